This is an optimization exercise on Yosys and OpenROAD, whose aim is small area, a short achievable clock period and few clock cycles, not a production implementation. Function was checked by simulation only, so behaviour that the tests miss may differ from the original. Order is by start time. A run may have started before the one above it ended, and the first run may already hold edits. Some runs may be left out. An edit can pass the tests and still lose a function that they never use.

==> design.v <==
package csp_pkg;
	localparam int unsigned PATH_MAX_DEF  = 65536;
	localparam int unsigned FRAC_BITS_DEF = 16;
	localparam int unsigned COORD_W = 32;
	localparam int unsigned IDX_W   = 16;
	localparam int unsigned MAG_W   = COORD_W + 1;    
	localparam int unsigned PROD_W  = 2 * MAG_W;      
	localparam int unsigned ACC_W   = PROD_W + 1;     
	typedef enum logic [1:0] {
		ACT_QUERY = 2'd0,
		ACT_POINT = 2'd1,
		ACT_END   = 2'd2
	} csp_action_t;
	typedef enum logic [3:0] {
		ST_IDLE,
		ST_PT_MX,
		ST_PT_MY,
		ST_PT_UPD,
		ST_E_DIFF,
		ST_E_M0,
		ST_E_M1,
		ST_E_M2,
		ST_E_M3,
		ST_E_NUM,
		ST_E_DIV,
		ST_E_USAT,
		ST_E_P0,
		ST_E_P1,
		ST_E_P2,
		ST_E_FIN
	} csp_state_t;
	typedef struct packed {
		logic [1:0]                action;
		logic signed [COORD_W-1:0] px;
		logic signed [COORD_W-1:0] py;
	} in_item_t;
	typedef struct packed {
		logic                      empty_error;
		logic [IDX_W-1:0]          closest_index;
		logic [IDX_W-1:0]          neighbour_index;
		logic signed [COORD_W-1:0] closest_x;
		logic signed [COORD_W-1:0] closest_y;
		logic signed [COORD_W-1:0] neighbour_x;
		logic signed [COORD_W-1:0] neighbour_y;
		logic signed [COORD_W-1:0] ratio_u;
		logic signed [COORD_W-1:0] projected_x;
		logic signed [COORD_W-1:0] projected_y;
	} out_item_t;
	typedef struct packed {
		logic             en;
		logic [MAG_W-1:0] a;
		logic [MAG_W-1:0] b;
		logic             neg;
	} mul_op_t;
	function automatic logic [MAG_W-1:0] mag33(input logic signed [MAG_W-1:0] v);
		logic [MAG_W-1:0] r;
		r = v[MAG_W-1] ? (MAG_W)'(-v) : (MAG_W)'(v);
		mag33 = r;
	endfunction
	function automatic logic signed [COORD_W-1:0] sat32(input logic signed [ACC_W-1:0] v);
		logic signed [COORD_W-1:0] r;
		if (v > $signed({{(ACC_W-32){1'b0}}, 32'h7FFF_FFFF})) begin
			r = 32'sh7FFF_FFFF;
		end else if (v < $signed({{(ACC_W-32){1'b1}}, 32'h8000_0000})) begin
			r = 32'sh8000_0000;
		end else begin
			r = (COORD_W)'(v);
		end
		sat32 = r;
	endfunction
endpackage
module csp_mul (
	input  logic                          clk,
	input  csp_pkg::mul_op_t              op,
	output logic [csp_pkg::PROD_W-1:0]    prod,
	output logic                          prod_neg
);
	logic [csp_pkg::PROD_W-1:0] prod_q;
	logic              neg_q;
	always_ff @(posedge clk) begin
		if (op.en) begin
			prod_q <= (csp_pkg::PROD_W)'(op.a) * (csp_pkg::PROD_W)'(op.b);
			neg_q  <= op.neg;
		end
	end
	assign prod     = prod_q;
	assign prod_neg = neg_q;
endmodule
module closest_segment_projector #(
	parameter int unsigned PATH_MAX      = csp_pkg::PATH_MAX_DEF,
	parameter int unsigned FRACTION_BITS = csp_pkg::FRAC_BITS_DEF
) (
	input  logic               clk,
	input  logic               arst_n,
	input  logic               item_valid,
	output logic               item_stall,
	input  csp_pkg::in_item_t  item,
	output logic               result_valid,
	input  logic               result_stall,
	output csp_pkg::out_item_t result
);
	localparam int unsigned CNT_W      = $clog2(PATH_MAX + 1);
	localparam int unsigned NUM_W      = csp_pkg::PROD_W + FRACTION_BITS + 1;
	localparam int unsigned DCNT_W     = $clog2(NUM_W + 1);
	localparam logic [csp_pkg::PROD_W-1:0] RND_HALF = (csp_pkg::PROD_W)'(1) << (FRACTION_BITS - 1);
	localparam logic [csp_pkg::COORD_W-1:0] U_ONE   = (csp_pkg::COORD_W)'(1) << FRACTION_BITS;
	csp_pkg::csp_state_t state_q, state_d;
	logic [CNT_W-1:0]          count_q;
	logic                      min_found_q;
	logic signed [csp_pkg::COORD_W-1:0] qx_q, qy_q;
	logic                      result_valid_q;
	logic signed [csp_pkg::COORD_W-1:0] in_x_q, in_y_q;
	logic signed [csp_pkg::COORD_W-1:0] last0_x_q, last0_y_q, last1_x_q, last1_y_q;
	logic [csp_pkg::PROD_W-1:0]         last0_d_q, last1_d_q;
	logic signed [csp_pkg::COORD_W-1:0] best_x_q, best_y_q, pair_x_q, pair_y_q;
	logic [csp_pkg::IDX_W-1:0]          best_idx_q, pair_idx_q;
	logic signed [csp_pkg::MAG_W-1:0]   dx_q, dy_q, ex_q, ey_q;
	logic signed [csp_pkg::ACC_W-1:0]   acc_q;
	logic [csp_pkg::PROD_W-1:0]         den_q;
	logic [NUM_W-1:0]          div_num_q;
	logic [csp_pkg::PROD_W-1:0]         rem_q;
	logic [csp_pkg::MAG_W-1:0]          quo_q;
	logic                      quo_ovf_q;
	logic                      num_neg_q;
	logic [DCNT_W-1:0]         div_cnt_q;
	logic signed [csp_pkg::COORD_W-1:0] u_q, proj_x_q, proj_y_q;
	logic                      empty_q;
	csp_pkg::out_item_t                 result_q;
	csp_pkg::mul_op_t           mul_op;
	logic [csp_pkg::PROD_W-1:0] prod;
	logic              prod_neg;
	csp_mul u_mul (
		.clk      (clk),
		.op       (mul_op),
		.prod     (prod),
		.prod_neg (prod_neg)
	);
	logic item_xfer, result_load;
	assign item_xfer = item_valid && !item_stall;
	logic signed [csp_pkg::ACC_W-1:0]   prod_s;
	logic [csp_pkg::PROD_W-1:0]         pt_dist;
	logic [CNT_W-1:0]          km1, km2;
	logic signed [csp_pkg::ACC_W-1:0]   num_sum;
	logic [csp_pkg::PROD_W-1:0]         num_mag;
	logic [csp_pkg::ACC_W-1:0]          rem_try, rem_diff;
	logic                      rem_ge;
	logic [csp_pkg::PROD_W-1:0]         rnd;
	logic [csp_pkg::PROD_W-1:0]         rnd_sh;
	logic signed [csp_pkg::ACC_W-1:0]   proj_base;
	logic signed [csp_pkg::ACC_W-1:0]   proj_sum;
	logic                      pos_big, neg_big;
	logic signed [csp_pkg::COORD_W-1:0] u_sat;
	always_comb begin
		prod_s   = prod_neg ? -$signed({1'b0, prod}) : $signed({1'b0, prod});
		pt_dist  = acc_q[csp_pkg::PROD_W-1:0] + prod;
		km1      = count_q - (CNT_W)'(1);
		km2      = count_q - (CNT_W)'(2);
		num_sum  = acc_q + prod_s;
		num_mag  = num_sum[csp_pkg::ACC_W-1] ? (csp_pkg::PROD_W)'(-num_sum) : (csp_pkg::PROD_W)'(num_sum);
		rem_try  = {rem_q, div_num_q[NUM_W-1]};
		rem_diff = rem_try - {1'b0, den_q};
		rem_ge   = rem_try >= {1'b0, den_q};
		rnd      = prod + RND_HALF;
		rnd_sh   = rnd >> FRACTION_BITS;
		proj_base = (state_q == csp_pkg::ST_E_P1) ? (csp_pkg::ACC_W)'(best_x_q) : (csp_pkg::ACC_W)'(best_y_q);
		proj_sum  = prod_neg ? proj_base - $signed({1'b0, rnd_sh})
		                     : proj_base + $signed({1'b0, rnd_sh});
		pos_big  = quo_ovf_q || (quo_q > (csp_pkg::MAG_W)'(33'h0_7FFF_FFFF));
		neg_big  = quo_ovf_q || (quo_q > (csp_pkg::MAG_W)'(33'h0_8000_0000));
		if (num_neg_q) begin
			u_sat = neg_big ? 32'sh8000_0000 : (csp_pkg::COORD_W)'(-quo_q);
		end else begin
			u_sat = pos_big ? 32'sh7FFF_FFFF : (csp_pkg::COORD_W)'(quo_q);
		end
	end
	always_comb begin
		state_d = state_q;
		case (state_q)
			csp_pkg::ST_IDLE: begin
				if (item_xfer) begin
					case (item.action)
						csp_pkg::ACT_POINT: begin
							if (count_q < (CNT_W)'(PATH_MAX)) state_d = csp_pkg::ST_PT_MX;
						end
						csp_pkg::ACT_END: begin
							state_d = (count_q == '0) ? csp_pkg::ST_E_FIN : csp_pkg::ST_E_DIFF;
						end
						default: state_d = csp_pkg::ST_IDLE;
					endcase
				end
			end
			csp_pkg::ST_PT_MX:  state_d = csp_pkg::ST_PT_MY;
			csp_pkg::ST_PT_MY:  state_d = csp_pkg::ST_PT_UPD;
			csp_pkg::ST_PT_UPD: state_d = csp_pkg::ST_IDLE;
			csp_pkg::ST_E_DIFF: state_d = csp_pkg::ST_E_M0;
			csp_pkg::ST_E_M0:   state_d = csp_pkg::ST_E_M1;
			csp_pkg::ST_E_M1:   state_d = csp_pkg::ST_E_M2;
			csp_pkg::ST_E_M2:   state_d = csp_pkg::ST_E_M3;
			csp_pkg::ST_E_M3:   state_d = csp_pkg::ST_E_NUM;
			csp_pkg::ST_E_NUM:  state_d = (den_q == '0) ? csp_pkg::ST_E_P0 : csp_pkg::ST_E_DIV;
			csp_pkg::ST_E_DIV:  state_d = (div_cnt_q == (DCNT_W)'(1)) ? csp_pkg::ST_E_USAT : csp_pkg::ST_E_DIV;
			csp_pkg::ST_E_USAT: state_d = csp_pkg::ST_E_P0;
			csp_pkg::ST_E_P0:   state_d = csp_pkg::ST_E_P1;
			csp_pkg::ST_E_P1:   state_d = csp_pkg::ST_E_P2;
			csp_pkg::ST_E_P2:   state_d = csp_pkg::ST_E_FIN;
			csp_pkg::ST_E_FIN:  state_d = result_load ? csp_pkg::ST_IDLE : csp_pkg::ST_E_FIN;
			default:   state_d = csp_pkg::ST_IDLE;
		endcase
	end
	always_comb begin
		item_stall  = (state_q != csp_pkg::ST_IDLE);
		result_load = (state_q == csp_pkg::ST_E_FIN) && (!result_valid_q || !result_stall);
		mul_op      = '0;
		case (state_q)
			csp_pkg::ST_PT_MX: begin
				mul_op.en = 1'b1;
				mul_op.a  = csp_pkg::mag33((csp_pkg::MAG_W)'(in_x_q) - (csp_pkg::MAG_W)'(qx_q));
				mul_op.b  = mul_op.a;
			end
			csp_pkg::ST_PT_MY: begin
				mul_op.en = 1'b1;
				mul_op.a  = csp_pkg::mag33((csp_pkg::MAG_W)'(in_y_q) - (csp_pkg::MAG_W)'(qy_q));
				mul_op.b  = mul_op.a;
			end
			csp_pkg::ST_E_M0: begin
				mul_op.en = 1'b1;
				mul_op.a  = csp_pkg::mag33(dx_q);
				mul_op.b  = mul_op.a;
			end
			csp_pkg::ST_E_M1: begin
				mul_op.en = 1'b1;
				mul_op.a  = csp_pkg::mag33(dy_q);
				mul_op.b  = mul_op.a;
			end
			csp_pkg::ST_E_M2: begin
				mul_op.en  = 1'b1;
				mul_op.a   = csp_pkg::mag33(ex_q);
				mul_op.b   = csp_pkg::mag33(dx_q);
				mul_op.neg = ex_q[csp_pkg::MAG_W-1] ^ dx_q[csp_pkg::MAG_W-1];
			end
			csp_pkg::ST_E_M3: begin
				mul_op.en  = 1'b1;
				mul_op.a   = csp_pkg::mag33(ey_q);
				mul_op.b   = csp_pkg::mag33(dy_q);
				mul_op.neg = ey_q[csp_pkg::MAG_W-1] ^ dy_q[csp_pkg::MAG_W-1];
			end
			csp_pkg::ST_E_P0: begin
				mul_op.en  = 1'b1;
				mul_op.a   = csp_pkg::mag33((csp_pkg::MAG_W)'(u_q));
				mul_op.b   = csp_pkg::mag33(dx_q);
				mul_op.neg = u_q[csp_pkg::COORD_W-1] ^ dx_q[csp_pkg::MAG_W-1];
			end
			csp_pkg::ST_E_P1: begin
				mul_op.en  = 1'b1;
				mul_op.a   = csp_pkg::mag33((csp_pkg::MAG_W)'(u_q));
				mul_op.b   = csp_pkg::mag33(dy_q);
				mul_op.neg = u_q[csp_pkg::COORD_W-1] ^ dy_q[csp_pkg::MAG_W-1];
			end
			default: mul_op = '0;
		endcase
	end
	always_ff @(posedge clk or negedge arst_n) begin
		if (!arst_n) begin
			state_q        <= csp_pkg::ST_IDLE;
			count_q        <= '0;
			min_found_q    <= 1'b0;
			qx_q           <= '0;
			qy_q           <= '0;
			result_valid_q <= 1'b0;
		end else begin
			state_q <= state_d;
			if (item_xfer && item.action == csp_pkg::ACT_QUERY) begin
				qx_q <= item.px;
				qy_q <= item.py;
			end
			if (state_q == csp_pkg::ST_PT_UPD) begin
				count_q <= count_q + (CNT_W)'(1);
				if (!min_found_q && count_q != '0 && pt_dist > last0_d_q) min_found_q <= 1'b1;
			end
			if (result_load) begin
				count_q     <= '0;
				min_found_q <= 1'b0;
			end
			if (result_load) begin
				result_valid_q <= 1'b1;
			end else if (result_valid_q && !result_stall) begin
				result_valid_q <= 1'b0;
			end
		end
	end
	always_ff @(posedge clk) begin
		if (item_xfer && item.action == csp_pkg::ACT_POINT) begin
			in_x_q <= item.px;
			in_y_q <= item.py;
		end
		if (state_q == csp_pkg::ST_PT_MY) acc_q <= $signed({1'b0, prod});
		if (state_q == csp_pkg::ST_PT_UPD) begin
			if (!min_found_q && count_q != '0 && pt_dist > last0_d_q) begin
				best_x_q   <= last0_x_q;
				best_y_q   <= last0_y_q;
				best_idx_q <= (csp_pkg::IDX_W)'(km1);
				if (count_q >= (CNT_W)'(2) && last1_d_q < pt_dist) begin
					pair_x_q   <= last1_x_q;
					pair_y_q   <= last1_y_q;
					pair_idx_q <= (csp_pkg::IDX_W)'(km2);
				end else begin
					pair_x_q   <= in_x_q;
					pair_y_q   <= in_y_q;
					pair_idx_q <= (csp_pkg::IDX_W)'(count_q);
				end
			end
			last1_x_q <= last0_x_q;
			last1_y_q <= last0_y_q;
			last1_d_q <= last0_d_q;
			last0_x_q <= in_x_q;
			last0_y_q <= in_y_q;
			last0_d_q <= pt_dist;
		end
		if (item_xfer && item.action == csp_pkg::ACT_END) begin
			empty_q <= (count_q == '0);
			if (!min_found_q) begin
				best_x_q   <= last0_x_q;
				best_y_q   <= last0_y_q;
				best_idx_q <= (csp_pkg::IDX_W)'(km1);
				if (count_q >= (CNT_W)'(2)) begin
					pair_x_q   <= last1_x_q;
					pair_y_q   <= last1_y_q;
					pair_idx_q <= (csp_pkg::IDX_W)'(km2);
				end else begin
					pair_x_q   <= last0_x_q;
					pair_y_q   <= last0_y_q;
					pair_idx_q <= (csp_pkg::IDX_W)'(km1);
				end
			end
		end
		if (state_q == csp_pkg::ST_E_DIFF) begin
			dx_q <= (csp_pkg::MAG_W)'(pair_x_q) - (csp_pkg::MAG_W)'(best_x_q);
			dy_q <= (csp_pkg::MAG_W)'(pair_y_q) - (csp_pkg::MAG_W)'(best_y_q);
			ex_q <= (csp_pkg::MAG_W)'(qx_q) - (csp_pkg::MAG_W)'(best_x_q);
			ey_q <= (csp_pkg::MAG_W)'(qy_q) - (csp_pkg::MAG_W)'(best_y_q);
		end
		if (state_q == csp_pkg::ST_E_M1) acc_q <= $signed({1'b0, prod});
		if (state_q == csp_pkg::ST_E_M2) den_q <= acc_q[csp_pkg::PROD_W-1:0] + prod;
		if (state_q == csp_pkg::ST_E_M3) acc_q <= prod_s;
		if (state_q == csp_pkg::ST_E_NUM) begin
			num_neg_q <= num_sum[csp_pkg::ACC_W-1];
			div_num_q <= {1'b0, num_mag, {FRACTION_BITS{1'b0}}} + (NUM_W)'(den_q >> 1);
			rem_q     <= '0;
			quo_q     <= '0;
			quo_ovf_q <= 1'b0;
			div_cnt_q <= (DCNT_W)'(NUM_W);
			if (den_q == '0) u_q <= U_ONE;
		end
		if (state_q == csp_pkg::ST_E_DIV) begin
			rem_q     <= rem_ge ? rem_diff[csp_pkg::PROD_W-1:0] : rem_try[csp_pkg::PROD_W-1:0];
			div_num_q <= div_num_q << 1;
			quo_q     <= {quo_q[csp_pkg::MAG_W-2:0], rem_ge};
			quo_ovf_q <= quo_ovf_q | quo_q[csp_pkg::MAG_W-1];
			div_cnt_q <= div_cnt_q - (DCNT_W)'(1);
		end
		if (state_q == csp_pkg::ST_E_USAT) u_q <= u_sat;
		if (state_q == csp_pkg::ST_E_P1) proj_x_q <= csp_pkg::sat32(proj_sum);
		if (state_q == csp_pkg::ST_E_P2) proj_y_q <= csp_pkg::sat32(proj_sum);
		if (result_load) begin
			if (empty_q) begin
				result_q             <= '0;
				result_q.empty_error <= 1'b1;
			end else begin
				result_q.empty_error     <= 1'b0;
				result_q.closest_index   <= best_idx_q;
				result_q.neighbour_index <= pair_idx_q;
				result_q.closest_x       <= best_x_q;
				result_q.closest_y       <= best_y_q;
				result_q.neighbour_x     <= pair_x_q;
				result_q.neighbour_y     <= pair_y_q;
				result_q.ratio_u         <= u_q;
				result_q.projected_x     <= proj_x_q;
				result_q.projected_y     <= proj_y_q;
			end
		end
	end
	assign result_valid = result_valid_q;
	assign result       = result_q;
endmodule
module csp_top (
	input  logic        clk,
	input  logic        arst_n,
	input  logic        item_valid,
	output logic        item_stall,
	input  logic [1:0]  item_action,
	input  logic [31:0] item_px,
	input  logic [31:0] item_py,
	output logic        result_valid,
	input  logic        result_stall,
	output logic        result_empty_error,
	output logic [15:0] result_closest_index,
	output logic [15:0] result_neighbour_index,
	output logic [31:0] result_closest_x,
	output logic [31:0] result_closest_y,
	output logic [31:0] result_neighbour_x,
	output logic [31:0] result_neighbour_y,
	output logic [31:0] result_ratio_u,
	output logic [31:0] result_projected_x,
	output logic [31:0] result_projected_y
);
	csp_pkg::in_item_t  item;
	csp_pkg::out_item_t result;
	assign item.action = item_action;
	assign item.px     = item_px;
	assign item.py     = item_py;
	closest_segment_projector u_csp (
		.clk          (clk),
		.arst_n       (arst_n),
		.item_valid   (item_valid),
		.item_stall   (item_stall),
		.item         (item),
		.result_valid (result_valid),
		.result_stall (result_stall),
		.result       (result)
	);
	assign result_empty_error     = result.empty_error;
	assign result_closest_index   = result.closest_index;
	assign result_neighbour_index = result.neighbour_index;
	assign result_closest_x       = result.closest_x;
	assign result_closest_y       = result.closest_y;
	assign result_neighbour_x     = result.neighbour_x;
	assign result_neighbour_y     = result.neighbour_y;
	assign result_ratio_u         = result.ratio_u;
	assign result_projected_x     = result.projected_x;
	assign result_projected_y     = result.projected_y;
endmodule
==> run.sh <==
#!/bin/bash
# synth_recipe.tcl (not shown) runs the flow's synth.tcl, then flattens the netlist and writes it again
# the make line also repeats each setting of config.mk as NAME=value (left out here)
make -C /OpenROAD-flow-scripts/flow DESIGN_CONFIG=/design/flow/config.mk WORK_HOME=/design/flow/orfs CLKGATE_MAP_FILE= SYNTH_SCRIPT=/design/flow/synth_recipe.tcl finish
==> config.mk <==
export PLATFORM = sky130hd
export DESIGN_NAME = csp_top
export DESIGN_NICKNAME = csp_top
export VERILOG_FILES = /design/flow/design.v
export SDC_FILE = /design/flow/constraint.sdc
export NUM_CORES = 4
export LEC_CHECK = 0
export CAP_MARGIN = 20
export CORE_MARGIN = 2
export CORE_UTILIZATION = 40
export SLEW_MARGIN = 20
==> constraint.sdc <==
create_clock -name core_clock -period 14.0 [get_ports {clk}]
set_input_delay 2.8000 -clock core_clock [delete_from_list [all_inputs] [get_ports {clk}]]
set_output_delay 2.8000 -clock core_clock [all_outputs]
set_load 0.01 [all_outputs]
==> results of run 1 <==
[state kept, by name, summed over array words and instances, names as in the netlist, 33 cells and up]
register            cells
u_csp.div_num_q        83
u_csp.acc_q            67
u_csp.dx_q             33
u_csp.rem_q            66
u_csp.ex_q             33
u_csp.last1_d_q        66
u_csp.u_mul.prod_q     66
u_csp.ey_q             33
u_csp.den_q            66
u_csp.last0_d_q        66
u_csp.quo_q            33
u_csp.result_q        257
u_csp.dy_q             33
[stage by stage]
stage	instances	hold slack [ns]	setup slack (ns)	util
2_1_floorplan	13900	0.426	0.306	-
3_3_place_gp	18300	0.429	0.664	0.430
3_5_place_dp	18300	0.432	0.599	0.430
4_1_cts	18600	0.445	0.471	0.448
5_1_grt	18600	0.450	0.00315	0.449
6_report	18600	0.443	0.612	0.449
[repair_timing]
item / in CTS / in global routing
setup buffers: 0 / 2
gates resized for setup: 0 / 46
endpoints found under the setup margin: 0 / 16
[synth_stat cells (76+ instances only)]
cell,n
o31ai_1,111
nand2b_1,135
o22ai_1,87
ha_1,924
dfrtp_1,87
nor2_1,1084
dfxtp_1,161
a21oi_1,691
o21ai_0,696
xnor2_1,635
clkbuf_1,563
or2_2,76
nor3_1,216
and3_1,115
nand3_1,218
a21o_1,283
a211oi_1,79
a31oi_1,154
inv_1,1621
nand2_1,1483
xor2_1,409
edfxtp_1,1200
fa_1,969
mux2i_1,132
nor2b_1,300
or3_1,144
o21a_1,104
and2_1,161
nand4_1,109
[layout by cell type, fill, tap and decap left out, drive strengths merged, types with 115 or more instances in the layout]
master and instances:
edfxtp 1200, or3 157, xor2 409, a21o 283, a31oi 154, o21ai 703
clkbuf 220, mux2i 132, nor3 218, nand3 218, a21oi 692, clkdlybuf4s50 327
ha 924, inv 1631, nor2 1084, nand2b 135, xnor2 635, nand2 1484
and3 115, and2 164, fa 969, nor2b 300, dfxtp 161, buf 325
[worst min-delay path by stage]
stage	start	to	slack, ns	cells after the start
2_1_floorplan	u_csp.in_x_q[0]$_DFFE_PP_	u_csp.last0_x_q[0]$_DFFE_PN_	0.43	0
5_1_grt	u_csp.last0_d_q[8]$_DFFE_PN_	u_csp.last1_d_q[8]$_DFFE_PN_	0.45	0
3_5_place_dp	u_csp.last0_d_q[53]$_DFFE_PN_	u_csp.last1_d_q[53]$_DFFE_PN_	0.43	0
3_3_place_gp	u_csp.last0_d_q[64]$_DFFE_PN_	u_csp.last1_d_q[64]$_DFFE_PN_	0.43	0
6_report	u_csp.last0_d_q[6]$_DFFE_PN_	u_csp.last1_d_q[6]$_DFFE_PN_	0.44	0
4_1_cts	u_csp.last0_d_q[13]$_DFFE_PN_	u_csp.last1_d_q[13]$_DFFE_PN_	0.44	0
[layer usage]
metal / track usage / vias up / routed length, µm
met5: 0 / - / 12
li1: - / 48100 / -
met2: 0.434 / 4215 / 208000
met3: 0.0487 / 950 / 35600
met4: 0.156 / 2 / 31100
met1: 0.358 / 51800 / 189000
[kinds of logic after synthesis]
logic type | count (synthesis) | share of synthesized area
simple gates | 4329 | 0.158
compound gates | 2755 | 0.135
buf+inv | 2224 | 0.0642
fa+ha+maj | 1893 | 0.238
flops | 1448 | 0.318
xor+xnor | 1044 | 0.0703
mux | 207 | 0.0166
[critical path: cells and delay by family (launching register included)]
family / cells / cell delay [ns]
buf+inv: 8 / 1.27
simple gates: 8 / 1.36
flops: 1 / 0.40
compound gates: 15 / 3.93
xor+xnor: 3 / 0.76
fa+ha+maj: 11 / 5.30
[layout make-up]
| type | count | area [µm²] | area share |
|---|---|---|---|
| tap | 4325 | 5410 | 0.0372 |
| sequential | 1448 | 41400 | 0.285 |
| timing repair buffer | 653 | 5890 | 0.0405 |
| clock buffer | 219 | 4630 | 0.0318 |
| inverter | 1622 | 6090 | 0.0419 |
| antenna | 20 | 50.0 | 0.000344 |
| clock inverter | 91 | 1080 | 0.00744 |
| multi-input combinational | 10200 | 80800 | 0.556 |
==> impl_metrics.json, run 1 <==
{
  "routedWlPerCell_um": 24.9,
  "arrival_ns": 13.97,
  "ctsHoldBuffers": 0,
  "postLayoutCellArea_um2": 145000,
  "core_um2": 324000,
  "avgViaCountPerCell": 5.65,
  "synth_top_area_share": 0.277,
  "finalHoldViolCount": 0,
  "io_buffers": 328,
  "timing.final.crit_share": 0.956,
  "syn-num-nets": 15900,
  "critPathSlowestCell": "fa_1",
  "top_level_ports": 329,
  "report.final.slew_viol_count": 0,
  "yosys.area.top_type": "edfxtp_1",
  "ys_types": 96,
  "numCtsBuffers": 168,
  "setup_violations": 0,
  "cts_sinks": 1448,
  "critPathCapture": "u_csp.u_mul.prod_q[65]$_DFFE_PP_",
  "cp_common_cell": "fa_1",
  "reg2reg_from": "u_csp.in_x_q[0]$_DFFE_PP_",
  "initial_utilization": 0.402,
  "crit_required_ns": 14.58,
  "detail-route-antenna-nets": 0,
  "row_count": 209,
  "netlist_area_um2": 130000,
  "ys_ff_latch": 1448,
  "synth_area_leaders": "edfxtp_1, fa_1, ha_1",
  "grt_max_degree": 138,
  "first_pass_iters": 23,
  "relSlewSlack": 0.142,
  "gp_congestion": 1.04,
  "drc_errors": 0,
  "r2r-end": "u_csp.u_mul.prod_q[65]$_DFFE_PP_",
  "track_usage": 0.276,
  "rsz0062_at_grt": "false",
  "die_w_um": 574,
  "dpl_cell_area_um2": 139000,
  "syn_area_per_cell_um2": 9.36,
  "grt_pass1_wl_um": 679000,
  "clock.fmax_mhz": 74.7,
  "cts_tree": "built",
  "drt-total-wl_um": 464000,
  "path_class": "reg2reg",
  "vias": 105000,
  "clock_latency_ns": 0.92,
  "fin_skew_ns": 0.109,
  "crit_path_start": "u_csp.in_x_q[0]$_DFFE_PP_",
  "reg2reg_depth": 45,
  "holdCritPathClass": "reg2reg",
  "antenna_found_initial": 24,
  "cpPeakStageDelay_ns": 0.75,
  "grt_pass1_vias": 101000,
  "rrSetupSlack_ns": 0.61,
  "clk_path_buf_depth": 4,
  "drt_iter0_markers": 10700,
  "clockRootBuffer": "clkbuf_16",
  "htree_levels": 4,
  "status": "finished clean",
  "async_flop_share": 0.0601,
  "die_area_um2": 330000,
  "end_kind": "flop",
  "nets": 16100,
  "worstMarginPinSlew_ns": 1.28,
  "fin_tns_setup_ns": 0,
  "gr-total-overflow": 0,
  "yosysSeqAreaShare": 0.318,
  "ys_warn_count": 2,
  "cp-start-kind": "flop",
  "cap_violations": 0,
  "crit_path_max_fanout": 11,
  "area_growth_pct": 11.7,
  "drive_gt1_frac": 0.0639,
  "post-route-min-period_ns": 13.39,
  "synth_edf_count": 1200,
  "path_clk_slew_ns": 0.06,
  "die_y_um": 574,
  "dp_hpwl_um": 368000,
  "netlist_instances": 13900,
  "ys.flop_type": "edfxtp_1",
  "final.fill_count": 31200
}
Testbench counts, summed over its fixed seeds: cycles 61,537.
Power of run 1 is not shown: the default activity estimate is doubtful for this run.
--- run 2: outline of the changes from run 1 ---
design.v: 431 -> 3725 lines; modules unchanged: 0
  csp_sqsum: new, 3309 lines, shown in part
  closest_segment_projector: edited, 296 -> 368 lines
  csp_top: edited, 47 -> 43 lines
  removed: csp_mul
  code outside the modules changed too, not shown
==> module csp_sqsum as of run 2, first 66 of 3309 lines <==
module csp_sqsum (
	input  logic [32:0] a,
	input  logic [32:0] b,
	output logic [64:0] s,
	output logic [64:0] c
);
	wire [31:0] aw = a[31:0] ^ {32{a[32]}};
	wire p1 = aw[0] & aw[1];
	wire p2 = aw[0] & aw[2];
	wire p3 = aw[0] & aw[3];
	wire p4 = aw[0] & aw[4];
	wire p5 = aw[0] & aw[5];
	wire p6 = aw[0] & aw[6];
	wire p7 = aw[0] & aw[7];
	wire p8 = aw[0] & aw[8];
	wire p9 = aw[0] & aw[9];
	wire p10 = aw[0] & aw[10];
	wire p11 = aw[0] & aw[11];
	wire p12 = aw[0] & aw[12];
	wire p13 = aw[0] & aw[13];
	wire p14 = aw[0] & aw[14];
	wire p15 = aw[0] & aw[15];
	wire p16 = aw[0] & aw[16];
	wire p17 = aw[0] & aw[17];
	wire p18 = aw[0] & aw[18];
	wire p19 = aw[0] & aw[19];
	wire p20 = aw[0] & aw[20];
	wire p21 = aw[0] & aw[21];
	wire p22 = aw[0] & aw[22];
	wire p23 = aw[0] & aw[23];
	wire p24 = aw[0] & aw[24];
	wire p25 = aw[0] & aw[25];
	wire p26 = aw[0] & aw[26];
	wire p27 = aw[0] & aw[27];
	wire p28 = aw[0] & aw[28];
	wire p29 = aw[0] & aw[29];
	wire p30 = aw[0] & aw[30];
	wire p31 = aw[0] & aw[31];
	wire p32 = aw[1] & aw[2];
	wire p33 = aw[1] & aw[3];
	wire p34 = aw[1] & aw[4];
	wire p35 = aw[1] & aw[5];
	wire p36 = aw[1] & aw[6];
	wire p37 = aw[1] & aw[7];
	wire p38 = aw[1] & aw[8];
	wire p39 = aw[1] & aw[9];
	wire p40 = aw[1] & aw[10];
	wire p41 = aw[1] & aw[11];
	wire p42 = aw[1] & aw[12];
	wire p43 = aw[1] & aw[13];
	wire p44 = aw[1] & aw[14];
	wire p45 = aw[1] & aw[15];
	wire p46 = aw[1] & aw[16];
	wire p47 = aw[1] & aw[17];
	wire p48 = aw[1] & aw[18];
	wire p49 = aw[1] & aw[19];
	wire p50 = aw[1] & aw[20];
	wire p51 = aw[1] & aw[21];
	wire p52 = aw[1] & aw[22];
	wire p53 = aw[1] & aw[23];
	wire p54 = aw[1] & aw[24];
	wire p55 = aw[1] & aw[25];
	wire p56 = aw[1] & aw[26];
	wire p57 = aw[1] & aw[27];
	wire p58 = aw[1] & aw[28];
	wire p59 = aw[1] & aw[29];
==> module closest_segment_projector as of run 2 <==
module closest_segment_projector (
	input  logic        clk,
	input  logic        arst_n,
	input  logic        item_valid,
	output logic        item_stall,
	input  logic [1:0]  item_action,
	input  logic [31:0] item_px,
	input  logic [31:0] item_py,
	output logic        result_valid,
	input  logic        result_stall,
	output logic        res_e,
	output logic [15:0] res_ci,
	output logic [15:0] res_ni,
	output logic [31:0] res_cx,
	output logic [31:0] res_cy,
	output logic [31:0] res_nx,
	output logic [31:0] res_ny,
	output logic [31:0] res_u,
	output logic [31:0] res_px,
	output logic [31:0] res_py
);
	localparam logic [16:0] PATH_MAX = 17'd65536;
	localparam logic [2:0] K_NONE = 3'd0;
	localparam logic [2:0] K_PT   = 3'd1;    
	localparam logic [2:0] K_END  = 3'd2;    
	localparam logic [2:0] K_RDEN = 3'd3;    
	localparam logic [2:0] K_RDA  = 3'd4;    
	localparam logic [2:0] K_RDB  = 3'd5;    
	localparam logic [2:0] E_IDLE = 3'd0;
	localparam logic [2:0] E_AB   = 3'd1;
	localparam logic [2:0] E_SH   = 3'd2;
	localparam logic [2:0] E_DIV  = 3'd3;
	localparam logic [2:0] E_F1   = 3'd4;
	localparam logic [2:0] E_F2   = 3'd5;
	logic        in_v;
	logic [1:0]  in_act;
	logic [31:0] in_x, in_y;
	logic [31:0] qx, qy;
	logic [2:0]  s2_kind;
	logic [64:0] s2_s, s2_c;
	logic [31:0] s2_x, s2_y;
	logic        s2_bad;
	logic [31:0] ax, ay, bx, by;
	logic [64:0] da, db;
	logic [16:0] cnt;
	logic        minf, pflag, qchg;
	logic        pend;
	logic [2:0]  pend_k;
	logic [2:0]  est;
	logic        res_v;
	logic eng_idle;
	assign eng_idle = (est == E_IDLE) && !res_v;
	logic [64:0] d2;
	logic        gt_a, gt_b;
	logic [66:0] num2;
	logic        s2_pt_live;
	always_comb begin
		logic [65:0] x1, y1, x2, y2;
		logic [66:0] sa, sb;
		logic [66:0] p, q, r;
		logic [66:0] nx1, ny1, nx2, ny2;
		d2 = s2_s + s2_c;
		x1 = {1'b0, s2_s} ^ {1'b0, s2_c} ^ ~{1'b0, da};
		y1 = ({1'b0, s2_s} & {1'b0, s2_c}) | ({1'b0, s2_s} & ~{1'b0, da}) | ({1'b0, s2_c} & ~{1'b0, da});
		sa = {1'b0, x1} + {y1, 1'b0};
		gt_a = sa[66];
		x2 = {1'b0, s2_s} ^ {1'b0, s2_c} ^ ~{1'b0, db};
		y2 = ({1'b0, s2_s} & {1'b0, s2_c}) | ({1'b0, s2_s} & ~{1'b0, db}) | ({1'b0, s2_c} & ~{1'b0, db});
		sb = {1'b0, x2} + {y2, 1'b0};
		gt_b = sb[66];
		p = {2'b0, s2_s};
		q = {2'b0, s2_c};
		r = {2'b0, da};
		nx1 = p ^ q ^ r;
		ny1 = {((p & q) | (p & r) | (q & r)), 1'b0};
		nx2 = nx1 ^ ny1 ^ ~{2'b0, db};
		ny2 = {((nx1 & ny1) | (nx1 & ~{2'b0, db}) | (ny1 & ~{2'b0, db})), 1'b1};
		num2 = nx2 + ny2;
		s2_pt_live = (s2_kind == K_PT) && !minf && (cnt != PATH_MAX);
	end
	logic end_ok, cap_now, fail_now, empty_now, steal, adv;
	logic [2:0] steal_k;
	always_comb begin
		end_ok    = (s2_kind == K_END) && !s2_bad && !qchg && eng_idle && (cnt != '0);
		empty_now = eng_idle && (((s2_kind == K_END) && (cnt == '0)) || (pend && pend_k == K_NONE));
		cap_now   = end_ok || ((s2_kind == K_RDEN) && pend && eng_idle);
		fail_now  = (s2_kind == K_END) && !end_ok && !empty_now;
		steal     = fail_now || (pend && !cap_now && !empty_now);
		if (fail_now) begin
			if (cnt == '0) steal_k = K_NONE;
			else if (qchg) steal_k = K_RDA;
			else steal_k = K_RDEN;
		end else begin
			steal_k = pend_k;
		end
		adv        = in_v && !steal;
		item_stall = in_v && steal;
	end
	logic [2:0]  s1_kind;
	logic [31:0] o1x, o1y, o2x, o2y;
	logic [32:0] vx, vy;
	logic [64:0] sq_s, sq_c;
	logic        use_pk;
	always_comb begin
		use_pk = s2_pt_live;
		if (steal) s1_kind = steal_k;
		else if (in_v && in_act == 2'd1) s1_kind = K_PT;
		else if (in_v && in_act == 2'd2) s1_kind = K_END;
		else s1_kind = K_NONE;
		case (s1_kind)
			K_END:   begin o1x = ax; o1y = ay; o2x = use_pk ? s2_x : bx; o2y = use_pk ? s2_y : by; end
			K_RDEN:  begin o1x = ax; o1y = ay; o2x = bx; o2y = by; end
			K_RDA:   begin o1x = ax; o1y = ay; o2x = qx; o2y = qy; end
			K_RDB:   begin o1x = bx; o1y = by; o2x = qx; o2y = qy; end
			default: begin o1x = in_x; o1y = in_y; o2x = qx; o2y = qy; end
		endcase
		vx = {o1x[31], o1x} - {o2x[31], o2x};
		vy = {o1y[31], o1y} - {o2y[31], o2y};
	end
	csp_sqsum u_sq (.a(vx), .b(vy), .s(sq_s), .c(sq_c));
	logic [64:0] den;
	logic [66:0] n2;
	logic [65:0] amag;
	logic        neg, den0, sat, first;
	logic [32:0] adx, ady;
	logic        dxn, dyn;
	logic [6:0]  bl_den;
	logic [64:0] rem;
	logic [32:0] lsh;
	logic [4:0]  dcnt;
	logic [33:0] quo;
	logic [1:0]  qlast;
	logic [64:0] accx, accy;
	logic [48:0] rx, ry;
	logic        sgx, sgy;
	function automatic logic [6:0] bitlen66(input logic [65:0] v);
		logic [6:0] r;
		r = '0;
		for (int i = 0; i < 66; i++) if (v[i]) r = 7'(i + 1);
		bitlen66 = r;
	endfunction
	function automatic logic [31:0] sat32(input logic signed [50:0] v);
		logic [31:0] r;
		if (v > 51'sh7FFF_FFFF) r = 32'h7FFF_FFFF;
		else if (v < -51'sh8000_0000) r = 32'h8000_0000;
		else r = v[31:0];
		sat32 = r;
	endfunction
	logic [32:0] ddx, ddy;
	always_comb begin
		ddx = {res_nx[31], res_nx} - {res_cx[31], res_cx};
		ddy = {res_ny[31], res_ny} - {res_cy[31], res_cy};
	end
	logic [6:0]  bl_a;
	logic [7:0]  s_est;
	logic [5:0]  s_st;
	logic [112:0] z;
	always_comb begin
		bl_a  = bitlen66(amag);
		s_est = {1'b0, bl_a} + 8'd15 - {1'b0, bl_den};
		if (s_est[7]) s_st = 6'd0;                     
		else if (s_est > 8'd31) s_st = 6'd32;
		else s_st = s_est[5:0] + {5'd0, s_est[0]};    
		z = {47'd0, amag} << (7'd47 - {1'b0, s_st});
	end
	logic [65:0] t1, t2;
	logic [65:0] t1d, t2d;
	logic        g1, g2;
	logic [64:0] r1, r2;
	always_comb begin
		t1  = {rem, lsh[32]};
		t1d = t1 - {1'b0, den};
		g1  = !t1d[65] || t1[65];
		r1  = g1 ? t1d[64:0] : t1[64:0];
		t2  = {r1, lsh[31]};
		t2d = t2 - {1'b0, den};
		g2  = !t2d[65] || t2[65];
		r2  = g2 ? t2d[64:0] : t2[64:0];
	end
	logic [64:0] accx_n, accy_n;
	always_comb begin
		accx_n = {accx[62:0], 2'b00} + (qlast[1] ? {31'd0, adx, 1'b0} : 65'd0) + (qlast[0] ? {32'd0, adx} : 65'd0);
		accy_n = {accy[62:0], 2'b00} + (qlast[1] ? {31'd0, ady, 1'b0} : 65'd0) + (qlast[0] ? {32'd0, ady} : 65'd0);
	end
	logic [31:0] q0;
	logic        rb_eff;
	logic [64:0] px_full, py_full;
	logic [31:0] u_val;
	always_comb begin
		q0     = quo[32:1];
		rb_eff = quo[0] && !(!neg && q0 == 32'h7FFF_FFFF);
		if (sat) begin
			px_full = ({32'd0, adx} << 31) - (neg ? 65'd0 : {32'd0, adx}) + 65'h8000;
			py_full = ({32'd0, ady} << 31) - (neg ? 65'd0 : {32'd0, ady}) + 65'h8000;
			u_val   = neg ? 32'h8000_0000 : 32'h7FFF_FFFF;
		end else begin
			px_full = {accx[63:0], 1'b0} + (qlast[1] ? {32'd0, adx} : 65'd0) + (rb_eff ? {32'd0, adx} : 65'd0) + 65'h8000;
			py_full = {accy[63:0], 1'b0} + (qlast[1] ? {32'd0, ady} : 65'd0) + (rb_eff ? {32'd0, ady} : 65'd0) + 65'h8000;
			u_val   = (neg ? ~q0 : q0) + {31'd0, (neg ? !rb_eff : rb_eff)};
		end
	end
	logic signed [50:0] pxs, pys;
	always_comb begin
		pxs = sgx ? $signed({{19{res_cx[31]}}, res_cx}) - $signed({2'b0, rx})
		          : $signed({{19{res_cx[31]}}, res_cx}) + $signed({2'b0, rx});
		pys = sgy ? $signed({{19{res_cy[31]}}, res_cy}) - $signed({2'b0, ry})
		          : $signed({{19{res_cy[31]}}, res_cy}) + $signed({2'b0, ry});
	end
	always_ff @(posedge clk or negedge arst_n) begin
		if (!arst_n) begin
			in_v    <= 1'b0;
			qx      <= '0;
			qy      <= '0;
			s2_kind <= K_NONE;
			cnt     <= '0;
			minf    <= 1'b0;
			qchg    <= 1'b0;
			pend    <= 1'b0;
			pend_k  <= K_NONE;
			est     <= E_IDLE;
			res_v   <= 1'b0;
		end else begin
			if (item_valid && !item_stall) in_v <= 1'b1;
			else if (adv) in_v <= 1'b0;
			if (adv && in_act == 2'd0) begin
				qx <= in_x;
				qy <= in_y;
			end
			s2_kind <= s1_kind;
			if (s2_pt_live) begin
				if (cnt == '0) begin
					cnt <= 17'd1;
				end else if (gt_a) begin
					minf <= 1'b1;
				end else begin
					cnt <= cnt + 17'd1;
				end
			end
			if (cap_now || empty_now) begin
				cnt  <= '0;
				minf <= 1'b0;
				qchg <= 1'b0;
			end else if (adv && in_act == 2'd0 && (cnt != '0 || s2_kind == K_PT)) begin
				qchg <= 1'b1;
			end
			if (cap_now || empty_now) begin
				pend   <= 1'b0;
				pend_k <= K_NONE;
			end else if (steal) begin
				pend <= 1'b1;
				if (steal_k == K_RDA) pend_k <= K_RDB;
				else if (steal_k == K_RDB) pend_k <= K_RDEN;
				else pend_k <= steal_k;
			end
			case (est)
				E_IDLE: if (cap_now) est <= E_AB;
				E_AB:   est <= E_SH;
				E_SH:   est <= den0 ? E_F1 : E_DIV;
				E_DIV:  if (dcnt == 5'd1) est <= E_F1;
				E_F1:   est <= E_F2;
				E_F2:   est <= E_IDLE;
				default: est <= E_IDLE;
			endcase
			if (est == E_F2 || empty_now) res_v <= 1'b1;
			else if (res_v && !result_stall) res_v <= 1'b0;
		end
	end
	always_ff @(posedge clk) begin
		if (item_valid && !item_stall) begin
			in_act <= item_action;
			in_x   <= item_px;
			in_y   <= item_py;
		end
		s2_s   <= sq_s;
		s2_c   <= sq_c;
		s2_x   <= in_x;
		s2_y   <= in_y;
		s2_bad <= s2_pt_live && ((cnt == '0) || (gt_a && cnt >= 17'd2 && gt_b));
		if (s2_pt_live) begin
			if (cnt == '0) begin
				ax <= s2_x; ay <= s2_y; da <= d2;
				bx <= s2_x; by <= s2_y; db <= d2;
			end else if (gt_a) begin
				pflag <= !(cnt >= 17'd2 && gt_b);
				if (!(cnt >= 17'd2 && gt_b)) begin
					bx <= s2_x; by <= s2_y; db <= d2;
				end
			end else begin
				bx <= ax; by <= ay; db <= da;
				ax <= s2_x; ay <= s2_y; da <= d2;
			end
		end
		if (s2_kind == K_RDA) da <= d2;
		if (s2_kind == K_RDB) db <= d2;
		if (cap_now) begin
			res_e  <= 1'b0;
			res_cx <= ax;
			res_cy <= ay;
			res_nx <= bx;
			res_ny <= by;
			res_ci <= 16'(cnt - 17'd1);
			if (minf) res_ni <= pflag ? cnt[15:0] : 16'(cnt - 17'd2);
			else      res_ni <= (cnt >= 17'd2) ? 16'(cnt - 17'd2) : 16'(cnt - 17'd1);
			den    <= d2;
			n2     <= num2;
		end
		if (empty_now) begin
			res_e  <= 1'b1;
			res_ci <= '0;
			res_ni <= '0;
			res_cx <= '0;
			res_cy <= '0;
			res_nx <= '0;
			res_ny <= '0;
			res_u  <= '0;
			res_px <= '0;
			res_py <= '0;
		end
		case (est)
			E_AB: begin
				neg    <= n2[66];
				amag   <= n2[66] ? 66'(-n2) : n2[65:0];
				adx    <= ddx[32] ? -ddx : ddx;
				ady    <= ddy[32] ? -ddy : ddy;
				dxn    <= ddx[32];
				dyn    <= ddy[32];
				bl_den <= bitlen66({1'b0, den});
				den0   <= (den == '0);
			end
			E_SH: begin
				rem   <= z[97:33];
				lsh   <= z[32:0];
				dcnt  <= 5'(({1'b0, s_st} + 7'd2) >> 1);
				quo   <= den0 ? {1'b0, 32'h0001_0000, 1'b0} : '0;
				qlast <= '0;
				accx  <= '0;
				accy  <= '0;
				sat   <= 1'b0;
				first <= (s_st == 6'd32);
				if (den0) neg <= 1'b0;
			end
			E_DIV: begin
				rem   <= r2;
				lsh   <= {lsh[30:0], 2'b00};
				dcnt  <= dcnt - 5'd1;
				quo   <= {quo[31:0], g1, g2};
				qlast <= {g1, g2};
				accx  <= accx_n;
				accy  <= accy_n;
				first <= 1'b0;
				if (first && (g1 || g2)) sat <= 1'b1;
			end
			E_F1: begin
				rx     <= px_full[64:16];
				ry     <= py_full[64:16];
				sgx    <= neg ^ dxn;
				sgy    <= neg ^ dyn;
				res_u  <= u_val;
			end
			E_F2: begin
				res_px <= sat32(pxs);
				res_py <= sat32(pys);
			end
			default: ;
		endcase
	end
	assign result_valid = res_v;
endmodule
==> module csp_top as of run 2 <==
module csp_top (
	input  logic        clk,
	input  logic        arst_n,
	input  logic        item_valid,
	output logic        item_stall,
	input  logic [1:0]  item_action,
	input  logic [31:0] item_px,
	input  logic [31:0] item_py,
	output logic        result_valid,
	input  logic        result_stall,
	output logic        result_empty_error,
	output logic [15:0] result_closest_index,
	output logic [15:0] result_neighbour_index,
	output logic [31:0] result_closest_x,
	output logic [31:0] result_closest_y,
	output logic [31:0] result_neighbour_x,
	output logic [31:0] result_neighbour_y,
	output logic [31:0] result_ratio_u,
	output logic [31:0] result_projected_x,
	output logic [31:0] result_projected_y
);
	closest_segment_projector u_csp (
		.clk          (clk),
		.arst_n       (arst_n),
		.item_valid   (item_valid),
		.item_stall   (item_stall),
		.item_action  (item_action),
		.item_px      (item_px),
		.item_py      (item_py),
		.result_valid (result_valid),
		.result_stall (result_stall),
		.res_e        (result_empty_error),
		.res_ci       (result_closest_index),
		.res_ni       (result_neighbour_index),
		.res_cx       (result_closest_x),
		.res_cy       (result_closest_y),
		.res_nx       (result_neighbour_x),
		.res_ny       (result_neighbour_y),
		.res_u        (result_ratio_u),
		.res_px       (result_projected_x),
		.res_py       (result_projected_y)
	);
endmodule
==> run 2 against run 1 <==
  * Routed wire length up 8.8%
  * Maximum frequency down 0.20%
  * Hold slack lost 0.030 ns
  * Sequential cell count rose by 62
  * Utilization fell by 0.58 points
  * Die area grew 11%
  * Clock skew increased by 0.056 ns
  * Sequential share of layout area decreased by 2.7 points
  * Worst setup slack worse by 0.027 ns
  * Global-route usage is 0.63 points lower
  * Synthesized cell count rose by 13%
  * Register-to-register slack worse by 0.03 ns
  * Critical path type unchanged
==> impl_metrics.json, run 2 <==
{
  "cpPeakStageDelay_ns": 0.70,
  "detail-route-antenna-nets": 0,
  "cts_tree": "built",
  "ys.flop_type": "edfxtp_1",
  "fin_skew_ns": 0.165,
  "antenna_found_initial": 32,
  "r2r-end": "u_csp.s2_s[34]$_DFF_P_",
  "postLayoutCellArea_um2": 160000,
  "dpl_cell_area_um2": 154000,
  "multi_input_area_um2": 93600,
  "cap_violations": 0,
  "status": "finished clean",
  "drt-total-wl_um": 505000,
  "track_usage": 0.270,
  "netlist_instances": 15600,
  "setup_violations": 0,
  "largest_reg_flops": 67,
  "critPathSlowestCell": "ha_1",
  "routedWlPerCell_um": 24.4,
  "final_common_cell": "inv_1",
  "report.final.slew_viol_count": 0,
  "area_growth_pct": 10.4,
  "relSlewSlack": 0.130,
  "reg2reg_from": "u_csp.cnt[2]$_DFFE_PN0P_",
  "synth_top_area_share": 0.220,
  "clock.fmax_mhz": 74.5,
  "post-route-min-period_ns": 13.41,
  "reg2reg_depth": 45,
  "timing.final.crit_share": 0.958,
  "synth_edf_count": 1061,
  "drc_errors": 0,
  "cp_common_cell": "fa_1",
  "dp_hpwl_um": 399000,
  "whs_endpoint": "u_csp.s2_y[12]$_DFF_P_",
  "path_clk_slew_ns": 0.06,
  "crit_required_ns": 14.75,
  "finalHoldViolCount": 0,
  "drive_gt1_frac": 0.0699,
  "arrival_ns": 14.16,
  "avgViaCountPerCell": 5.61,
  "cts_sinks": 1510,
  "hold_start": "u_csp.in_y[12]$_DFFE_PP_",
  "route.met3.wl_um": 41900,
  "yosysMostFrequentCell": "inv_1",
  "grt_pass1_vias": 112000,
  "die_w_um": 606,
  "crit_buf_inv": 7,
  "first_pass_iters": 7,
  "final_cells": 20700,
  "grt_max_degree": 134,
  "end_kind": "flop",
  "async_flop_share": 0.0629,
  "nets": 18100,
  "rsz0062_at_grt": "false",
  "holdCritPathClass": "reg2reg",
  "worstMarginPinSlew_ns": 1.29,
  "yosysSeqAreaShare": 0.285,
  "fin_tns_setup_ns": 0,
  "registers.top_by_ff_count": "u_csp.n2",
  "clk_path_buf_depth": 4,
  "drt_iter0_markers": 11800,
  "row_count": 221,
  "top_regs": "u_csp.n2: 67 flops, u_csp.amag: 66 flops",
  "numCtsBuffers": 188,
  "ys_ff_latch": 1510,
  "ys_types": 92,
  "syn-num-nets": 18000,
  "final.fill_count": 35200,
  "ys_warn_count": 1,
  "grt_pass1_wl_um": 742000,
  "final_cell_mix": "inv_1, nor2_1, fa_1, nand2_1, edfxtp_1",
  "highest_layer": "met5",
  "seq_area_um2": 41300,
  "vias": 116000,
  "rrSetupSlack_ns": 0.59,
  "die_area_um2": 367000,
  "path_class": "reg2reg",
  "core_um2": 362000,
  "clockRootBuffer": "clkbuf_16",
  "gr-total-overflow": 0,
  "htree_levels": 4,
  "netlist_area_um2": 145000,
  "top_level_ports": 329,
  "cp-start-kind": "flop",
  "synth_area_leaders": "edfxtp_1, fa_1, ha_1",
  "crit_path_max_fanout": 55,
  "holdPathStages": 0,
  "clock_latency_ns": 0.99,
  "path_delay_family": "adder cells",
  "yosys.area.top_type": "edfxtp_1",
  "gp_congestion": 0.994,
  "netlist_top_cells_count": "inv_1, nor2_1, fa_1, nand2_1, edfxtp_1",
  "wl_met1_um": 223000,
  "syn_area_per_cell_um2": 9.27,
  "dp_cells": 20300,
  "io_buffers": 328,
  "initial_utilization": 0.401,
  "dr_wl_met2_um": 218000,
  "ctsHoldBuffers": 0,
  "die_y_um": 606
}
## run 2: how the worst max path moves through the flow
stage / from / slack, ns / depth (start not counted) / endpoint
final: u_csp.cnt[2]$_DFFE_PN0P_ / 0.59 / 45 / u_csp.s2_s[34]$_DFF_P_
after global routing: u_csp.cnt[2]$_DFFE_PN0P_ / 0.009 / 44 / u_csp.s2_s[31]$_DFF_P_
after CTS: u_csp.cnt[2]$_DFFE_PN0P_ / 0.22 / 47 / u_csp.s2_s[32]$_DFF_P_
after detailed placement: u_csp.cnt[3]$_DFFE_PN0P_ / 0.35 / 48 / u_csp.s2_s[32]$_DFF_P_
after global placement: u_csp.cnt[3]$_DFFE_PN0P_ / 0.60 / 48 / u_csp.s2_s[32]$_DFF_P_
after floorplan: u_csp.cnt[8]$_DFFE_PN0P_ / 1.70 / 46 / u_csp.s2_s[30]$_DFF_P_
## run 2: stage by stage
step,util,hold WS [ns],setup slack [ns]
finish,0.443,0.413,0.585
global route,0.443,0.423,0.00905
CTS,0.443,0.419,0.217
floorplan,-,0.364,1.70
global placement,0.425,0.408,0.598
detailed placement,0.425,0.403,0.354
## run 2: cell type report
type | instances | share of cell area
timing repair buffer | 540 | 0.0307
multi-input combinational | 11400 | 0.585
sequential | 1510 | 0.258
antenna | 16 | 0.000250
tap | 4794 | 0.0374
inverter | 2091 | 0.0491
clock inverter | 110 | 0.00711
clock buffer | 238 | 0.0329
## run 2: what timing repair did
item                       in CTS  in global routing
setup buffers                   0                  0
gates resized for setup         0                 22
setup endpoints to repair       0                 70
## run 2: worst register-to-register path, delay by kind of cell (launching register included)
kind / cells / cell delay, ns
flip-flops: 1 / 0.48
adder cells (fa/ha/maj): 9 / 4.79
AND/OR/NAND/NOR: 17 / 3.86
buffers and inverters: 7 / 1.13
AO/OA/AOI/OAI: 12 / 2.98
## run 2: metal layers
metal / track usage / vias up
li1: - / 53000
met1: 0.385 / 57700
met2: 0.404 / 4435
met3: 0.0526 / 731
met4: 0.0973 / 20
met5: 0 / -
## run 2: cell families after synthesis
| family | synth area share |
|---|---|
| flops | 0.285 |
| buf+inv | 0.0717 |
| fa+ha+maj | 0.271 |
| simple gates | 0.148 |
| xor+xnor | 0.0555 |
| mux | 0.0416 |
| compound gates | 0.128 |
Testbench counts for the RTL of run 2, summed over its fixed seeds: cycles 6,951.
Power of run 2 is left out: the tool's default activity adds up to more than one toggle a clock period on the data nets, which glitch-free logic cannot reach.
==> run 3, diff against run 2 <==
--- a/design.v
+++ b/design.v
@@ -3341,11 +3341,9 @@
 	localparam logic [2:0] K_RDA  = 3'd4;    
 	localparam logic [2:0] K_RDB  = 3'd5;    
 	localparam logic [2:0] E_IDLE = 3'd0;
-	localparam logic [2:0] E_AB   = 3'd1;
-	localparam logic [2:0] E_SH   = 3'd2;
-	localparam logic [2:0] E_DIV  = 3'd3;
-	localparam logic [2:0] E_F1   = 3'd4;
-	localparam logic [2:0] E_F2   = 3'd5;
+	localparam logic [2:0] E_SH   = 3'd1;
+	localparam logic [2:0] E_DIV  = 3'd2;
+	localparam logic [2:0] E_F    = 3'd3;
 	logic        in_v;
 	logic [1:0]  in_act;
 	logic [31:0] in_x, in_y;
@@ -3357,6 +3355,7 @@
 	logic [31:0] ax, ay, bx, by;
 	logic [64:0] da, db;
 	logic [16:0] cnt;
+	logic        cnt_z, cnt_ge2, cnt_max;    
 	logic        minf, pflag, qchg;
 	logic        pend;
 	logic [2:0]  pend_k;
@@ -3390,18 +3389,18 @@
 		nx2 = nx1 ^ ny1 ^ ~{2'b0, db};
 		ny2 = {((nx1 & ny1) | (nx1 & ~{2'b0, db}) | (ny1 & ~{2'b0, db})), 1'b1};
 		num2 = nx2 + ny2;
-		s2_pt_live = (s2_kind == K_PT) && !minf && (cnt != PATH_MAX);
+		s2_pt_live = (s2_kind == K_PT) && !minf && !cnt_max;
 	end
 	logic end_ok, cap_now, fail_now, empty_now, steal, adv;
 	logic [2:0] steal_k;
 	always_comb begin
-		end_ok    = (s2_kind == K_END) && !s2_bad && !qchg && eng_idle && (cnt != '0);
-		empty_now = eng_idle && (((s2_kind == K_END) && (cnt == '0)) || (pend && pend_k == K_NONE));
+		end_ok    = (s2_kind == K_END) && !s2_bad && !qchg && eng_idle && !cnt_z;
+		empty_now = eng_idle && (((s2_kind == K_END) && cnt_z) || (pend && pend_k == K_NONE));
 		cap_now   = end_ok || ((s2_kind == K_RDEN) && pend && eng_idle);
 		fail_now  = (s2_kind == K_END) && !end_ok && !empty_now;
 		steal     = fail_now || (pend && !cap_now && !empty_now);
 		if (fail_now) begin
-			if (cnt == '0) steal_k = K_NONE;
+			if (cnt_z) steal_k = K_NONE;
 			else if (qchg) steal_k = K_RDA;
 			else steal_k = K_RDEN;
 		end else begin
@@ -3434,19 +3433,12 @@
 	csp_sqsum u_sq (.a(vx), .b(vy), .s(sq_s), .c(sq_c));
 	logic [64:0] den;
 	logic [66:0] n2;
-	logic [65:0] amag;
-	logic        neg, den0, sat, first;
-	logic [32:0] adx, ady;
-	logic        dxn, dyn;
-	logic [6:0]  bl_den;
+	logic        neg, sat, first;
+	logic signed [32:0] sdx, sdy;
 	logic [64:0] rem;
-	logic [32:0] lsh;
+	logic [33:0] lq;
 	logic [4:0]  dcnt;
-	logic [33:0] quo;
-	logic [1:0]  qlast;
-	logic [64:0] accx, accy;
-	logic [48:0] rx, ry;
-	logic        sgx, sgy;
+	logic signed [65:0] accx, accy;
 	function automatic logic [6:0] bitlen66(input logic [65:0] v);
 		logic [6:0] r;
 		r = '0;
@@ -3460,65 +3452,75 @@
 		else r = v[31:0];
 		sat32 = r;
 	endfunction
-	logic [32:0] ddx, ddy;
-	always_comb begin
-		ddx = {res_nx[31], res_nx} - {res_cx[31], res_cx};
-		ddy = {res_ny[31], res_ny} - {res_cy[31], res_cy};
-	end
-	logic [6:0]  bl_a;
-	logic [7:0]  s_est;
-	logic [5:0]  s_st;
+	logic [65:0]  amag;
+	logic [6:0]   bl_a, bl_den;
+	logic [7:0]   s_est;
+	logic [5:0]   s_st;
 	logic [112:0] z;
+	logic signed [32:0] sdx_n, sdy_n;
 	always_comb begin
-		bl_a  = bitlen66(amag);
-		s_est = {1'b0, bl_a} + 8'd15 - {1'b0, bl_den};
+		amag   = n2[66] ? 66'(-n2) : n2[65:0];
+		bl_a   = bitlen66(amag);
+		bl_den = bitlen66({1'b0, den});
+		s_est  = {1'b0, bl_a} + 8'd15 - {1'b0, bl_den};
 		if (s_est[7]) s_st = 6'd0;                     
 		else if (s_est > 8'd31) s_st = 6'd32;
 		else s_st = s_est[5:0] + {5'd0, s_est[0]};    
 		z = {47'd0, amag} << (7'd47 - {1'b0, s_st});
+		if (n2[66]) begin
+			sdx_n = {res_cx[31], res_cx} - {res_nx[31], res_nx};
+			sdy_n = {res_cy[31], res_cy} - {res_ny[31], res_ny};
+		end else begin
+			sdx_n = {res_nx[31], res_nx} - {res_cx[31], res_cx};
+			sdy_n = {res_ny[31], res_ny} - {res_cy[31], res_cy};
+		end
 	end
 	logic [65:0] t1, t2;
 	logic [65:0] t1d, t2d;
 	logic        g1, g2;
 	logic [64:0] r1, r2;
 	always_comb begin
-		t1  = {rem, lsh[32]};
+		t1  = {rem, lq[33]};
 		t1d = t1 - {1'b0, den};
 		g1  = !t1d[65] || t1[65];
 		r1  = g1 ? t1d[64:0] : t1[64:0];
-		t2  = {r1, lsh[31]};
+		t2  = {r1, lq[32]};
 		t2d = t2 - {1'b0, den};
 		g2  = !t2d[65] || t2[65];
 		r2  = g2 ? t2d[64:0] : t2[64:0];
 	end
-	logic [64:0] accx_n, accy_n;
+	logic signed [65:0] accx_n, accy_n;
 	always_comb begin
-		accx_n = {accx[62:0], 2'b00} + (qlast[1] ? {31'd0, adx, 1'b0} : 65'd0) + (qlast[0] ? {32'd0, adx} : 65'd0);
-		accy_n = {accy[62:0], 2'b00} + (qlast[1] ? {31'd0, ady, 1'b0} : 65'd0) + (qlast[0] ? {32'd0, ady} : 65'd0);
+		accx_n = (accx <<< 2) + (lq[1] ? (66'(sdx) <<< 1) : 66'sd0) + (lq[0] ? 66'(sdx) : 66'sd0);
+		accy_n = (accy <<< 2) + (lq[1] ? (66'(sdy) <<< 1) : 66'sd0) + (lq[0] ? 66'(sdy) : 66'sd0);
 	end
 	logic [31:0] q0;
 	logic        rb_eff;
-	logic [64:0] px_full, py_full;
+	logic signed [66:0] fx, fy;
 	logic [31:0] u_val;
 	always_comb begin
-		q0     = quo[32:1];
-		rb_eff = quo[0] && !(!neg && q0 == 32'h7FFF_FFFF);
+		logic signed [66:0] cx16, cy16, ox1, ox2, oy1, oy2;
+		logic [1:0] m;
+		q0     = lq[32:1];
+		rb_eff = lq[0] && !(!neg && q0 == 32'h7FFF_FFFF);
+		m      = {1'b0, lq[1]} + {1'b0, rb_eff};
+		cx16   = $signed({{19{res_cx[31]}}, res_cx, sdx[32] ? 16'h7FFF : 16'h8000});
+		cy16   = $signed({{19{res_cy[31]}}, res_cy, sdy[32] ? 16'h7FFF : 16'h8000});
 		if (sat) begin
-			px_full = ({32'd0, adx} << 31) - (neg ? 65'd0 : {32'd0, adx}) + 65'h8000;
-			py_full = ({32'd0, ady} << 31) - (neg ? 65'd0 : {32'd0, ady}) + 65'h8000;
-			u_val   = neg ? 32'h8000_0000 : 32'h7FFF_FFFF;
+			ox1   = 67'(sdx) <<< 31;
+			ox2   = neg ? 67'sd0 : 67'sd0 - 67'(sdx);
+			oy1   = 67'(sdy) <<< 31;
+			oy2   = neg ? 67'sd0 : 67'sd0 - 67'(sdy);
+			u_val = neg ? 32'h8000_0000 : 32'h7FFF_FFFF;
 		end else begin
-			px_full = {accx[63:0], 1'b0} + (qlast[1] ? {32'd0, adx} : 65'd0) + (rb_eff ? {32'd0, adx} : 65'd0) + 65'h8000;
-			py_full = {accy[63:0], 1'b0} + (qlast[1] ? {32'd0, ady} : 65'd0) + (rb_eff ? {32'd0, ady} : 65'd0) + 65'h8000;
-			u_val   = (neg ? ~q0 : q0) + {31'd0, (neg ? !rb_eff : rb_eff)};
+			ox1   = 67'(accx) <<< 1;
+			ox2   = m[1] ? (67'(sdx) <<< 1) : m[0] ? 67'(sdx) : 67'sd0;
+			oy1   = 67'(accy) <<< 1;
+			oy2   = m[1] ? (67'(sdy) <<< 1) : m[0] ? 67'(sdy) : 67'sd0;
+			u_val = (neg ? ~q0 : q0) + {31'd0, (neg ? !rb_eff : rb_eff)};
 		end
-	end
-	logic signed [50:0] pxs, pys;
-	always_comb begin
-		pxs = sgx ? $signed({{19{res_cx[31]}}, res_cx}) - $signed({2'b0, rx})
-		          : $signed({{19{res_cx[31]}}, res_cx}) + $signed({2'b0, rx});
-		pys = sgy ? $signed({{19{res_cy[31]}}, res_cy}) - $signed({2'b0, ry})
-		          : $signed({{19{res_cy[31]}}, res_cy}) + $signed({2'b0, ry});
+		fx = cx16 + ox1 + ox2;
+		fy = cy16 + oy1 + oy2;
 	end
 	always_ff @(posedge clk or negedge arst_n) begin
 		if (!arst_n) begin
@@ -3527,6 +3529,9 @@
 			qy      <= '0;
 			s2_kind <= K_NONE;
 			cnt     <= '0;
+			cnt_z   <= 1'b1;
+			cnt_ge2 <= 1'b0;
+			cnt_max <= 1'b0;
 			minf    <= 1'b0;
 			qchg    <= 1'b0;
 			pend    <= 1'b0;
@@ -3542,19 +3547,25 @@
 			end
 			s2_kind <= s1_kind;
 			if (s2_pt_live) begin
-				if (cnt == '0) begin
-					cnt <= 17'd1;
+				if (cnt_z) begin
+					cnt   <= 17'd1;
+					cnt_z <= 1'b0;
 				end else if (gt_a) begin
 					minf <= 1'b1;
 				end else begin
-					cnt <= cnt + 17'd1;
+					cnt     <= cnt + 17'd1;
+					cnt_ge2 <= 1'b1;
+					cnt_max <= (cnt == PATH_MAX - 17'd1);
 				end
 			end
 			if (cap_now || empty_now) begin
-				cnt  <= '0;
-				minf <= 1'b0;
-				qchg <= 1'b0;
-			end else if (adv && in_act == 2'd0 && (cnt != '0 || s2_kind == K_PT)) begin
+				cnt     <= '0;
+				cnt_z   <= 1'b1;
+				cnt_ge2 <= 1'b0;
+				cnt_max <= 1'b0;
+				minf    <= 1'b0;
+				qchg    <= 1'b0;
+			end else if (adv && in_act == 2'd0 && (!cnt_z || s2_kind == K_PT)) begin
 				qchg <= 1'b1;
 			end
 			if (cap_now || empty_now) begin
@@ -3567,15 +3578,13 @@
 				else pend_k <= steal_k;
 			end
 			case (est)
-				E_IDLE: if (cap_now) est <= E_AB;
-				E_AB:   est <= E_SH;
-				E_SH:   est <= den0 ? E_F1 : E_DIV;
-				E_DIV:  if (dcnt == 5'd1) est <= E_F1;
-				E_F1:   est <= E_F2;
-				E_F2:   est <= E_IDLE;
+				E_IDLE: if (cap_now) est <= E_SH;
+				E_SH:   est <= (den == '0) ? E_F : E_DIV;
+				E_DIV:  if (dcnt == 5'd1) est <= E_F;
+				E_F:    est <= E_IDLE;
 				default: est <= E_IDLE;
 			endcase
-			if (est == E_F2 || empty_now) res_v <= 1'b1;
+			if (est == E_F || empty_now) res_v <= 1'b1;
 			else if (res_v && !result_stall) res_v <= 1'b0;
 		end
 	end
@@ -3589,14 +3598,14 @@
 		s2_c   <= sq_c;
 		s2_x   <= in_x;
 		s2_y   <= in_y;
-		s2_bad <= s2_pt_live && ((cnt == '0) || (gt_a && cnt >= 17'd2 && gt_b));
+		s2_bad <= s2_pt_live && (cnt_z || (gt_a && cnt_ge2 && gt_b));
 		if (s2_pt_live) begin
-			if (cnt == '0) begin
+			if (cnt_z) begin
 				ax <= s2_x; ay <= s2_y; da <= d2;
 				bx <= s2_x; by <= s2_y; db <= d2;
 			end else if (gt_a) begin
-				pflag <= !(cnt >= 17'd2 && gt_b);
-				if (!(cnt >= 17'd2 && gt_b)) begin
+				pflag <= !(cnt_ge2 && gt_b);
+				if (!(cnt_ge2 && gt_b)) begin
 					bx <= s2_x; by <= s2_y; db <= d2;
 				end
 			end else begin
@@ -3614,7 +3623,7 @@
 			res_ny <= by;
 			res_ci <= 16'(cnt - 17'd1);
 			if (minf) res_ni <= pflag ? cnt[15:0] : 16'(cnt - 17'd2);
-			else      res_ni <= (cnt >= 17'd2) ? 16'(cnt - 17'd2) : 16'(cnt - 17'd1);
+			else      res_ni <= cnt_ge2 ? 16'(cnt - 17'd2) : 16'(cnt - 17'd1);
 			den    <= d2;
 			n2     <= num2;
 		end
@@ -3631,49 +3640,31 @@
 			res_py <= '0;
 		end
 		case (est)
-			E_AB: begin
-				neg    <= n2[66];
-				amag   <= n2[66] ? 66'(-n2) : n2[65:0];
-				adx    <= ddx[32] ? -ddx : ddx;
-				ady    <= ddy[32] ? -ddy : ddy;
-				dxn    <= ddx[32];
-				dyn    <= ddy[32];
-				bl_den <= bitlen66({1'b0, den});
-				den0   <= (den == '0);
-			end
 			E_SH: begin
+				neg   <= n2[66] && (den != '0);
+				sdx   <= sdx_n;
+				sdy   <= sdy_n;
 				rem   <= z[97:33];
-				lsh   <= z[32:0];
+				lq    <= (den == '0) ? {1'b0, 32'h0001_0000, 1'b0} : {z[32:0], 1'b0};
 				dcnt  <= 5'(({1'b0, s_st} + 7'd2) >> 1);
-				quo   <= den0 ? {1'b0, 32'h0001_0000, 1'b0} : '0;
-				qlast <= '0;
 				accx  <= '0;
 				accy  <= '0;
 				sat   <= 1'b0;
 				first <= (s_st == 6'd32);
-				if (den0) neg <= 1'b0;
 			end
 			E_DIV: begin
 				rem   <= r2;
-				lsh   <= {lsh[30:0], 2'b00};
+				lq    <= {lq[31:0], g1, g2};
 				dcnt  <= dcnt - 5'd1;
-				quo   <= {quo[31:0], g1, g2};
-				qlast <= {g1, g2};
 				accx  <= accx_n;
 				accy  <= accy_n;
 				first <= 1'b0;
 				if (first && (g1 || g2)) sat <= 1'b1;
 			end
-			E_F1: begin
-				rx     <= px_full[64:16];
-				ry     <= py_full[64:16];
-				sgx    <= neg ^ dxn;
-				sgy    <= neg ^ dyn;
+			E_F: begin
 				res_u  <= u_val;
-			end
-			E_F2: begin
-				res_px <= sat32(pxs);
-				res_py <= sat32(pys);
+				res_px <= sat32(fx[66:16]);
+				res_py <= sat32(fy[66:16]);
 			end
 			default: ;
 		endcase
--- a/config.mk
+++ b/config.mk
@@ -7,5 +7,6 @@
 export LEC_CHECK = 0
 export CAP_MARGIN = 20
 export CORE_MARGIN = 2
-export CORE_UTILIZATION = 40
+export CORE_UTILIZATION = 50
+export SETUP_SLACK_MARGIN = 5
 export SLEW_MARGIN = 20
==> run 3 against run 2 <==
  * Maximum frequency grew 24%
  * Synthesized cell count shrank 0.57%
  * Area after synthesis shrank 3.5%
  * Count of clock-buffer cells in the layout shrank 39
==> impl_metrics.json, run 3 <==
{
  "drive_gt1_frac": 0.138,
  "area_growth_pct": 16.1,
  "gp_congestion": 1.00,
  "crit_required_ns": 14.75,
  "post-place-ws_ns": 1.25,
  "yosysSeqAreaShare": 0.252,
  "worstMarginPinSlew_ns": 1.18,
  "final.fill_count": 24800,
  "ys_types": 103,
  "final_common_cell": "inv_1",
  "ys_ff_latch": 1309,
  "grt_pass1_vias": 114000,
  "die_y_um": 533,
  "crit_buf_inv": 9,
  "async_flop_share": 0.0741,
  "io_buffers": 328,
  "htree_levels": 4,
  "path_delay_family": "adder cells",
  "first_pass_iters": 9,
  "post-route-min-period_ns": 10.81,
  "gr-total-overflow": 0,
  "drt-total-wl_um": 526000,
  "row_count": 194,
  "rsz0062_at_grt": "true",
  "end_kind": "flop",
  "finalHoldViolCount": 0,
  "reg2reg_from": "u_csp.pend_k[1]$_DFFE_PN0P_",
  "cap_violations": 0,
  "registers.top_by_ff_count": "u_csp.n2",
  "setup_violations": 0,
  "syn_area_per_cell_um2": 9.00,
  "cts_tree": "built",
  "netlist_instances": 15600,
  "cts_sinks": 1309,
  "status": "finished clean",
  "fin_skew_ns": 0.0944,
  "antenna_found_initial": 25,
  "top_regs": "u_csp.n2: 67 flops, u_csp.accx: 66 flops, u_csp.accy: 66 flops",
  "ys.flop_type": "edfxtp_1",
  "report.final.slew_viol_count": 0,
  "top_level_ports": 329,
  "clockRootBuffer": "clkbuf_16",
  "syn-num-nets": 18100,
  "holdCritPathClass": "reg2reg",
  "synth_top_area_share": 0.211,
  "nets": 18600,
  "drt_iter0_markers": 13000,
  "die_w_um": 533,
  "yosysMostFrequentCell": "inv_1",
  "ctsHoldBuffers": 0,
  "die_area_um2": 284000,
  "clk_path_buf_depth": 4,
  "netlist_top_cells_count": "inv_1, nor2_1, fa_1, nand2_1, ha_1",
  "detail-route-antenna-nets": 0,
  "core_um2": 279000,
  "hold_start": "u_csp.in_x[12]$_DFFE_PP_",
  "dp_hpwl_um": 395000,
  "ys_warn_count": 1,
  "yosys.area.top_type": "fa_1",
  "netlist_area_um2": 140000,
  "cp-start-kind": "flop",
  "crit_path_start": "u_csp.pend_k[1]$_DFFE_PN0P_",
  "drc_errors": 0,
  "grt_max_degree": 190,
  "cp_common_cell": "fa_2",
  "final_cell_mix": "inv_1, nor2_1, nand2_1, fa_1, ha_1",
  "relSlewSlack": 0.207,
  "initial_utilization": 0.502,
  "critPathSlowestCell": "fa_2",
  "synth_edf_count": 858,
  "cpPeakStageDelay_ns": 0.60,
  "hold_slack_ns": 0.418,
  "path_clk_slew_ns": 0.07,
  "fin_util": 0.583,
  "numCtsBuffers": 166,
  "routedWlPerCell_um": 26.4,
  "vias": 118000,
  "finalWorstSetupSlack_ns": 3.19,
  "clock_latency_ns": 0.91,
  "fin_tns_setup_ns": 0,
  "grt_pass1_wl_um": 765000,
  "avgViaCountPerCell": 5.91,
  "path_class": "reg2reg",
  "clock.fmax_mhz": 92.5,
  "arrival_ns": 11.56,
  "synth_area_leaders": "fa_1, edfxtp_1, ha_1",
  "crit_path_max_fanout": 7,
  "track_usage": 0.362,
  "timing.final.crit_share": 0.772,
  "largest_reg_flops": 67
}
-- run 3: changes by cell type in the layout (fill, tap and decap cells not counted), sizes merged, moves of 74 or more --
cell / before / now
edfxtp: 1061 / 858
nor2: 1809 / 1666
o21ai: 549 / 730
mux2: 292 / 218
xnor2: 623 / 431
nand2: 1146 / 1342
inv: 2105 / 2357
fa: 1349 / 1479
a21o: 300 / 386
buf: 213 / 705
nand3: 252 / 157
-- run 3: through the flow --
step	cells	cell area [µm²]
global route	19900	163000
floorplan	15600	141000
CTS	19800	160000
detailed placement	19100	147000
global placement	19100	147000
finish	19900	163000
-- run 3: path summary, 6_finish.rpt --
| kind | to | slack [ns] | depth (start not counted) |
|---|---|---|---|
| worst max register to register | u_csp.s2_s[31]$_DFF_P_ | 3.19 | 46 |
| worst min-delay path | u_csp.s2_x[12]$_DFF_P_ | 0.42 | 0 |
| min in group asynchronous | u_csp.cnt[3]$_DFFE_PN0P_ | 1.93 | 1 |
| max in group asynchronous | u_csp.qy[29]$_DFFE_PN0P_ | 10.66 | 2 |
| worst max-delay path | u_csp.s2_s[31]$_DFF_P_ | 3.19 | 46 |
| worst min register to register | u_csp.s2_x[12]$_DFF_P_ | 0.42 | 0 |
-- run 3: cell families after synthesis --
family / share of synthesized area
buf+inv: 0.0828
compound gates: 0.144
fa+ha+maj: 0.301
simple gates: 0.136
mux: 0.0366
flops: 0.252
xor+xnor: 0.0473
-- run 3: per-layer routing --
layer | track usage | up-vias | wire, µm
met5 | 0 | - | 149
met4 | 0.180 | 20 | 32300
met3 | 0.0801 | 1267 | 53600
met2 | 0.517 | 5672 | 217000
met1 | 0.516 | 58000 | 223000
li1 | - | 52800 | -
-- run 3: what timing repair did --
action / 4_1_cts / 5_1_grt
resized for setup: 875 / 392
pin swaps: 442 / 265
setup buffers: 420 / 95
gates cloned: 26 / 1
endpoints found under the setup margin: 286 / 276
-- run 3: area by class of cell --
| type | instances | area, µm² | area share |
|---|---|---|---|
| antenna | 5 | 12.5 | 0.0000770 |
| clock buffer | 199 | 4440 | 0.0273 |
| clock inverter | 100 | 948 | 0.00583 |
| inverter | 2353 | 8880 | 0.0546 |
| multi-input combinational | 11200 | 96700 | 0.595 |
| sequential | 1309 | 35300 | 0.217 |
| tap | 3724 | 4660 | 0.0287 |
| timing repair buffer | 1049 | 11600 | 0.0714 |
| timing repair inverter | 1 | 5.00 | 0.0000308 |
Testbench counts for the RTL of run 3, summed over its fixed seeds: cycles 6,345.
Power of run 3 is left out for the same reason.
==> run 4, diff against run 3 <==
--- a/design.v
+++ b/design.v
@@ -3337,9 +3337,14 @@
 	localparam logic [2:0] K_NONE = 3'd0;
 	localparam logic [2:0] K_PT   = 3'd1;    
 	localparam logic [2:0] K_END  = 3'd2;    
-	localparam logic [2:0] K_RDEN = 3'd3;    
-	localparam logic [2:0] K_RDA  = 3'd4;    
-	localparam logic [2:0] K_RDB  = 3'd5;    
+	localparam logic [2:0] K_DEN  = 3'd3;    
+	localparam logic [2:0] K_RDEN = 3'd4;    
+	localparam logic [2:0] K_RDA  = 3'd5;    
+	localparam logic [2:0] K_RDB  = 3'd6;    
+	localparam logic [1:0] P_EMPTY = 2'd0;
+	localparam logic [1:0] P_RDA   = 2'd1;
+	localparam logic [1:0] P_RDB   = 2'd2;
+	localparam logic [1:0] P_RDEN  = 2'd3;
 	localparam logic [2:0] E_IDLE = 3'd0;
 	localparam logic [2:0] E_SH   = 3'd1;
 	localparam logic [2:0] E_DIV  = 3'd2;
@@ -3347,95 +3352,123 @@
 	logic        in_v;
 	logic [1:0]  in_act;
 	logic [31:0] in_x, in_y;
+	logic [32:0] in_vx, in_vy;
 	logic [31:0] qx, qy;
+	logic        started, qchg, hold_q;
 	logic [2:0]  s2_kind;
 	logic [64:0] s2_s, s2_c;
 	logic [31:0] s2_x, s2_y;
 	logic        s2_bad;
+	logic [32:0] evx, evy;
 	logic [31:0] ax, ay, bx, by;
 	logic [64:0] da, db;
 	logic [16:0] cnt;
 	logic        cnt_z, cnt_ge2, cnt_max;    
-	logic        minf, pflag, qchg;
+	logic        minf, pflag;
 	logic        pend;
-	logic [2:0]  pend_k;
+	logic [1:0]  pstep;
 	logic [2:0]  est;
 	logic        res_v;
-	logic eng_idle;
+	logic [31:0] jcx, jcy, jnx, jny;
+	logic [15:0] jci, jni;
+	logic eng_idle, eng_free, f_go;
 	assign eng_idle = (est == E_IDLE) && !res_v;
+	assign eng_free = (est == E_IDLE) || (est == E_F && !res_v);
+	assign f_go     = (est == E_F) && (!res_v || !result_stall);
 	logic [64:0] d2;
 	logic        gt_a, gt_b;
-	logic [66:0] num2;
+	logic [65:0] nmag;
+	logic        nsgn;
 	logic        s2_pt_live;
+	function automatic logic gt3(input logic [64:0] a, input logic [64:0] b, input logic [64:0] d);
+		logic [65:0] x, y;
+		logic [66:0] t;
+		x = {1'b0, a} ^ {1'b0, b} ^ ~{1'b0, d};
+		y = ({1'b0, a} & {1'b0, b}) | ({1'b0, a} & ~{1'b0, d}) | ({1'b0, b} & ~{1'b0, d});
+		t = {1'b0, x} + {y, 1'b0};
+		gt3 = t[66];
+	endfunction
+	function automatic logic [66:0] add4(input logic [66:0] a, input logic [66:0] b,
+	                                     input logic [66:0] c, input logic [66:0] d,
+	                                     input logic [2:0] k);
+		logic [66:0] x1, y1, x2, y2;
+		x1 = a ^ b ^ c;
+		y1 = {((a & b) | (a & c) | (b & c)), k[1]};
+		x2 = x1 ^ y1 ^ d;
+		y2 = {((x1 & y1) | (x1 & d) | (y1 & d)), k[0]};
+		add4 = x2 + y2 + {66'd0, k[2]};
+	endfunction
 	always_comb begin
-		logic [65:0] x1, y1, x2, y2;
-		logic [66:0] sa, sb;
-		logic [66:0] p, q, r;
-		logic [66:0] nx1, ny1, nx2, ny2;
-		d2 = s2_s + s2_c;
-		x1 = {1'b0, s2_s} ^ {1'b0, s2_c} ^ ~{1'b0, da};
-		y1 = ({1'b0, s2_s} & {1'b0, s2_c}) | ({1'b0, s2_s} & ~{1'b0, da}) | ({1'b0, s2_c} & ~{1'b0, da});
-		sa = {1'b0, x1} + {y1, 1'b0};
-		gt_a = sa[66];
-		x2 = {1'b0, s2_s} ^ {1'b0, s2_c} ^ ~{1'b0, db};
-		y2 = ({1'b0, s2_s} & {1'b0, s2_c}) | ({1'b0, s2_s} & ~{1'b0, db}) | ({1'b0, s2_c} & ~{1'b0, db});
-		sb = {1'b0, x2} + {y2, 1'b0};
-		gt_b = sb[66];
-		p = {2'b0, s2_s};
-		q = {2'b0, s2_c};
-		r = {2'b0, da};
-		nx1 = p ^ q ^ r;
-		ny1 = {((p & q) | (p & r) | (q & r)), 1'b0};
-		nx2 = nx1 ^ ny1 ^ ~{2'b0, db};
-		ny2 = {((nx1 & ny1) | (nx1 & ~{2'b0, db}) | (ny1 & ~{2'b0, db})), 1'b1};
-		num2 = nx2 + ny2;
+		logic [66:0] es, ec, ea, eb, pn, nn;
+		es   = {2'b00, s2_s};
+		ec   = {2'b00, s2_c};
+		ea   = {2'b00, da};
+		eb   = {2'b00, db};
+		d2   = s2_s + s2_c;
+		gt_a = gt3(s2_s, s2_c, da);
+		gt_b = gt3(s2_s, s2_c, db);
+		pn   = add4(es, ec, ea, ~eb, 3'b001);           
+		nn   = add4(~es, ~ec, ~ea, eb, 3'b111);         
+		nsgn = pn[66];
+		nmag = pn[66] ? nn[65:0] : pn[65:0];
 		s2_pt_live = (s2_kind == K_PT) && !minf && !cnt_max;
 	end
-	logic end_ok, cap_now, fail_now, empty_now, steal, adv;
+	logic s2_end, fast, empty_now, cap_now, go_slow, steal, hold, in_pe, adv, take;
 	logic [2:0] steal_k;
 	always_comb begin
-		end_ok    = (s2_kind == K_END) && !s2_bad && !qchg && eng_idle && !cnt_z;
-		empty_now = eng_idle && (((s2_kind == K_END) && cnt_z) || (pend && pend_k == K_NONE));
-		cap_now   = end_ok || ((s2_kind == K_RDEN) && pend && eng_idle);
-		fail_now  = (s2_kind == K_END) && !end_ok && !empty_now;
-		steal     = fail_now || (pend && !cap_now && !empty_now);
-		if (fail_now) begin
-			if (cnt_z) steal_k = K_NONE;
-			else if (qchg) steal_k = K_RDA;
-			else steal_k = K_RDEN;
-		end else begin
-			steal_k = pend_k;
-		end
-		adv        = in_v && !steal;
-		item_stall = in_v && steal;
+		s2_end    = (s2_kind == K_END);
+		fast      = s2_end && !s2_bad && !hold_q && !cnt_z && eng_free;
+		empty_now = eng_idle && ((s2_end && cnt_z) || (pend && pstep == P_EMPTY));
+		cap_now   = (s2_kind == K_DEN) || ((s2_kind == K_RDEN) && pend && eng_free);
+		go_slow   = s2_end && !fast && !empty_now;
+		steal     = fast || (pend && pstep != P_EMPTY && !cap_now);
+		case (pstep)
+			P_RDA:   steal_k = K_RDA;
+			P_RDB:   steal_k = K_RDB;
+			P_RDEN:  steal_k = K_RDEN;
+			default: steal_k = K_NONE;
+		endcase
+		if (fast) steal_k = K_DEN;
+		hold      = go_slow || (pend && !cap_now && !empty_now);
+		in_pe     = in_v && (in_act == 2'd1 || in_act == 2'd2);
+		adv       = in_pe && !steal && !hold;
+		item_stall = hold_q || (in_pe && !adv);
+		take      = item_valid && !item_stall;
 	end
 	logic [2:0]  s1_kind;
-	logic [31:0] o1x, o1y, o2x, o2y;
-	logic [32:0] vx, vy;
+	logic [32:0] tvx, tvy;
 	logic [64:0] sq_s, sq_c;
-	logic        use_pk;
 	always_comb begin
-		use_pk = s2_pt_live;
 		if (steal) s1_kind = steal_k;
-		else if (in_v && in_act == 2'd1) s1_kind = K_PT;
-		else if (in_v && in_act == 2'd2) s1_kind = K_END;
+		else if (adv) s1_kind = (in_act == 2'd1) ? K_PT : K_END;
 		else s1_kind = K_NONE;
-		case (s1_kind)
-			K_END:   begin o1x = ax; o1y = ay; o2x = use_pk ? s2_x : bx; o2y = use_pk ? s2_y : by; end
-			K_RDEN:  begin o1x = ax; o1y = ay; o2x = bx; o2y = by; end
-			K_RDA:   begin o1x = ax; o1y = ay; o2x = qx; o2y = qy; end
-			K_RDB:   begin o1x = bx; o1y = by; o2x = qx; o2y = qy; end
-			default: begin o1x = in_x; o1y = in_y; o2x = qx; o2y = qy; end
-		endcase
-		vx = {o1x[31], o1x} - {o2x[31], o2x};
-		vy = {o1y[31], o1y} - {o2y[31], o2y};
+		tvx = steal ? evx : in_vx;
+		tvy = steal ? evy : in_vy;
+	end
+	csp_sqsum u_sq (.a(tvx), .b(tvy), .s(sq_s), .c(sq_c));
+	logic        ev_load;
+	logic [31:0] e1x, e1y, e2x, e2y;
+	always_comb begin
+		ev_load = 1'b1;
+		if (adv && in_act == 2'd2) begin
+			e1x = ax; e1y = ay;
+			e2x = s2_pt_live ? s2_x : bx;
+			e2y = s2_pt_live ? s2_y : by;
+		end else if (go_slow && hold_q) begin
+			e1x = ax; e1y = ay; e2x = qx; e2y = qy;
+		end else if (pend && pstep == P_RDA) begin
+			e1x = bx; e1y = by; e2x = qx; e2y = qy;
+		end else begin
+			ev_load = go_slow || (pend && pstep == P_RDB);
+			e1x = ax; e1y = ay; e2x = bx; e2y = by;
+		end
 	end
-	csp_sqsum u_sq (.a(vx), .b(vy), .s(sq_s), .c(sq_c));
 	logic [64:0] den;
-	logic [66:0] n2;
+	logic [66:0] den3;   
+	logic [65:0] rem;    
+	logic        nneg;   
 	logic        neg, sat, first;
 	logic signed [32:0] sdx, sdy;
-	logic [64:0] rem;
 	logic [33:0] lq;
 	logic [4:0]  dcnt;
 	logic signed [65:0] accx, accy;
@@ -3459,7 +3492,7 @@
 	logic [112:0] z;
 	logic signed [32:0] sdx_n, sdy_n;
 	always_comb begin
-		amag   = n2[66] ? 66'(-n2) : n2[65:0];
+		amag   = rem;
 		bl_a   = bitlen66(amag);
 		bl_den = bitlen66({1'b0, den});
 		s_est  = {1'b0, bl_a} + 8'd15 - {1'b0, bl_den};
@@ -3467,83 +3500,109 @@
 		else if (s_est > 8'd31) s_st = 6'd32;
 		else s_st = s_est[5:0] + {5'd0, s_est[0]};    
 		z = {47'd0, amag} << (7'd47 - {1'b0, s_st});
-		if (n2[66]) begin
-			sdx_n = {res_cx[31], res_cx} - {res_nx[31], res_nx};
-			sdy_n = {res_cy[31], res_cy} - {res_ny[31], res_ny};
+		if (nneg) begin
+			sdx_n = {jcx[31], jcx} - {jnx[31], jnx};
+			sdy_n = {jcy[31], jcy} - {jny[31], jny};
 		end else begin
-			sdx_n = {res_nx[31], res_nx} - {res_cx[31], res_cx};
-			sdy_n = {res_ny[31], res_ny} - {res_cy[31], res_cy};
+			sdx_n = {jnx[31], jnx} - {jcx[31], jcx};
+			sdy_n = {jny[31], jny} - {jcy[31], jcy};
 		end
 	end
-	logic [65:0] t1, t2;
-	logic [65:0] t1d, t2d;
-	logic        g1, g2;
-	logic [64:0] r1, r2;
-	always_comb begin
-		t1  = {rem, lq[33]};
-		t1d = t1 - {1'b0, den};
-		g1  = !t1d[65] || t1[65];
-		r1  = g1 ? t1d[64:0] : t1[64:0];
-		t2  = {r1, lq[32]};
-		t2d = t2 - {1'b0, den};
-		g2  = !t2d[65] || t2[65];
-		r2  = g2 ? t2d[64:0] : t2[64:0];
-	end
-	logic signed [65:0] accx_n, accy_n;
+	logic [66:0] tq;
+	logic [67:0] u1, u2, u3;
+	logic        c1, c2, c3, g1, g2;
+	logic [64:0] r2;
 	always_comb begin
-		accx_n = (accx <<< 2) + (lq[1] ? (66'(sdx) <<< 1) : 66'sd0) + (lq[0] ? 66'(sdx) : 66'sd0);
-		accy_n = (accy <<< 2) + (lq[1] ? (66'(sdy) <<< 1) : 66'sd0) + (lq[0] ? 66'(sdy) : 66'sd0);
+		tq = {rem[64:0], lq[33], lq[32]};
+		u1 = {1'b0, tq} - {3'b000, den};
+		u2 = {1'b0, tq} - {2'b00, den, 1'b0};
+		u3 = {1'b0, tq} - {1'b0, den3};
+		c1 = !u1[67];
+		c2 = !u2[67];
+		c3 = !u3[67];
+		g1 = c2;
+		g2 = c3 || (c1 && !c2);
+		if (c3) r2 = u3[64:0];
+		else if (c2) r2 = u2[64:0];
+		else if (c1) r2 = u1[64:0];
+		else r2 = tq[64:0];
 	end
 	logic [31:0] q0;
 	logic        rb_eff;
+	logic [1:0]  m;
 	logic signed [66:0] fx, fy;
 	logic [31:0] u_val;
 	always_comb begin
-		logic signed [66:0] cx16, cy16, ox1, ox2, oy1, oy2;
-		logic [1:0] m;
+		logic signed [66:0] x1, x2, x3, y1, y2, y3;
+		logic [15:0] rcx, rcy;
 		q0     = lq[32:1];
 		rb_eff = lq[0] && !(!neg && q0 == 32'h7FFF_FFFF);
 		m      = {1'b0, lq[1]} + {1'b0, rb_eff};
-		cx16   = $signed({{19{res_cx[31]}}, res_cx, sdx[32] ? 16'h7FFF : 16'h8000});
-		cy16   = $signed({{19{res_cy[31]}}, res_cy, sdy[32] ? 16'h7FFF : 16'h8000});
-		if (sat) begin
-			ox1   = 67'(sdx) <<< 31;
-			ox2   = neg ? 67'sd0 : 67'sd0 - 67'(sdx);
-			oy1   = 67'(sdy) <<< 31;
-			oy2   = neg ? 67'sd0 : 67'sd0 - 67'(sdy);
-			u_val = neg ? 32'h8000_0000 : 32'h7FFF_FFFF;
+		rcx    = (sdx[32] ? 16'h7FFF : 16'h8000) + {15'd0, sat && !neg};
+		rcy    = (sdy[32] ? 16'h7FFF : 16'h8000) + {15'd0, sat && !neg};
+		if (est == E_F) begin
+			x1 = $signed({{19{jcx[31]}}, jcx, rcx});
+			y1 = $signed({{19{jcy[31]}}, jcy, rcy});
+			if (sat) begin
+				x2 = 67'(sdx) <<< 31;
+				x3 = neg ? 67'sd0 : ~(67'(sdx));
+				y2 = 67'(sdy) <<< 31;
+				y3 = neg ? 67'sd0 : ~(67'(sdy));
+			end else begin
+				x2 = 67'(accx) <<< 1;
+				x3 = m[1] ? (67'(sdx) <<< 1) : m[0] ? 67'(sdx) : 67'sd0;
+				y2 = 67'(accy) <<< 1;
+				y3 = m[1] ? (67'(sdy) <<< 1) : m[0] ? 67'(sdy) : 67'sd0;
+			end
 		end else begin
-			ox1   = 67'(accx) <<< 1;
-			ox2   = m[1] ? (67'(sdx) <<< 1) : m[0] ? 67'(sdx) : 67'sd0;
-			oy1   = 67'(accy) <<< 1;
-			oy2   = m[1] ? (67'(sdy) <<< 1) : m[0] ? 67'(sdy) : 67'sd0;
-			u_val = (neg ? ~q0 : q0) + {31'd0, (neg ? !rb_eff : rb_eff)};
+			x1 = lq[1] ? (67'(sdx) <<< 1) : 67'sd0;
+			x2 = 67'(accx) <<< 2;
+			x3 = lq[0] ? 67'(sdx) : 67'sd0;
+			y1 = lq[1] ? (67'(sdy) <<< 1) : 67'sd0;
+			y2 = 67'(accy) <<< 2;
+			y3 = lq[0] ? 67'(sdy) : 67'sd0;
 		end
-		fx = cx16 + ox1 + ox2;
-		fy = cy16 + oy1 + oy2;
+		fx = x1 + x2 + x3;
+		fy = y1 + y2 + y3;
+		if (sat) u_val = neg ? 32'h8000_0000 : 32'h7FFF_FFFF;
+		else     u_val = (neg ? ~q0 : q0) + {31'd0, (neg ? !rb_eff : rb_eff)};
 	end
 	always_ff @(posedge clk or negedge arst_n) begin
 		if (!arst_n) begin
 			in_v    <= 1'b0;
 			qx      <= '0;
 			qy      <= '0;
+			started <= 1'b0;
+			qchg    <= 1'b0;
+			hold_q  <= 1'b0;
 			s2_kind <= K_NONE;
 			cnt     <= '0;
 			cnt_z   <= 1'b1;
 			cnt_ge2 <= 1'b0;
 			cnt_max <= 1'b0;
 			minf    <= 1'b0;
-			qchg    <= 1'b0;
 			pend    <= 1'b0;
-			pend_k  <= K_NONE;
+			pstep   <= P_EMPTY;
 			est     <= E_IDLE;
 			res_v   <= 1'b0;
 		end else begin
-			if (item_valid && !item_stall) in_v <= 1'b1;
-			else if (adv) in_v <= 1'b0;
-			if (adv && in_act == 2'd0) begin
-				qx <= in_x;
-				qy <= in_y;
+			if (take) in_v <= 1'b1;
+			else if (!in_pe || adv) in_v <= 1'b0;
+			if (take) begin
+				case (item_action)
+					2'd0: begin
+						qx <= item_px;
+						qy <= item_py;
+						if (started) qchg <= 1'b1;
+					end
+					2'd1: started <= 1'b1;
+					2'd2: begin
+						started <= 1'b0;
+						qchg    <= 1'b0;
+						if (qchg) hold_q <= 1'b1;
+					end
+					default: ;
+				endcase
 			end
 			s2_kind <= s1_kind;
 			if (s2_pt_live) begin
@@ -3564,41 +3623,48 @@
 				cnt_ge2 <= 1'b0;
 				cnt_max <= 1'b0;
 				minf    <= 1'b0;
-				qchg    <= 1'b0;
-			end else if (adv && in_act == 2'd0 && (!cnt_z || s2_kind == K_PT)) begin
-				qchg <= 1'b1;
+				hold_q  <= 1'b0;
 			end
 			if (cap_now || empty_now) begin
-				pend   <= 1'b0;
-				pend_k <= K_NONE;
-			end else if (steal) begin
+				pend <= 1'b0;
+			end else if (go_slow) begin
 				pend <= 1'b1;
-				if (steal_k == K_RDA) pend_k <= K_RDB;
-				else if (steal_k == K_RDB) pend_k <= K_RDEN;
-				else pend_k <= steal_k;
+				if (cnt_z) pstep <= P_EMPTY;
+				else if (hold_q) pstep <= P_RDA;
+				else pstep <= P_RDEN;
+			end else if (pend && pstep == P_RDA) begin
+				pstep <= P_RDB;
+			end else if (pend && pstep == P_RDB) begin
+				pstep <= P_RDEN;
 			end
 			case (est)
 				E_IDLE: if (cap_now) est <= E_SH;
 				E_SH:   est <= (den == '0) ? E_F : E_DIV;
 				E_DIV:  if (dcnt == 5'd1) est <= E_F;
-				E_F:    est <= E_IDLE;
+				E_F:    if (f_go) est <= cap_now ? E_SH : E_IDLE;
 				default: est <= E_IDLE;
 			endcase
-			if (est == E_F || empty_now) res_v <= 1'b1;
+			if (f_go || empty_now) res_v <= 1'b1;
 			else if (res_v && !result_stall) res_v <= 1'b0;
 		end
 	end
 	always_ff @(posedge clk) begin
-		if (item_valid && !item_stall) begin
+		if (take) begin
 			in_act <= item_action;
 			in_x   <= item_px;
 			in_y   <= item_py;
+			in_vx  <= {item_px[31], item_px} - {qx[31], qx};
+			in_vy  <= {item_py[31], item_py} - {qy[31], qy};
 		end
 		s2_s   <= sq_s;
 		s2_c   <= sq_c;
 		s2_x   <= in_x;
 		s2_y   <= in_y;
 		s2_bad <= s2_pt_live && (cnt_z || (gt_a && cnt_ge2 && gt_b));
+		if (ev_load) begin
+			evx <= {e1x[31], e1x} - {e2x[31], e2x};
+			evy <= {e1y[31], e1y} - {e2y[31], e2y};
+		end
 		if (s2_pt_live) begin
 			if (cnt_z) begin
 				ax <= s2_x; ay <= s2_y; da <= d2;
@@ -3616,16 +3682,16 @@
 		if (s2_kind == K_RDA) da <= d2;
 		if (s2_kind == K_RDB) db <= d2;
 		if (cap_now) begin
-			res_e  <= 1'b0;
-			res_cx <= ax;
-			res_cy <= ay;
-			res_nx <= bx;
-			res_ny <= by;
-			res_ci <= 16'(cnt - 17'd1);
-			if (minf) res_ni <= pflag ? cnt[15:0] : 16'(cnt - 17'd2);
-			else      res_ni <= cnt_ge2 ? 16'(cnt - 17'd2) : 16'(cnt - 17'd1);
-			den    <= d2;
-			n2     <= num2;
+			jcx <= ax;
+			jcy <= ay;
+			jnx <= bx;
+			jny <= by;
+			jci <= 16'(cnt - 17'd1);
+			if (minf) jni <= pflag ? cnt[15:0] : 16'(cnt - 17'd2);
+			else      jni <= cnt_ge2 ? 16'(cnt - 17'd2) : 16'(cnt - 17'd1);
+			den  <= d2;
+			rem  <= nmag;
+			nneg <= nsgn;
 		end
 		if (empty_now) begin
 			res_e  <= 1'b1;
@@ -3641,10 +3707,11 @@
 		end
 		case (est)
 			E_SH: begin
-				neg   <= n2[66] && (den != '0);
+				neg   <= nneg && (den != '0);
+				den3  <= {2'b00, den} + {1'b0, den, 1'b0};
 				sdx   <= sdx_n;
 				sdy   <= sdy_n;
-				rem   <= z[97:33];
+				rem   <= {1'b0, z[97:33]};
 				lq    <= (den == '0) ? {1'b0, 32'h0001_0000, 1'b0} : {z[32:0], 1'b0};
 				dcnt  <= 5'(({1'b0, s_st} + 7'd2) >> 1);
 				accx  <= '0;
@@ -3653,15 +3720,22 @@
 				first <= (s_st == 6'd32);
 			end
 			E_DIV: begin
-				rem   <= r2;
+				rem   <= {1'b0, r2};
 				lq    <= {lq[31:0], g1, g2};
 				dcnt  <= dcnt - 5'd1;
-				accx  <= accx_n;
-				accy  <= accy_n;
+				accx  <= fx[65:0];
+				accy  <= fy[65:0];
 				first <= 1'b0;
-				if (first && (g1 || g2)) sat <= 1'b1;
+				if (first && c1) sat <= 1'b1;
 			end
-			E_F: begin
+			E_F: if (f_go) begin
+				res_e  <= 1'b0;
+				res_ci <= jci;
+				res_ni <= jni;
+				res_cx <= jcx;
+				res_cy <= jcy;
+				res_nx <= jnx;
+				res_ny <= jny;
 				res_u  <= u_val;
 				res_px <= sat32(fx[66:16]);
 				res_py <= sat32(fy[66:16]);
==> run 4 against run 3 <==
  * Critical path depth fell by 13
  * First-iteration DRC count rose by 11%
  * Die area rose by 11%
  * Hold slack got worse by 0.081 ns
  * Global-route usage fell by 0.77 points
  * Maximum frequency rose by 19%
  * Still clean
  * Register-to-register slack improved by 1.8 ns
  * Critical endpoint is now u_csp.rem[47]$_DFFE_PP_
  * Critical path type unchanged
  * Via count rose by 9.2%
==> impl_metrics.json, run 4 <==
{
  "finalHoldViolCount": 0,
  "numCtsBuffers": 195,
  "gp_congestion": 1.02,
  "yosysMostFrequentCell": "inv_1",
  "rsz0062_at_grt": "true",
  "die_w_um": 563,
  "crit_path_max_fanout": 8,
  "holdCritPathClass": "reg2reg",
  "cts_sinks": 1604,
  "post-route-min-period_ns": 9.06,
  "drt-total-wl_um": 574000,
  "ys.flop_type": "edfxtp_1",
  "io_buffers": 328,
  "final_common_cell": "inv_1",
  "drive_gt1_frac": 0.0699,
  "netlist_area_um2": 156000,
  "netlist_top_cells_count": "inv_1, nor2_1, fa_1, ha_1, edfxtp_1",
  "path_clk_slew_ns": 0.07,
  "route.met3.wl_um": 56900,
  "ys_types": 106,
  "first_pass_iters": 6,
  "cts_tree": "built",
  "critPathSlowestCell": "edfxtp_1",
  "row_count": 205,
  "yosysSeqAreaShare": 0.276,
  "synth_xor_area_frac": 0.0399,
  "crit_required_ns": 14.65,
  "cpPeakStageDelay_ns": 0.65,
  "cp-start-kind": "flop",
  "dr_wl_met2_um": 239000,
  "report.final.slew_viol_count": 0,
  "htree_levels": 4,
  "vias": 129000,
  "cp_common_cell": "o31ai_1",
  "final.fill_count": 28700,
  "track_usage": 0.354,
  "async_flop_share": 0.0611,
  "fin_tns_setup_ns": 0,
  "synth.area.mux_share": 0.0392,
  "antenna_found_initial": 40,
  "grt_pass1_vias": 122000,
  "clock_latency_ns": 0.94,
  "ctsHoldBuffers": 0,
  "routedWlPerCell_um": 27.1,
  "netlist_instances": 16800,
  "dpl_cell_area_um2": 164000,
  "crit_buf_inv": 3,
  "status": "finished clean",
  "fin_skew_ns": 0.124,
  "synth_top_area_share": 0.203,
  "setup_violations": 0,
  "timing.final.crit_share": 0.647,
  "nets": 19600,
  "synth_comb_area_leader": "adder cells",
  "postLayoutCellArea_um2": 172000,
  "syn-num-nets": 19500,
  "clock.fmax_mhz": 110,
  "relSlewSlack": 0.165,
  "worstMarginPinSlew_ns": 1.25,
  "multi_input_area_um2": 103000,
  "synth_edf_count": 1056,
  "gr-total-overflow": 0,
  "synthAdderAreaFrac": 0.282,
  "path_class": "reg2reg",
  "detail-route-antenna-nets": 0,
  "initial_utilization": 0.502,
  "grt_max_degree": 171,
  "dp_hpwl_um": 444000,
  "grt_pass1_wl_um": 832000,
  "highest_layer": "met5",
  "avgViaCountPerCell": 6.08,
  "die_y_um": 563,
  "cap_violations": 0,
  "end_kind": "flop",
  "path_delay_family": "compound AO/OA/AOI/OAI gates",
  "fin_util": 0.552,
  "area_growth_pct": 10.0,
  "drc_errors": 0,
  "core_um2": 311000,
  "ys_warn_count": 1,
  "ys_ff_latch": 1604,
  "arrival_ns": 9.71,
  "clockRootBuffer": "clkbuf_16",
  "yosys.area.top_type": "edfxtp_1",
  "registers.top_by_ff_count": "u_csp.den3",
  "seq_area_um2": 43200,
  "top_level_ports": 329,
  "syn_area_per_cell_um2": 9.30,
  "die_area_um2": 317000,
  "drt_iter0_markers": 14400,
  "clk_path_buf_depth": 4,
  "wl_met1_um": 251000,
  "synth_area_leaders": "edfxtp_1, fa_1, ha_1",
  "final_cell_mix": "inv_1, nor2_1, fa_1, ha_1, edfxtp_1",
  "synth-simple-area-share": 0.126,
  "synth_compound_area_frac": 0.165,
  "largest_reg_flops": 67
}
-- run 4: cell count changes in the layout (fill, tap and decap cells not counted), sizes merged, moves of 96 or more --
cell    before   now
nor2      1666  1817
o21ai      730   991
buf        705   231
dfxtp      354   450
edfxtp     858  1056
nand2     1342   942
ha        1003  1246
mux2i      237   363
a21o       386   484
inv       2357  2184
nand3      157   355
-- run 4: worst paths after layout --
kind / from / slack (ns) / depth (start not counted) / end
min in group asynchronous: arst_n / 1.86 / 1 / u_csp.res_v$_DFFE_PN0P_
max in group asynchronous: arst_n / 10.56 / 3 / u_csp.qy[7]$_DFFE_PN0P_
hold reg to reg: u_csp.in_x[16]$_DFFE_PP_ / 0.34 / 0 / u_csp.s2_x[16]$_DFF_P_
setup reg to reg: u_csp.rem[6]$_DFFE_PP_ / 4.94 / 33 / u_csp.rem[47]$_DFFE_PP_
setup / recovery: u_csp.rem[6]$_DFFE_PP_ / 4.94 / 33 / u_csp.rem[47]$_DFFE_PP_
hold / removal: u_csp.in_x[16]$_DFFE_PP_ / 0.34 / 0 / u_csp.s2_x[16]$_DFF_P_
-- run 4: repair_timing --
item,in CTS,in global routing
cloned,4,5
setup buffers,6,37
resized for setup,71,175
endpoints found under the setup margin,148,184
pin swaps,11,26
-- run 4: per-stage QoR --
| step | hold slack, ns | setup WS (ns) | cells |
|---|---|---|---|
| 2_1_floorplan | 0.323 | 4.98 | 16800 |
| 5_1_grt | 0.345 | 4.87 | 21100 |
| 3_3_place_gp | 0.324 | 3.23 | 20700 |
| 4_1_cts | 0.339 | 4.99 | 21100 |
| 6_report | 0.336 | 4.94 | 21200 |
| 3_5_place_dp | 0.327 | 3.19 | 20700 |
-- run 4: metal layers --
metal / track usage / vias to the layer above
met4: 0.137 / 16
met1: 0.518 / 63900
met3: 0.0714 / 1126
met5: 0 / -
met2: 0.514 / 5725
li1: - / 57800
-- run 4: logic make-up after synthesis --
group / count (synthesis)
DFF: 1604
and+or+nand+nor: 4334
xor gates and xnor gates: 712
adders and majority gates: 2668
muxes: 582
AOI/OAI and AO/OA: 3996
buffers and inverters: 2905
-- run 4: area by class of cell --
class,instances,area share
timing repair inverter,5,0.000685
multi-input combinational,12300,0.602
timing repair buffer,564,0.0307
sequential,1604,0.251
clock buffer,264,0.0318
antenna,10,0.000146
tap,4140,0.0301
clock inverter,98,0.00543
inverter,2173,0.0477
Testbench counts for the RTL of run 4, summed over its fixed seeds: cycles 6,031.
Power of run 4 is left out for the same reason.
==> run 5, diff against run 4 <==
--- a/design.v
+++ b/design.v
@@ -3371,9 +3371,17 @@
 	logic        res_v;
 	logic [31:0] jcx, jcy, jnx, jny;
 	logic [15:0] jci, jni;
-	logic eng_idle, eng_free, f_go;
+	logic        qv;
+	logic [31:0] qcx, qcy, qnx, qny;
+	logic [15:0] qci, qni;
+	logic [64:0] qden;
+	logic [65:0] qmag;
+	logic        qneg;
+	logic        take_q;
+	logic eng_idle, eng_free, eng_soon, f_go;
 	assign eng_idle = (est == E_IDLE) && !res_v;
 	assign eng_free = (est == E_IDLE) || (est == E_F && !res_v);
+	assign take_q   = qv && eng_free;
 	assign f_go     = (est == E_F) && (!res_v || !result_stall);
 	logic [64:0] d2;
 	logic        gt_a, gt_b;
@@ -3417,9 +3425,9 @@
 	logic [2:0] steal_k;
 	always_comb begin
 		s2_end    = (s2_kind == K_END);
-		fast      = s2_end && !s2_bad && !hold_q && !cnt_z && eng_free;
-		empty_now = eng_idle && ((s2_end && cnt_z) || (pend && pstep == P_EMPTY));
-		cap_now   = (s2_kind == K_DEN) || ((s2_kind == K_RDEN) && pend && eng_free);
+		fast      = s2_end && !s2_bad && !hold_q && !cnt_z && (!qv || eng_soon);
+		empty_now = eng_idle && !qv && ((s2_end && cnt_z) || (pend && pstep == P_EMPTY));
+		cap_now   = (s2_kind == K_DEN) || ((s2_kind == K_RDEN) && pend && (!qv || eng_free));
 		go_slow   = s2_end && !fast && !empty_now;
 		steal     = fast || (pend && pstep != P_EMPTY && !cap_now);
 		case (pstep)
@@ -3472,6 +3480,7 @@
 	logic [33:0] lq;
 	logic [4:0]  dcnt;
 	logic signed [65:0] accx, accy;
+	assign eng_soon = eng_free || (est == E_DIV && dcnt == 5'd1 && !res_v);
 	function automatic logic [6:0] bitlen66(input logic [65:0] v);
 		logic [6:0] r;
 		r = '0;
@@ -3585,6 +3594,7 @@
 			pstep   <= P_EMPTY;
 			est     <= E_IDLE;
 			res_v   <= 1'b0;
+			qv      <= 1'b0;
 		end else begin
 			if (take) in_v <= 1'b1;
 			else if (!in_pe || adv) in_v <= 1'b0;
@@ -3638,12 +3648,14 @@
 				pstep <= P_RDEN;
 			end
 			case (est)
-				E_IDLE: if (cap_now) est <= E_SH;
+				E_IDLE: if (take_q) est <= E_SH;
 				E_SH:   est <= (den == '0) ? E_F : E_DIV;
 				E_DIV:  if (dcnt == 5'd1) est <= E_F;
-				E_F:    if (f_go) est <= cap_now ? E_SH : E_IDLE;
+				E_F:    if (f_go) est <= take_q ? E_SH : E_IDLE;
 				default: est <= E_IDLE;
 			endcase
+			if (cap_now) qv <= 1'b1;
+			else if (take_q) qv <= 1'b0;
 			if (f_go || empty_now) res_v <= 1'b1;
 			else if (res_v && !result_stall) res_v <= 1'b0;
 		end
@@ -3682,16 +3694,27 @@
 		if (s2_kind == K_RDA) da <= d2;
 		if (s2_kind == K_RDB) db <= d2;
 		if (cap_now) begin
-			jcx <= ax;
-			jcy <= ay;
-			jnx <= bx;
-			jny <= by;
-			jci <= 16'(cnt - 17'd1);
-			if (minf) jni <= pflag ? cnt[15:0] : 16'(cnt - 17'd2);
-			else      jni <= cnt_ge2 ? 16'(cnt - 17'd2) : 16'(cnt - 17'd1);
-			den  <= d2;
-			rem  <= nmag;
-			nneg <= nsgn;
+			qcx  <= ax;
+			qcy  <= ay;
+			qnx  <= bx;
+			qny  <= by;
+			qci  <= 16'(cnt - 17'd1);
+			if (minf) qni <= pflag ? cnt[15:0] : 16'(cnt - 17'd2);
+			else      qni <= cnt_ge2 ? 16'(cnt - 17'd2) : 16'(cnt - 17'd1);
+			qden <= d2;
+			qmag <= nmag;
+			qneg <= nsgn;
+		end
+		if (take_q) begin
+			jcx  <= qcx;
+			jcy  <= qcy;
+			jnx  <= qnx;
+			jny  <= qny;
+			jci  <= qci;
+			jni  <= qni;
+			den  <= qden;
+			rem  <= qmag;
+			nneg <= qneg;
 		end
 		if (empty_now) begin
 			res_e  <= 1'b1;
==> run 5 against run 4 <==
  * Synthesized cell count is 0.23% lower
  * Cell count is 1.3% higher
  * Sequential cell count is 293 higher
  * Via count is 0.95% lower
  * Maximum frequency is 0.26% higher
  * Utilization is 0.75 points higher
  * Critical path depth is 6 higher
  * Worst setup slack better by 0.023 ns
  * Design area is 5.4% higher
  * Count of clock-buffer cells in the layout is 27 higher
  * Sequential share of layout area is 3.6 points higher
  * Largest cell class unchanged
==> impl_metrics.json, run 5 <==
{
  "status": "finished clean",
  "ctsHoldBuffers": 0,
  "relSlewSlack": 0.222,
  "worstMarginPinSlew_ns": 1.16,
  "final_common_cell": "inv_1",
  "die_area_um2": 330000,
  "gp_congestion": 1.00,
  "fin_util": 0.559,
  "final.fill_count": 29100,
  "end_kind": "flop",
  "cts_tree": "built",
  "grt_max_degree": 249,
  "cpPeakStageDelay_ns": 0.47,
  "first_pass_iters": 6,
  "fin_tns_setup_ns": 0,
  "path_clk_slew_ns": 0.07,
  "crit_required_ns": 14.60,
  "synth_compound_area_frac": 0.148,
  "htree_levels": 4,
  "vias": 127000,
  "timing.final.crit_share": 0.645,
  "holdPathStages": 0,
  "drt-total-wl_um": 575000,
  "synthAdderAreaFrac": 0.271,
  "post-route-min-period_ns": 9.03,
  "largest_reg_flops": 67,
  "yosysMostFrequentCell": "inv_1",
  "top_level_ports": 329,
  "cts_sinks": 1897,
  "setup_violations": 0,
  "nets": 19600,
  "ys_warn_count": 1,
  "hold_slack_ns": 0.332,
  "clock.fmax_mhz": 111,
  "syn_area_per_cell_um2": 9.70,
  "initial_utilization": 0.502,
  "multi_input_area_um2": 102000,
  "die_y_um": 574,
  "path_class": "reg2reg",
  "syn-num-nets": 19500,
  "ys_types": 94,
  "track_usage": 0.341,
  "synth_comb_area_leader": "adder cells",
  "routedWlPerCell_um": 26.8,
  "grt_pass1_vias": 123000,
  "drt_iter0_markers": 13400,
  "critPathSlowestCell": "mux4_2",
  "area_growth_pct": 11.4,
  "cap_violations": 0,
  "clk_path_buf_depth": 4,
  "gr-total-overflow": 0,
  "synth.area.mux_share": 0.0357,
  "netlist_area_um2": 163000,
  "yosysSeqAreaShare": 0.320,
  "core_um2": 324000,
  "crit_buf_inv": 4,
  "ys_ff_latch": 1897,
  "grt_pass1_wl_um": 833000,
  "io_buffers": 328,
  "drive_gt1_frac": 0.0776,
  "synth_xor_area_frac": 0.0405,
  "cp-start-kind": "flop",
  "drc_errors": 0,
  "synth_edf_count": 1348,
  "synth_top_area_share": 0.249,
  "fin_skew_ns": 0.108,
  "detail-route-antenna-nets": 0,
  "ys.flop_type": "edfxtp_1",
  "yosys.area.top_type": "edfxtp_1",
  "rsz0062_at_grt": "true",
  "worstSetupPathDepth": 39,
  "crit_path_max_fanout": 7,
  "netlist_instances": 16800,
  "path_delay_family": "compound AO/OA/AOI/OAI gates",
  "avgViaCountPerCell": 5.95,
  "dp_cells": 20900,
  "row_count": 209,
  "synth-simple-area-share": 0.120,
  "arrival_ns": 9.63,
  "report.final.slew_viol_count": 0,
  "die_w_um": 574,
  "synth_area_leaders": "edfxtp_1, fa_1, ha_1",
  "seq_area_um2": 52000,
  "async_flop_share": 0.0522,
  "antenna_found_initial": 49,
  "holdCritPathClass": "reg2reg",
  "reg2reg_depth": 39,
  "final_cell_mix": "inv_1, nor2_1, fa_1, edfxtp_1, ha_1",
  "clock_latency_ns": 0.96,
  "dp_hpwl_um": 443000,
  "netlist_top_cells_count": "inv_1, nor2_1, fa_1, edfxtp_1, ha_1",
  "numCtsBuffers": 218,
  "finalHoldViolCount": 0,
  "clockRootBuffer": "clkbuf_16",
  "final_cells": 21400,
  "registers.top_by_ff_count": "u_csp.den3"
}
run 5: changes by cell type in the layout (fill, tap and decap cells not counted), moves of 43 or more:
cell      previous run  this run
a21o_1             484       384
o21ai_0            957      1007
edfxtp_1          1056      1348
inv_1             2159      2074
mux2_2             215       150
a21oi_1            958      1093
a31oi_1            125        78
nand2_1            934       891
mux2i_2             47        90
run 5: final timing paths:
path,slack (ns),to,from
max in group asynchronous,10.55,u_csp.qx[28]$_DFFE_PN0P_,arst_n
worst min-delay path,0.33,u_csp.s2_y[31]$_DFF_P_,u_csp.in_y[31]$_DFFE_PP_
worst min register to register,0.33,u_csp.s2_y[31]$_DFF_P_,u_csp.in_y[31]$_DFFE_PP_
worst max-delay path,4.97,u_csp.rem[64]$_DFFE_PP_,u_csp.den[2]$_DFFE_PP_
min in group asynchronous,1.97,u_csp.cnt[1]$_DFFE_PN0P_,arst_n
worst max register to register,4.97,u_csp.rem[64]$_DFFE_PP_,u_csp.den[2]$_DFFE_PP_
run 5: logic make-up (layout without fill, tap and decap cells):
| family | Yosys count | count (layout) |
|---|---|---|
| and+or+nand+nor | 4266 | 4269 |
| AOI/OAI and AO/OA | 3839 | 3840 |
| xor gates and xnor gates | 752 | 752 |
| buffers and inverters | 2787 | 3118 |
| other | 0 | 7 |
| muxes | 553 | 553 |
| adders and majority gates | 2668 | 2668 |
| DFF | 1897 | 1897 |
run 5: layer usage:
layer	vias up	GRT usage	routed length (µm)
met5	-	0.00172	101
met4	8	0.145	29900
met3	1017	0.0558	51100
met2	5487	0.498	241000
met1	63200	0.500	253000
li1	57700	-	-
run 5: timing repair:
item	4_1_cts	5_1_grt
endpoints found under the setup margin	290	186
resized for setup	170	258
pin swaps	12	55
setup buffers	29	55
gates cloned	5	11
run 5: metrics by stage:
stage               setup WS, ns  area, µm²
detailed placement          2.91     170000
global route                4.80     181000
finish                      4.97     181000
global placement            2.82     170000
floorplan                   5.40     163000
CTS                         4.97     179000
run 5: area by class of cell:
cell class	instances	share of cell area
multi-input cells	12100	0.565
inverters	2089	0.0437
flip-flops and latches	1897	0.287
clock inverters	118	0.00793
clock buffers	291	0.0340
repair buffers	620	0.0327
diodes	7	0.0000967
well taps	4325	0.0299
Testbench counts for the RTL of run 5, summed over its fixed seeds: cycles 5,449.
Power of run 5 is left out for the same reason.
==> run 6, diff against run 5 <==
--- a/design.v
+++ b/design.v
@@ -3346,7 +3346,6 @@
 	localparam logic [1:0] P_RDB   = 2'd2;
 	localparam logic [1:0] P_RDEN  = 2'd3;
 	localparam logic [2:0] E_IDLE = 3'd0;
-	localparam logic [2:0] E_SH   = 3'd1;
 	localparam logic [2:0] E_DIV  = 3'd2;
 	localparam logic [2:0] E_F    = 3'd3;
 	logic        in_v;
@@ -3377,12 +3376,12 @@
 	logic [64:0] qden;
 	logic [65:0] qmag;
 	logic        qneg;
-	logic        take_q;
+	logic        sh_go;
 	logic eng_idle, eng_free, eng_soon, f_go;
 	assign eng_idle = (est == E_IDLE) && !res_v;
 	assign eng_free = (est == E_IDLE) || (est == E_F && !res_v);
-	assign take_q   = qv && eng_free;
 	assign f_go     = (est == E_F) && (!res_v || !result_stall);
+	assign sh_go    = qv && ((est == E_IDLE) || f_go);
 	logic [64:0] d2;
 	logic        gt_a, gt_b;
 	logic [65:0] nmag;
@@ -3474,7 +3473,6 @@
 	logic [64:0] den;
 	logic [66:0] den3;   
 	logic [65:0] rem;    
-	logic        nneg;   
 	logic        neg, sat, first;
 	logic signed [32:0] sdx, sdy;
 	logic [33:0] lq;
@@ -3501,20 +3499,20 @@
 	logic [112:0] z;
 	logic signed [32:0] sdx_n, sdy_n;
 	always_comb begin
-		amag   = rem;
+		amag   = qmag;
 		bl_a   = bitlen66(amag);
-		bl_den = bitlen66({1'b0, den});
+		bl_den = bitlen66({1'b0, qden});
 		s_est  = {1'b0, bl_a} + 8'd15 - {1'b0, bl_den};
 		if (s_est[7]) s_st = 6'd0;                     
 		else if (s_est > 8'd31) s_st = 6'd32;
 		else s_st = s_est[5:0] + {5'd0, s_est[0]};    
 		z = {47'd0, amag} << (7'd47 - {1'b0, s_st});
-		if (nneg) begin
-			sdx_n = {jcx[31], jcx} - {jnx[31], jnx};
-			sdy_n = {jcy[31], jcy} - {jny[31], jny};
+		if (qneg) begin
+			sdx_n = {qcx[31], qcx} - {qnx[31], qnx};
+			sdy_n = {qcy[31], qcy} - {qny[31], qny};
 		end else begin
-			sdx_n = {jnx[31], jnx} - {jcx[31], jcx};
-			sdy_n = {jny[31], jny} - {jcy[31], jcy};
+			sdx_n = {qnx[31], qnx} - {qcx[31], qcx};
+			sdy_n = {qny[31], qny} - {qcy[31], qcy};
 		end
 	end
 	logic [66:0] tq;
@@ -3648,14 +3646,13 @@
 				pstep <= P_RDEN;
 			end
 			case (est)
-				E_IDLE: if (take_q) est <= E_SH;
-				E_SH:   est <= (den == '0) ? E_F : E_DIV;
+				E_IDLE: if (sh_go) est <= (qden == '0) ? E_F : E_DIV;
 				E_DIV:  if (dcnt == 5'd1) est <= E_F;
-				E_F:    if (f_go) est <= take_q ? E_SH : E_IDLE;
+				E_F:    if (f_go) est <= !sh_go ? E_IDLE : (qden == '0) ? E_F : E_DIV;
 				default: est <= E_IDLE;
 			endcase
 			if (cap_now) qv <= 1'b1;
-			else if (take_q) qv <= 1'b0;
+			else if (sh_go) qv <= 1'b0;
 			if (f_go || empty_now) res_v <= 1'b1;
 			else if (res_v && !result_stall) res_v <= 1'b0;
 		end
@@ -3705,16 +3702,25 @@
 			qmag <= nmag;
 			qneg <= nsgn;
 		end
-		if (take_q) begin
-			jcx  <= qcx;
-			jcy  <= qcy;
-			jnx  <= qnx;
-			jny  <= qny;
-			jci  <= qci;
-			jni  <= qni;
-			den  <= qden;
-			rem  <= qmag;
-			nneg <= qneg;
+		if (sh_go) begin
+			jcx   <= qcx;
+			jcy   <= qcy;
+			jnx   <= qnx;
+			jny   <= qny;
+			jci   <= qci;
+			jni   <= qni;
+			den   <= qden;
+			neg   <= qneg && (qden != '0);
+			den3  <= {2'b00, qden} + {1'b0, qden, 1'b0};
+			sdx   <= sdx_n;
+			sdy   <= sdy_n;
+			rem   <= z[97:33];
+			lq    <= (qden == '0) ? {1'b0, 32'h0001_0000, 1'b0} : {z[32:0], 1'b0};
+			dcnt  <= 5'(({1'b0, s_st} + 7'd2) >> 1);
+			accx  <= '0;
+			accy  <= '0;
+			sat   <= 1'b0;
+			first <= (s_st == 6'd32);
 		end
 		if (empty_now) begin
 			res_e  <= 1'b1;
@@ -3729,19 +3735,6 @@
 			res_py <= '0;
 		end
 		case (est)
-			E_SH: begin
-				neg   <= nneg && (den != '0);
-				den3  <= {2'b00, den} + {1'b0, den, 1'b0};
-				sdx   <= sdx_n;
-				sdy   <= sdy_n;
-				rem   <= {1'b0, z[97:33]};
-				lq    <= (den == '0) ? {1'b0, 32'h0001_0000, 1'b0} : {z[32:0], 1'b0};
-				dcnt  <= 5'(({1'b0, s_st} + 7'd2) >> 1);
-				accx  <= '0;
-				accy  <= '0;
-				sat   <= 1'b0;
-				first <= (s_st == 6'd32);
-			end
 			E_DIV: begin
 				rem   <= {1'b0, r2};
 				lq    <= {lq[31:0], g1, g2};
==> run 6 against run 5 <==
  * Global-route usage shrank 1.9 points
  * Critical endpoint is now u_csp.s2_s[38]$_DFF_P_
  * Area after synthesis grew 1.2%
  * Sequential cell count shrank 3
  * Worst setup slack gained 0.30 ns
  * Cell count grew 1.6%
  * Critical path depth shrank 15
  * Register-to-register slack gained 0.30 ns
  * Non-clock buffer count shrank 86
  * First-iteration DRC count grew 2.2%
  * Maximum frequency grew 3.4%
  * Critical path type unchanged
  * Count of clock-buffer cells in the layout grew 7
  * Utilization shrank 0.37 points
==> impl_metrics.json, run 6 <==
{
  "status": "finished clean",
  "clockRootBuffer": "clkbuf_16",
  "final_common_cell": "inv_1",
  "netlist_top_cells_count": "inv_1, nor2_1, fa_1, edfxtp_1, ha_1",
  "initial_utilization": 0.503,
  "ys_warn_count": 1,
  "htree_levels": 4,
  "clock_latency_ns": 0.97,
  "async_flop_share": 0.0523,
  "numCtsBuffers": 222,
  "crit_required_ns": 14.76,
  "die_area_um2": 333000,
  "ys.flop_type": "edfxtp_1",
  "syn_area_per_cell_um2": 9.56,
  "setup_violations": 0,
  "clock.fmax_mhz": 115,
  "largest_reg_flops": 67,
  "routedWlPerCell_um": 25.1,
  "yosysSeqAreaShare": 0.315,
  "final.fill_count": 29200,
  "syn-num-nets": 19900,
  "drt_iter0_markers": 13700,
  "grt_pass1_vias": 122000,
  "use_met1": 0.480,
  "registers.top_by_ff_count": "u_csp.den3",
  "final_cell_mix": "inv_1, nor2_1, fa_1, edfxtp_1, nand2_1",
  "gr-total-overflow": 0,
  "nets": 20000,
  "cp-start-kind": "flop",
  "drive_gt1_frac": 0.0755,
  "arrival_ns": 9.49,
  "synth_edf_count": 1343,
  "gp_congestion": 0.992,
  "avgViaCountPerCell": 5.88,
  "grt_use_met3": 0.0558,
  "grt_pass1_wl_um": 802000,
  "dp_hpwl_um": 415000,
  "synth_area_leaders": "edfxtp_1, fa_1, ha_1",
  "drc_errors": 0,
  "grt_max_degree": 231,
  "relSlewSlack": 0.192,
  "report.final.slew_viol_count": 0,
  "worstMarginPinSlew_ns": 1.18,
  "top_level_ports": 329,
  "row_count": 210,
  "netlist_instances": 17200,
  "ctsHoldBuffers": 0,
  "area_growth_pct": 10.5,
  "ys_types": 125,
  "cts_tree": "built",
  "ys_ff_latch": 1894,
  "grtUsageMet2": 0.456,
  "die_y_um": 577,
  "post-route-min-period_ns": 8.73,
  "clk_path_buf_depth": 4,
  "fin_tns_setup_ns": 0,
  "path_class": "reg2reg",
  "first_pass_iters": 9,
  "io_buffers": 328,
  "holdCritPathClass": "reg2reg",
  "path_clk_slew_ns": 0.06,
  "yosys.area.top_type": "edfxtp_1",
  "die_w_um": 577,
  "track_usage": 0.321,
  "antenna_found_initial": 29,
  "detail-route-antenna-nets": 0,
  "synth_top_area_share": 0.245,
  "rsz0062_at_grt": "true",
  "crit_path_max_fanout": 40,
  "cts_sinks": 1894,
  "timing.final.crit_share": 0.624,
  "fin_skew_ns": 0.112,
  "busiest_layer": "met1",
  "yosysMostFrequentCell": "inv_1",
  "drt-total-wl_um": 547000,
  "finalHoldViolCount": 0,
  "netlist_area_um2": 164000,
  "cap_violations": 0,
  "core_um2": 327000,
  "end_kind": "flop",
  "vias": 128000
}
run 6: cells by family (layout without fill, tap and decap cells):
| kind of cell | after synthesis | after routing | synth area share |
|---|---|---|---|
| other | 0 | 9 | 0 |
| adders and majority gates | 2663 | 2663 | 0.268 |
| AOI/OAI and AO/OA | 3921 | 3921 | 0.151 |
| DFF | 1894 | 1894 | 0.315 |
| buffers and inverters | 2913 | 3136 | 0.0674 |
| muxes | 541 | 541 | 0.0340 |
| and+or+nand+nor | 4536 | 4541 | 0.126 |
| xor gates and xnor gates | 726 | 726 | 0.0388 |
run 6: stage by stage:
stage	utilization	area (µm²)	std cells	hold WS [ns]	worst slack, ns
after global placement	0.526	172000	21300	0.324	3.39
after detailed placement	0.526	172000	21300	0.327	3.35
after floorplan	-	165000	17200	0.323	2.13
after CTS	0.551	180000	21700	0.339	5.01
after global routing	0.556	182000	21800	0.343	4.93
final	0.556	182000	21800	0.337	5.27
run 6: layer usage:
metal | wire (µm) | vias to the layer above | part of all wire
li1 | - | 58600 | -
met1 | 245000 | 63000 | 0.45
met2 | 224000 | 5448 | 0.41
met3 | 50300 | 922 | 0.092
met4 | 27900 | 12 | 0.051
met5 | 77 | - | 0.00014
run 6: cell type report:
type | instances | area [µm²] | share of cell area
multi-input cells | 12400 | 103000 | 0.569
flip-flops and latches | 1894 | 51900 | 0.285
inverters | 2183 | 8250 | 0.0454
clock buffers | 298 | 6180 | 0.0340
well taps | 4346 | 5440 | 0.0299
repair buffers | 534 | 5310 | 0.0292
clock inverters | 120 | 1340 | 0.00737
diodes | 9 | 22.5 | 0.000124
repair inverters | 1 | 11.3 | 0.0000620
run 6: worst max-delay path, stage by stage, from the launching register on:
cell and delay (ns):
dfrtp_4 0.54, nand2_8 0.25, nor2_4 0.08, nor3_4 0.16, buf_4 0.19, o22ai_4 0.14, clkbuf_16 0.27, inv_1 0.27
nand2_2 0.15, o21ai_4 0.17, buf_8 0.33, mux2_4 0.50, buf_4 0.34, ha_2 0.67, buf_4 0.45, inv_1 0.26
nand2_1 0.14, fa_1 0.46, fa_1 0.52, fa_1 0.57, fa_1 0.45, fa_1 0.54, fa_1 0.56, inv_1 0.06
fa_1 0.44
run 6: path summary, 6_finish.rpt:
path | start | endpoint | slack, ns | depth (start not counted)
max reg2reg | u_csp.est[0]$_DFFE_PN0P_ | u_csp.s2_s[38]$_DFF_P_ | 5.27 | 24
min reg2reg | u_csp.in_x[6]$_DFFE_PP_ | u_csp.s2_x[6]$_DFF_P_ | 0.34 | 0
min in group asynchronous | arst_n | u_csp.s2_kind[1]$_DFF_PN0_ | 1.93 | 1
min | u_csp.in_x[6]$_DFFE_PP_ | u_csp.s2_x[6]$_DFF_P_ | 0.34 | 0
max in group asynchronous | arst_n | u_csp.pstep[0]$_DFFE_PN0P_ | 10.82 | 2
max | u_csp.est[0]$_DFFE_PN0P_ | u_csp.s2_s[38]$_DFF_P_ | 5.27 | 24
run 6: what timing repair did:
item                                    4_1_cts  5_1_grt
endpoints found under the setup margin      266      211
setup buffers                                 3       43
cloned                                        2       11
hold endpoints to repair                      0        0
pin swaps                                     3       20
resized for setup                            80      237
Testbench counts for the RTL of run 6, summed over its fixed seeds: cycles 5,300.
Power of run 6 is left out for the same reason.
==> run 7, diff against run 6 <==
==> flow/run.sh (new file) <==
#!/bin/bash
set -o pipefail
bash standard.sh SETUP_SLACK_MARGIN=7 finish > std_flow.log 2>&1
==> standard.sh (new file) <==
#!/bin/bash
# synth_recipe.tcl (not shown) runs the flow's synth.tcl, then flattens the netlist and writes it again
# the make line also repeats each setting of config.mk as NAME=value (left out here)
make -C /OpenROAD-flow-scripts/flow DESIGN_CONFIG=/design/flow/config.mk WORK_HOME=/design/flow/orfs CLKGATE_MAP_FILE= SYNTH_SCRIPT=/design/flow/synth_recipe.tcl "${@:-finish}"
removed: run.sh
==> run 7 against run 6 <==
  * Still clean on timing, DRC and antenna
  * Highest routed layer unchanged
  * Routed wire length up 9.6%
  * Design area up 8.5%
  * Via count increased by 5.1%
==> impl_metrics.json, run 7 <==
{
  "status": "finished clean",
  "worstMarginPinSlew_ns": 1.28,
  "fin_skew_ns": 0.128,
  "clk_path_buf_depth": 4,
  "first_pass_iters": 6,
  "post-route-min-period_ns": 8.11,
  "fin_tns_setup_ns": 0,
  "final_cell_mix": "inv_1, nor2_1, edfxtp_1, fa_1, nand2_1",
  "clockRootBuffer": "clkbuf_16",
  "clock.fmax_mhz": 123,
  "synth_area_leaders": "edfxtp_1, fa_1, ha_1",
  "grt_pass1_wl_um": 842000,
  "largest_reg_flops": 67,
  "netlist_instances": 17200,
  "critPathSlowestCell": "xnor2_2",
  "top_level_ports": 329,
  "drt-total-wl_um": 599000,
  "yosysMostFrequentCell": "inv_1",
  "dp_hpwl_um": 419000,
  "rsz0062_at_grt": "true",
  "initial_utilization": 0.503,
  "die_y_um": 577,
  "numCtsBuffers": 220,
  "cpPeakStageDelay_ns": 0.62,
  "ys_warn_count": 1,
  "yosys.area.top_type": "edfxtp_1",
  "drc_errors": 0,
  "cts_tree": "built",
  "area_growth_pct": 19.9,
  "syn-num-nets": 19900,
  "report.final.slew_viol_count": 0,
  "row_count": 210,
  "holdCritPathClass": "reg2reg",
  "cp-start-kind": "flop",
  "clock_latency_ns": 1.00,
  "vias": 134000,
  "drt_iter0_markers": 15100,
  "avgViaCountPerCell": 5.96,
  "setup_violations": 0,
  "hold_slack_ns": 0.340,
  "path_class": "reg2reg",
  "ctsHoldBuffers": 0,
  "io_buffers": 328,
  "seq_area_um2": 51900,
  "multi_input_area_um2": 109000,
  "cap_violations": 0,
  "registers.top_by_ff_count": "u_csp.den3",
  "gr-total-overflow": 0,
  "routedWlPerCell_um": 26.6,
  "synth_edf_count": 1343,
  "ys_types": 125,
  "crit_required_ns": 14.63,
  "timing.final.crit_share": 0.579,
  "detail-route-antenna-nets": 0,
  "grt_max_degree": 163,
  "core_um2": 327000,
  "gp_congestion": 0.998,
  "die_area_um2": 333000,
  "netlist_top_cells_count": "inv_1, nor2_1, fa_1, edfxtp_1, ha_1",
  "htree_levels": 4,
  "cp_common_cell": "nor3_1",
  "finalHoldViolCount": 0,
  "drive_gt1_frac": 0.160,
  "crit_path_max_fanout": 35,
  "cts_sinks": 1894,
  "nets": 20700,
  "end_kind": "flop",
  "async_flop_share": 0.0523,
  "final.fill_count": 27400,
  "relSlewSlack": 0.149,
  "netlist_area_um2": 164000,
  "track_usage": 0.341,
  "grt_pass1_vias": 126000,
  "yosysSeqAreaShare": 0.315,
  "path_clk_slew_ns": 0.06,
  "synth_top_area_share": 0.245,
  "syn_area_per_cell_um2": 9.56,
  "arrival_ns": 8.74,
  "die_w_um": 577,
  "antenna_found_initial": 39,
  "ys_ff_latch": 1894,
  "ys.flop_type": "edfxtp_1",
  "final_common_cell": "inv_1"
}
## run 7: changes by cell type in the layout (fill, tap and decap cells not counted), moves of 62 or more
| cell | delta |
|---|---|
| buf_12 | +120 |
| buf_4 | +401 |
| buf_6 | +109 |
| fa_1 | -139 |
| fa_2 | +139 |
| ha_1 | -62 |
| ha_4 | +69 |
| inv_1 | -109 |
| inv_2 | +103 |
| mux2i_1 | -122 |
| mux2i_4 | +126 |
| nor2_1 | -95 |
| o21ai_0 | -69 |
## run 7: stage by stage
stage | utilization | cell area [µm²] | worst slack, ns | std cells
2_1_floorplan | - | 165000 | 2.13 | 17200
5_1_grt | 0.603 | 197000 | 5.47 | 22500
3_3_place_gp | 0.526 | 172000 | 3.07 | 21300
6_report | 0.603 | 197000 | 5.89 | 22500
3_5_place_dp | 0.526 | 172000 | 3.12 | 21300
4_1_cts | 0.578 | 189000 | 5.89 | 22100
## run 7: area by class of cell
type,count,share of cell area
Antenna cell,13,0.000165
Clock buffer,292,0.0315
Clock inverter,118,0.00664
Inverter,2183,0.0420
Multi-Input combinational cell,12400,0.553
Sequential cell,1894,0.263
Tap cell,4346,0.0276
Timing Repair Buffer,1290,0.0756
Timing Repair inverter,7,0.000673
## run 7: worst paths after layout
check / from / to / slack [ns] / depth (start not counted)
min reg2reg: u_csp.in_y[14]$_DFFE_PP_ / u_csp.s2_y[14]$_DFF_P_ / 0.34 / 0
max: u_csp.qden[2]$_DFFE_PP_ / u_csp.rem[48]$_DFFE_PP_ / 5.89 / 36
min: u_csp.in_y[14]$_DFFE_PP_ / u_csp.s2_y[14]$_DFF_P_ / 0.34 / 0
max in group asynchronous: arst_n / u_csp.qy[27]$_DFFE_PN0P_ / 10.50 / 3
max reg2reg: u_csp.qden[2]$_DFFE_PP_ / u_csp.rem[48]$_DFFE_PP_ / 5.89 / 36
min in group asynchronous: arst_n / u_csp.qv$_DFFE_PN0P_ / 1.74 / 1
## run 7: kinds of logic (layout without fill, tap and decap cells)
family          after synthesis  in the layout  share of synthesized area
mux                         541            543                     0.0340
flops                      1894           1894                      0.315
other cells                   0             13                          0
xor+xnor                    726            726                     0.0388
fa+ha+maj                  2663           2663                      0.268
simple gates               4536           4544                      0.126
buf+inv                    2913           3890                     0.0674
compound gates             3921           3922                      0.151
## run 7: repair_timing
| action | 4_1_cts | 5_1_grt |
|---|---|---|
| setup buffers | 377 | 354 |
| resized for setup | 939 | 1075 |
| gates cloned | 55 | 36 |
| setup endpoints to repair | 567 | 404 |
| pin swaps | 226 | 700 |
## run 7: per-layer routing
layer | up-vias | track usage | wire, µm
li1 | 60100 | - | -
met1 | 66100 | 0.495 | 253000
met2 | 6673 | 0.485 | 245000
met3 | 1522 | 0.0702 | 64100
met4 | 14 | 0.162 | 37500
met5 | - | 0 | 92
## run 7: worst max-delay path: cells and delay by family, from the launching register on
kind,cells,cell delay (ns)
xor+xnor,2,0.82
flops,1,0.37
compound gates,16,3.22
buf+inv,5,0.86
mux,1,0.28
fa+ha+maj,4,1.11
simple gates,8,1.12
Power of run 7 is left out for the same reason.
==> run 8, diff against run 7 <==
--- a/design.v
+++ b/design.v
@@ -3312,6 +3312,266 @@
 	assign s[64] = c3170;
 	assign c[64] = 1'b0;
 endmodule
+module csp_bitlen (
+	input  logic [65:0] v,
+	output logic [6:0]  bl
+);
+	wire lv1_0 = v[1] | v[0];
+	wire lp1_0 = v[1];
+	wire lv1_1 = v[3] | v[2];
+	wire lp1_1 = v[3];
+	wire lv1_2 = v[5] | v[4];
+	wire lp1_2 = v[5];
+	wire lv1_3 = v[7] | v[6];
+	wire lp1_3 = v[7];
+	wire lv1_4 = v[9] | v[8];
+	wire lp1_4 = v[9];
+	wire lv1_5 = v[11] | v[10];
+	wire lp1_5 = v[11];
+	wire lv1_6 = v[13] | v[12];
+	wire lp1_6 = v[13];
+	wire lv1_7 = v[15] | v[14];
+	wire lp1_7 = v[15];
+	wire lv1_8 = v[17] | v[16];
+	wire lp1_8 = v[17];
+	wire lv1_9 = v[19] | v[18];
+	wire lp1_9 = v[19];
+	wire lv1_10 = v[21] | v[20];
+	wire lp1_10 = v[21];
+	wire lv1_11 = v[23] | v[22];
+	wire lp1_11 = v[23];
+	wire lv1_12 = v[25] | v[24];
+	wire lp1_12 = v[25];
+	wire lv1_13 = v[27] | v[26];
+	wire lp1_13 = v[27];
+	wire lv1_14 = v[29] | v[28];
+	wire lp1_14 = v[29];
+	wire lv1_15 = v[31] | v[30];
+	wire lp1_15 = v[31];
+	wire lv1_16 = v[33] | v[32];
+	wire lp1_16 = v[33];
+	wire lv1_17 = v[35] | v[34];
+	wire lp1_17 = v[35];
+	wire lv1_18 = v[37] | v[36];
+	wire lp1_18 = v[37];
+	wire lv1_19 = v[39] | v[38];
+	wire lp1_19 = v[39];
+	wire lv1_20 = v[41] | v[40];
+	wire lp1_20 = v[41];
+	wire lv1_21 = v[43] | v[42];
+	wire lp1_21 = v[43];
+	wire lv1_22 = v[45] | v[44];
+	wire lp1_22 = v[45];
+	wire lv1_23 = v[47] | v[46];
+	wire lp1_23 = v[47];
+	wire lv1_24 = v[49] | v[48];
+	wire lp1_24 = v[49];
+	wire lv1_25 = v[51] | v[50];
+	wire lp1_25 = v[51];
+	wire lv1_26 = v[53] | v[52];
+	wire lp1_26 = v[53];
+	wire lv1_27 = v[55] | v[54];
+	wire lp1_27 = v[55];
+	wire lv1_28 = v[57] | v[56];
+	wire lp1_28 = v[57];
+	wire lv1_29 = v[59] | v[58];
+	wire lp1_29 = v[59];
+	wire lv1_30 = v[61] | v[60];
+	wire lp1_30 = v[61];
+	wire lv1_31 = v[63] | v[62];
+	wire lp1_31 = v[63];
+	wire lv1_32 = v[65] | v[64];
+	wire lp1_32 = v[65];
+	wire lv1_33 = 1'b0 | 1'b0;
+	wire lp1_33 = 1'b0;
+	wire lv1_34 = 1'b0 | 1'b0;
+	wire lp1_34 = 1'b0;
+	wire lv1_35 = 1'b0 | 1'b0;
+	wire lp1_35 = 1'b0;
+	wire lv1_36 = 1'b0 | 1'b0;
+	wire lp1_36 = 1'b0;
+	wire lv1_37 = 1'b0 | 1'b0;
+	wire lp1_37 = 1'b0;
+	wire lv1_38 = 1'b0 | 1'b0;
+	wire lp1_38 = 1'b0;
+	wire lv1_39 = 1'b0 | 1'b0;
+	wire lp1_39 = 1'b0;
+	wire lv1_40 = 1'b0 | 1'b0;
+	wire lp1_40 = 1'b0;
+	wire lv1_41 = 1'b0 | 1'b0;
+	wire lp1_41 = 1'b0;
+	wire lv1_42 = 1'b0 | 1'b0;
+	wire lp1_42 = 1'b0;
+	wire lv1_43 = 1'b0 | 1'b0;
+	wire lp1_43 = 1'b0;
+	wire lv1_44 = 1'b0 | 1'b0;
+	wire lp1_44 = 1'b0;
+	wire lv1_45 = 1'b0 | 1'b0;
+	wire lp1_45 = 1'b0;
+	wire lv1_46 = 1'b0 | 1'b0;
+	wire lp1_46 = 1'b0;
+	wire lv1_47 = 1'b0 | 1'b0;
+	wire lp1_47 = 1'b0;
+	wire lv1_48 = 1'b0 | 1'b0;
+	wire lp1_48 = 1'b0;
+	wire lv1_49 = 1'b0 | 1'b0;
+	wire lp1_49 = 1'b0;
+	wire lv1_50 = 1'b0 | 1'b0;
+	wire lp1_50 = 1'b0;
+	wire lv1_51 = 1'b0 | 1'b0;
+	wire lp1_51 = 1'b0;
+	wire lv1_52 = 1'b0 | 1'b0;
+	wire lp1_52 = 1'b0;
+	wire lv1_53 = 1'b0 | 1'b0;
+	wire lp1_53 = 1'b0;
+	wire lv1_54 = 1'b0 | 1'b0;
+	wire lp1_54 = 1'b0;
+	wire lv1_55 = 1'b0 | 1'b0;
+	wire lp1_55 = 1'b0;
+	wire lv1_56 = 1'b0 | 1'b0;
+	wire lp1_56 = 1'b0;
+	wire lv1_57 = 1'b0 | 1'b0;
+	wire lp1_57 = 1'b0;
+	wire lv1_58 = 1'b0 | 1'b0;
+	wire lp1_58 = 1'b0;
+	wire lv1_59 = 1'b0 | 1'b0;
+	wire lp1_59 = 1'b0;
+	wire lv1_60 = 1'b0 | 1'b0;
+	wire lp1_60 = 1'b0;
+	wire lv1_61 = 1'b0 | 1'b0;
+	wire lp1_61 = 1'b0;
+	wire lv1_62 = 1'b0 | 1'b0;
+	wire lp1_62 = 1'b0;
+	wire lv1_63 = 1'b0 | 1'b0;
+	wire lp1_63 = 1'b0;
+	wire lv2_0 = lv1_1 | lv1_0;
+	wire [1:0] lp2_0 = lv1_1 ? {1'b1, lp1_1} : {1'b0, lp1_0};
+	wire lv2_1 = lv1_3 | lv1_2;
+	wire [1:0] lp2_1 = lv1_3 ? {1'b1, lp1_3} : {1'b0, lp1_2};
+	wire lv2_2 = lv1_5 | lv1_4;
+	wire [1:0] lp2_2 = lv1_5 ? {1'b1, lp1_5} : {1'b0, lp1_4};
+	wire lv2_3 = lv1_7 | lv1_6;
+	wire [1:0] lp2_3 = lv1_7 ? {1'b1, lp1_7} : {1'b0, lp1_6};
+	wire lv2_4 = lv1_9 | lv1_8;
+	wire [1:0] lp2_4 = lv1_9 ? {1'b1, lp1_9} : {1'b0, lp1_8};
+	wire lv2_5 = lv1_11 | lv1_10;
+	wire [1:0] lp2_5 = lv1_11 ? {1'b1, lp1_11} : {1'b0, lp1_10};
+	wire lv2_6 = lv1_13 | lv1_12;
+	wire [1:0] lp2_6 = lv1_13 ? {1'b1, lp1_13} : {1'b0, lp1_12};
+	wire lv2_7 = lv1_15 | lv1_14;
+	wire [1:0] lp2_7 = lv1_15 ? {1'b1, lp1_15} : {1'b0, lp1_14};
+	wire lv2_8 = lv1_17 | lv1_16;
+	wire [1:0] lp2_8 = lv1_17 ? {1'b1, lp1_17} : {1'b0, lp1_16};
+	wire lv2_9 = lv1_19 | lv1_18;
+	wire [1:0] lp2_9 = lv1_19 ? {1'b1, lp1_19} : {1'b0, lp1_18};
+	wire lv2_10 = lv1_21 | lv1_20;
+	wire [1:0] lp2_10 = lv1_21 ? {1'b1, lp1_21} : {1'b0, lp1_20};
+	wire lv2_11 = lv1_23 | lv1_22;
+	wire [1:0] lp2_11 = lv1_23 ? {1'b1, lp1_23} : {1'b0, lp1_22};
+	wire lv2_12 = lv1_25 | lv1_24;
+	wire [1:0] lp2_12 = lv1_25 ? {1'b1, lp1_25} : {1'b0, lp1_24};
+	wire lv2_13 = lv1_27 | lv1_26;
+	wire [1:0] lp2_13 = lv1_27 ? {1'b1, lp1_27} : {1'b0, lp1_26};
+	wire lv2_14 = lv1_29 | lv1_28;
+	wire [1:0] lp2_14 = lv1_29 ? {1'b1, lp1_29} : {1'b0, lp1_28};
+	wire lv2_15 = lv1_31 | lv1_30;
+	wire [1:0] lp2_15 = lv1_31 ? {1'b1, lp1_31} : {1'b0, lp1_30};
+	wire lv2_16 = lv1_33 | lv1_32;
+	wire [1:0] lp2_16 = lv1_33 ? {1'b1, lp1_33} : {1'b0, lp1_32};
+	wire lv2_17 = lv1_35 | lv1_34;
+	wire [1:0] lp2_17 = lv1_35 ? {1'b1, lp1_35} : {1'b0, lp1_34};
+	wire lv2_18 = lv1_37 | lv1_36;
+	wire [1:0] lp2_18 = lv1_37 ? {1'b1, lp1_37} : {1'b0, lp1_36};
+	wire lv2_19 = lv1_39 | lv1_38;
+	wire [1:0] lp2_19 = lv1_39 ? {1'b1, lp1_39} : {1'b0, lp1_38};
+	wire lv2_20 = lv1_41 | lv1_40;
+	wire [1:0] lp2_20 = lv1_41 ? {1'b1, lp1_41} : {1'b0, lp1_40};
+	wire lv2_21 = lv1_43 | lv1_42;
+	wire [1:0] lp2_21 = lv1_43 ? {1'b1, lp1_43} : {1'b0, lp1_42};
+	wire lv2_22 = lv1_45 | lv1_44;
+	wire [1:0] lp2_22 = lv1_45 ? {1'b1, lp1_45} : {1'b0, lp1_44};
+	wire lv2_23 = lv1_47 | lv1_46;
+	wire [1:0] lp2_23 = lv1_47 ? {1'b1, lp1_47} : {1'b0, lp1_46};
+	wire lv2_24 = lv1_49 | lv1_48;
+	wire [1:0] lp2_24 = lv1_49 ? {1'b1, lp1_49} : {1'b0, lp1_48};
+	wire lv2_25 = lv1_51 | lv1_50;
+	wire [1:0] lp2_25 = lv1_51 ? {1'b1, lp1_51} : {1'b0, lp1_50};
+	wire lv2_26 = lv1_53 | lv1_52;
+	wire [1:0] lp2_26 = lv1_53 ? {1'b1, lp1_53} : {1'b0, lp1_52};
+	wire lv2_27 = lv1_55 | lv1_54;
+	wire [1:0] lp2_27 = lv1_55 ? {1'b1, lp1_55} : {1'b0, lp1_54};
+	wire lv2_28 = lv1_57 | lv1_56;
+	wire [1:0] lp2_28 = lv1_57 ? {1'b1, lp1_57} : {1'b0, lp1_56};
+	wire lv2_29 = lv1_59 | lv1_58;
+	wire [1:0] lp2_29 = lv1_59 ? {1'b1, lp1_59} : {1'b0, lp1_58};
+	wire lv2_30 = lv1_61 | lv1_60;
+	wire [1:0] lp2_30 = lv1_61 ? {1'b1, lp1_61} : {1'b0, lp1_60};
+	wire lv2_31 = lv1_63 | lv1_62;
+	wire [1:0] lp2_31 = lv1_63 ? {1'b1, lp1_63} : {1'b0, lp1_62};
+	wire lv3_0 = lv2_1 | lv2_0;
+	wire [2:0] lp3_0 = lv2_1 ? {1'b1, lp2_1} : {1'b0, lp2_0};
+	wire lv3_1 = lv2_3 | lv2_2;
+	wire [2:0] lp3_1 = lv2_3 ? {1'b1, lp2_3} : {1'b0, lp2_2};
+	wire lv3_2 = lv2_5 | lv2_4;
+	wire [2:0] lp3_2 = lv2_5 ? {1'b1, lp2_5} : {1'b0, lp2_4};
+	wire lv3_3 = lv2_7 | lv2_6;
+	wire [2:0] lp3_3 = lv2_7 ? {1'b1, lp2_7} : {1'b0, lp2_6};
+	wire lv3_4 = lv2_9 | lv2_8;
+	wire [2:0] lp3_4 = lv2_9 ? {1'b1, lp2_9} : {1'b0, lp2_8};
+	wire lv3_5 = lv2_11 | lv2_10;
+	wire [2:0] lp3_5 = lv2_11 ? {1'b1, lp2_11} : {1'b0, lp2_10};
+	wire lv3_6 = lv2_13 | lv2_12;
+	wire [2:0] lp3_6 = lv2_13 ? {1'b1, lp2_13} : {1'b0, lp2_12};
+	wire lv3_7 = lv2_15 | lv2_14;
+	wire [2:0] lp3_7 = lv2_15 ? {1'b1, lp2_15} : {1'b0, lp2_14};
+	wire lv3_8 = lv2_17 | lv2_16;
+	wire [2:0] lp3_8 = lv2_17 ? {1'b1, lp2_17} : {1'b0, lp2_16};
+	wire lv3_9 = lv2_19 | lv2_18;
+	wire [2:0] lp3_9 = lv2_19 ? {1'b1, lp2_19} : {1'b0, lp2_18};
+	wire lv3_10 = lv2_21 | lv2_20;
+	wire [2:0] lp3_10 = lv2_21 ? {1'b1, lp2_21} : {1'b0, lp2_20};
+	wire lv3_11 = lv2_23 | lv2_22;
+	wire [2:0] lp3_11 = lv2_23 ? {1'b1, lp2_23} : {1'b0, lp2_22};
+	wire lv3_12 = lv2_25 | lv2_24;
+	wire [2:0] lp3_12 = lv2_25 ? {1'b1, lp2_25} : {1'b0, lp2_24};
+	wire lv3_13 = lv2_27 | lv2_26;
+	wire [2:0] lp3_13 = lv2_27 ? {1'b1, lp2_27} : {1'b0, lp2_26};
+	wire lv3_14 = lv2_29 | lv2_28;
+	wire [2:0] lp3_14 = lv2_29 ? {1'b1, lp2_29} : {1'b0, lp2_28};
+	wire lv3_15 = lv2_31 | lv2_30;
+	wire [2:0] lp3_15 = lv2_31 ? {1'b1, lp2_31} : {1'b0, lp2_30};
+	wire lv4_0 = lv3_1 | lv3_0;
+	wire [3:0] lp4_0 = lv3_1 ? {1'b1, lp3_1} : {1'b0, lp3_0};
+	wire lv4_1 = lv3_3 | lv3_2;
+	wire [3:0] lp4_1 = lv3_3 ? {1'b1, lp3_3} : {1'b0, lp3_2};
+	wire lv4_2 = lv3_5 | lv3_4;
+	wire [3:0] lp4_2 = lv3_5 ? {1'b1, lp3_5} : {1'b0, lp3_4};
+	wire lv4_3 = lv3_7 | lv3_6;
+	wire [3:0] lp4_3 = lv3_7 ? {1'b1, lp3_7} : {1'b0, lp3_6};
+	wire lv4_4 = lv3_9 | lv3_8;
+	wire [3:0] lp4_4 = lv3_9 ? {1'b1, lp3_9} : {1'b0, lp3_8};
+	wire lv4_5 = lv3_11 | lv3_10;
+	wire [3:0] lp4_5 = lv3_11 ? {1'b1, lp3_11} : {1'b0, lp3_10};
+	wire lv4_6 = lv3_13 | lv3_12;
+	wire [3:0] lp4_6 = lv3_13 ? {1'b1, lp3_13} : {1'b0, lp3_12};
+	wire lv4_7 = lv3_15 | lv3_14;
+	wire [3:0] lp4_7 = lv3_15 ? {1'b1, lp3_15} : {1'b0, lp3_14};
+	wire lv5_0 = lv4_1 | lv4_0;
+	wire [4:0] lp5_0 = lv4_1 ? {1'b1, lp4_1} : {1'b0, lp4_0};
+	wire lv5_1 = lv4_3 | lv4_2;
+	wire [4:0] lp5_1 = lv4_3 ? {1'b1, lp4_3} : {1'b0, lp4_2};
+	wire lv5_2 = lv4_5 | lv4_4;
+	wire [4:0] lp5_2 = lv4_5 ? {1'b1, lp4_5} : {1'b0, lp4_4};
+	wire lv5_3 = lv4_7 | lv4_6;
+	wire [4:0] lp5_3 = lv4_7 ? {1'b1, lp4_7} : {1'b0, lp4_6};
+	wire lv6_0 = lv5_1 | lv5_0;
+	wire [5:0] lp6_0 = lv5_1 ? {1'b1, lp5_1} : {1'b0, lp5_0};
+	wire lv6_1 = lv5_3 | lv5_2;
+	wire [5:0] lp6_1 = lv5_3 ? {1'b1, lp5_3} : {1'b0, lp5_2};
+	wire lv7_0 = lv6_1 | lv6_0;
+	wire [6:0] lp7_0 = lv6_1 ? {1'b1, lp6_1} : {1'b0, lp6_0};
+	assign bl = lv7_0 ? (lp7_0 + 7'd1) : 7'd0;
+endmodule
 module closest_segment_projector (
 	input  logic        clk,
 	input  logic        arst_n,
@@ -3479,17 +3739,10 @@
 	logic [4:0]  dcnt;
 	logic signed [65:0] accx, accy;
 	assign eng_soon = eng_free || (est == E_DIV && dcnt == 5'd1 && !res_v);
-	function automatic logic [6:0] bitlen66(input logic [65:0] v);
-		logic [6:0] r;
-		r = '0;
-		for (int i = 0; i < 66; i++) if (v[i]) r = 7'(i + 1);
-		bitlen66 = r;
-	endfunction
-	function automatic logic [31:0] sat32(input logic signed [50:0] v);
+	function automatic logic [31:0] sat32(input logic [50:0] v);
 		logic [31:0] r;
-		if (v > 51'sh7FFF_FFFF) r = 32'h7FFF_FFFF;
-		else if (v < -51'sh8000_0000) r = 32'h8000_0000;
-		else r = v[31:0];
+		if (&v[50:31] || !(|v[50:31])) r = v[31:0];
+		else r = v[50] ? 32'h8000_0000 : 32'h7FFF_FFFF;
 		sat32 = r;
 	endfunction
 	logic [65:0]  amag;
@@ -3498,10 +3751,10 @@
 	logic [5:0]   s_st;
 	logic [112:0] z;
 	logic signed [32:0] sdx_n, sdy_n;
+	csp_bitlen u_bl_a (.v(qmag), .bl(bl_a));
+	csp_bitlen u_bl_d (.v({1'b0, qden}), .bl(bl_den));
 	always_comb begin
 		amag   = qmag;
-		bl_a   = bitlen66(amag);
-		bl_den = bitlen66({1'b0, qden});
 		s_est  = {1'b0, bl_a} + 8'd15 - {1'b0, bl_den};
 		if (s_est[7]) s_st = 6'd0;                     
 		else if (s_est > 8'd31) s_st = 6'd32;
==> flow/run.sh (replaced) <==
#!/bin/bash
set -o pipefail
bash standard.sh SETUP_SLACK_MARGIN=8 finish > std_flow.log 2>&1
==> run 8 against run 7 <==
  * Still clean on timing, DRC and antenna
  * Clock skew grew 0.0068 ns
  * Cell count grew 3.3%
  * Register-to-register slack gained 0.44 ns
  * Critical path type unchanged
  * Global-route usage grew 3.4 points
  * Critical endpoint is now u_csp.s2_s[32]$_DFF_P_
==> impl_metrics.json, run 8 <==
{
  "fin_tns_setup_ns": 0,
  "post-route-min-period_ns": 7.67,
  "grt_pass1_vias": 139000,
  "finalHoldViolCount": 0,
  "detail-route-antenna-nets": 0,
  "ys.flop_type": "edfxtp_1",
  "yosysMostFrequentCell": "inv_1",
  "die_w_um": 584,
  "top_level_ports": 329,
  "cpPeakStageDelay_ns": 0.57,
  "timing.final.crit_share": 0.548,
  "cap_violations": 0,
  "cts_sinks": 1894,
  "status": "finished clean",
  "async_flop_share": 0.0523,
  "cts_tree": "built",
  "initial_utilization": 0.503,
  "fin_skew_ns": 0.135,
  "cp_common_cell": "fa_2",
  "ys_types": 102,
  "syn-num-nets": 20500,
  "grt_max_degree": 139,
  "htree_levels": 4,
  "track_usage": 0.375,
  "reg2reg_depth": 23,
  "antenna_found_initial": 48,
  "first_pass_iters": 9,
  "die_y_um": 584,
  "core_um2": 334000,
  "area_growth_pct": 22.5,
  "dp_hpwl_um": 470000,
  "gr-total-overflow": 0,
  "synth_area_leaders": "edfxtp_1, fa_1, ha_1",
  "drt_iter0_markers": 16100,
  "report.final.slew_viol_count": 0,
  "path_clk_slew_ns": 0.07,
  "rsz0062_at_grt": "true",
  "holdCritPathClass": "reg2reg",
  "grt_pass1_wl_um": 945000,
  "reg2reg_from": "u_csp.est[0]$_DFFE_PN0P_",
  "post-place-ws_ns": 4.22,
  "end_kind": "flop",
  "routedWlPerCell_um": 28.4,
  "drc_errors": 0,
  "final_common_cell": "inv_1",
  "avgViaCountPerCell": 6.17,
  "drt-total-wl_um": 661000,
  "relSlewSlack": 0.182,
  "syn_area_per_cell_um2": 9.45,
  "netlist_area_um2": 168000,
  "clock.fmax_mhz": 130,
  "critPathSlowestCell": "fa_2",
  "registers.top_by_ff_count": "u_csp.den3",
  "cp-start-kind": "flop",
  "io_buffers": 328,
  "yosys.area.top_type": "edfxtp_1",
  "netlist_top_cells_count": "inv_1, nor2_1, fa_1, edfxtp_1, a21oi_1",
  "netlist_instances": 17800,
  "numCtsBuffers": 220,
  "setup_violations": 0,
  "ys_warn_count": 1,
  "crit_path_start": "u_csp.est[0]$_DFFE_PN0P_",
  "crit_required_ns": 14.82,
  "final_cell_mix": "inv_1, nor2_1, edfxtp_1, a21oi_1, fa_1",
  "synth_top_area_share": 0.240,
  "ys_ff_latch": 1894,
  "yosysSeqAreaShare": 0.309,
  "nets": 21400,
  "clockRootBuffer": "clkbuf_16",
  "holdPathStages": 0,
  "worstMarginPinSlew_ns": 1.21,
  "row_count": 212,
  "path_cells": "or2_4, o211a_4, or4_4, nand3_4, o21bai_4, nand2_8, buf_12, buf_16, buf_16, mux2i_4, ha_4, or2_4, fa_2, inv_2, fa_2, inv_2, fa_2, fa_1, fa_1, fa_2, fa_1, inv_2, fa_2",
  "finalWorstSetupSlack_ns": 6.33,
  "path_class": "reg2reg",
  "arrival_ns": 8.49,
  "crit_path_max_fanout": 7,
  "synth_edf_count": 1343,
  "crit_buf_inv": 6,
  "vias": 144000,
  "hold_start": "u_csp.in_y[4]$_DFFE_PP_",
  "gp_congestion": 1.01,
  "largest_reg_flops": 67,
  "drive_gt1_frac": 0.193,
  "die_area_um2": 341000,
  "path_delay_family": "adder cells",
  "worstSetupPathDepth": 23,
  "clock_latency_ns": 1.00,
  "clk_path_buf_depth": 4
}
-- run 8: final cells by class --
type / count / area, µm²
fillers: 27700 / 128000
multi-input cells: 12900 / 115000
flip-flops and latches: 1894 / 51900
repair buffers: 1491 / 17300
inverters: 2172 / 8270
clock buffers: 267 / 5970
well taps: 4387 / 5490
clock inverters: 141 / 1650
diodes: 18 / 45.0
repair inverters: 1 / 16.3
-- run 8: cells by family after synthesis --
logic type | count (synthesis) | share of synthesized area
and+or+nand+nor | 4431 | 0.120
AOI/OAI and AO/OA | 4307 | 0.160
buffers and inverters | 2993 | 0.0674
adders and majority gates | 2658 | 0.259
DFF | 1894 | 0.309
xor gates and xnor gates | 854 | 0.0445
muxes | 641 | 0.0406
-- run 8: repair_timing --
action                     4_1_cts  5_1_grt
gates cloned                   102       15
setup buffers                  639      247
hold buffers                     0        0
setup endpoints to repair      886      661
gates resized for setup       1999      909
pin swaps                      672      581
-- run 8: per-layer routing --
metal  global-route usage  share of wire
met5                    0        0.00022
met4                0.185          0.065
met3               0.0771           0.10
met2                0.568           0.43
met1                0.512           0.40
-- run 8: metrics by stage --
| step | std cells | util | hold slack (ns) | area [µm²] |
|---|---|---|---|---|
| 2_1_floorplan | 17800 | - | 0.323 | 168000 |
| 3_3_place_gp | 21900 | 0.525 | 0.323 | 175000 |
| 3_5_place_dp | 21900 | 0.526 | 0.327 | 176000 |
| 4_1_cts | 23000 | 0.598 | 0.333 | 200000 |
| 5_1_grt | 23300 | 0.616 | 0.330 | 206000 |
| 6_report | 23300 | 0.616 | 0.326 | 206000 |
-- run 8: path summary, 6_finish.rpt --
| kind | slack, ns | to |
|---|---|---|
| worst min register to register | 0.33 | u_csp.s2_y[4]$_DFF_P_ |
| min in group asynchronous | 1.78 | u_csp.qx[20]$_DFFE_PN0P_ |
| worst max-delay path | 6.33 | u_csp.s2_s[32]$_DFF_P_ |
| worst min-delay path | 0.33 | u_csp.s2_y[4]$_DFF_P_ |
| max in group asynchronous | 10.60 | u_csp.est[0]$_DFFE_PN0P_ |
| worst max register to register | 6.33 | u_csp.s2_s[32]$_DFF_P_ |
-- run 8: worst register-to-register path: stages (launching register included) --
cell	delay, ns
dfrtp_2	0.44
or2_4	0.27
o211a_4	0.18
or4_4	0.52
nand3_4	0.08
o21bai_4	0.16
nand2_8	0.10
buf_12	0.16
buf_16	0.18
buf_16	0.17
mux2i_4	0.47
ha_4	0.31
or2_4	0.26
fa_2	0.57
inv_2	0.04
fa_2	0.56
inv_2	0.04
fa_2	0.56
fa_1	0.43
fa_1	0.57
fa_2	0.46
fa_1	0.51
inv_2	0.04
fa_2	0.50
Testbench counts for the RTL of run 8, summed over its fixed seeds: cycles 5,300.
Power of run 8 is left out for the same reason.
==> run 9, diff against run 8 <==
--- a/design.v
+++ b/design.v
@@ -9,7 +9,7 @@
 	output logic [64:0] s,
 	output logic [64:0] c
 );
-	wire [31:0] aw = a[31:0] ^ {32{a[32]}};
+	wire [31:0] aw = a[31:0];
 	wire p1 = aw[0] & aw[1];
 	wire p2 = aw[0] & aw[2];
 	wire p3 = aw[0] & aw[3];
@@ -538,7 +538,7 @@
 	wire p526 = a[32] & aw[29];
 	wire p527 = a[32] & aw[30];
 	wire p528 = a[32] & aw[31];
-	wire [31:0] bw = b[31:0] ^ {32{b[32]}};
+	wire [31:0] bw = b[31:0];
 	wire p529 = bw[0] & bw[1];
 	wire p530 = bw[0] & bw[2];
 	wire p531 = bw[0] & bw[3];
@@ -3702,6 +3702,9 @@
 		item_stall = hold_q || (in_pe && !adv);
 		take      = item_valid && !item_stall;
 	end
+	function automatic logic [32:0] sgnw(input logic [32:0] v);
+		sgnw = {v[32], v[31:0] ^ {32{v[32]}}};
+	endfunction
 	logic [2:0]  s1_kind;
 	logic [32:0] tvx, tvy;
 	logic [64:0] sq_s, sq_c;
@@ -3734,11 +3737,11 @@
 	logic [66:0] den3;   
 	logic [65:0] rem;    
 	logic        neg, sat, first;
+	logic        s_big;    
 	logic signed [32:0] sdx, sdy;
 	logic [33:0] lq;
 	logic [4:0]  dcnt;
 	logic signed [65:0] accx, accy;
-	assign eng_soon = eng_free || (est == E_DIV && dcnt == 5'd1 && !res_v);
 	function automatic logic [31:0] sat32(input logic [50:0] v);
 		logic [31:0] r;
 		if (&v[50:31] || !(|v[50:31])) r = v[31:0];
@@ -3768,6 +3771,25 @@
 			sdy_n = {qny[31], qny} - {qcy[31], qcy};
 		end
 	end
+	logic [2:0] est_n;
+	logic [4:0] dcnt_n;
+	logic       res_v_n, eng_soon_r;
+	always_comb begin
+		est_n = est;
+		case (est)
+			E_IDLE: if (sh_go) est_n = (qden == '0) ? E_F : E_DIV;
+			E_DIV:  if (dcnt == 5'd1) est_n = E_F;
+			E_F:    if (f_go) est_n = !sh_go ? E_IDLE : (qden == '0) ? E_F : E_DIV;
+			default: est_n = E_IDLE;
+		endcase
+		if (sh_go) dcnt_n = 5'(({1'b0, s_st} + 7'd2) >> 1);
+		else if (est == E_DIV) dcnt_n = dcnt - 5'd1;
+		else dcnt_n = dcnt;
+		if (f_go || empty_now) res_v_n = 1'b1;
+		else if (res_v && !result_stall) res_v_n = 1'b0;
+		else res_v_n = res_v;
+	end
+	assign eng_soon = eng_soon_r;
 	logic [66:0] tq;
 	logic [67:0] u1, u2, u3;
 	logic        c1, c2, c3, g1, g2;
@@ -3796,7 +3818,7 @@
 		logic signed [66:0] x1, x2, x3, y1, y2, y3;
 		logic [15:0] rcx, rcy;
 		q0     = lq[32:1];
-		rb_eff = lq[0] && !(!neg && q0 == 32'h7FFF_FFFF);
+		rb_eff = lq[0];    
 		m      = {1'b0, lq[1]} + {1'b0, rb_eff};
 		rcx    = (sdx[32] ? 16'h7FFF : 16'h8000) + {15'd0, sat && !neg};
 		rcy    = (sdy[32] ? 16'h7FFF : 16'h8000) + {15'd0, sat && !neg};
@@ -3843,8 +3865,9 @@
 			minf    <= 1'b0;
 			pend    <= 1'b0;
 			pstep   <= P_EMPTY;
-			est     <= E_IDLE;
-			res_v   <= 1'b0;
+			est        <= E_IDLE;
+			eng_soon_r <= 1'b1;
+			res_v      <= 1'b0;
 			qv      <= 1'b0;
 		end else begin
 			if (take) in_v <= 1'b1;
@@ -3898,16 +3921,12 @@
 			end else if (pend && pstep == P_RDB) begin
 				pstep <= P_RDEN;
 			end
-			case (est)
-				E_IDLE: if (sh_go) est <= (qden == '0) ? E_F : E_DIV;
-				E_DIV:  if (dcnt == 5'd1) est <= E_F;
-				E_F:    if (f_go) est <= !sh_go ? E_IDLE : (qden == '0) ? E_F : E_DIV;
-				default: est <= E_IDLE;
-			endcase
+			est        <= est_n;
+			eng_soon_r <= (est_n == E_IDLE) || (est_n == E_F && !res_v_n) ||
+			              (est_n == E_DIV && dcnt_n == 5'd1 && !res_v_n);
 			if (cap_now) qv <= 1'b1;
 			else if (sh_go) qv <= 1'b0;
-			if (f_go || empty_now) res_v <= 1'b1;
-			else if (res_v && !result_stall) res_v <= 1'b0;
+			res_v <= res_v_n;
 		end
 	end
 	always_ff @(posedge clk) begin
@@ -3915,8 +3934,8 @@
 			in_act <= item_action;
 			in_x   <= item_px;
 			in_y   <= item_py;
-			in_vx  <= {item_px[31], item_px} - {qx[31], qx};
-			in_vy  <= {item_py[31], item_py} - {qy[31], qy};
+			in_vx  <= sgnw({item_px[31], item_px} - {qx[31], qx});
+			in_vy  <= sgnw({item_py[31], item_py} - {qy[31], qy});
 		end
 		s2_s   <= sq_s;
 		s2_c   <= sq_c;
@@ -3924,8 +3943,8 @@
 		s2_y   <= in_y;
 		s2_bad <= s2_pt_live && (cnt_z || (gt_a && cnt_ge2 && gt_b));
 		if (ev_load) begin
-			evx <= {e1x[31], e1x} - {e2x[31], e2x};
-			evy <= {e1y[31], e1y} - {e2y[31], e2y};
+			evx <= sgnw({e1x[31], e1x} - {e2x[31], e2x});
+			evy <= sgnw({e1y[31], e1y} - {e2y[31], e2y});
 		end
 		if (s2_pt_live) begin
 			if (cnt_z) begin
@@ -3969,7 +3988,8 @@
 			sdy   <= sdy_n;
 			rem   <= z[97:33];
 			lq    <= (qden == '0) ? {1'b0, 32'h0001_0000, 1'b0} : {z[32:0], 1'b0};
-			dcnt  <= 5'(({1'b0, s_st} + 7'd2) >> 1);
+			dcnt  <= dcnt_n;
+			s_big <= (s_st >= 6'd30);
 			accx  <= '0;
 			accy  <= '0;
 			sat   <= 1'b0;
@@ -3991,11 +4011,12 @@
 			E_DIV: begin
 				rem   <= {1'b0, r2};
 				lq    <= {lq[31:0], g1, g2};
-				dcnt  <= dcnt - 5'd1;
+				dcnt  <= dcnt_n;
 				accx  <= fx[65:0];
 				accy  <= fy[65:0];
 				first <= 1'b0;
 				if (first && c1) sat <= 1'b1;
+				if (dcnt == 5'd1 && s_big && (&lq[29:0]) && g1 && g2 && !neg) sat <= 1'b1;
 			end
 			E_F: if (f_go) begin
 				res_e  <= 1'b0;
==> flow/run.sh (replaced) <==
#!/bin/bash
set -o pipefail
bash standard.sh SETUP_SLACK_MARGIN=9 finish > std_flow.log 2>&1
==> run 9 against run 8 <==
  * Area after synthesis hardly changed
  * Count of clock-buffer cells in the layout is 24 higher
  * Routed wire length is 2.1% higher
  * Critical path depth is 9 higher
  * Critical endpoint is now u_csp.rem[64]$_DFFE_PP_
  * Global-route usage is 0.090 points lower
  * First-iteration DRC count is 4.5% higher
==> impl_metrics.json, run 9 <==
{
  "drt_iter0_markers": 16800,
  "relSlewSlack": 0.207,
  "report.final.slew_viol_count": 0,
  "synthAdderAreaFrac": 0.257,
  "numCtsBuffers": 219,
  "rsz0062_at_grt": "true",
  "end_kind": "flop",
  "final_cell_mix": "inv_1, nor2_1, nand2_1, edfxtp_1, fa_1",
  "initial_utilization": 0.503,
  "synth_xor_area_frac": 0.0471,
  "netlist_top_cells_count": "inv_1, nor2_1, nand2_1, fa_1, edfxtp_1",
  "netlist_instances": 17800,
  "vias": 145000,
  "yosysMostFrequentCell": "inv_1",
  "syn_area_per_cell_um2": 9.45,
  "track_usage": 0.374,
  "worstMarginPinSlew_ns": 1.19,
  "cp_common_cell": "a21oi_1",
  "crit_required_ns": 14.64,
  "crit_path_max_fanout": 8,
  "post-route-min-period_ns": 7.08,
  "io_buffers": 328,
  "synth_compound_area_frac": 0.156,
  "path_clk_slew_ns": 0.06,
  "drt-total-wl_um": 675000,
  "cts_tree": "built",
  "avgViaCountPerCell": 6.14,
  "final.fill_count": 27300,
  "row_count": 212,
  "clock_latency_ns": 1.02,
  "timing.final.crit_share": 0.506,
  "gr-total-overflow": 0,
  "cap_violations": 0,
  "fin_skew_ns": 0.131,
  "gp_congestion": 0.990,
  "clockRootBuffer": "clkbuf_16",
  "nets": 21600,
  "synth_area_leaders": "edfxtp_1, fa_1, ha_1",
  "cp-start-kind": "flop",
  "clock.fmax_mhz": 141,
  "grt_pass1_wl_um": 938000,
  "holdCritPathClass": "reg2reg",
  "cpPeakStageDelay_ns": 0.60,
  "synth.area.mux_share": 0.0418,
  "reg2reg_from": "u_csp.qmag[4]$_DFFE_PP_",
  "antenna_found_initial": 49,
  "arrival_ns": 7.72,
  "hold_slack_ns": 0.265,
  "synth_edf_count": 1344,
  "synth_top_area_share": 0.240,
  "largest_reg_flops": 67,
  "netlist_area_um2": 168000,
  "registers.top_by_ff_count": "u_csp.den3",
  "async_flop_share": 0.0532,
  "seq_area_um2": 52000,
  "yosys.area.top_type": "edfxtp_1",
  "path_class": "reg2reg",
  "ys_ff_latch": 1897,
  "drive_gt1_frac": 0.213,
  "rrSetupSlack_ns": 6.92,
  "ys_types": 124,
  "detail-route-antenna-nets": 0,
  "fin_util": 0.632,
  "ys_warn_count": 1,
  "r2r-end": "u_csp.rem[64]$_DFFE_PP_",
  "critPathCapture": "u_csp.rem[64]$_DFFE_PP_",
  "dp_hpwl_um": 457000,
  "setup_violations": 0,
  "final_common_cell": "inv_1",
  "first_pass_iters": 8,
  "area_growth_pct": 25.6,
  "htree_levels": 4,
  "fin_tns_setup_ns": 0,
  "synth_comb_area_leader": "adder cells",
  "ys.flop_type": "edfxtp_1",
  "cts_sinks": 1897,
  "synth-simple-area-share": 0.122,
  "multi_input_area_um2": 117000,
  "clk_path_buf_depth": 4,
  "core_um2": 334000,
  "crit_path_start": "u_csp.qmag[4]$_DFFE_PP_",
  "die_y_um": 584,
  "status": "finished clean",
  "drc_errors": 0,
  "yosysSeqAreaShare": 0.309,
  "grt_pass1_vias": 136000,
  "top_level_ports": 329,
  "reg2reg_depth": 32,
  "critPathSlowestCell": "edfxtp_1",
  "die_area_um2": 341000,
  "finalHoldViolCount": 0,
  "grt_max_degree": 139,
  "syn-num-nets": 20500,
  "die_w_um": 584,
  "routedWlPerCell_um": 28.7
}
-- run 9: worst min path at each step --
stage / cells past startpoint / from / to / slack (ns)
floorplan: 0 / u_csp.in_x[0]$_DFFE_PP_ / u_csp.s2_x[0]$_DFF_P_ / 0.32
global placement: 0 / u_csp.in_y[9]$_DFFE_PP_ / u_csp.s2_y[9]$_DFF_P_ / 0.32
finish: 0 / u_csp.in_x[1]$_DFFE_PP_ / u_csp.s2_x[1]$_DFF_P_ / 0.26
detailed placement: 0 / u_csp.in_x[12]$_DFFE_PP_ / u_csp.s2_x[12]$_DFF_P_ / 0.33
CTS: 0 / u_csp.in_x[1]$_DFFE_PP_ / u_csp.s2_x[1]$_DFF_P_ / 0.26
global route: 0 / u_csp.in_x[1]$_DFFE_PP_ / u_csp.s2_x[1]$_DFF_P_ / 0.28
-- run 9: critical path, delay by kind of cell (launching register included) --
| kind | cells | cell delay (ns) |
|---|---|---|
| mux | 4 | 1.45 |
| simple gates | 4 | 0.58 |
| buf+inv | 4 | 0.51 |
| compound gates | 16 | 2.53 |
| flops | 1 | 0.60 |
| fa+ha+maj | 4 | 1.10 |
-- run 9: per-stage QoR --
stage	std cells	worst slack, ns	area, µm²
after detailed placement	21900	4.14	177000
after global placement	21900	4.30	177000
final	23500	6.92	211000
after global routing	23500	6.81	211000
after CTS	23000	7.10	200000
after floorplan	17800	4.86	170000
-- run 9: timing repair --
action                                  4_1_cts  5_1_grt
hold buffers                                  0        0
pin swaps                                   466      672
setup buffers                               602      454
cloned                                      102       73
resized for setup                          1910     1331
endpoints found under the setup margin     1349     1200
-- run 9: logic make-up (layout without fill, tap and decap cells) --
kind of cell,count (synthesis),count (layout)
compound gates,4188,4192
xor+xnor,905,905
fa+ha+maj,2603,2603
buf+inv,2959,4267
flops,1897,1897
mux,667,671
other cells,1,31
simple gates,4572,4584
-- run 9: cell type report --
class,count,area share
Sequential cell,1897,0.246
Timing Repair inverter,4,0.000184
Timing Repair Buffer,1710,0.0973
Clock inverter,117,0.00621
Antenna cell,30,0.000355
Clock buffer,291,0.0291
Multi-Input combinational cell,13000,0.555
Inverter,2145,0.0391
Tap cell,4387,0.0260
-- run 9: metal layers --
metal	wire, µm	track usage	share of wire	vias to the layer above
met5	224	0.00308	0.00033	-
met4	41400	0.181	0.061	10
met3	74300	0.0838	0.11	1855
met2	280000	0.533	0.41	7780
met1	279000	0.537	0.41	71600
li1	-	-	-	63300
Testbench counts for the RTL of run 9, summed over its fixed seeds: cycles 5,300.
Power of run 9 is left out for the same reason.
==> run 10, diff against run 9 <==
--- a/design.v
+++ b/design.v
@@ -7,7 +7,8 @@
 	input  logic [32:0] a,
 	input  logic [32:0] b,
 	output logic [64:0] s,
-	output logic [64:0] c
+	output logic [64:0] c,
+	output logic [64:0] e
 );
 	wire [31:0] aw = a[31:0];
 	wire p1 = aw[0] & aw[1];
@@ -3053,264 +3054,201 @@
 	wire c3040 = (c2682 & s2915) | (c2682 & c2912) | (s2915 & c2912);
 	wire s3041 = p1024 ^ bw[31] ^ s2917;
 	wire c3042 = (p1024 & bw[31]) | (p1024 & s2917) | (bw[31] & s2917);
-	wire s3043 = bw[0] ^ b[32];
-	wire c3044 = bw[0] & b[32];
-	wire s3045 = p497 ^ p1025 ^ c2920;
-	wire c3046 = (p497 & p1025) | (p497 & c2920) | (p1025 & c2920);
-	wire s3047 = p1026 ^ s2683 ^ s2921;
-	wire c3048 = (p1026 & s2683) | (p1026 & s2921) | (s2683 & s2921);
-	wire s3049 = c2684 ^ s2923 ^ c2922;
-	wire c3050 = (c2684 & s2923) | (c2684 & c2922) | (s2923 & c2922);
-	wire s3051 = c2686 ^ s2925 ^ c2924;
-	wire c3052 = (c2686 & s2925) | (c2686 & c2924) | (s2925 & c2924);
-	wire s3053 = c2690 ^ s2927 ^ c2926;
-	wire c3054 = (c2690 & s2927) | (c2690 & c2926) | (s2927 & c2926);
-	wire s3055 = c2694 ^ s2929 ^ c2928;
-	wire c3056 = (c2694 & s2929) | (c2694 & c2928) | (s2929 & c2928);
-	wire s3057 = c2698 ^ s2931 ^ c2930;
-	wire c3058 = (c2698 & s2931) | (c2698 & c2930) | (s2931 & c2930);
-	wire s3059 = c2702 ^ s2933 ^ c2932;
-	wire c3060 = (c2702 & s2933) | (c2702 & c2932) | (s2933 & c2932);
-	wire s3061 = c2706 ^ s2935 ^ c2934;
-	wire c3062 = (c2706 & s2935) | (c2706 & c2934) | (s2935 & c2934);
-	wire s3063 = c2710 ^ s2937 ^ c2936;
-	wire c3064 = (c2710 & s2937) | (c2710 & c2936) | (s2937 & c2936);
-	wire s3065 = c2714 ^ s2939 ^ c2938;
-	wire c3066 = (c2714 & s2939) | (c2714 & c2938) | (s2939 & c2938);
-	wire s3067 = c2718 ^ s2941 ^ c2940;
-	wire c3068 = (c2718 & s2941) | (c2718 & c2940) | (s2941 & c2940);
-	wire s3069 = c2722 ^ s2943 ^ c2942;
-	wire c3070 = (c2722 & s2943) | (c2722 & c2942) | (s2943 & c2942);
-	wire s3071 = c2726 ^ s2945 ^ c2944;
-	wire c3072 = (c2726 & s2945) | (c2726 & c2944) | (s2945 & c2944);
-	wire s3073 = c2730 ^ s2947 ^ c2946;
-	wire c3074 = (c2730 & s2947) | (c2730 & c2946) | (s2947 & c2946);
-	wire s3075 = c2734 ^ s2949 ^ c2948;
-	wire c3076 = (c2734 & s2949) | (c2734 & c2948) | (s2949 & c2948);
-	wire s3077 = c2738 ^ s2951 ^ c2950;
-	wire c3078 = (c2738 & s2951) | (c2738 & c2950) | (s2951 & c2950);
-	wire s3079 = c2742 ^ s2953 ^ c2952;
-	wire c3080 = (c2742 & s2953) | (c2742 & c2952) | (s2953 & c2952);
-	wire s3081 = c2746 ^ s2955 ^ c2954;
-	wire c3082 = (c2746 & s2955) | (c2746 & c2954) | (s2955 & c2954);
-	wire s3083 = c2750 ^ s2957 ^ c2956;
-	wire c3084 = (c2750 & s2957) | (c2750 & c2956) | (s2957 & c2956);
-	wire s3085 = c2754 ^ s2959 ^ c2958;
-	wire c3086 = (c2754 & s2959) | (c2754 & c2958) | (s2959 & c2958);
-	wire s3087 = c2758 ^ s2961 ^ c2960;
-	wire c3088 = (c2758 & s2961) | (c2758 & c2960) | (s2961 & c2960);
-	wire s3089 = c2762 ^ s2963 ^ c2962;
-	wire c3090 = (c2762 & s2963) | (c2762 & c2962) | (s2963 & c2962);
-	wire s3091 = c2766 ^ s2965 ^ c2964;
-	wire c3092 = (c2766 & s2965) | (c2766 & c2964) | (s2965 & c2964);
-	wire s3093 = c2770 ^ s2967 ^ c2966;
-	wire c3094 = (c2770 & s2967) | (c2770 & c2966) | (s2967 & c2966);
-	wire s3095 = c2774 ^ s2969 ^ c2968;
-	wire c3096 = (c2774 & s2969) | (c2774 & c2968) | (s2969 & c2968);
-	wire s3097 = c2778 ^ s2971 ^ c2970;
-	wire c3098 = (c2778 & s2971) | (c2778 & c2970) | (s2971 & c2970);
-	wire s3099 = c2782 ^ s2973 ^ c2972;
-	wire c3100 = (c2782 & s2973) | (c2782 & c2972) | (s2973 & c2972);
-	wire s3101 = c2786 ^ s2975 ^ c2974;
-	wire c3102 = (c2786 & s2975) | (c2786 & c2974) | (s2975 & c2974);
-	wire s3103 = c2790 ^ s2977 ^ c2976;
-	wire c3104 = (c2790 & s2977) | (c2790 & c2976) | (s2977 & c2976);
-	wire s3105 = c2794 ^ s2979 ^ c2978;
-	wire c3106 = (c2794 & s2979) | (c2794 & c2978) | (s2979 & c2978);
-	wire s3107 = c2798 ^ s2981 ^ c2980;
-	wire c3108 = (c2798 & s2981) | (c2798 & c2980) | (s2981 & c2980);
-	wire s3109 = c2802 ^ s2983 ^ c2982;
-	wire c3110 = (c2802 & s2983) | (c2802 & c2982) | (s2983 & c2982);
-	wire s3111 = c2806 ^ s2985 ^ c2984;
-	wire c3112 = (c2806 & s2985) | (c2806 & c2984) | (s2985 & c2984);
-	wire s3113 = c2810 ^ s2987 ^ c2986;
-	wire c3114 = (c2810 & s2987) | (c2810 & c2986) | (s2987 & c2986);
-	wire s3115 = c2814 ^ s2989 ^ c2988;
-	wire c3116 = (c2814 & s2989) | (c2814 & c2988) | (s2989 & c2988);
-	wire s3117 = c2818 ^ s2991 ^ c2990;
-	wire c3118 = (c2818 & s2991) | (c2818 & c2990) | (s2991 & c2990);
-	wire s3119 = c2822 ^ s2993 ^ c2992;
-	wire c3120 = (c2822 & s2993) | (c2822 & c2992) | (s2993 & c2992);
-	wire s3121 = c2826 ^ s2995 ^ c2994;
-	wire c3122 = (c2826 & s2995) | (c2826 & c2994) | (s2995 & c2994);
-	wire s3123 = c2830 ^ s2997 ^ c2996;
-	wire c3124 = (c2830 & s2997) | (c2830 & c2996) | (s2997 & c2996);
-	wire s3125 = c2834 ^ s2999 ^ c2998;
-	wire c3126 = (c2834 & s2999) | (c2834 & c2998) | (s2999 & c2998);
-	wire s3127 = c2838 ^ s3001 ^ c3000;
-	wire c3128 = (c2838 & s3001) | (c2838 & c3000) | (s3001 & c3000);
-	wire s3129 = c2842 ^ s3003 ^ c3002;
-	wire c3130 = (c2842 & s3003) | (c2842 & c3002) | (s3003 & c3002);
-	wire s3131 = c2846 ^ s3005 ^ c3004;
-	wire c3132 = (c2846 & s3005) | (c2846 & c3004) | (s3005 & c3004);
-	wire s3133 = c2850 ^ s3007 ^ c3006;
-	wire c3134 = (c2850 & s3007) | (c2850 & c3006) | (s3007 & c3006);
-	wire s3135 = c2854 ^ s3009 ^ c3008;
-	wire c3136 = (c2854 & s3009) | (c2854 & c3008) | (s3009 & c3008);
-	wire s3137 = c2858 ^ s3011 ^ c3010;
-	wire c3138 = (c2858 & s3011) | (c2858 & c3010) | (s3011 & c3010);
-	wire s3139 = c2862 ^ s3013 ^ c3012;
-	wire c3140 = (c2862 & s3013) | (c2862 & c3012) | (s3013 & c3012);
-	wire s3141 = c2866 ^ s3015 ^ c3014;
-	wire c3142 = (c2866 & s3015) | (c2866 & c3014) | (s3015 & c3014);
-	wire s3143 = c2870 ^ s3017 ^ c3016;
-	wire c3144 = (c2870 & s3017) | (c2870 & c3016) | (s3017 & c3016);
-	wire s3145 = c2874 ^ s3019 ^ c3018;
-	wire c3146 = (c2874 & s3019) | (c2874 & c3018) | (s3019 & c3018);
-	wire s3147 = c2878 ^ s3021 ^ c3020;
-	wire c3148 = (c2878 & s3021) | (c2878 & c3020) | (s3021 & c3020);
-	wire s3149 = c2882 ^ s3023 ^ c3022;
-	wire c3150 = (c2882 & s3023) | (c2882 & c3022) | (s3023 & c3022);
-	wire s3151 = c2886 ^ s3025 ^ c3024;
-	wire c3152 = (c2886 & s3025) | (c2886 & c3024) | (s3025 & c3024);
-	wire s3153 = c2890 ^ s3027 ^ c3026;
-	wire c3154 = (c2890 & s3027) | (c2890 & c3026) | (s3027 & c3026);
-	wire s3155 = c2894 ^ s3029 ^ c3028;
-	wire c3156 = (c2894 & s3029) | (c2894 & c3028) | (s3029 & c3028);
-	wire s3157 = c2898 ^ s3031 ^ c3030;
-	wire c3158 = (c2898 & s3031) | (c2898 & c3030) | (s3031 & c3030);
-	wire s3159 = c2902 ^ s3033 ^ c3032;
-	wire c3160 = (c2902 & s3033) | (c2902 & c3032) | (s3033 & c3032);
-	wire s3161 = c2906 ^ s3035 ^ c3034;
-	wire c3162 = (c2906 & s3035) | (c2906 & c3034) | (s3035 & c3034);
-	wire s3163 = c2910 ^ s3037 ^ c3036;
-	wire c3164 = (c2910 & s3037) | (c2910 & c3036) | (s3037 & c3036);
-	wire s3165 = c2914 ^ s3039 ^ c3038;
-	wire c3166 = (c2914 & s3039) | (c2914 & c3038) | (s3039 & c3038);
-	wire s3167 = c2916 ^ s3041 ^ c3040;
-	wire c3168 = (c2916 & s3041) | (c2916 & c3040) | (s3041 & c3040);
-	wire s3169 = c2918 ^ c3042;
-	wire c3170 = c2918 & c3042;
-	assign s[0] = s2919;
-	assign c[0] = s3043;
-	assign s[1] = s3045;
-	assign c[1] = c3044;
-	assign s[2] = s3047;
-	assign c[2] = c3046;
-	assign s[3] = s3049;
-	assign c[3] = c3048;
-	assign s[4] = s3051;
-	assign c[4] = c3050;
-	assign s[5] = s3053;
-	assign c[5] = c3052;
-	assign s[6] = s3055;
-	assign c[6] = c3054;
-	assign s[7] = s3057;
-	assign c[7] = c3056;
-	assign s[8] = s3059;
-	assign c[8] = c3058;
-	assign s[9] = s3061;
-	assign c[9] = c3060;
-	assign s[10] = s3063;
-	assign c[10] = c3062;
-	assign s[11] = s3065;
-	assign c[11] = c3064;
-	assign s[12] = s3067;
-	assign c[12] = c3066;
-	assign s[13] = s3069;
-	assign c[13] = c3068;
-	assign s[14] = s3071;
-	assign c[14] = c3070;
-	assign s[15] = s3073;
-	assign c[15] = c3072;
-	assign s[16] = s3075;
-	assign c[16] = c3074;
-	assign s[17] = s3077;
-	assign c[17] = c3076;
-	assign s[18] = s3079;
-	assign c[18] = c3078;
-	assign s[19] = s3081;
-	assign c[19] = c3080;
-	assign s[20] = s3083;
-	assign c[20] = c3082;
-	assign s[21] = s3085;
-	assign c[21] = c3084;
-	assign s[22] = s3087;
-	assign c[22] = c3086;
-	assign s[23] = s3089;
-	assign c[23] = c3088;
-	assign s[24] = s3091;
-	assign c[24] = c3090;
-	assign s[25] = s3093;
-	assign c[25] = c3092;
-	assign s[26] = s3095;
-	assign c[26] = c3094;
-	assign s[27] = s3097;
-	assign c[27] = c3096;
-	assign s[28] = s3099;
-	assign c[28] = c3098;
-	assign s[29] = s3101;
-	assign c[29] = c3100;
-	assign s[30] = s3103;
-	assign c[30] = c3102;
-	assign s[31] = s3105;
-	assign c[31] = c3104;
-	assign s[32] = s3107;
-	assign c[32] = c3106;
-	assign s[33] = s3109;
-	assign c[33] = c3108;
-	assign s[34] = s3111;
-	assign c[34] = c3110;
-	assign s[35] = s3113;
-	assign c[35] = c3112;
-	assign s[36] = s3115;
-	assign c[36] = c3114;
-	assign s[37] = s3117;
-	assign c[37] = c3116;
-	assign s[38] = s3119;
-	assign c[38] = c3118;
-	assign s[39] = s3121;
-	assign c[39] = c3120;
-	assign s[40] = s3123;
-	assign c[40] = c3122;
-	assign s[41] = s3125;
-	assign c[41] = c3124;
-	assign s[42] = s3127;
-	assign c[42] = c3126;
-	assign s[43] = s3129;
-	assign c[43] = c3128;
-	assign s[44] = s3131;
-	assign c[44] = c3130;
-	assign s[45] = s3133;
-	assign c[45] = c3132;
-	assign s[46] = s3135;
-	assign c[46] = c3134;
-	assign s[47] = s3137;
-	assign c[47] = c3136;
-	assign s[48] = s3139;
-	assign c[48] = c3138;
-	assign s[49] = s3141;
-	assign c[49] = c3140;
-	assign s[50] = s3143;
-	assign c[50] = c3142;
-	assign s[51] = s3145;
-	assign c[51] = c3144;
-	assign s[52] = s3147;
-	assign c[52] = c3146;
-	assign s[53] = s3149;
-	assign c[53] = c3148;
-	assign s[54] = s3151;
-	assign c[54] = c3150;
-	assign s[55] = s3153;
-	assign c[55] = c3152;
-	assign s[56] = s3155;
-	assign c[56] = c3154;
-	assign s[57] = s3157;
-	assign c[57] = c3156;
-	assign s[58] = s3159;
-	assign c[58] = c3158;
-	assign s[59] = s3161;
-	assign c[59] = c3160;
-	assign s[60] = s3163;
-	assign c[60] = c3162;
-	assign s[61] = s3165;
-	assign c[61] = c3164;
-	assign s[62] = s3167;
-	assign c[62] = c3166;
-	assign s[63] = s3169;
-	assign c[63] = c3168;
-	assign s[64] = c3170;
+	assign s[0] = bw[0];
+	assign c[0] = b[32];
+	assign e[0] = s2919;
+	assign s[1] = p497;
+	assign c[1] = p1025;
+	assign e[1] = c2920;
+	assign s[2] = p1026;
+	assign c[2] = s2683;
+	assign e[2] = s2921;
+	assign s[3] = c2684;
+	assign c[3] = s2923;
+	assign e[3] = c2922;
+	assign s[4] = c2686;
+	assign c[4] = s2925;
+	assign e[4] = c2924;
+	assign s[5] = c2690;
+	assign c[5] = s2927;
+	assign e[5] = c2926;
+	assign s[6] = c2694;
+	assign c[6] = s2929;
+	assign e[6] = c2928;
+	assign s[7] = c2698;
+	assign c[7] = s2931;
+	assign e[7] = c2930;
+	assign s[8] = c2702;
+	assign c[8] = s2933;
+	assign e[8] = c2932;
+	assign s[9] = c2706;
+	assign c[9] = s2935;
+	assign e[9] = c2934;
+	assign s[10] = c2710;
+	assign c[10] = s2937;
+	assign e[10] = c2936;
+	assign s[11] = c2714;
+	assign c[11] = s2939;
+	assign e[11] = c2938;
+	assign s[12] = c2718;
+	assign c[12] = s2941;
+	assign e[12] = c2940;
+	assign s[13] = c2722;
+	assign c[13] = s2943;
+	assign e[13] = c2942;
+	assign s[14] = c2726;
+	assign c[14] = s2945;
+	assign e[14] = c2944;
+	assign s[15] = c2730;
+	assign c[15] = s2947;
+	assign e[15] = c2946;
+	assign s[16] = c2734;
+	assign c[16] = s2949;
+	assign e[16] = c2948;
+	assign s[17] = c2738;
+	assign c[17] = s2951;
+	assign e[17] = c2950;
+	assign s[18] = c2742;
+	assign c[18] = s2953;
+	assign e[18] = c2952;
+	assign s[19] = c2746;
+	assign c[19] = s2955;
+	assign e[19] = c2954;
+	assign s[20] = c2750;
+	assign c[20] = s2957;
+	assign e[20] = c2956;
+	assign s[21] = c2754;
+	assign c[21] = s2959;
+	assign e[21] = c2958;
+	assign s[22] = c2758;
+	assign c[22] = s2961;
+	assign e[22] = c2960;
+	assign s[23] = c2762;
+	assign c[23] = s2963;
+	assign e[23] = c2962;
+	assign s[24] = c2766;
+	assign c[24] = s2965;
+	assign e[24] = c2964;
+	assign s[25] = c2770;
+	assign c[25] = s2967;
+	assign e[25] = c2966;
+	assign s[26] = c2774;
+	assign c[26] = s2969;
+	assign e[26] = c2968;
+	assign s[27] = c2778;
+	assign c[27] = s2971;
+	assign e[27] = c2970;
+	assign s[28] = c2782;
+	assign c[28] = s2973;
+	assign e[28] = c2972;
+	assign s[29] = c2786;
+	assign c[29] = s2975;
+	assign e[29] = c2974;
+	assign s[30] = c2790;
+	assign c[30] = s2977;
+	assign e[30] = c2976;
+	assign s[31] = c2794;
+	assign c[31] = s2979;
+	assign e[31] = c2978;
+	assign s[32] = c2798;
+	assign c[32] = s2981;
+	assign e[32] = c2980;
+	assign s[33] = c2802;
+	assign c[33] = s2983;
+	assign e[33] = c2982;
+	assign s[34] = c2806;
+	assign c[34] = s2985;
+	assign e[34] = c2984;
+	assign s[35] = c2810;
+	assign c[35] = s2987;
+	assign e[35] = c2986;
+	assign s[36] = c2814;
+	assign c[36] = s2989;
+	assign e[36] = c2988;
+	assign s[37] = c2818;
+	assign c[37] = s2991;
+	assign e[37] = c2990;
+	assign s[38] = c2822;
+	assign c[38] = s2993;
+	assign e[38] = c2992;
+	assign s[39] = c2826;
+	assign c[39] = s2995;
+	assign e[39] = c2994;
+	assign s[40] = c2830;
+	assign c[40] = s2997;
+	assign e[40] = c2996;
+	assign s[41] = c2834;
+	assign c[41] = s2999;
+	assign e[41] = c2998;
+	assign s[42] = c2838;
+	assign c[42] = s3001;
+	assign e[42] = c3000;
+	assign s[43] = c2842;
+	assign c[43] = s3003;
+	assign e[43] = c3002;
+	assign s[44] = c2846;
+	assign c[44] = s3005;
+	assign e[44] = c3004;
+	assign s[45] = c2850;
+	assign c[45] = s3007;
+	assign e[45] = c3006;
+	assign s[46] = c2854;
+	assign c[46] = s3009;
+	assign e[46] = c3008;
+	assign s[47] = c2858;
+	assign c[47] = s3011;
+	assign e[47] = c3010;
+	assign s[48] = c2862;
+	assign c[48] = s3013;
+	assign e[48] = c3012;
+	assign s[49] = c2866;
+	assign c[49] = s3015;
+	assign e[49] = c3014;
+	assign s[50] = c2870;
+	assign c[50] = s3017;
+	assign e[50] = c3016;
+	assign s[51] = c2874;
+	assign c[51] = s3019;
+	assign e[51] = c3018;
+	assign s[52] = c2878;
+	assign c[52] = s3021;
+	assign e[52] = c3020;
+	assign s[53] = c2882;
+	assign c[53] = s3023;
+	assign e[53] = c3022;
+	assign s[54] = c2886;
+	assign c[54] = s3025;
+	assign e[54] = c3024;
+	assign s[55] = c2890;
+	assign c[55] = s3027;
+	assign e[55] = c3026;
+	assign s[56] = c2894;
+	assign c[56] = s3029;
+	assign e[56] = c3028;
+	assign s[57] = c2898;
+	assign c[57] = s3031;
+	assign e[57] = c3030;
+	assign s[58] = c2902;
+	assign c[58] = s3033;
+	assign e[58] = c3032;
+	assign s[59] = c2906;
+	assign c[59] = s3035;
+	assign e[59] = c3034;
+	assign s[60] = c2910;
+	assign c[60] = s3037;
+	assign e[60] = c3036;
+	assign s[61] = c2914;
+	assign c[61] = s3039;
+	assign e[61] = c3038;
+	assign s[62] = c2916;
+	assign c[62] = s3041;
+	assign e[62] = c3040;
+	assign s[63] = c2918;
+	assign c[63] = c3042;
+	assign e[63] = 1'b0;
+	assign s[64] = 1'b0;
 	assign c[64] = 1'b0;
+	assign e[64] = 1'b0;
 endmodule
 module csp_bitlen (
 	input  logic [65:0] v,
@@ -3615,7 +3553,7 @@
 	logic [31:0] qx, qy;
 	logic        started, qchg, hold_q;
 	logic [2:0]  s2_kind;
-	logic [64:0] s2_s, s2_c;
+	logic [64:0] s2_s, s2_c, s2_e;
 	logic [31:0] s2_x, s2_y;
 	logic        s2_bad;
 	logic [32:0] evx, evy;
@@ -3667,13 +3605,16 @@
 	endfunction
 	always_comb begin
 		logic [66:0] es, ec, ea, eb, pn, nn;
-		es   = {2'b00, s2_s};
-		ec   = {2'b00, s2_c};
+		logic [64:0] ps, pc;
+		ps   = s2_s ^ s2_c ^ s2_e;
+		pc   = {((s2_s[63:0] & s2_c[63:0]) | (s2_s[63:0] & s2_e[63:0]) | (s2_c[63:0] & s2_e[63:0])), 1'b0};
+		es   = {2'b00, ps};
+		ec   = {2'b00, pc};
 		ea   = {2'b00, da};
 		eb   = {2'b00, db};
-		d2   = s2_s + s2_c;
-		gt_a = gt3(s2_s, s2_c, da);
-		gt_b = gt3(s2_s, s2_c, db);
+		d2   = ps + pc;
+		gt_a = gt3(ps, pc, da);
+		gt_b = gt3(ps, pc, db);
 		pn   = add4(es, ec, ea, ~eb, 3'b001);           
 		nn   = add4(~es, ~ec, ~ea, eb, 3'b111);         
 		nsgn = pn[66];
@@ -3707,7 +3648,7 @@
 	endfunction
 	logic [2:0]  s1_kind;
 	logic [32:0] tvx, tvy;
-	logic [64:0] sq_s, sq_c;
+	logic [64:0] sq_s, sq_c, sq_e;
 	always_comb begin
 		if (steal) s1_kind = steal_k;
 		else if (adv) s1_kind = (in_act == 2'd1) ? K_PT : K_END;
@@ -3715,7 +3656,7 @@
 		tvx = steal ? evx : in_vx;
 		tvy = steal ? evy : in_vy;
 	end
-	csp_sqsum u_sq (.a(tvx), .b(tvy), .s(sq_s), .c(sq_c));
+	csp_sqsum u_sq (.a(tvx), .b(tvy), .s(sq_s), .c(sq_c), .e(sq_e));
 	logic        ev_load;
 	logic [31:0] e1x, e1y, e2x, e2y;
 	always_comb begin
@@ -3939,6 +3880,7 @@
 		end
 		s2_s   <= sq_s;
 		s2_c   <= sq_c;
+		s2_e   <= sq_e;
 		s2_x   <= in_x;
 		s2_y   <= in_y;
 		s2_bad <= s2_pt_live && (cnt_z || (gt_a && cnt_ge2 && gt_b));
==> run 10 against run 9 <==
  * Still clean on timing, DRC and antenna
  * Design area grew 3.5%
  * Global-route usage grew 1.5 points
  * Routed wire length grew 4.1%
  * Sequential cell count grew 62
  * Area after synthesis grew 0.12%
  * Register-to-register slack lost 0.39 ns
  * Critical path depth shrank 1
  * Critical endpoint is now u_csp.rem[59]$_DFFE_PP_
  * Highest routed layer unchanged
==> impl_metrics.json, run 10 <==
{
  "status": "finished clean",
  "routedWlPerCell_um": 29.5,
  "final_common_cell": "inv_1",
  "top_level_ports": 329,
  "worstSetupPathDepth": 31,
  "netlist_area_um2": 168000,
  "cts_tree": "built",
  "post-route-min-period_ns": 7.48,
  "ys.flop_type": "edfxtp_1",
  "avgViaCountPerCell": 6.28,
  "yosysSeqAreaShare": 0.316,
  "grt_max_degree": 141,
  "critPathSlowestCell": "mux2i_2",
  "synth_area_leaders": "edfxtp_1, fa_1, ha_1",
  "yosys.area.top_type": "edfxtp_1",
  "worstMarginPinSlew_ns": 1.29,
  "nets": 21800,
  "report.final.slew_viol_count": 0,
  "first_pass_iters": 10,
  "die_y_um": 584,
  "die_area_um2": 341000,
  "netlist_top_cells_count": "inv_1, nor2_1, nand2_1, fa_1, edfxtp_1",
  "reg2reg_depth": 31,
  "vias": 149000,
  "rsz0062_at_grt": "true",
  "arrival_ns": 8.23,
  "drive_gt1_frac": 0.249,
  "track_usage": 0.390,
  "drc_errors": 0,
  "crit_buf_inv": 6,
  "dp_hpwl_um": 458000,
  "cpPeakStageDelay_ns": 0.75,
  "clock.fmax_mhz": 134,
  "setup_violations": 0,
  "netlist_instances": 17800,
  "timing.final.crit_share": 0.534,
  "numCtsBuffers": 226,
  "ctsHoldBuffers": 0,
  "cp_common_cell": "mux2i_2",
  "ys_types": 113,
  "cap_violations": 0,
  "final_cell_mix": "inv_1, nand2_1, edfxtp_1, nor2_1, fa_1",
  "syn_area_per_cell_um2": 9.48,
  "end_kind": "flop",
  "gp_congestion": 1.01,
  "yosysMostFrequentCell": "inv_1",
  "io_buffers": 328,
  "drt-total-wl_um": 703000,
  "path_delay_family": "multiplexers",
  "fin_skew_ns": 0.114,
  "holdCritPathClass": "reg2reg",
  "clockRootBuffer": "clkbuf_16",
  "fin_tns_setup_ns": 0,
  "grt_pass1_vias": 140000,
  "path_clk_slew_ns": 0.06,
  "initial_utilization": 0.501,
  "gr-total-overflow": 0,
  "clock_latency_ns": 1.03,
  "clk_path_buf_depth": 4,
  "synth_edf_count": 1344,
  "ys_ff_latch": 1959,
  "largest_reg_flops": 67,
  "synth_top_area_share": 0.240,
  "grt_pass1_wl_um": 974000,
  "ys_warn_count": 1,
  "finalHoldViolCount": 0,
  "die_w_um": 584,
  "crit_required_ns": 14.75,
  "row_count": 213,
  "syn-num-nets": 20400,
  "crit_path_max_fanout": 8,
  "cts_sinks": 1959,
  "area_growth_pct": 29.8,
  "holdPathStages": 0,
  "drt_iter0_markers": 19200,
  "path_class": "reg2reg",
  "relSlewSlack": 0.138,
  "antenna_found_initial": 43,
  "registers.top_by_ff_count": "u_csp.den3",
  "async_flop_share": 0.0516,
  "htree_levels": 4,
  "core_um2": 336000,
  "detail-route-antenna-nets": 0,
  "cp-start-kind": "flop"
}
run 10: changes by cell type in the layout (fill, tap and decap cells not counted), sizes merged, moves of 42 or more:
cell	previous run	this run
clkbuf	357	312
nor2	1665	1575
dfxtp	452	514
a21oi	1263	1186
a31oi	167	123
a22oi	16	73
a21o	523	583
buf	1300	1537
nand2	1481	1577
mux2i	410	347
o21ai	1136	1210
ha	1181	1124
or2	81	39
run 10: layer usage:
| metal | vias to the layer above | track usage | part of all wire |
|---|---|---|---|
| met5 | - | 0.000700 | 0.00038 |
| met4 | 28 | 0.190 | 0.066 |
| met3 | 2405 | 0.114 | 0.13 |
| met2 | 9511 | 0.549 | 0.41 |
| met1 | 73600 | 0.547 | 0.40 |
| li1 | 63900 | - | - |
run 10: kinds of logic (layout without fill, tap and decap cells):
family,Yosys count,in the layout,share of synthesized area
DFF,1959,1959,0.316
other,1,21,0.0000223
xor gates and xnor gates,919,919,0.0478
muxes,619,621,0.0389
adders and majority gates,2549,2549,0.253
buffers and inverters,2895,4465,0.0652
AOI/OAI and AO/OA,4237,4245,0.157
and+or+nand+nor,4590,4611,0.122
run 10: through the flow:
step	instance area, µm²	setup WS [ns]	cells	hold slack [ns]	utilization
finish	219000	6.52	23800	0.273	0.651
global route	219000	6.51	23800	0.263	0.651
CTS	209000	7.35	23300	0.277	0.621
detailed placement	178000	5.00	21900	0.327	0.531
global placement	178000	5.07	21900	0.324	0.531
floorplan	173000	5.15	17800	0.323	-
run 10: what timing repair did:
item                                   4_1_cts  5_1_grt
setup endpoints to repair                 1651     1392
cloned                                     172       32
pin swaps                                  762      682
resized for setup                         2581     1321
setup buffers                              832      418
endpoints found under the hold margin        0        0
run 10: area by class of cell:
cell class	instances	area [µm²]
sequential	1959	53200
fill	26400	117000
clock inverter	141	1700
tap	4407	5510
multi-input combinational	12900	120000
timing repair inverter	8	103
antenna	20	50.0
timing repair buffer	1902	23400
inverter	2129	8310
clock buffer	285	6200
run 10: worst paths after layout:
path,slack (ns),start,to
max,6.52,u_csp.qden[35]$_DFFE_PP_,u_csp.rem[59]$_DFFE_PP_
min,0.27,u_csp.in_y[29]$_DFFE_PP_,u_csp.s2_y[29]$_DFF_P_
max reg2reg,6.52,u_csp.qden[35]$_DFFE_PP_,u_csp.rem[59]$_DFFE_PP_
min reg2reg,0.27,u_csp.in_y[29]$_DFFE_PP_,u_csp.s2_y[29]$_DFF_P_
max in group asynchronous,10.61,arst_n,u_csp.est[1]$_DFF_PN0_
min in group asynchronous,1.87,arst_n,u_csp.qx[22]$_DFFE_PN0P_
Testbench counts for the RTL of run 10, summed over its fixed seeds: cycles 5,300.
Power of run 10 is left out for the same reason.

## re-timing with driven ports
The results above use ideal ports. As a check the final layouts listed here were re-extracted and re-timed, cells and wires unchanged.
Step 1 (the two cells are an assumption about what drives the block):
set clk [get_ports {clk}]
set_driving_cell -lib_cell sky130_fd_sc_hd__clkbuf_16 $clk
set_driving_cell -lib_cell sky130_fd_sc_hd__buf_2 [delete_from_list [all_inputs] $clk]
Step 2 adds t to the input delays and takes it off the output delays; t is the mean of the earliest and latest rising clock arrival at the registers after step 1. Input paths then give back, and output paths get back, about the clock's delay inside the block.
Three values: no drivers, after step 1, after step 2; two values: the first two.
| run | t (ns) | slack for setup (ns) | worst slew at a driven data input, ns |
|---|---|---|---|
| run 1 | 0.968 | 0.612 / 0.612 / 0.612 | 0.07 |
| run 2 | 1.016 | 0.585 / 0.585 / 0.585 | 0.18 |
| run 3 | 0.968 | 3.190 / 3.190 / 3.190 | 0.09 |
| run 4 | 0.998 | 4.945 / 4.945 / 4.945 | 0.18 |
| run 5 | 1.015 | 4.968 / 4.968 / 4.968 | 0.18 |
| run 6 | 1.034 | 5.267 / 5.267 / 5.071 | 0.15 |
| run 7 | 1.042 | 5.889 / 5.889 / 5.889 | 0.15 |
| run 8 | 1.035 | 6.331 / 6.331 / 6.331 | 0.05 |
| run 9 | 1.071 | 6.919 / 6.919 / 6.919 | 0.27 |
| run 10 | 1.077 | 6.525 / 6.525 / 6.525 | 0.09 |
After both steps setup and hold are still met in every run listed. The setup slack of run 6, which loses most, moves by 0.000 ns with the drivers and by -0.196 ns with both steps.
